From an optimization exercise on the open Yosys and OpenROAD flow, aimed at a short achievable clock period and few clock cycles per item; shortcuts taken in it are not production practice.
The RTL was checked by simulation tests, not by an equivalence proof against the original design.
Order is by start time. A run may have started before the one above it ended, and the first run may already hold edits.
The series may have gaps, and a smaller design here may also do less where the tests do not look.
In runs 6 to 16 the design's own scripts or RTL, not TritonCTS, make the clock network.
No driver is modelled on the clock port, so clock power and skew are understated where the tree is cut down; a real chip needs a root buffer or a tree.

==> design.v <==
package cset_pkg;
  localparam int TIME_WIDTH      = 32;
  localparam int ID_WIDTH        = 6;
  localparam int CNT_WIDTH       = 7;
  localparam int TDATA_WIDTH     = 40;
  localparam int DEF_MAX_FUNCS   = 64;
  localparam int DEF_STACK_DEPTH = 64;
  localparam logic [CNT_WIDTH-1:0] FCOUNT_RESET = 7'd64;
  typedef enum logic [1:0] {
    STATUS_OK        = 2'd0,
    STATUS_OVERFLOW  = 2'd1,
    STATUS_UNDERFLOW = 2'd2,
    STATUS_RANGE     = 2'd3
  } status_e;
  typedef enum logic [2:0] {
    ST_CLEAR,
    ST_IDLE,
    ST_CHECK,
    ST_DUR,
    ST_EXCL,
    ST_COMMIT,
    ST_RESULT
  } state_e;
  typedef struct packed {
    logic clear;
    logic accept;
    logic check;
    logic push;
    logic dur;
    logic excl;
    logic commit;
    logic load_out;
  } cmd_t;
  typedef struct packed {
    logic clear_done;
    logic err;
    logic is_enter;
    logic out_free;
  } sts_t;
endpackage
module cset_ctrl
(
  input  logic clk_i,
  input  logic rst_ni,
  input  logic in_valid_i,
  output logic in_ready_o,
  input  cset_pkg::sts_t sts_i,
  output cset_pkg::cmd_t cmd_o
);
  cset_pkg::state_e state_q, state_d;
  always_ff @(posedge clk_i or negedge rst_ni) begin
    if (!rst_ni) begin
      state_q <= cset_pkg::ST_CLEAR;
    end else begin
      state_q <= state_d;
    end
  end
  always_comb begin
    state_d    = state_q;
    cmd_o      = '0;
    in_ready_o = 1'b0;
    case (state_q)
      cset_pkg::ST_CLEAR: begin
        cmd_o.clear = 1'b1;
        if (sts_i.clear_done) begin
          state_d = cset_pkg::ST_IDLE;
        end
      end
      cset_pkg::ST_IDLE: begin
        in_ready_o = 1'b1;
        if (in_valid_i) begin
          cmd_o.accept = 1'b1;
          state_d      = cset_pkg::ST_CHECK;
        end
      end
      cset_pkg::ST_CHECK: begin
        cmd_o.check = 1'b1;
        if (sts_i.err) begin
          state_d = cset_pkg::ST_RESULT;
        end else if (sts_i.is_enter) begin
          cmd_o.push = 1'b1;
          state_d    = cset_pkg::ST_IDLE;
        end else begin
          state_d = cset_pkg::ST_DUR;
        end
      end
      cset_pkg::ST_DUR: begin
        cmd_o.dur = 1'b1;
        state_d   = cset_pkg::ST_EXCL;
      end
      cset_pkg::ST_EXCL: begin
        cmd_o.excl = 1'b1;
        state_d    = cset_pkg::ST_COMMIT;
      end
      cset_pkg::ST_COMMIT: begin
        cmd_o.commit = 1'b1;
        state_d      = cset_pkg::ST_RESULT;
      end
      cset_pkg::ST_RESULT: begin
        if (sts_i.out_free) begin
          cmd_o.load_out = 1'b1;
          state_d        = cset_pkg::ST_IDLE;
        end
      end
      default: begin
        state_d = cset_pkg::ST_CLEAR;
      end
    endcase
  end
endmodule
module cset_dpath
#(
  parameter int MAX_FUNCS   = cset_pkg::DEF_MAX_FUNCS,
  parameter int STACK_DEPTH = cset_pkg::DEF_STACK_DEPTH
) (
  input  logic                  clk_i,
  input  logic                  rst_ni,
  input  cset_pkg::cmd_t                  cmd_i,
  output cset_pkg::sts_t                  sts_o,
  input  logic                  cfg_we_i,
  input  logic [cset_pkg::CNT_WIDTH-1:0]  cfg_wdata_i,
  input  logic                  in_kind_i,
  input  logic [cset_pkg::ID_WIDTH-1:0]   in_func_i,
  input  logic [cset_pkg::TIME_WIDTH-1:0] in_time_i,
  output logic                  out_valid_o,
  input  logic                  out_ready_i,
  output logic [cset_pkg::ID_WIDTH-1:0]   out_func_o,
  output logic [cset_pkg::TIME_WIDTH-1:0] out_total_o,
  output cset_pkg::status_e               out_status_o
);
  localparam int LW = $clog2(STACK_DEPTH + 1);
  localparam int SW = $clog2(STACK_DEPTH);
  localparam int FW = $clog2(MAX_FUNCS);
  localparam int XW = (FW > cset_pkg::ID_WIDTH) ? FW : cset_pkg::ID_WIDTH;
  localparam logic [cset_pkg::TIME_WIDTH-1:0] TMAX = '1;
  logic [cset_pkg::CNT_WIDTH-1:0] fcount_q;
  logic [LW-1:0]        level_q, level_d;
  logic [FW-1:0]        clr_q;
  logic                 out_valid_q;
  logic                  kind_q;
  logic [cset_pkg::ID_WIDTH-1:0]   id_q;
  logic [cset_pkg::TIME_WIDTH-1:0] ts_q;
  logic [cset_pkg::TIME_WIDTH:0]   ts1_q;
  cset_pkg::status_e               status_q, status_d;
  logic [cset_pkg::TIME_WIDTH-1:0] dur_q, dur_d;
  logic [cset_pkg::TIME_WIDTH-1:0] excl_q, excl_d;
  logic [cset_pkg::TIME_WIDTH-1:0] parent_q, parent_d;
  logic [cset_pkg::TIME_WIDTH-1:0] total_q, total_d;
  logic [cset_pkg::ID_WIDTH-1:0]   res_func_q;
  logic [cset_pkg::TIME_WIDTH-1:0] res_total_q;
  cset_pkg::status_e               res_status_q;
  logic [cset_pkg::TIME_WIDTH-1:0] start_mem [STACK_DEPTH];
  logic [cset_pkg::TIME_WIDTH-1:0] child_mem [STACK_DEPTH+1];
  logic [cset_pkg::TIME_WIDTH-1:0] tot_mem   [MAX_FUNCS];
  logic [cset_pkg::TIME_WIDTH-1:0] start_rd_q, child_rd_q, parent_rd_q, tot_rd_q;
  logic [XW-1:0] id_ext;
  logic [FW-1:0] id_addr;
  logic [LW-1:0] level_dec;
  logic          range_err;
  assign id_ext    = XW'(id_q);
  assign id_addr   = id_ext[FW-1:0];
  assign level_dec = level_q - LW'(1);
  assign range_err = ({1'b0, id_q} >= fcount_q) || (32'(id_q) >= 32'(MAX_FUNCS));
  always_comb begin
    if (range_err) begin
      status_d = cset_pkg::STATUS_RANGE;
    end else if (!kind_q) begin
      status_d = (level_q == LW'(STACK_DEPTH)) ? cset_pkg::STATUS_OVERFLOW : cset_pkg::STATUS_OK;
    end else begin
      status_d = (level_q == '0) ? cset_pkg::STATUS_UNDERFLOW : cset_pkg::STATUS_OK;
    end
  end
  assign sts_o.clear_done = (clr_q == FW'(MAX_FUNCS - 1));
  assign sts_o.err        = (status_d != cset_pkg::STATUS_OK);
  assign sts_o.is_enter   = !kind_q;
  assign sts_o.out_free   = !out_valid_q || out_ready_i;
  logic [cset_pkg::TIME_WIDTH+1:0] diff;
  assign diff = {1'b0, ts1_q} - {2'b00, start_rd_q};
  always_comb begin
    if (diff[cset_pkg::TIME_WIDTH+1] || (diff == '0)) begin
      dur_d = '0;
    end else if (diff[cset_pkg::TIME_WIDTH]) begin
      dur_d = TMAX;
    end else begin
      dur_d = diff[cset_pkg::TIME_WIDTH-1:0];
    end
  end
  logic [cset_pkg::TIME_WIDTH:0] excl_sub, parent_sum, total_sum;
  assign excl_sub   = {1'b0, dur_q} - {1'b0, child_rd_q};
  assign excl_d     = excl_sub[cset_pkg::TIME_WIDTH] ? '0 : excl_sub[cset_pkg::TIME_WIDTH-1:0];
  assign parent_sum = {1'b0, parent_rd_q} + {1'b0, dur_q};
  assign parent_d   = parent_sum[cset_pkg::TIME_WIDTH] ? TMAX : parent_sum[cset_pkg::TIME_WIDTH-1:0];
  assign total_sum  = {1'b0, tot_rd_q} + {1'b0, excl_q};
  assign total_d    = total_sum[cset_pkg::TIME_WIDTH] ? TMAX : total_sum[cset_pkg::TIME_WIDTH-1:0];
  always_comb begin
    level_d = level_q;
    if (cmd_i.push) begin
      level_d = level_q + LW'(1);
    end else if (cmd_i.commit) begin
      level_d = level_dec;
    end
  end
  always_ff @(posedge clk_i or negedge rst_ni) begin
    if (!rst_ni) begin
      fcount_q    <= cset_pkg::FCOUNT_RESET;
      level_q     <= '0;
      clr_q       <= '0;
      out_valid_q <= 1'b0;
    end else begin
      if (cfg_we_i) begin
        fcount_q <= cfg_wdata_i;
      end
      level_q <= level_d;
      if (cmd_i.clear && !sts_o.clear_done) begin
        clr_q <= clr_q + FW'(1);
      end
      if (cmd_i.load_out) begin
        out_valid_q <= 1'b1;
      end else if (out_ready_i) begin
        out_valid_q <= 1'b0;
      end
    end
  end
  always_ff @(posedge clk_i) begin
    if (cmd_i.accept) begin
      kind_q <= in_kind_i;
      id_q   <= in_func_i;
      ts_q   <= in_time_i;
    end
    if (cmd_i.check) begin
      status_q <= status_d;
      ts1_q    <= {1'b0, ts_q} + {{cset_pkg::TIME_WIDTH{1'b0}}, 1'b1};
    end
    if (cmd_i.dur) begin
      dur_q <= dur_d;
    end
    if (cmd_i.excl) begin
      excl_q   <= excl_d;
      parent_q <= parent_d;
    end
    if (cmd_i.commit) begin
      total_q <= total_d;
    end
    if (cmd_i.load_out) begin
      res_func_q   <= id_q;
      res_total_q  <= (status_q == cset_pkg::STATUS_OK) ? total_q : '0;
      res_status_q <= status_q;
    end
  end
  always_ff @(posedge clk_i) begin
    if (cmd_i.push) begin
      start_mem[level_q[SW-1:0]] <= ts_q;
    end
    start_rd_q <= start_mem[level_dec[SW-1:0]];
  end
  logic                  child_we;
  logic [LW-1:0]         child_waddr;
  logic [cset_pkg::TIME_WIDTH-1:0] child_wdata;
  always_comb begin
    child_we    = cmd_i.clear || cmd_i.push || cmd_i.commit;
    child_waddr = '0;
    child_wdata = '0;
    if (cmd_i.push) begin
      child_waddr = level_q + LW'(1);
    end else if (cmd_i.commit) begin
      child_waddr = level_dec;
      child_wdata = parent_q;
    end
  end
  always_ff @(posedge clk_i) begin
    if (child_we) begin
      child_mem[child_waddr] <= child_wdata;
    end
    child_rd_q  <= child_mem[level_q];
    parent_rd_q <= child_mem[level_dec];
  end
  logic                  tot_we;
  logic [FW-1:0]         tot_waddr;
  logic [cset_pkg::TIME_WIDTH-1:0] tot_wdata;
  always_comb begin
    tot_we    = cmd_i.clear || cmd_i.commit;
    tot_waddr = cmd_i.clear ? clr_q : id_addr;
    tot_wdata = cmd_i.clear ? '0 : total_d;
  end
  always_ff @(posedge clk_i) begin
    if (tot_we) begin
      tot_mem[tot_waddr] <= tot_wdata;
    end
    tot_rd_q <= tot_mem[id_addr];
  end
  assign out_valid_o  = out_valid_q;
  assign out_func_o   = res_func_q;
  assign out_total_o  = res_total_q;
  assign out_status_o = res_status_q;
endmodule
module call_stack_exclusive_time
#(
  parameter int MAX_FUNCS   = cset_pkg::DEF_MAX_FUNCS,
  parameter int STACK_DEPTH = cset_pkg::DEF_STACK_DEPTH
) (
  input  logic                   clk_i,
  input  logic                   rst_ni,
  input  logic                   cfg_we_i,
  input  logic [cset_pkg::CNT_WIDTH-1:0]   cfg_wdata_i,     
  input  logic                   s_axis_tvalid,
  output logic                   s_axis_tready,
  input  logic [cset_pkg::TDATA_WIDTH-1:0] s_axis_tdata,    
  input  logic [0:0]             s_axis_tuser,    
  output logic                   m_axis_tvalid,
  input  logic                   m_axis_tready,
  output logic [cset_pkg::TDATA_WIDTH-1:0] m_axis_tdata,    
  output logic [1:0]             m_axis_tuser     
);
  cset_pkg::cmd_t                  cmd;
  cset_pkg::sts_t                  sts;
  logic [cset_pkg::ID_WIDTH-1:0]   out_func;
  logic [cset_pkg::TIME_WIDTH-1:0] out_total;
  cset_pkg::status_e               out_status;
  cset_ctrl u_ctrl (
    .clk_i      (clk_i),
    .rst_ni     (rst_ni),
    .in_valid_i (s_axis_tvalid),
    .in_ready_o (s_axis_tready),
    .sts_i      (sts),
    .cmd_o      (cmd)
  );
  cset_dpath #(
    .MAX_FUNCS   (MAX_FUNCS),
    .STACK_DEPTH (STACK_DEPTH)
  ) u_dpath (
    .clk_i        (clk_i),
    .rst_ni       (rst_ni),
    .cmd_i        (cmd),
    .sts_o        (sts),
    .cfg_we_i     (cfg_we_i),
    .cfg_wdata_i  (cfg_wdata_i),
    .in_kind_i    (s_axis_tuser[0]),
    .in_func_i    (s_axis_tdata[cset_pkg::ID_WIDTH-1:0]),
    .in_time_i    (s_axis_tdata[cset_pkg::ID_WIDTH+cset_pkg::TIME_WIDTH-1:cset_pkg::ID_WIDTH]),
    .out_valid_o  (m_axis_tvalid),
    .out_ready_i  (m_axis_tready),
    .out_func_o   (out_func),
    .out_total_o  (out_total),
    .out_status_o (out_status)
  );
  assign m_axis_tdata = {{(cset_pkg::TDATA_WIDTH - cset_pkg::ID_WIDTH - cset_pkg::TIME_WIDTH){1'b0}}, out_total, out_func};
  assign m_axis_tuser = out_status;
endmodule
==> run.sh <==
#!/bin/bash
# synth_recipe.tcl (not shown) runs the flow's synth.tcl, then flattens the netlist and writes it again
# the make line also repeats each setting of config.mk as NAME=value (left out here)
make -C /OpenROAD-flow-scripts/flow DESIGN_CONFIG=/design/flow/config.mk WORK_HOME=/design/flow/orfs CLKGATE_MAP_FILE= SYNTH_SCRIPT=/design/flow/synth_recipe.tcl finish
==> config.mk <==
export PLATFORM = sky130hd
export DESIGN_NAME = call_stack_exclusive_time
export DESIGN_NICKNAME = call_stack_exclusive_time
export VERILOG_FILES = /design/flow/design.v
export SDC_FILE = /design/flow/constraint.sdc
export NUM_CORES = 4
export LEC_CHECK = 0
export CAP_MARGIN = 20
export CORE_MARGIN = 2
export CORE_UTILIZATION = 40
export SLEW_MARGIN = 20
==> constraint.sdc <==
create_clock -name core_clock -period 10.0 [get_ports {clk_i}]
set_input_delay 2.0000 -clock core_clock [delete_from_list [all_inputs] [get_ports {clk_i}]]
set_output_delay 2.0000 -clock core_clock [all_outputs]
set_load 0.01 [all_outputs]
==> notes.md, run 1 <==
* Largest net degree at the start of global routing at 142
* Clock sinks at 6570
* H-tree level count at 6
* Die Area at 673000 um2
* Hold Slack at 0.505 ns
* Post-synthesis sequential area ratio at 73.5%
* CTS tree: done
* Ranking of synthesized cells by area: edfxtp_1 (72%), mux4_2 (17%), a22oi_1 (2.3%)
* Maxcap violations at 0
* Vias in the first global route at 140000
* Routed len/inst at 35.6 um
* Ys Warns at 2
* Worst Tran Pin Value at 1.27 ns
* Synth unique cells at 81
* Core Footprint at 663000 um2
* Detailed Route Iter0 Violations at 21400
* Post-Route WL at 802000 um
* Synth Flop Type: edfxtp_1
* Rel. slew slack at 15.3%
* #FFs+latches synth at 6570
* Vias per cell at 6.31
* Register area at 196000 um2
* Global-route wire length before repair at 1110000 um
* Setup violators final at 0
* Min-delay worst type: reg2reg
* Placed wire-length estimate at 436000 um
* Number of cell rows at 299
* TNS Setup at 0 ns
* Slew Viols, Final at 0
* # fillers at 55100
* FFs w/ async S/R, synth at 0.365%
* Clock Latency Late Sink at 1.13 ns
* Cts hold-fix bufs at 0
* EDFF count, synth at 6418
* Routability Congestion at 0.854
* Worst EP arrival at 7.61 ns
* Largest area contributor in the netlist: edfxtp_1
* Setup CP Type: reg2reg
* # nets final at 13300
* Residual DRC at 0
* Antenna violations before repair at 64
* Routed via count at 142000
* Total CTS buffers at 676
* Avg Cell Area, Syn at 21.0 um2
* First-pass DRT Iterations at 8
* Worst setup EP type: flip-flop
* RSZ-0062 raised after global routing: no
* Outcome: no timing/DRC/antenna violations
* Io pins at 97
* Grt ovf at 0
* Total GRT Usage at 23.2%
* Final Hold Violating Endpoints at 0
* Placed cell area at 281000 um2
* Top-count cell post-synth: edfxtp_1
* P&R area growth vs syn at 13.5%
* Required time of the critical path at 10.69 ns
* Share of the synthesized area in the top cell type at 72.3%
* Die Width at 820 um
* Share of post-route cells with drive strength above 1 at 27.3%
* Multi-input logic area at 68700 um2
* Cell area after synthesis at 267000 um2
* Clock slew at reported path FFs at 0.06 ns
* Design Area, Final at 303000 um2
* Final Skew at 0.102 ns
* Critical Path Fanout Max at 43
* Tcrit/Tclk final at 69.2%
* Fmax at 0.145 GHz
* Die height at 820 um
* Min Tclk post-route at 6.92 ns
* Port bufs at 92
* Deepest clock path buffer count at 4
* Post-route ant nets at 0
* Synth Instances at 12700
* Synth cell count leaders: edfxtp_1 (6418), mux4_2 (2013), a22oi_1 (814), clkbuf_1 (409), nor2_1 (330)
* Setup bufs post-CTS at 0
* Post-CTS sizing at 0
* Root Buffer: clkbuf_16
* Starting density of the core at 40.2%
* Worst Setup Start Kind: flip-flop
* Reg-to-reg setup timing slack at 3.08 ns
[state kept, by name, summed over array words and instances (netlist names), 7 cells and up]
name and flops:
u_dpath.tot_rd_q 32, u_dpath.parent_q 32, u_dpath.start_rd_q 32, u_dpath.excl_q 32
u_dpath.parent_rd_q 32, u_dpath.total_q 32, u_dpath.child_mem 2080, u_dpath.tot_mem 2048
u_dpath.dur_q 32, u_dpath.ts1_q 33, u_dpath.level_q 7, u_dpath.start_mem 2048
u_dpath.child_rd_q 32, u_dpath.ts_q 32, u_dpath.fcount_q 7, u_dpath.res_total_q 32
[layer usage]
layer | part of all wire [%] | vias up | track usage, %
met5 | 0.017 | - | 0
met4 | 3.4 | 21 | 7.10
met3 | 11 | 1458 | 5.46
met2 | 46 | 8593 | 36.1
met1 | 40 | 76600 | 32.9
li1 | - | 55400 | -
[path summary, 6_finish.rpt]
| path | start | end | cells after the start |
|---|---|---|---|
| max | u_dpath.level_q[0] | u_dpath.child_mem[4][15] | 11 |
| min | u_dpath.child_mem[64][14] | u_dpath.parent_rd_q[14] | 1 |
| max reg2reg | u_dpath.level_q[0] | u_dpath.child_mem[4][15] | 11 |
| min reg2reg | u_dpath.child_mem[64][14] | u_dpath.parent_rd_q[14] | 1 |
| max in group asynchronous | rst_ni | u_dpath.level_q[0] | 1 |
| min in group asynchronous | rst_ni | u_dpath.level_q[4] | 1 |
[critical path: stages, from the launching register on]
cell and delay [ns]:
dfrtp_4 0.99, inv_2 0.31, ha_4 0.28, nand2b_1 0.20
nor2_8 0.15, a21oi_2 0.23, o2111ai_2 0.64, o221ai_1 0.39
a21boi_2 0.46, nand3_1 0.81, nor2_4 1.20, buf_4 0.74
[per-stage QoR]
step | setup WS (ns) | utilization (%) | cells
after floorplan | 2.71 | - | 12700
after global placement | 3.26 | 42.3 | 21300
after detailed placement | 3.24 | 42.3 | 21300
after CTS | 3.21 | 45.6 | 22500
after global routing | 2.93 | 45.6 | 22500
final | 3.08 | 45.6 | 22500
[cell families after synthesis]
logic type	Yosys count	share of synthesized area [%]
AOI/OAI and AO/OA	1736	4.72
xor gates and xnor gates	143	0.470
adders and majority gates	142	0.678
buffers and inverters	938	1.45
DFF	6570	73.5
muxes	2047	17.1
other	1	0.00141
and+or+nand+nor	1100	2.03
[area by class of cell]
class / count / share of cell area, %
Inverter: 139 / 0.173
Clock inverter: 382 / 1.28
Tap cell: 8879 / 3.67
Timing Repair Buffer: 520 / 1.52
Sequential cell: 6570 / 64.7
Antenna cell: 19 / 0.0157
Multi-Input combinational cell: 5170 / 22.7
Clock buffer: 857 / 5.90
[placed cells by master (no fill, tap or decap), drive strengths merged, types with 27 or more instances in the layout]
cell	n
edfxtp	6418
mux4	2013
clkbuf	857
a22oi	814
buf	429
nor2	331
clkinv	276
nand2	249
a21oi	206
nand4	196
inv	168
o21ai	141
ha	138
dfxtp	128
a221oi	113
a22o	105
clkdlybuf4s50	91
and2	90
xnor2	89
nand3	65
a31oi	64
a21o	58
xor2	54
bufinv	50
nand2b	41
o211ai	38
a41oi	35
clkinvlp	27
nor3	27
Testbench counts, summed over its fixed seeds: cycles 77,776, items 19,314.
Power of run 1 is not shown: the default activity estimate is doubtful for this run.
==> run 2, diff against run 1 <==
==> design.v (replaced) <==
package cset_pkg;
  localparam int TIME_WIDTH      = 32;
  localparam int ID_WIDTH        = 6;
  localparam int CNT_WIDTH       = 7;
  localparam int TDATA_WIDTH     = 40;
  localparam int DEF_MAX_FUNCS   = 64;
  localparam int DEF_STACK_DEPTH = 64;
  localparam logic [CNT_WIDTH-1:0] FCOUNT_RESET = 7'd64;
  localparam int QUEUE_DEPTH     = 16;
  localparam int QW              = $clog2(QUEUE_DEPTH);
  localparam int RESULT_WIDTH    = ID_WIDTH + TIME_WIDTH + 2;
  typedef enum logic [1:0] {
    STATUS_OK        = 2'd0,
    STATUS_OVERFLOW  = 2'd1,
    STATUS_UNDERFLOW = 2'd2,
    STATUS_RANGE     = 2'd3
  } status_e;
  typedef struct packed {
    logic [ID_WIDTH-1:0]   func;
    logic [TIME_WIDTH-1:0] total;
    status_e               status;
  } result_t;
endpackage
module cset_ctrl
(
  input  logic              clk_i,
  input  logic              rst_ni,
  input  logic              in_valid_i,
  output logic              in_ready_o,
  output logic              in_accept_o,
  input  logic              acc_i,         
  input  logic              drop_i,        
  input  logic              res_valid_i,
  input  cset_pkg::result_t res_i,
  output logic              out_valid_o,
  input  logic              out_ready_i,
  output cset_pkg::result_t out_o
);
  localparam int QD = cset_pkg::QUEUE_DEPTH;
  localparam int QW = cset_pkg::QW;
  localparam int OW = QW + 2;
  logic                       ready_q;
  logic                       take_q;
  logic [OW-1:0]              occ_q, occ_d;
  logic [QW:0]                wp_q, rp_q;
  logic                       out_valid_q;
  cset_pkg::result_t          out_q;
  logic [QD-1:0][cset_pkg::RESULT_WIDTH-1:0] mem_q;
  logic                       mem_ne;
  logic                       load;
  assign in_ready_o  = ready_q;
  assign in_accept_o = in_valid_i && ready_q;
  assign occ_d = occ_q + OW'(acc_i) - OW'(take_q) - OW'(drop_i);
  assign mem_ne = (wp_q != rp_q);
  assign load   = mem_ne && (!out_valid_q || out_ready_i);
  always_ff @(posedge clk_i or negedge rst_ni) begin
    if (!rst_ni) begin
      ready_q     <= 1'b1;
      take_q      <= 1'b0;
      occ_q       <= '0;
      wp_q        <= '0;
      rp_q        <= '0;
      out_valid_q <= 1'b0;
    end else begin
      ready_q     <= (occ_q <= OW'(QD - 2));
      take_q      <= out_valid_q && out_ready_i;
      occ_q       <= occ_d;
      if (res_valid_i) begin
        wp_q <= wp_q + (QW+1)'(1);
      end
      if (load) begin
        rp_q <= rp_q + (QW+1)'(1);
      end
      out_valid_q <= mem_ne || (out_valid_q && !out_ready_i);
    end
  end
  always_ff @(posedge clk_i) begin
    for (int i = 0; i < QD; i++) begin
      if (res_valid_i && (wp_q[QW-1:0] == QW'(i))) begin
        mem_q[i] <= res_i;
      end
    end
    if (load) begin
      out_q <= mem_q[rp_q[QW-1:0]];
    end
  end
  assign out_valid_o = out_valid_q;
  assign out_o       = out_q;
endmodule
module cset_dpath
#(
  parameter int MAX_FUNCS   = cset_pkg::DEF_MAX_FUNCS,
  parameter int STACK_DEPTH = cset_pkg::DEF_STACK_DEPTH
) (
  input  logic                            clk_i,
  input  logic                            rst_ni,
  input  logic                            cfg_we_i,
  input  logic [cset_pkg::CNT_WIDTH-1:0]  cfg_wdata_i,
  input  logic                            in_accept_i,
  input  logic                            in_kind_i,
  input  logic [cset_pkg::ID_WIDTH-1:0]   in_func_i,
  input  logic [cset_pkg::TIME_WIDTH-1:0] in_time_i,
  output logic                            acc_o,       
  output logic                            drop_o,      
  output logic                            res_valid_o,
  output cset_pkg::result_t               res_o
);
  localparam int TW = cset_pkg::TIME_WIDTH;
  localparam int IW = cset_pkg::ID_WIDTH;
  localparam int LW = $clog2(STACK_DEPTH + 1);
  localparam logic [TW-1:0] TMAX = '1;
  logic          p1_v;
  logic          p1_kind;
  logic [IW-1:0] p1_id;
  logic [TW-1:0] p1_ts;
  always_ff @(posedge clk_i or negedge rst_ni) begin
    if (!rst_ni) begin
      p1_v <= 1'b0;
    end else begin
      p1_v <= in_accept_i;
    end
  end
  always_ff @(posedge clk_i) begin
    p1_kind <= in_kind_i;
    p1_id   <= in_func_i;
    p1_ts   <= in_time_i;
  end
  assign acc_o = p1_v;
  logic [cset_pkg::CNT_WIDTH-1:0] fcount_q;
  logic [LW-1:0]                  level_q, level_d;
  logic                           full_q, empty_q;
  logic                           s1_range, s1_push, s1_pop;
  cset_pkg::status_e              s1_status;
  assign s1_range = ({1'b0, p1_id} >= fcount_q);
  assign s1_push  = p1_v && !p1_kind && !s1_range && !full_q;
  assign s1_pop   = p1_v &&  p1_kind && !s1_range && !empty_q;
  always_comb begin
    if (s1_range) begin
      s1_status = cset_pkg::STATUS_RANGE;
    end else if (!p1_kind) begin
      s1_status = full_q ? cset_pkg::STATUS_OVERFLOW : cset_pkg::STATUS_OK;
    end else begin
      s1_status = empty_q ? cset_pkg::STATUS_UNDERFLOW : cset_pkg::STATUS_OK;
    end
  end
  always_comb begin
    level_d = level_q;
    if (s1_push) begin
      level_d = level_q + LW'(1);
    end else if (s1_pop) begin
      level_d = level_q - LW'(1);
    end
  end
  logic              p2_v, p2_push, p2_pop, p2_res;
  cset_pkg::status_e p2_status;
  logic [IW-1:0]     p2_id;
  logic [TW-1:0]     p2_ts;
  logic [TW:0]       p2_ts1;
  always_ff @(posedge clk_i or negedge rst_ni) begin
    if (!rst_ni) begin
      fcount_q <= cset_pkg::FCOUNT_RESET;
      level_q  <= '0;
      full_q   <= 1'b0;
      empty_q  <= 1'b1;
      p2_v     <= 1'b0;
      p2_push  <= 1'b0;
      p2_pop   <= 1'b0;
      p2_res   <= 1'b0;
    end else begin
      if (cfg_we_i) begin
        fcount_q <= cfg_wdata_i;
      end
      level_q <= level_d;
      full_q  <= (level_d == LW'(STACK_DEPTH));
      empty_q <= (level_d == '0);
      p2_v    <= p1_v;
      p2_push <= s1_push;
      p2_pop  <= s1_pop;
      p2_res  <= p1_v && !s1_push;
    end
  end
  always_ff @(posedge clk_i) begin
    p2_status <= s1_status;
    p2_id     <= p1_id;
    p2_ts     <= p1_ts;
    p2_ts1    <= {1'b0, p1_ts} + {{TW{1'b0}}, 1'b1};
  end
  assign drop_o = p2_v && !p2_res;
  logic [STACK_DEPTH-1:0][TW-1:0] sstk;
  always_ff @(posedge clk_i) begin
    if (p2_push) begin
      sstk[0] <= p2_ts;
      for (int i = 1; i < STACK_DEPTH; i++) begin
        sstk[i] <= sstk[i-1];
      end
    end else if (p2_pop) begin
      for (int i = 0; i < STACK_DEPTH - 1; i++) begin
        sstk[i] <= sstk[i+1];
      end
    end
  end
  logic [TW+1:0] s2_diff;
  logic          s2_zero;
  logic [TW-1:0] s2_dur;
  assign s2_diff = {1'b0, p2_ts1} - {2'b00, sstk[0]};
  assign s2_zero = (p2_ts1 == {1'b0, sstk[0]});
  always_comb begin
    if (s2_diff[TW+1] || s2_zero) begin
      s2_dur = '0;
    end else if (s2_diff[TW]) begin
      s2_dur = TMAX;
    end else begin
      s2_dur = s2_diff[TW-1:0];
    end
  end
  logic                 p3_push, p3_pop, p3_res;
  cset_pkg::status_e    p3_status;
  logic [IW-1:0]        p3_id;
  logic [TW-1:0]        p3_dur;
  logic [MAX_FUNCS-1:0] p3_fhot;
  always_ff @(posedge clk_i or negedge rst_ni) begin
    if (!rst_ni) begin
      p3_push <= 1'b0;
      p3_pop  <= 1'b0;
      p3_res  <= 1'b0;
    end else begin
      p3_push <= p2_push;
      p3_pop  <= p2_pop;
      p3_res  <= p2_res;
    end
  end
  always_ff @(posedge clk_i) begin
    p3_status <= p2_status;
    p3_id     <= p2_id;
    p3_dur    <= s2_dur;
    for (int k = 0; k < MAX_FUNCS; k++) begin
      p3_fhot[k] <= (p2_id == IW'(k));
    end
  end
  logic [STACK_DEPTH-1:0][TW-1:0] cstk;
  logic [TW:0]                    s3_parent_sum;
  logic [TW:0]                    s3_excl_sub;
  logic [TW-1:0]                  s3_excl;
  assign s3_parent_sum = {1'b0, cstk[1]} + {1'b0, p3_dur};
  assign s3_excl_sub   = {1'b0, p3_dur} - {1'b0, cstk[0]};
  assign s3_excl       = s3_excl_sub[TW] ? '0 : s3_excl_sub[TW-1:0];
  always_ff @(posedge clk_i) begin
    if (p3_push) begin
      cstk[0] <= '0;
      for (int i = 1; i < STACK_DEPTH; i++) begin
        cstk[i] <= cstk[i-1];
      end
    end else if (p3_pop) begin
      cstk[0] <= s3_parent_sum[TW] ? TMAX : s3_parent_sum[TW-1:0];
      for (int i = 1; i < STACK_DEPTH - 1; i++) begin
        cstk[i] <= cstk[i+1];
      end
    end
  end
  logic [MAX_FUNCS-1:0][TW-1:0] tot_q;
  logic [TW-1:0]                s3_tot_rd;
  logic [TW-1:0]                s3_tot;
  logic [TW-1:0]                s4_sum;
  logic                 p4_pop, p4_res;
  cset_pkg::status_e    p4_status;
  logic [IW-1:0]        p4_id;
  logic [TW-1:0]        p4_excl;
  logic [TW-1:0]        p4_tot;
  logic [MAX_FUNCS-1:0] p4_fhot;
  logic                 p5_pop, p5_res;
  cset_pkg::status_e    p5_status;
  logic [IW-1:0]        p5_id;
  logic [TW-1:0]        p5_sum;
  logic [MAX_FUNCS-1:0] p5_fhot;
  always_comb begin
    s3_tot_rd = '0;
    for (int k = 0; k < MAX_FUNCS; k++) begin
      s3_tot_rd = s3_tot_rd | ({TW{p3_fhot[k]}} & tot_q[k]);
    end
  end
  always_comb begin
    if (p4_pop && (p4_id == p3_id)) begin
      s3_tot = s4_sum;
    end else if (p5_pop && (p5_id == p3_id)) begin
      s3_tot = p5_sum;
    end else begin
      s3_tot = s3_tot_rd;
    end
  end
  always_ff @(posedge clk_i or negedge rst_ni) begin
    if (!rst_ni) begin
      p4_pop <= 1'b0;
      p4_res <= 1'b0;
    end else begin
      p4_pop <= p3_pop;
      p4_res <= p3_res;
    end
  end
  always_ff @(posedge clk_i) begin
    p4_status <= p3_status;
    p4_id     <= p3_id;
    p4_excl   <= s3_excl;
    p4_tot    <= s3_tot;
    p4_fhot   <= p3_fhot;
  end
  logic [TW:0] s4_add;
  assign s4_add = {1'b0, p4_tot} + {1'b0, p4_excl};
  assign s4_sum = s4_add[TW] ? TMAX : s4_add[TW-1:0];
  always_ff @(posedge clk_i or negedge rst_ni) begin
    if (!rst_ni) begin
      p5_pop <= 1'b0;
      p5_res <= 1'b0;
    end else begin
      p5_pop <= p4_pop;
      p5_res <= p4_res;
    end
  end
  always_ff @(posedge clk_i) begin
    p5_status <= p4_status;
    p5_id     <= p4_id;
    p5_sum    <= s4_sum;
    p5_fhot   <= p4_fhot;
  end
  always_ff @(posedge clk_i or negedge rst_ni) begin
    if (!rst_ni) begin
      tot_q <= '0;
    end else begin
      for (int k = 0; k < MAX_FUNCS; k++) begin
        if (p5_pop && p5_fhot[k]) begin
          tot_q[k] <= p5_sum;
        end
      end
    end
  end
  assign res_valid_o  = p5_res;
  assign res_o.func   = p5_id;
  assign res_o.total  = p5_pop ? p5_sum : '0;
  assign res_o.status = p5_status;
endmodule
module call_stack_exclusive_time
#(
  parameter int MAX_FUNCS   = cset_pkg::DEF_MAX_FUNCS,
  parameter int STACK_DEPTH = cset_pkg::DEF_STACK_DEPTH
) (
  input  logic                   clk_i,
  input  logic                   rst_ni,
  input  logic                   cfg_we_i,
  input  logic [cset_pkg::CNT_WIDTH-1:0]   cfg_wdata_i,     
  input  logic                   s_axis_tvalid,
  output logic                   s_axis_tready,
  input  logic [cset_pkg::TDATA_WIDTH-1:0] s_axis_tdata,    
  input  logic [0:0]             s_axis_tuser,    
  output logic                   m_axis_tvalid,
  input  logic                   m_axis_tready,
  output logic [cset_pkg::TDATA_WIDTH-1:0] m_axis_tdata,    
  output logic [1:0]             m_axis_tuser     
);
  logic                        accept;
  logic                        acc, drop, res_valid;
  cset_pkg::result_t           res, out;
  cset_ctrl u_ctrl (
    .clk_i       (clk_i),
    .rst_ni      (rst_ni),
    .in_valid_i  (s_axis_tvalid),
    .in_ready_o  (s_axis_tready),
    .in_accept_o (accept),
    .acc_i       (acc),
    .drop_i      (drop),
    .res_valid_i (res_valid),
    .res_i       (res),
    .out_valid_o (m_axis_tvalid),
    .out_ready_i (m_axis_tready),
    .out_o       (out)
  );
  cset_dpath #(
    .MAX_FUNCS   (MAX_FUNCS),
    .STACK_DEPTH (STACK_DEPTH)
  ) u_dpath (
    .clk_i       (clk_i),
    .rst_ni      (rst_ni),
    .cfg_we_i    (cfg_we_i),
    .cfg_wdata_i (cfg_wdata_i),
    .in_accept_i (accept),
    .in_kind_i   (s_axis_tuser[0]),
    .in_func_i   (s_axis_tdata[cset_pkg::ID_WIDTH-1:0]),
    .in_time_i   (s_axis_tdata[cset_pkg::ID_WIDTH+cset_pkg::TIME_WIDTH-1:cset_pkg::ID_WIDTH]),
    .acc_o       (acc),
    .drop_o      (drop),
    .res_valid_o (res_valid),
    .res_o       (res)
  );
  assign m_axis_tdata = {{(cset_pkg::TDATA_WIDTH - cset_pkg::ID_WIDTH - cset_pkg::TIME_WIDTH){1'b0}}, out.total, out.func};
  assign m_axis_tuser = out.status;
endmodule
==> run 2 against run 1 <==
  * Non-clock buffer count is 91 lower
  * Register-to-register slack better by 2.2 ns
  * Via count is 11% higher
  * First-iteration DRC count is 14% lower
  * Wire length shrank 6.5%
  * Flip-flop and latch count grew 757
  * Global-route usage decreased by 4.3 points
  * Maximum frequency up 45%
  * Final cell count increased by 25%
  * Setup slack improved by 2.2 ns
==> notes.md, run 2 <==
* Die height at 873 um
* Io pins at 97
* Clock sinks at 7327
* Worst Tran Pin Value at 1.33 ns
* Synth Flop Type: edfxtp_1
* Setup violators final at 0
* Avg Cell Area, Syn at 17.2 um2
* Synth cell count leaders: mux2_2 (6072), edfxtp_1 (4744), dfrtp_1 (2092), clkbuf_1 (925), a221oi_1 (514)
* # fillers at 65600
* Vias in the first global route at 157000
* GR met3 Demand/Resource at 3.41%
* Global Route met1 Usage at 26.2%
* Post-CTS sizing at 0
* Number of cell rows at 319
* P&R area growth vs syn at 12.3%
* Clock slew at reported path FFs at 0.06 ns
* Setup bufs post-CTS at 0
* Die Area at 762000 um2
* M2 GR Usage at 29.0%
* FFs w/ async S/R, synth at 28.6%
* Synth unique cells at 78
* Fmax at 0.210 GHz
* Root Buffer: clkbuf_16
* Global-route wire length before repair at 1090000 um
* Starting density of the core at 40.1%
* Port bufs at 92
* Largest net degree at the start of global routing at 203
* Synth Instances at 17600
* Rel. slew slack at 11.2%
* Die Width at 873 um
* # nets final at 17800
* Min Tclk post-route at 4.76 ns
* Vias per cell at 5.62
* Critical Path Fanout Max at 144
* Share of the synthesized area in the top cell type at 47.1%
* Most frequent cells in the layout: mux2_2 (6072), edfxtp_1 (4744), dfrtp_1 (2085), clkbuf_16 (774), a221oi_1 (514)
* Commonest non-fill, non-tap cell in the layout: mux2_2
* Cts hold-fix bufs at 0
* Deepest clock path buffer count at 4
* Total GRT Usage at 18.9%
* Cell area after synthesis at 302000 um2
* Total CTS buffers at 763
* Register area at 205000 um2
* Placed wire-length estimate at 415000 um
* Ys Warns at 2
* Required time of the critical path at 10.87 ns
* Final Hold Violating Endpoints at 0
* Top-count cell post-synth: mux2_2
* Residual DRC at 0
* Worst Setup Start Kind: flip-flop
* Post-route ant nets at 0
* Slew Viols, Final at 0
* Routed via count at 158000
* Tcrit/Tclk final at 47.6%
* Maxcap violations at 0
* Grt ovf at 0
* Routability Congestion at 0.821
* H-tree level count at 6
* Antenna violations before repair at 38
* Setup CP Type: reg2reg
* Detailed Route Iter0 Violations at 18400
* First-pass DRT Iterations at 25
* Worst setup EP type: flip-flop
* Routed len/inst at 26.6 um
* Ranking of synthesized cells by area: edfxtp_1 (47%), mux2_2 (23%), dfrtp_1 (17%)
* Multi-input logic area at 93400 um2
* RSZ-0062 raised after global routing: no
* Share of post-route cells with drive strength above 1 at 43.2%
* Post-Route WL at 750000 um
* Final Skew at 0.122 ns
* Post-synthesis sequential area ratio at 67.7%
* Core Footprint at 754000 um2
* Largest area contributor in the netlist: edfxtp_1
* EDFF count, synth at 4744
* CTS tree: done
* #FFs+latches synth at 7327
* Min-delay worst type: reg2reg
* Outcome: no timing/DRC/antenna violations
* TNS Setup at 0 ns
* Clock Latency Late Sink at 1.18 ns
* Worst EP arrival at 5.63 ns
* Global routing's busiest layer: met2
## run 2: cell types whose count changed in the layout (fill, tap and decap cells not counted), sizes merged, moves of 91 or more
| cell | previous run | this run |
|---|---|---|
| mux2 | 23 | 6072 |
| edfxtp | 6418 | 4744 |
| clkbuf | 857 | 1075 |
| dfxtp | 128 | 488 |
| a22oi | 814 | 2 |
| a22o | 105 | 513 |
| nor2 | 331 | 214 |
| mux4 | 2013 | 200 |
| buf | 429 | 338 |
| a221oi | 113 | 514 |
| dfrtp | 23 | 2092 |
## run 2: layout make-up
type | instances | area share [%]
tap | 9951 | 3.67
sequential | 7327 | 60.4
clock inverter | 332 | 0.846
inverter | 125 | 0.138
clock buffer | 1075 | 6.30
timing repair buffer | 429 | 1.17
multi-input combinational | 8950 | 27.5
antenna | 11 | 0.00811
## run 2: through the flow
step / setup WS, ns / instances / util (%) / instance area (um2) / hold slack (ns)
6_report: 5.24 / 28200 / 45.0 / 339000 / 0.286
5_1_grt: 4.98 / 28200 / 45.0 / 339000 / 0.310
4_1_cts: 5.33 / 28200 / 45.0 / 339000 / 0.298
3_5_place_dp: 5.31 / 26800 / 41.8 / 315000 / 0.312
3_3_place_gp: 5.30 / 26800 / 41.8 / 315000 / 0.310
2_1_floorplan: -6.43 / 17600 / - / 302000 / 0.310
## run 2: cells by family after synthesis
| family | after synthesis | share of synthesized area (%) |
|---|---|---|
| compound gates | 1506 | 3.99 |
| other cells | 1 | 0.00124 |
| simple gates | 851 | 1.42 |
| xor+xnor | 161 | 0.467 |
| flops | 7327 | 67.7 |
| buf+inv | 1287 | 1.61 |
| fa+ha+maj | 156 | 0.661 |
| mux | 6274 | 24.1 |
## run 2: metal layers
layer  wire length [um]  part of all wire (%)
met1             321000                    43
met2             332000                    44
met3              54500                   7.3
met4              42100                   5.6
met5                 38                0.0051
## run 2: worst paths after layout
check,slack (ns),cells after the start,to,startpoint
hold reg to reg,0.29,0,u_dpath.p5_fhot[61],u_dpath.p4_fhot[61]
max in group asynchronous,6.85,3,u_dpath.tot_q[747],rst_ni
setup reg to reg,5.24,5,u_dpath.sstk[1821],u_dpath.p2_push
min in group asynchronous,0.73,1,u_ctrl.rp_q[0],rst_ni
hold / removal,0.29,0,u_dpath.p5_fhot[61],u_dpath.p4_fhot[61]
setup / recovery,5.24,5,u_dpath.sstk[1821],u_dpath.p2_push
## run 2: critical path, stage by stage, from the launching register on
cell and delay [ns]:
dfrtp_4 0.69, buf_12 0.49, buf_4 0.74, buf_4 0.83
buf_4 0.86, mux2_2 0.42
Testbench counts for the RTL of run 2, summed over its fixed seeds: cycles 19,370, items 19,314.
Power of run 2 is not shown: the default activity estimate is doubtful for this run.
==> run 3, diff against run 2 <==
--- a/design.v
+++ b/design.v
@@ -39,50 +39,58 @@
   localparam int QD = cset_pkg::QUEUE_DEPTH;
   localparam int QW = cset_pkg::QW;
   localparam int OW = QW + 2;
-  logic                       ready_q;
-  logic                       take_q;
-  logic [OW-1:0]              occ_q, occ_d;
-  logic [QW:0]                wp_q, rp_q;
-  logic                       out_valid_q;
-  cset_pkg::result_t          out_q;
-  logic [QD-1:0][cset_pkg::RESULT_WIDTH-1:0] mem_q;
-  logic                       mem_ne;
-  logic                       load;
+  localparam int RW = cset_pkg::RESULT_WIDTH;
+  logic                   ready_q;
+  logic                   take_q;
+  logic [OW-1:0]          occ_q, occ_d;
+  logic [QW-1:0]          wp_q, rp_q, rp_next;
+  logic [QW:0]            cnt_q, cnt_in;
+  logic                   out_valid_q;
+  logic [RW-1:0]          out_q;
+  logic [QD-1:0][RW-1:0]  mem_q;
+  logic [RW-1:0]          cand0, cand1;
+  logic                   take;
   assign in_ready_o  = ready_q;
   assign in_accept_o = in_valid_i && ready_q;
   assign occ_d = occ_q + OW'(acc_i) - OW'(take_q) - OW'(drop_i);
-  assign mem_ne = (wp_q != rp_q);
-  assign load   = mem_ne && (!out_valid_q || out_ready_i);
+  assign take    = out_valid_q && out_ready_i;
+  assign cnt_in  = cnt_q + (QW+1)'(res_valid_i);
+  assign rp_next = rp_q + QW'(1);
+  assign cand0 = (cnt_q == '0)        ? res_i : mem_q[rp_q];
+  assign cand1 = (cnt_q == (QW+1)'(1)) ? res_i : mem_q[rp_next];
   always_ff @(posedge clk_i or negedge rst_ni) begin
     if (!rst_ni) begin
-      ready_q     <= 1'b1;
+      ready_q     <= 1'b0;
       take_q      <= 1'b0;
       occ_q       <= '0;
       wp_q        <= '0;
       rp_q        <= '0;
+      cnt_q       <= '0;
       out_valid_q <= 1'b0;
     end else begin
-      ready_q     <= (occ_q <= OW'(QD - 2));
-      take_q      <= out_valid_q && out_ready_i;
+      ready_q     <= (occ_q <= OW'(QD - 3));
+      take_q      <= take;
       occ_q       <= occ_d;
       if (res_valid_i) begin
-        wp_q <= wp_q + (QW+1)'(1);
+        wp_q <= wp_q + QW'(1);
       end
-      if (load) begin
-        rp_q <= rp_q + (QW+1)'(1);
+      if (take) begin
+        rp_q        <= rp_next;
+        cnt_q       <= cnt_in - (QW+1)'(1);
+        out_valid_q <= (cnt_in > (QW+1)'(1));
+      end else begin
+        cnt_q       <= cnt_in;
+        out_valid_q <= (cnt_in != '0);
       end
-      out_valid_q <= mem_ne || (out_valid_q && !out_ready_i);
     end
   end
   always_ff @(posedge clk_i) begin
     for (int i = 0; i < QD; i++) begin
-      if (res_valid_i && (wp_q[QW-1:0] == QW'(i))) begin
+      if (res_valid_i && (wp_q == QW'(i))) begin
         mem_q[i] <= res_i;
       end
     end
-    if (load) begin
-      out_q <= mem_q[rp_q[QW-1:0]];
-    end
+    out_q <= take ? cand1 : cand0;
   end
   assign out_valid_o = out_valid_q;
   assign out_o       = out_q;
@@ -156,6 +164,7 @@
   logic [IW-1:0]     p2_id;
   logic [TW-1:0]     p2_ts;
   logic [TW:0]       p2_ts1;
+  logic [MAX_FUNCS-1:0] p2_fhot;
   always_ff @(posedge clk_i or negedge rst_ni) begin
     if (!rst_ni) begin
       fcount_q <= cset_pkg::FCOUNT_RESET;
@@ -184,6 +193,9 @@
     p2_id     <= p1_id;
     p2_ts     <= p1_ts;
     p2_ts1    <= {1'b0, p1_ts} + {{TW{1'b0}}, 1'b1};
+    for (int k = 0; k < MAX_FUNCS; k++) begin
+      p2_fhot[k] <= (p1_id == IW'(k));
+    end
   end
   assign drop_o = p2_v && !p2_res;
   logic [STACK_DEPTH-1:0][TW-1:0] sstk;
@@ -217,7 +229,23 @@
   cset_pkg::status_e    p3_status;
   logic [IW-1:0]        p3_id;
   logic [TW-1:0]        p3_dur;
-  logic [MAX_FUNCS-1:0] p3_fhot;
+  logic [TW-1:0]        p3_rd;
+  logic                 p3_f1, p3_f2, p3_f3;
+  logic [MAX_FUNCS-1:0][TW-1:0] tot_q;
+  logic [MAX_FUNCS-1:0]         tval_q;
+  logic [TW-1:0]                s2_tot_rd;
+  always_comb begin
+    s2_tot_rd = '0;
+    for (int k = 0; k < MAX_FUNCS; k++) begin
+      s2_tot_rd = s2_tot_rd | ({TW{p2_fhot[k] && tval_q[k]}} & tot_q[k]);
+    end
+  end
+  logic                 p4_pop, p4_res;
+  logic [IW-1:0]        p4_id;
+  logic                 p5_pop, p5_res;
+  logic [IW-1:0]        p5_id;
+  logic [TW-1:0]        p5_sum;
+  logic [TW-1:0]        p6_sum;
   always_ff @(posedge clk_i or negedge rst_ni) begin
     if (!rst_ni) begin
       p3_push <= 1'b0;
@@ -233,9 +261,10 @@
     p3_status <= p2_status;
     p3_id     <= p2_id;
     p3_dur    <= s2_dur;
-    for (int k = 0; k < MAX_FUNCS; k++) begin
-      p3_fhot[k] <= (p2_id == IW'(k));
-    end
+    p3_rd     <= s2_tot_rd;
+    p3_f1     <= p3_pop && (p3_id == p2_id);
+    p3_f2     <= p4_pop && (p4_id == p2_id);
+    p3_f3     <= p5_pop && (p5_id == p2_id);
   end
   logic [STACK_DEPTH-1:0][TW-1:0] cstk;
   logic [TW:0]                    s3_parent_sum;
@@ -257,34 +286,22 @@
       end
     end
   end
-  logic [MAX_FUNCS-1:0][TW-1:0] tot_q;
-  logic [TW-1:0]                s3_tot_rd;
   logic [TW-1:0]                s3_tot;
   logic [TW-1:0]                s4_sum;
-  logic                 p4_pop, p4_res;
   cset_pkg::status_e    p4_status;
-  logic [IW-1:0]        p4_id;
   logic [TW-1:0]        p4_excl;
   logic [TW-1:0]        p4_tot;
-  logic [MAX_FUNCS-1:0] p4_fhot;
-  logic                 p5_pop, p5_res;
   cset_pkg::status_e    p5_status;
-  logic [IW-1:0]        p5_id;
-  logic [TW-1:0]        p5_sum;
-  logic [MAX_FUNCS-1:0] p5_fhot;
-  always_comb begin
-    s3_tot_rd = '0;
-    for (int k = 0; k < MAX_FUNCS; k++) begin
-      s3_tot_rd = s3_tot_rd | ({TW{p3_fhot[k]}} & tot_q[k]);
-    end
-  end
+  logic [MAX_FUNCS-1:0] p5_we;
   always_comb begin
-    if (p4_pop && (p4_id == p3_id)) begin
+    if (p3_f1) begin
       s3_tot = s4_sum;
-    end else if (p5_pop && (p5_id == p3_id)) begin
+    end else if (p3_f2) begin
       s3_tot = p5_sum;
+    end else if (p3_f3) begin
+      s3_tot = p6_sum;
     end else begin
-      s3_tot = s3_tot_rd;
+      s3_tot = p3_rd;
     end
   end
   always_ff @(posedge clk_i or negedge rst_ni) begin
@@ -301,7 +318,6 @@
     p4_id     <= p3_id;
     p4_excl   <= s3_excl;
     p4_tot    <= s3_tot;
-    p4_fhot   <= p3_fhot;
   end
   logic [TW:0] s4_add;
   assign s4_add = {1'b0, p4_tot} + {1'b0, p4_excl};
@@ -310,28 +326,39 @@
     if (!rst_ni) begin
       p5_pop <= 1'b0;
       p5_res <= 1'b0;
+      p5_we  <= '0;
     end else begin
       p5_pop <= p4_pop;
       p5_res <= p4_res;
+      for (int k = 0; k < MAX_FUNCS; k++) begin
+        p5_we[k] <= p4_pop && (p4_id == IW'(k));
+      end
     end
   end
   always_ff @(posedge clk_i) begin
     p5_status <= p4_status;
     p5_id     <= p4_id;
     p5_sum    <= s4_sum;
-    p5_fhot   <= p4_fhot;
+    p6_sum    <= p5_sum;
   end
   always_ff @(posedge clk_i or negedge rst_ni) begin
     if (!rst_ni) begin
-      tot_q <= '0;
+      tval_q <= '0;
     end else begin
       for (int k = 0; k < MAX_FUNCS; k++) begin
-        if (p5_pop && p5_fhot[k]) begin
-          tot_q[k] <= p5_sum;
+        if (p5_we[k]) begin
+          tval_q[k] <= 1'b1;
         end
       end
     end
   end
+  always_ff @(posedge clk_i) begin
+    for (int k = 0; k < MAX_FUNCS; k++) begin
+      if (p5_we[k]) begin
+        tot_q[k] <= p5_sum;
+      end
+    end
+  end
   assign res_valid_o  = p5_res;
   assign res_o.func   = p5_id;
   assign res_o.total  = p5_pop ? p5_sum : '0;
==> flow/run.sh (new file) <==
#!/bin/bash
# The standard layout, with the timing repair steps aiming for more setup slack than the
# 10 ns clock needs, so that they size and buffer the design towards a shorter period.
# The constraints (constraint.sdc) are the design's, unchanged.
set -euo pipefail
bash standard.sh SETUP_SLACK_MARGIN=6.4 finish > standard_flow.log 2>&1
==> standard.sh (new file) <==
#!/bin/bash
# synth_recipe.tcl (not shown) runs the flow's synth.tcl, then flattens the netlist and writes it again
# the make line also repeats each setting of config.mk as NAME=value (left out here)
make -C /OpenROAD-flow-scripts/flow DESIGN_CONFIG=/design/flow/config.mk WORK_HOME=/design/flow/orfs CLKGATE_MAP_FILE= SYNTH_SCRIPT=/design/flow/synth_recipe.tcl "${@:-finish}"
--- a/config.mk
+++ b/config.mk
@@ -7,5 +7,8 @@
 export LEC_CHECK = 0
 export CAP_MARGIN = 20
 export CORE_MARGIN = 2
-export CORE_UTILIZATION = 40
+export CORE_UTILIZATION = 65
+export CTS_CLUSTER_DIAMETER = 60
+export CTS_CLUSTER_SIZE = 20
+export PLACE_DENSITY = 0.75
 export SLEW_MARGIN = 20
removed: run.sh
==> run 3 against run 2 <==
  * Maximum frequency is 28% higher
  * Synthesized area shrank 1.5%
  * Register-to-register slack gained 1.2 ns
  * Clock skew decreased by 0.030 ns
  * Non-clock buffer count fell by 30
  * Core utilization is 26 points higher
  * Count of clock-buffer cells in the layout is 398 lower
  * Highest routed layer unchanged
  * Critical path type is now reg2out
  * First-iteration DRC count is 24% higher
==> notes.md, run 3 <==
* Outcome: no timing/DRC/antenna violations
* Port bufs at 92
* Synth Flop Type: edfxtp_1
* Ranking of synthesized cells by area: edfxtp_1 (68%), mux2_2 (15%), dfxtp_1 (3.1%)
* CTS tree: done
* Synth cell count leaders: edfxtp_1 (6752), mux2_2 (4007), clkbuf_1 (791), a221oi_1 (546), a22o_1 (513)
* Slew Viols, Final at 0
* Global-route wire length before repair at 970000 um
* Share of the synthesized area in the top cell type at 68.1%
* Clock slew at reported path FFs at 0.07 ns
* Core Footprint at 456000 um2
* CP max-delay cell: dfrtp_2
* Required time of the critical path at 8.00 ns
* Die Area at 463000 um2
* Io pins at 97
* RSZ-0062 raised after global routing: yes
* # nets final at 16300
* Detailed Route Iter0 Violations at 22800
* Final Hold Violating Endpoints at 0
* Tcrit/Tclk final at 37.2%
* Number of cell rows at 248
* Largest net degree at the start of global routing at 220
* Cell area after synthesis at 298000 um2
* Share of post-route cells with drive strength above 1 at 35.2%
* Placed wire-length estimate at 348000 um
* Routability Congestion at 0.842
* Rel. slew slack at 11.2%
* Synth Instances at 16100
* EDFF count, synth at 6752
* TNS Setup at 0 ns
* Largest area contributor in the netlist: edfxtp_1
* Critical Path Fanout Max at 2
* Synth unique cells at 94
* Ys Warns at 2
* FFs w/ async S/R, synth at 2.41%
* Antenna violations before repair at 24
* Die Width at 681 um
* Total GRT Usage at 28.3%
* Post-Route WL at 673000 um
* Post-synthesis sequential area ratio at 72.8%
* Worst Tran Pin Value at 1.33 ns
* Critical path's top delay family: flip-flops
* Die height at 681 um
* Worst setup EP type: output pin
* Setup CP Type: reg2out
* Starting density of the core at 65.3%
* Min Tclk post-route at 3.72 ns
* Post-route ant nets at 0
* Clock sinks at 7397
* Routed via count at 153000
* Avg Cell Area, Syn at 18.5 um2
* Routed len/inst at 29.8 um
* Residual DRC at 0
* Clock Latency Late Sink at 1.15 ns
* Worst EP arrival at 1.72 ns
* Worst Setup Start Kind: flip-flop
* Grt ovf at 0
* Deepest clock path buffer count at 4
* Root Buffer: clkbuf_16
* Setup violators final at 0
* Min-delay worst type: reg2reg
* Top-count cell post-synth: edfxtp_1
* CP Buf/Inv Count at 1
* #FFs+latches synth at 7397
* Fmax at 0.268 GHz
* P&R area growth vs syn at 8.91%
* Total CTS buffers at 532
* Vias per cell at 6.76
* Commonest non-fill, non-tap cell in the layout: edfxtp_1
* H-tree level count at 6
* Final Skew at 0.0915 ns
* Crit-path cells: buf_6
* Most frequent cells in the layout: edfxtp_1 (6752), mux2_2 (4007), clkbuf_16 (560), a221oi_1 (546), a22o_1 (513)
* Maxcap violations at 0
* Vias in the first global route at 148000
* First-pass DRT Iterations at 6
* Critical Path Max Stage Delay at 0.47 ns
-- run 3: cell count changes after synthesis, moves of 166 or more --
cell | previous run | this run
mux2_2 | 6072 | 4007
edfxtp_1 | 4744 | 6752
dfrtp_1 | 2092 | 176
nor2_1 | 214 | 436
mux4_2 | 200 | 392
buf_1 | 227 | 61
-- run 3: kinds of logic after synthesis --
kind of cell | synth area share (%)
AND/OR/NAND/NOR | 1.98
adder cells (fa/ha/maj) | 0.692
XOR/XNOR | 0.512
multiplexers | 18.2
other | 0.00126
AO/OA/AOI/OAI | 4.48
flip-flops | 72.8
buffers and inverters | 1.34
-- run 3: final cells by class --
class / instances / area, um2
Fill cell: 27800 / 132000
Antenna cell: 52 / 130
Clock buffer: 677 / 14500
Clock inverter: 269 / 3100
Tap cell: 6000 / 7510
Timing Repair Buffer: 399 / 4240
Sequential cell: 7397 / 217000
Multi-Input combinational cell: 7651 / 77400
Inverter: 132 / 498
-- run 3: metrics by stage --
step | hold WS (ns) | setup WS [ns] | util [%] | std cells | cell area, um2
detailed placement | 0.312 | 5.31 | 67.0 | 21600 | 305000
finish | 0.329 | 6.28 | 71.1 | 22600 | 324000
global placement | 0.314 | 5.37 | 67.0 | 21600 | 305000
global route | 0.333 | 6.27 | 71.1 | 22600 | 324000
CTS | 0.330 | 6.23 | 71.0 | 22500 | 324000
floorplan | 0.310 | -6.43 | - | 16100 | 298000
-- run 3: worst paths after layout --
kind	startpoint	to	slack, ns	cells after the start
max	u_ctrl.out_valid_q	m_axis_tvalid	6.28	1
min	u_dpath.p4_status[1]	u_dpath.p5_status[1]	0.33	0
max reg2reg	u_dpath.p1_id[0]	u_dpath.full_q	6.49	11
min reg2reg	u_dpath.p4_status[1]	u_dpath.p5_status[1]	0.33	0
max in group asynchronous	rst_ni	u_dpath.p2_push	7.56	2
min in group asynchronous	rst_ni	u_ctrl.cnt_q[2]	0.91	1
-- run 3: worst register-to-register path, cell delays in order (launching register included) --
cell and delay, ns:
dfxtp_1 0.63, inv_1 0.15, ha_1 0.29, nand2b_1 0.14
a21o_1 0.17, a21o_1 0.20, a21oi_4 0.31, o2111ai_2 0.30
o32ai_1 0.42, xor2_1 0.13, or4_4 0.51, nor3b_2 0.16
-- run 3: timing repair --
item                                    4_1_cts  5_1_grt
endpoints found under the setup margin     2297     2407
resized for setup                           304       28
setup buffers                                 4        4
pin swaps                                     2        1
hold buffers                                  0        0
cloned                                       10        2
-- run 3: routing by layer --
layer | GRT usage (%) | vias to the layer above | routed length [um] | part of all wire (%)
li1 | - | 64600 | - | -
met1 | 38.3 | 76300 | 249000 | 37
met2 | 42.0 | 9209 | 295000 | 44
met3 | 8.33 | 2461 | 85000 | 13
met4 | 14.5 | 16 | 42500 | 6.3
met5 | 0 | - | 120 | 0.018
Testbench counts for the RTL of run 3, summed over its fixed seeds: cycles 19,370, items 19,314.
Power of run 3 is not shown: the default activity estimate is doubtful for this run.
==> run 4, diff against run 3 <==
--- a/config.mk
+++ b/config.mk
@@ -8,7 +8,5 @@
 export CAP_MARGIN = 20
 export CORE_MARGIN = 2
 export CORE_UTILIZATION = 65
-export CTS_CLUSTER_DIAMETER = 60
-export CTS_CLUSTER_SIZE = 20
 export PLACE_DENSITY = 0.75
 export SLEW_MARGIN = 20
==> run 4 against run 3 <==
  * First-iteration DRC count rose by 4.1%
  * Flip-flop and latch count did not move
  * Still clean on timing, DRC and antenna
  * Final cell count rose by 1.6%
  * Via count rose by 1.5%
  * Critical path depth did not move
==> notes.md, run 4 <==
* H-tree level count at 6
* Worst Setup SP: u_ctrl.out_valid_q
* CTS tree: done
* Ranking of synthesized cells by area: edfxtp_1 (68%), mux2_2 (15%), dfxtp_1 (3.1%)
* DRT met1 WL at 251000 um
* # nets final at 16500
* Share of the synthesized area in the top cell type at 68.1%
* EDFF count, synth at 6752
* Clock slew at reported path FFs at 0.06 ns
* Critical Path Max Stage Delay at 0.48 ns
* Final Hold Violating Endpoints at 0
* Share of post-route cells with drive strength above 1 at 35.6%
* Total GRT Usage at 28.7%
* Worst Setup Start Kind: flip-flop
* Global-route wire length before repair at 984000 um
* Routed len/inst at 29.7 um
* Synth Instances at 16100
* Setup violators final at 0
* Worst setup EP type: output pin
* CP max-delay cell: dfrtp_2
* Min Tclk post-route at 3.76 ns
* Setup CP Type: reg2out
* Maxcap violations at 0
* Rel. slew slack at 9.86%
* Most frequent cells in the layout: edfxtp_1 (6752), mux2_2 (4007), clkbuf_16 (736), a221oi_1 (546), a22o_1 (513)
* Largest area contributor in the netlist: edfxtp_1
* Deepest clock path buffer count at 4
* Fmax at 0.266 GHz
* Final Skew at 0.0934 ns
* Routed wl met3 at 89000 um
* Synth unique cells at 94
* Core Footprint at 456000 um2
* Largest net degree at the start of global routing at 220
* TNS Setup at 0 ns
* Root Buffer: clkbuf_16
* Required time of the critical path at 8.00 ns
* Die Area at 463000 um2
* Vias in the first global route at 151000
* Clock Latency Late Sink at 1.15 ns
* Placed wire-length estimate at 348000 um
* Worst Tran Pin Value at 1.35 ns
* Crit-path cells: buf_6
* Post-synthesis sequential area ratio at 72.8%
* Die height at 681 um
* Synth Flop Type: edfxtp_1
* Worst hold path startpoint: u_dpath.p2_status[1]
* Port bufs at 92
* CP Buf/Inv Count at 1
* Tcrit/Tclk final at 37.6%
* Number of cell rows at 248
* Outcome: no timing/DRC/antenna violations
* First-pass DRT Iterations at 6
* Detailed Route Iter0 Violations at 23700
* Ys Warns at 2
* P&R area growth vs syn at 10.7%
* Critical R2R Launch: u_dpath.p3_push
* Worst EP arrival at 1.76 ns
* Cell area after synthesis at 298000 um2
* Io pins at 97
* Routability Congestion at 0.842
* Critical path's top delay family: flip-flops
* Die Width at 681 um
* Grt ovf at 0
* Post-Route WL at 682000 um
* Vias per cell at 6.74
* Top-count cell post-synth: edfxtp_1
* Antenna violations before repair at 30
* Clock sinks at 7397
* Top sig layer: met5
* Commonest non-fill, non-tap cell in the layout: edfxtp_1
* Total CTS buffers at 716
* FFs w/ async S/R, synth at 2.41%
* Cts hold-fix bufs at 0
* #FFs+latches synth at 7397
* WL met2 at 298000 um
* Min-delay worst type: reg2reg
* Routed via count at 155000
* Avg Cell Area, Syn at 18.5 um2
* Critical Path Fanout Max at 2
* Starting density of the core at 65.3%
* Synth cell count leaders: edfxtp_1 (6752), mux2_2 (4007), clkbuf_1 (791), a221oi_1 (546), a22o_1 (513)
* Post-route ant nets at 0
* RSZ-0062 raised after global routing: yes
* Slew Viols, Final at 0
* Residual DRC at 0
-- run 4: cell types whose count changed in the layout (fill, tap and decap cells not counted), sizes merged --
cell / delta
buf: -1
clkbuf: +309
clkinv: +137
clkinvlp: -18
inv: -47
bufinv: -4
diode: -6
-- run 4: cells by family after synthesis --
group / count (synthesis) / synth area share (%)
adder cells (fa/ha/maj): 161 / 0.692
buffers and inverters: 1037 / 1.34
XOR/XNOR: 173 / 0.512
AND/OR/NAND/NOR: 1200 / 1.98
AO/OA/AOI/OAI: 1681 / 4.48
other: 1 / 0.00126
flip-flops: 7397 / 72.8
multiplexers: 4433 / 18.2
-- run 4: worst paths after layout --
path                                   endpoint  slack (ns)  depth (start not counted)
min in group asynchronous       u_ctrl.cnt_q[2]        0.88                          1
min                        u_dpath.p3_status[1]        0.33                          0
max in group asynchronous       u_dpath.p2_push        7.67                          2
min reg2reg                u_dpath.p3_status[1]        0.33                          0
max                               m_axis_tvalid        6.24                          1
max reg2reg                   u_dpath.cstk[316]        6.51                          3
-- run 4: metrics by stage --
step	setup slack (ns)	util (%)	cells	hold WS [ns]	cell area, um2
6_report	6.24	72.2	22900	0.326	329000
5_1_grt	6.22	72.2	22900	0.330	329000
4_1_cts	6.22	72.1	22900	0.326	329000
3_5_place_dp	5.31	67.0	21600	0.312	305000
3_3_place_gp	5.37	67.0	21600	0.314	305000
2_1_floorplan	-6.43	-	16100	0.310	298000
-- run 4: layout make-up --
type / count / area, um2
Antenna cell: 46 / 115
Clock buffer: 987 / 19800
Clock inverter: 337 / 3080
Fill cell: 27100 / 127000
Inverter: 132 / 498
Multi-Input combinational cell: 7651 / 77400
Sequential cell: 7397 / 217000
Tap cell: 6000 / 7510
Timing Repair Buffer: 397 / 4230
-- run 4: repair_timing --
item,in CTS,in global routing
setup buffers,5,2
setup endpoints to repair,2338,2313
hold endpoints to repair,0,0
gates cloned,10,2
pin swaps,2,0
resized for setup,300,32
-- run 4: metal layers --
layer | vias to the layer above | GRT usage, %
met4 | 40 | 15.1
met1 | 77100 | 38.5
met3 | 2699 | 9.21
met5 | - | 0
li1 | 65100 | -
met2 | 9829 | 42.2
Power of run 4 is not shown: the default activity estimate is doubtful for this run.
==> run 5, diff against run 4 <==
==> flow/run.sh (replaced) <==
#!/bin/bash
# The standard layout with two changes:
# - the clock tree is built by flow/mytree.tcl (a balanced tree from a recursive bisection
#   of the registers' positions, three buffer levels) instead of TritonCTS;
# - the timing repair steps aim for more setup slack than the 10 ns clock needs, so that
#   they size and buffer the design towards a shorter period.
# The constraints (constraint.sdc) are the design's, unchanged.
set -euo pipefail
W=$(pwd)
export CT_LEVELS="2 5 9"
bash standard.sh SETUP_SLACK_MARGIN=6.6 PRE_CTS_TCL="$W/flow/pre_cts.tcl" finish > standard_flow.log 2>&1
==> flow/mytree.tcl (new file) <==
# Clock tree built by recursive bisection of the registers' positions.
# The clock port drives a few root buffers; every level below splits its registers into two
# halves of equal count along the longer side of their bounding box, and buffers sit at the
# centre of the registers they serve. Every register gets the same number of buffers
# between it and the port.
#   CT_LEVELS: bisection depths at which buffers sit, e.g. {2 5 9}: 4 roots at depth 2,
#   a buffer per depth-5 group, a leaf buffer per depth-9 group.
set ct_buf   [expr {[info exists ::env(CT_BUF)] ? $::env(CT_BUF) : "sky130_fd_sc_hd__clkbuf_16"}]
set ct_levels [expr {[info exists ::env(CT_LEVELS)] ? $::env(CT_LEVELS) : {2 5 9}}]

set ct_db     [ord::get_db]
set ct_block  [ord::get_db_block]
set ct_master [$ct_db findMaster $ct_buf]
set ct_clk    [$ct_block findNet clk_i]
set ct_count  0

# sinks: {x y iterm}
set ct_sinks {}
foreach it [$ct_clk getITerms] {
  set inst [$it getInst]
  set bb [$inst getBBox]
  set x [expr {([$bb xMin] + [$bb xMax]) / 2}]
  set y [expr {([$bb yMin] + [$bb yMax]) / 2}]
  lappend ct_sinks [list $x $y $it]
}
puts "mytree: [llength $ct_sinks] clock sinks"

proc ct_split {items} {
  set xs [lmap i $items {lindex $i 0}]
  set ys [lmap i $items {lindex $i 1}]
  set dx [expr {[tcl::mathfunc::max {*}$xs] - [tcl::mathfunc::min {*}$xs]}]
  set dy [expr {[tcl::mathfunc::max {*}$ys] - [tcl::mathfunc::min {*}$ys]}]
  set k [expr {$dx >= $dy ? 0 : 1}]
  set sorted [lsort -integer -index $k $items]
  set h [expr {[llength $sorted] / 2}]
  return [list [lrange $sorted 0 [expr {$h - 1}]] [lrange $sorted $h end]]
}

# build the subtree for items at bisection depth d; returns {x y iterm} of its input pin,
# or the items themselves (a list of such triples) when no buffer sits at this depth
proc ct_build {items d} {
  global ct_levels
  set last [lindex $ct_levels end]
  if {$d == $last || [llength $items] <= 1} {
    set kids $items
  } else {
    lassign [ct_split $items] a b
    set kids [concat [ct_build $a [expr {$d + 1}]] [ct_build $b [expr {$d + 1}]]]
  }
  if {[lsearch -exact $ct_levels $d] >= 0} {
    return [list [ct_buffer $kids]]
  }
  return $kids
}

proc ct_buffer {kids} {
  global ct_block ct_master ct_count
  set sx 0; set sy 0
  foreach k $kids { set sx [expr {$sx + [lindex $k 0]}]; set sy [expr {$sy + [lindex $k 1]}] }
  set n [llength $kids]
  set x [expr {$sx / $n}]
  set y [expr {$sy / $n}]
  set name "ctbuf_$ct_count"
  set net [odb::dbNet_create $ct_block "ctnet_$ct_count"]
  $net setSigType CLOCK
  incr ct_count
  set inst [odb::dbInst_create $ct_block $ct_master $name]
  set w [[$inst getMaster] getWidth]
  set h [[$inst getMaster] getHeight]
  $inst setLocation [expr {$x - $w / 2}] [expr {$y - $h / 2}]
  $inst setPlacementStatus PLACED
  foreach k $kids {
    set it [lindex $k 2]
    $it disconnect
    $it connect $net
  }
  $inst setSourceType TIMING
  [$inst findITerm X] connect $net
  return [list $x $y [$inst findITerm A]]
}

set ct_top [ct_build $ct_sinks 0]
foreach k $ct_top {
  set it [lindex $k 2]
  $it connect $ct_clk
}
puts "mytree: $ct_count buffers, [llength $ct_top] driven by the clock port"
==> flow/pre_cts.tcl (new file) <==
# Runs before ORFS's CTS step: builds the clock tree (mytree.tcl) and turns the step's own
# clock_tree_synthesis call into marking the clock as propagated, which is what that call
# leaves behind. The rest of the CTS step (legalization, timing repair) runs as usual.
source [file join [file dirname [info script]] mytree.tcl]
rename clock_tree_synthesis orfs_clock_tree_synthesis
proc clock_tree_synthesis {args} {
  puts "clock tree built by mytree.tcl; not running clock_tree_synthesis $args"
  set_propagated_clock [all_clocks]
}
==> run 5 against run 4 <==
  * The run now fails in clock tree synthesis
  * Synthesized cell count stayed put
  * Synthesized area unchanged
==> notes.md, run 5 <==
* Outcome: aborted with a tool error
* Last stage: clock tree synthesis
* Error: Error: cts.tcl, 6 can't read "ct_levels": no such variable
* Number of cell rows at 248
* Cell area after synthesis at 298000 um2
* Placed wire-length estimate at 348000 um
* Avg Cell Area, Syn at 18.5 um2
* Routability Congestion at 0.842
* Synth cell count leaders: edfxtp_1 (6752), mux2_2 (4007), clkbuf_1 (791), a221oi_1 (546), a22o_1 (513)
* Share of the synthesized area in the top cell type at 68.1%
* Ranking of synthesized cells by area: edfxtp_1 (68%), mux2_2 (15%), dfxtp_1 (3.1%)
* FFs w/ async S/R, synth at 2.41%
* Die Width at 681 um
* Starting density of the core at 65.3%
* Post-synthesis sequential area ratio at 72.8%
* Synth Instances at 16100
* Die height at 681 um
* Top-count cell post-synth: edfxtp_1
* Port bufs at 92
* Synth unique cells at 94
* Synth Flop Type: edfxtp_1
* #FFs+latches synth at 7397
* EDFF count, synth at 6752
* Ys Warns at 2
* Io pins at 97
* Largest area contributor in the netlist: edfxtp_1
==> run 5: cell counts after synthesis <==
Identical to the previous run, type by type.
==> run 5: worst max-delay path by stage <==
stage / cells after the start / startpoint / end
detailed placement: 7 / m_axis_tready / u_ctrl.out_q[30]
global placement: 7 / m_axis_tready / u_ctrl.out_q[30]
floorplan: 5 / u_dpath.p2_push / u_dpath.sstk[0]
==> run 5: cell families after synthesis <==
logic type | Yosys count | synth area share (%)
buf+inv | 1037 | 1.34
other cells | 1 | 0.00126
mux | 4433 | 18.2
flops | 7397 | 72.8
compound gates | 1681 | 4.48
xor+xnor | 173 | 0.512
simple gates | 1200 | 1.98
fa+ha+maj | 161 | 0.692
==> run 5: per-stage QoR <==
step	std cells	cell area, um2	utilization [%]	worst slack [ns]	hold slack, ns
after detailed placement	21600	305000	67.0	5.31	0.312
after global placement	21600	305000	67.0	5.37	0.314
after floorplan	16100	298000	-	-6.43	0.310
==> run 6, diff against run 5 <==
--- a/design.v
+++ b/design.v
@@ -60,7 +60,6 @@
   assign cand1 = (cnt_q == (QW+1)'(1)) ? res_i : mem_q[rp_next];
   always_ff @(posedge clk_i or negedge rst_ni) begin
     if (!rst_ni) begin
-      ready_q     <= 1'b0;
       take_q      <= 1'b0;
       occ_q       <= '0;
       wp_q        <= '0;
@@ -68,7 +67,6 @@
       cnt_q       <= '0;
       out_valid_q <= 1'b0;
     end else begin
-      ready_q     <= (occ_q <= OW'(QD - 3));
       take_q      <= take;
       occ_q       <= occ_d;
       if (res_valid_i) begin
@@ -85,6 +83,9 @@
     end
   end
   always_ff @(posedge clk_i) begin
+    ready_q <= (occ_q <= OW'(QD - 3));
+  end
+  always_ff @(posedge clk_i) begin
     for (int i = 0; i < QD; i++) begin
       if (res_valid_i && (wp_q == QW'(i))) begin
         mem_q[i] <= res_i;
@@ -115,12 +116,13 @@
 );
   localparam int TW = cset_pkg::TIME_WIDTH;
   localparam int IW = cset_pkg::ID_WIDTH;
-  localparam int LW = $clog2(STACK_DEPTH + 1);
   localparam logic [TW-1:0] TMAX = '1;
   logic          p1_v;
   logic          p1_kind;
   logic [IW-1:0] p1_id;
   logic [TW-1:0] p1_ts;
+  logic          p1_range;
+  logic [cset_pkg::CNT_WIDTH-1:0] fcount_q;
   always_ff @(posedge clk_i or negedge rst_ni) begin
     if (!rst_ni) begin
       p1_v <= 1'b0;
@@ -132,14 +134,16 @@
     p1_kind <= in_kind_i;
     p1_id   <= in_func_i;
     p1_ts   <= in_time_i;
+    p1_range <= ({1'b0, in_func_i} >= fcount_q);
   end
   assign acc_o = p1_v;
-  logic [cset_pkg::CNT_WIDTH-1:0] fcount_q;
-  logic [LW-1:0]                  level_q, level_d;
+  logic [STACK_DEPTH:0]           lvl_q;
   logic                           full_q, empty_q;
   logic                           s1_range, s1_push, s1_pop;
   cset_pkg::status_e              s1_status;
-  assign s1_range = ({1'b0, p1_id} >= fcount_q);
+  assign full_q   = lvl_q[STACK_DEPTH];
+  assign empty_q  = lvl_q[0];
+  assign s1_range = p1_range;
   assign s1_push  = p1_v && !p1_kind && !s1_range && !full_q;
   assign s1_pop   = p1_v &&  p1_kind && !s1_range && !empty_q;
   always_comb begin
@@ -151,14 +155,6 @@
       s1_status = empty_q ? cset_pkg::STATUS_UNDERFLOW : cset_pkg::STATUS_OK;
     end
   end
-  always_comb begin
-    level_d = level_q;
-    if (s1_push) begin
-      level_d = level_q + LW'(1);
-    end else if (s1_pop) begin
-      level_d = level_q - LW'(1);
-    end
-  end
   logic              p2_v, p2_push, p2_pop, p2_res;
   cset_pkg::status_e p2_status;
   logic [IW-1:0]     p2_id;
@@ -168,9 +164,7 @@
   always_ff @(posedge clk_i or negedge rst_ni) begin
     if (!rst_ni) begin
       fcount_q <= cset_pkg::FCOUNT_RESET;
-      level_q  <= '0;
-      full_q   <= 1'b0;
-      empty_q  <= 1'b1;
+      lvl_q    <= (STACK_DEPTH+1)'(1);
       p2_v     <= 1'b0;
       p2_push  <= 1'b0;
       p2_pop   <= 1'b0;
@@ -179,9 +173,11 @@
       if (cfg_we_i) begin
         fcount_q <= cfg_wdata_i;
       end
-      level_q <= level_d;
-      full_q  <= (level_d == LW'(STACK_DEPTH));
-      empty_q <= (level_d == '0);
+      if (s1_push) begin
+        lvl_q <= {lvl_q[STACK_DEPTH-1:0], 1'b0};
+      end else if (s1_pop) begin
+        lvl_q <= {1'b0, lvl_q[STACK_DEPTH:1]};
+      end
       p2_v    <= p1_v;
       p2_push <= s1_push;
       p2_pop  <= s1_pop;
==> flow/mytree.tcl (replaced) <==
# Clock tree built by recursive bisection of the registers' positions.
# The clock port drives a few root buffers; every level below splits its registers into two
# halves of equal count along the longer side of their bounding box, and buffers sit at the
# centre of the registers they serve. Every register gets the same number of buffers
# between it and the port.
#   CT_LEVELS: bisection depths at which buffers sit, e.g. {2 5 9}: 4 roots at depth 2,
#   a buffer per depth-5 group, a leaf buffer per depth-9 group.
set ::ct_buf   [expr {[info exists ::env(CT_BUF)] ? $::env(CT_BUF) : "sky130_fd_sc_hd__clkbuf_16"}]
set ::ct_levels [expr {[info exists ::env(CT_LEVELS)] ? $::env(CT_LEVELS) : {2 5 9}}]

set ::ct_db     [ord::get_db]
set ::ct_block  [ord::get_db_block]
set ::ct_master [$::ct_db findMaster $::ct_buf]
set ::ct_clk    [$::ct_block findNet clk_i]
set ::ct_count  0

# sinks: {x y iterm}
set ::ct_sinks {}
foreach it [$::ct_clk getITerms] {
  set inst [$it getInst]
  set bb [$inst getBBox]
  set x [expr {([$bb xMin] + [$bb xMax]) / 2}]
  set y [expr {([$bb yMin] + [$bb yMax]) / 2}]
  lappend ::ct_sinks [list $x $y $it]
}
puts "mytree: [llength $::ct_sinks] clock sinks"

proc ct_split {items} {
  set xs [lmap i $items {lindex $i 0}]
  set ys [lmap i $items {lindex $i 1}]
  set dx [expr {[tcl::mathfunc::max {*}$xs] - [tcl::mathfunc::min {*}$xs]}]
  set dy [expr {[tcl::mathfunc::max {*}$ys] - [tcl::mathfunc::min {*}$ys]}]
  set k [expr {$dx >= $dy ? 0 : 1}]
  set sorted [lsort -integer -index $k $items]
  set h [expr {[llength $sorted] / 2}]
  return [list [lrange $sorted 0 [expr {$h - 1}]] [lrange $sorted $h end]]
}

# build the subtree for items at bisection depth d; returns {x y iterm} of its input pin,
# or the items themselves (a list of such triples) when no buffer sits at this depth
proc ct_build {items d} {
  set last [lindex $::ct_levels end]
  if {$d == $last || [llength $items] <= 1} {
    set kids $items
  } else {
    lassign [ct_split $items] a b
    set kids [concat [ct_build $a [expr {$d + 1}]] [ct_build $b [expr {$d + 1}]]]
  }
  if {[lsearch -exact $::ct_levels $d] >= 0} {
    return [list [ct_buffer $kids]]
  }
  return $kids
}

proc ct_buffer {kids} {
  set sx 0; set sy 0
  foreach k $kids { set sx [expr {$sx + [lindex $k 0]}]; set sy [expr {$sy + [lindex $k 1]}] }
  set n [llength $kids]
  set x [expr {$sx / $n}]
  set y [expr {$sy / $n}]
  set name "ctbuf_$::ct_count"
  set net [odb::dbNet_create $::ct_block "ctnet_$::ct_count"]
  $net setSigType CLOCK
  incr ::ct_count
  set inst [odb::dbInst_create $::ct_block $::ct_master $name]
  set w [[$inst getMaster] getWidth]
  set h [[$inst getMaster] getHeight]
  $inst setLocation [expr {$x - $w / 2}] [expr {$y - $h / 2}]
  $inst setPlacementStatus PLACED
  foreach k $kids {
    set it [lindex $k 2]
    $it disconnect
    $it connect $net
  }
  $inst setSourceType TIMING
  [$inst findITerm X] connect $net
  return [list $x $y [$inst findITerm A]]
}

set ::ct_top [ct_build $::ct_sinks 0]
foreach k $::ct_top {
  set it [lindex $k 2]
  $it connect $::ct_clk
}
puts "mytree: $::ct_count buffers, [llength $::ct_top] driven by the clock port"
==> run 6 against run 5 <==
  * Now clean on timing, DRC and antenna
  * Synthesized cell count grew 0.35%
  * Synthesized area is 0.66% higher
==> notes.md, run 6 <==
* Ranking of synthesized cells by area: edfxtp_1 (68%), mux2_2 (15%), dfxtp_1 (3.1%)
* Post-route ant nets at 0
* Number of cell rows at 249
* Setup CP Type: reg2reg
* Largest net degree at the start of global routing at 237
* Outcome: no timing/DRC/antenna violations
* Final Skew at 0.0417 ns
* Top-count cell post-synth: edfxtp_1
* Synth unique cells at 88
* CP max-delay cell: dfrtp_4
* Fmax at 0.287 GHz
* Routed via count at 151000
* Post-Route WL at 658000 um
* Final Hold Violating Endpoints at 0
* Vias in the first global route at 146000
* Largest area contributor in the netlist: edfxtp_1
* Setup violators final at 0
* Routed len/inst at 29.4 um
* Starting density of the core at 65.2%
* Critical Path Fanout Max at 142
* Grt ovf at 0
* Rel. slew slack at 8.22%
* Total GRT Usage at 27.4%
* Required time of the critical path at 10.52 ns
* Crit path top cell by count: buf_16
* Core Footprint at 460000 um2
* Antenna violations before repair at 21
* Worst Setup Start Kind: flip-flop
* Worst Setup SP: u_dpath.p2_push
* Vias per cell at 6.77
* Worst Tran Pin Value at 1.38 ns
* TNS Setup at 0 ns
* EDFF count, synth at 6752
* Clock slew at reported path FFs at 0.07 ns
* Min-delay worst type: reg2reg
* Crit-path cells: buf_16, buf_16, bufbuf_16, mux2_2
* #FFs+latches synth at 7454
* Worst EP arrival at 4.01 ns
* Cts hold-fix bufs at 0
* Die height at 683 um
* Commonest non-fill, non-tap cell in the layout: edfxtp_1
* Routability Congestion at 0.850
* RSZ-0062 raised after global routing: yes
* Synth cell count leaders: edfxtp_1 (6752), mux2_2 (4006), clkbuf_1 (817), a221oi_1 (515), a22o_1 (512)
* Critical R2R Launch: u_dpath.p2_push
* Detailed Route Iter0 Violations at 22600
* Clock Latency Late Sink at 0.79 ns
* Maxcap violations at 0
* Die Width at 683 um
* Share of the synthesized area in the top cell type at 67.7%
* Synth Instances at 16100
* Ys Warns at 2
* P&R area growth vs syn at 7.67%
* Worst hold path startpoint: u_dpath.p3_status[1]
* First-pass DRT Iterations at 6
* Share of post-route cells with drive strength above 1 at 34.6%
* Placed wire-length estimate at 344000 um
* Io pins at 97
* Min Tclk post-route at 3.49 ns
* # nets final at 16400
* Synth Flop Type: edfxtp_1
* Most frequent cells in the layout: edfxtp_1 (6752), mux2_2 (4006), clkbuf_16 (555), a221oi_1 (515), a22o_1 (512)
* Worst setup EP type: flip-flop
* Tcrit/Tclk final at 34.9%
* Cell area after synthesis at 300000 um2
* Residual DRC at 0
* Die Area at 466000 um2
* Critical Path Max Stage Delay at 0.80 ns
* Avg Cell Area, Syn at 18.6 um2
* Global-route wire length before repair at 953000 um
* Post-synthesis sequential area ratio at 72.7%
* FFs w/ async S/R, synth at 3.13%
* Port bufs at 92
* Slew Viols, Final at 0
[run 6: cell count changes after synthesis, sizes merged, moves of 22 or more]
| cell | change |
|---|---|
| nor2 | -66 |
| mux2i | +63 |
| dfrtp | +55 |
| o21ai | +49 |
| o22ai | -41 |
| a21oi | -35 |
| a211oi | +31 |
| a221oi | -30 |
| clkbuf | +26 |
| buf | -22 |
[run 6: per-layer routing]
| layer | GRT usage [%] | vias to the layer above | wire, um |
|---|---|---|---|
| li1 | - | 64300 | - |
| met1 | 38.3 | 76000 | 248000 |
| met2 | 41.0 | 8823 | 290000 |
| met3 | 7.30 | 2236 | 82700 |
| met4 | 12.0 | 20 | 37400 |
| met5 | 0.381 | - | 358 |
[run 6: repair_timing]
| action | in CTS | in global routing |
|---|---|---|
| gates resized for setup | 253 | 56 |
| setup buffers | 9 | 9 |
| pin swaps | 2 | 8 |
| endpoints found under the hold margin | 0 | 0 |
| cloned | 9 | 8 |
| endpoints found under the setup margin | 3321 | 3007 |
[run 6: through the flow]
step	hold slack, ns	util [%]	setup WS (ns)	cells	cell area [um2]
after floorplan	0.310	-	-6.43	16100	300000
after global placement	0.312	66.9	5.57	21800	308000
after detailed placement	0.312	66.9	5.59	21800	308000
after CTS	0.328	70.1	6.36	22300	322000
after global routing	0.334	70.2	6.44	22400	323000
final	0.327	70.2	6.51	22400	323000
[run 6: layout make-up, clock buffers not listed]
type | instances | area, um2
Tap cell | 6149 | 7690
Multi-Input combinational cell | 7657 | 78000
Inverter | 123 | 465
Antenna cell | 33 | 82.6
Fill cell | 28600 | 137000
Timing Repair Buffer | 416 | 4430
Sequential cell | 7454 | 218000
[run 6: worst max-delay path, delay by kind of cell, from the launching register on]
kind / cells / cell delay [ns]
buffers and inverters: 3 / 1.58
muxes: 1 / 0.39
DFF: 1 / 0.80
[run 6: cell families after synthesis]
logic type	count (synthesis)	synth area share [%]
compound gates	1671	4.45
simple gates	1152	1.91
buf+inv	1032	1.33
flops	7454	72.7
mux	4503	18.4
other cells	1	0.00125
fa+ha+maj	159	0.679
xor+xnor	168	0.494
[run 6: path summary, 6_finish.rpt]
| path | end | slack [ns] | depth (start not counted) |
|---|---|---|---|
| max | u_dpath.sstk[1552] | 6.51 | 4 |
| max in group asynchronous | u_dpath.p3_push | 7.20 | 2 |
| min in group asynchronous | u_ctrl.rp_q[3] | 1.25 | 1 |
| min reg2reg | u_dpath.p4_status[1] | 0.33 | 0 |
| max reg2reg | u_dpath.sstk[1552] | 6.51 | 4 |
| min | u_dpath.p4_status[1] | 0.33 | 0 |
Testbench counts for the RTL of run 6, summed over its fixed seeds: cycles 19,362, items 19,314.
Power of run 6 is not shown: the default activity estimate is doubtful for this run.
==> run 7, diff against run 6 <==
==> flow/run.sh (replaced) <==
#!/bin/bash
# The standard layout with two changes:
# - the clock tree is built by flow/mytree.tcl (a balanced tree from a recursive bisection
#   of the registers' positions, three buffer levels) instead of TritonCTS;
# - the resizer may swap cells of different footprints (MATCH_CELL_FOOTPRINT=0);
# - the timing repair steps aim for more setup slack than the 10 ns clock needs, so that
#   they size and buffer the design towards a shorter period.
# The constraints (constraint.sdc) are the design's, unchanged.
set -euo pipefail
W=$(pwd)
export CT_LEVELS="2 5 9"
bash standard.sh SETUP_SLACK_MARGIN=6.7 MATCH_CELL_FOOTPRINT=0 PRE_CTS_TCL="$W/flow/pre_cts.tcl" finish > standard_flow.log 2>&1
--- a/config.mk
+++ b/config.mk
@@ -9,4 +9,4 @@
 export CORE_MARGIN = 2
 export CORE_UTILIZATION = 65
 export PLACE_DENSITY = 0.75
-export SLEW_MARGIN = 20
+export SLEW_MARGIN = 60
==> run 7 against run 6 <==
  * Synthesized cell count stayed put
  * Final cell count is 0.95% higher
  * Synthesized area stayed put
  * First-iteration DRC count is 0.20% lower
  * Critical path depth is 3 lower
  * Clock skew hardly changed
  * Core utilization is 1.3 points higher
  * Sequential share of layout area is 1.2 points lower
  * Die area stayed put
  * Critical endpoint is now m_axis_tvalid
  * Worst hold slack worse by 0.00070 ns
==> notes.md, run 7 <==
* Number of cell rows at 249
* Grt ovf at 0
* Critical R2R Launch: u_dpath.p4_excl[0]
* Ys Warns at 2
* Starting density of the core at 65.2%
* WHS Path Cells at 0
* Worst Setup Start Kind: flip-flop
* Synth Instances at 16100
* Reg-to-reg setup timing slack at 6.76 ns
* Detailed Route Iter0 Violations at 22500
* Die Width at 683 um
* FFs w/ async S/R, synth at 3.13%
* Antenna violations before repair at 23
* Worst Tran Pin Value at 0.712 ns
* Post-route ant nets at 0
* Setup violators final at 0
* Cts hold-fix bufs at 0
* Commonest non-fill, non-tap cell in the layout: edfxtp_1
* Hold EP: u_dpath.p5_status[1]
* Slack of the critical path at 6.62 ns
* Synth cell count leaders: edfxtp_1 (6752), mux2_2 (4006), clkbuf_1 (817), a221oi_1 (515), a22o_1 (512)
* Die height at 683 um
* Largest net degree at the start of global routing at 130
* Top-count cell post-synth: edfxtp_1
* Min-delay worst type: reg2reg
* Final Skew at 0.0412 ns
* Total GRT Usage at 28.1%
* Fmax at 0.296 GHz
* First-pass DRT Iterations at 6
* Clock Latency Late Sink at 0.80 ns
* Cell area after synthesis at 300000 um2
* Synth unique cells at 88
* Post-synthesis sequential area ratio at 72.7%
* Routability Congestion at 0.848
* Clock slew at reported path FFs at 0.07 ns
* Worst hold path startpoint: u_dpath.p4_status[1]
* Reg-to-reg endpoint: u_dpath.p4_tot[26]
* Design Area, Final at 328000 um2
* Placement Setup Slack at 5.69 ns
* Maxcap violations at 0
* Die Area at 466000 um2
* CP max-delay cell: dfrtp_2
* RSZ-0062 raised after global routing: yes
* Routed via count at 153000
* Critical Path Max Stage Delay at 0.45 ns
* Required time of the critical path at 8.00 ns
* Min Tclk post-route at 3.38 ns
* Tcrit/Tclk final at 33.8%
* Share of post-route cells with drive strength above 1 at 35.8%
* Share of the synthesized area in the top cell type at 67.7%
* Critical Path Fanout Max at 2
* Io pins at 97
* Rel. slew slack at 52.5%
* Final Hold Violating Endpoints at 0
* Global-route wire length before repair at 977000 um
* Hold Slack at 0.327 ns
* # nets final at 16600
* Synth Flop Type: edfxtp_1
* Vias per cell at 6.79
* Worst setup EP type: output pin
* TNS Setup at 0 ns
* Residual DRC at 0
* P&R area growth vs syn at 9.63%
* Post-Route WL at 676000 um
* Slew Viols, Final at 0
* Setup CP Type: reg2out
* Core Footprint at 460000 um2
* CP Buf/Inv Count at 1
* Vias in the first global route at 150000
* Avg Cell Area, Syn at 18.6 um2
* Most frequent cells in the layout: edfxtp_1 (6752), mux2_2 (4006), clkbuf_16 (580), a221oi_1 (515), a22o_1 (512)
* Worst Reg-to-Reg Cells at 12
* Port bufs at 92
* Worst EP arrival at 1.38 ns
* Routed len/inst at 29.9 um
* Crit-path cells: buf_6
* Placed cell area at 312000 um2
* #FFs+latches synth at 7454
* Ranking of synthesized cells by area: edfxtp_1 (68%), mux2_2 (15%), dfxtp_1 (3.1%)
* Critical path's top delay family: flip-flops
* Placed wire-length estimate at 371000 um
* Outcome: no timing/DRC/antenna violations
* Largest area contributor in the netlist: edfxtp_1
* EDFF count, synth at 6752
-- run 7: worst max-delay path by stage --
stage	start	to	slack (ns)	cells after the start
after floorplan	u_dpath.p2_push	u_dpath.sstk[0]	-6.33	5
after global placement	m_axis_tready	u_ctrl.out_q[6]	5.56	8
after detailed placement	u_dpath.p2_push	u_dpath.sstk[1784]	5.69	9
after CTS	u_ctrl.out_valid_q	m_axis_tvalid	6.61	1
after global routing	u_ctrl.out_valid_q	m_axis_tvalid	6.59	1
final	u_ctrl.out_valid_q	m_axis_tvalid	6.62	1
-- run 7: layout make-up, clock buffers not listed --
class | count | area [um2]
Sequential cell | 7454 | 218000
Fill cell | 27500 | 131000
Timing Repair Buffer | 632 | 10300
Antenna cell | 32 | 80.1
Tap cell | 6149 | 7690
Inverter | 123 | 465
Multi-Input combinational cell | 7655 | 78100
-- run 7: per-layer routing --
layer / track usage, % / vias to the layer above / part of all wire, %
met5: 0 / - / 0.012
met4: 14.2 / 8 / 6.4
met3: 7.48 / 2474 / 12
met2: 42.1 / 9197 / 44
met1: 38.5 / 77000 / 37
li1: - / 64800 / -
-- run 7: kinds of logic after synthesis --
kind of cell / count (synthesis) / share of synthesized area [%]
AO/OA/AOI/OAI: 1671 / 4.45
buffers and inverters: 1032 / 1.33
AND/OR/NAND/NOR: 1152 / 1.91
other: 1 / 0.00125
adder cells (fa/ha/maj): 159 / 0.679
multiplexers: 4503 / 18.4
flip-flops: 7454 / 72.7
XOR/XNOR: 168 / 0.494
-- run 7: through the flow --
stage	instances	util [%]
4_1_cts	22500	71.1
2_1_floorplan	16100	-
3_3_place_gp	21800	67.0
6_report	22600	71.5
3_5_place_dp	21900	68.0
5_1_grt	22600	71.5
-- run 7: repair_timing --
action	4_1_cts	5_1_grt
pin swaps	4	11
gates resized for setup	208	33
gates cloned	21	15
endpoints found under the hold margin	0	0
setup buffers	11	9
endpoints found under the setup margin	1214	712
Power of run 7 is not shown: the default activity estimate is doubtful for this run.
==> run 8, diff against run 7 <==
--- a/design.v
+++ b/design.v
@@ -137,12 +137,12 @@
     p1_range <= ({1'b0, in_func_i} >= fcount_q);
   end
   assign acc_o = p1_v;
-  logic [STACK_DEPTH:0]           lvl_q;
+  logic [STACK_DEPTH:0]           th_q;
   logic                           full_q, empty_q;
   logic                           s1_range, s1_push, s1_pop;
   cset_pkg::status_e              s1_status;
-  assign full_q   = lvl_q[STACK_DEPTH];
-  assign empty_q  = lvl_q[0];
+  assign full_q   = th_q[STACK_DEPTH];
+  assign empty_q  = !th_q[1];
   assign s1_range = p1_range;
   assign s1_push  = p1_v && !p1_kind && !s1_range && !full_q;
   assign s1_pop   = p1_v &&  p1_kind && !s1_range && !empty_q;
@@ -156,6 +156,8 @@
     end
   end
   logic              p2_v, p2_push, p2_pop, p2_res;
+  logic [STACK_DEPTH-1:1] p2_spush;
+  logic [STACK_DEPTH-2:0] p2_spop;
   cset_pkg::status_e p2_status;
   logic [IW-1:0]     p2_id;
   logic [TW-1:0]     p2_ts;
@@ -164,7 +166,7 @@
   always_ff @(posedge clk_i or negedge rst_ni) begin
     if (!rst_ni) begin
       fcount_q <= cset_pkg::FCOUNT_RESET;
-      lvl_q    <= (STACK_DEPTH+1)'(1);
+      th_q     <= (STACK_DEPTH+1)'(1);
       p2_v     <= 1'b0;
       p2_push  <= 1'b0;
       p2_pop   <= 1'b0;
@@ -174,9 +176,9 @@
         fcount_q <= cfg_wdata_i;
       end
       if (s1_push) begin
-        lvl_q <= {lvl_q[STACK_DEPTH-1:0], 1'b0};
+        th_q <= {th_q[STACK_DEPTH-1:0], 1'b1};
       end else if (s1_pop) begin
-        lvl_q <= {1'b0, lvl_q[STACK_DEPTH:1]};
+        th_q <= {1'b0, th_q[STACK_DEPTH:1]};
       end
       p2_v    <= p1_v;
       p2_push <= s1_push;
@@ -189,6 +191,12 @@
     p2_id     <= p1_id;
     p2_ts     <= p1_ts;
     p2_ts1    <= {1'b0, p1_ts} + {{TW{1'b0}}, 1'b1};
+    for (int i = 1; i < STACK_DEPTH; i++) begin
+      p2_spush[i] <= s1_push && th_q[i];
+    end
+    for (int i = 0; i < STACK_DEPTH - 1; i++) begin
+      p2_spop[i] <= s1_pop && th_q[i+2];
+    end
     for (int k = 0; k < MAX_FUNCS; k++) begin
       p2_fhot[k] <= (p1_id == IW'(k));
     end
@@ -198,14 +206,19 @@
   always_ff @(posedge clk_i) begin
     if (p2_push) begin
       sstk[0] <= p2_ts;
-      for (int i = 1; i < STACK_DEPTH; i++) begin
+    end else if (p2_spop[0]) begin
+      sstk[0] <= sstk[1];
+    end
+    for (int i = 1; i < STACK_DEPTH - 1; i++) begin
+      if (p2_spush[i]) begin
         sstk[i] <= sstk[i-1];
-      end
-    end else if (p2_pop) begin
-      for (int i = 0; i < STACK_DEPTH - 1; i++) begin
+      end else if (p2_spop[i]) begin
         sstk[i] <= sstk[i+1];
       end
     end
+    if (p2_spush[STACK_DEPTH-1]) begin
+      sstk[STACK_DEPTH-1] <= sstk[STACK_DEPTH-2];
+    end
   end
   logic [TW+1:0] s2_diff;
   logic          s2_zero;
@@ -222,6 +235,8 @@
     end
   end
   logic                 p3_push, p3_pop, p3_res;
+  logic [STACK_DEPTH-1:1] p3_cpush;
+  logic [STACK_DEPTH-2:1] p3_cpop;
   cset_pkg::status_e    p3_status;
   logic [IW-1:0]        p3_id;
   logic [TW-1:0]        p3_dur;
@@ -257,6 +272,13 @@
     p3_status <= p2_status;
     p3_id     <= p2_id;
     p3_dur    <= s2_dur;
+    p3_cpush[1] <= p2_push;
+    for (int j = 2; j < STACK_DEPTH; j++) begin
+      p3_cpush[j] <= p2_spush[j-1];
+    end
+    for (int j = 1; j < STACK_DEPTH - 1; j++) begin
+      p3_cpop[j] <= p2_spop[j];
+    end
     p3_rd     <= s2_tot_rd;
     p3_f1     <= p3_pop && (p3_id == p2_id);
     p3_f2     <= p4_pop && (p4_id == p2_id);
@@ -272,15 +294,19 @@
   always_ff @(posedge clk_i) begin
     if (p3_push) begin
       cstk[0] <= '0;
-      for (int i = 1; i < STACK_DEPTH; i++) begin
-        cstk[i] <= cstk[i-1];
-      end
     end else if (p3_pop) begin
       cstk[0] <= s3_parent_sum[TW] ? TMAX : s3_parent_sum[TW-1:0];
-      for (int i = 1; i < STACK_DEPTH - 1; i++) begin
-        cstk[i] <= cstk[i+1];
+    end
+    for (int j = 1; j < STACK_DEPTH - 1; j++) begin
+      if (p3_cpush[j]) begin
+        cstk[j] <= cstk[j-1];
+      end else if (p3_cpop[j]) begin
+        cstk[j] <= cstk[j+1];
       end
     end
+    if (p3_cpush[STACK_DEPTH-1]) begin
+      cstk[STACK_DEPTH-1] <= cstk[STACK_DEPTH-2];
+    end
   end
   logic [TW-1:0]                s3_tot;
   logic [TW-1:0]                s4_sum;
==> flow/run.sh (replaced) <==
#!/bin/bash
# The standard layout with two changes:
# - the clock tree is built by flow/mytree.tcl (a balanced tree from a recursive bisection
#   of the registers' positions, three buffer levels) instead of TritonCTS;
# - the timing repair steps aim for more setup slack than the 10 ns clock needs, so that
#   they size and buffer the design towards a shorter period.
# The constraints (constraint.sdc) are the design's, unchanged.
set -euo pipefail
W=$(pwd)
export CT_LEVELS="2 5 9"
bash standard.sh SETUP_SLACK_MARGIN=6.7 PRE_CTS_TCL="$W/flow/pre_cts.tcl" finish > standard_flow.log 2>&1
--- a/config.mk
+++ b/config.mk
@@ -9,4 +9,4 @@
 export CORE_MARGIN = 2
 export CORE_UTILIZATION = 65
 export PLACE_DENSITY = 0.75
-export SLEW_MARGIN = 60
+export SLEW_MARGIN = 20
==> run 8 against run 7 <==
  * Still clean
  * Final area increased by 0.26%
  * Via count increased by 3.6%
  * Maximum frequency decreased by 0.62%
  * Core utilization decreased by 1.4 points
  * Worst hold slack improved by 0.0031 ns
  * Wire length increased by 12%
  * Sequential share of layout area increased by 1.4 points
  * Synthesized cell count increased by 4.3%
  * Global-route usage increased by 2.6 points
  * Final cell count increased by 2.3%
  * First-iteration DRC count increased by 2.5%
  * Setup slack got worse by 0.021 ns
  * Critical endpoint is now u_dpath.p4_excl[29]
  * Highest routed layer unchanged
==> notes.md, run 8 <==
* Outcome: no timing/DRC/antenna violations
* TNS Setup at 0 ns
* Synth Instances at 16800
* Antenna violations before repair at 35
* Placed wire-length estimate at 431000 um
* Synth Flop Type: edfxtp_1
* Critical Path Max Stage Delay at 0.47 ns
* Largest area contributor in the netlist: edfxtp_1
* Port bufs at 92
* Io pins at 97
* #FFs+latches synth at 7705
* Min Tclk post-route at 3.40 ns
* Post-Route WL at 755000 um
* Synth unique cells at 80
* Die height at 690 um
* Post-route ant nets at 0
* RSZ-0062 raised after global routing: yes
* Reg-to-reg endpoint: u_dpath.p4_excl[29]
* Vias per cell at 6.88
* Required time of the critical path at 10.70 ns
* First-pass DRT Iterations at 8
* Routability Congestion at 0.871
* EDFF count, synth at 6752
* Clock slew at reported path FFs at 0.08 ns
* Critical R2R Launch: u_dpath.cstk[6]
* Clock Latency Late Sink at 0.81 ns
* Worst EP arrival at 4.10 ns
* CP max-delay cell: a2111oi_4
* Routed via count at 159000
* Tcrit/Tclk final at 34.0%
* P&R area growth vs syn at 7.53%
* Share of post-route cells with drive strength above 1 at 34.9%
* Setup violators final at 0
* Vias in the first global route at 163000
* Total GRT Usage at 30.8%
* Worst setup EP type: flip-flop
* Synth cell count leaders: edfxtp_1 (6752), mux2_2 (4004), clkbuf_1 (909), dfxtp_1 (720), a221oi_1 (513)
* Slew Viols, Final at 0
* Residual DRC at 0
* CP Buf/Inv Count at 1
* Worst Setup Start Kind: flip-flop
* Min-delay worst type: reg2reg
* Crit path top cell by count: a2111oi_4
* Worst Reg-to-Reg Cells at 11
* Core Footprint at 470000 um2
* Top-count cell post-synth: edfxtp_1
* Starting density of the core at 65.2%
* WHS Path Cells at 0
* Setup CP Type: reg2reg
* Hold EP: u_dpath.p5_status[1]
* Critical Path Fanout Max at 4
* Critical path's top delay family: compound AO/OA/AOI/OAI gates
* Ranking of synthesized cells by area: edfxtp_1 (66%), mux2_2 (15%), dfxtp_1 (4.7%)
* Commonest non-fill, non-tap cell in the layout: edfxtp_1
* FFs w/ async S/R, synth at 3.02%
* Fmax at 0.294 GHz
* Cell area after synthesis at 306000 um2
* Die Width at 690 um
* Worst hold path startpoint: u_dpath.p4_status[1]
* Routed len/inst at 32.6 um
* Most frequent cells in the layout: edfxtp_1 (6752), mux2_2 (4004), dfxtp_1 (639), clkbuf_16 (550)
* Largest net degree at the start of global routing at 142
* Ys Warns at 2
* Global-route wire length before repair at 1090000 um
* Die Area at 477000 um2
* Post-synthesis sequential area ratio at 72.8%
* Cts hold-fix bufs at 0
* Crit-path cells: inv_4, ha_4, a2111o_1, a2bb2oi_2, a22o_4, a2111oi_4, nor4_4, or3_4, a2111oi_4, xor2_2, nor2_2
* Worst Tran Pin Value at 1.34 ns
* Maxcap violations at 0
* Share of the synthesized area in the top cell type at 66.2%
* Grt ovf at 0
* Avg Cell Area, Syn at 18.2 um2
* Reg-to-reg setup timing slack at 6.60 ns
* Final Skew at 0.0776 ns
* Rel. slew slack at 10.9%
* # nets final at 17100
* Detailed Route Iter0 Violations at 23100
* Final Hold Violating Endpoints at 0
* Number of cell rows at 252
==> run 8: changes by cell type after synthesis, sizes merged, moves of 21 or more <==
cell | previous run | this run
nand2 | 220 | 170
dfxtp | 469 | 720
a21boi | 11 | 32
clkbuf | 817 | 909
nor2 | 370 | 468
o22ai | 40 | 80
and2 | 104 | 241
mux2i | 97 | 34
o21bai | 16 | 71
o21ai | 158 | 119
a21oi | 180 | 253
or2 | 72 | 207
==> run 8: layout make-up, clock buffers not listed <==
cell class	count	area, um2
multi-input combinational	8015	79900
fill	29200	141000
timing repair buffer	475	4180
sequential	7705	223000
tap	6223	7790
antenna	17	42.5
inverter	128	495
==> run 8: per-layer routing <==
layer / share of wire [%] / global-route usage, % / vias to the layer above
met5: 0.022 / 0 / -
li1: - / - / 66300
met1: 36 / 40.8 / 80500
met2: 46 / 48.6 / 9540
met3: 11 / 7.08 / 2609
met4: 6.4 / 15.0 / 22
==> run 8: worst register-to-register path: cells and delay by family, from the launching register on <==
family / cells / cell delay [ns]
adders and majority gates: 1 / 0.24
xor gates and xnor gates: 1 / 0.35
buffers and inverters: 1 / 0.04
AOI/OAI and AO/OA: 5 / 1.67
and+or+nand+nor: 3 / 0.60
DFF: 1 / 0.37
==> run 8: kinds of logic after synthesis <==
family                   count (synthesis)  synth area share, %
multiplexers                          4430                 17.7
buffers and inverters                 1113                 1.37
flip-flops                            7705                 72.8
AND/OR/NAND/NOR                       1468                 2.46
adder cells (fa/ha/maj)                159                0.664
AO/OA/AOI/OAI                         1781                 4.49
other                                    1              0.00122
XOR/XNOR                               170                0.489
==> run 8: how the worst max path moves through the flow <==
stage,startpoint,to,slack [ns],cells past startpoint
finish,u_dpath.cstk[6],u_dpath.p4_excl[29],6.60,11
global route,u_dpath.cstk[6],u_dpath.p4_excl[29],6.57,11
CTS,u_dpath.p3_dur[1],u_dpath.p4_excl[29],6.60,11
detailed placement,u_ctrl.rp_q[0],u_ctrl.out_q[12],4.92,9
global placement,u_ctrl.rp_q[0],u_ctrl.out_q[15],4.97,9
floorplan,u_ctrl.wp_q[0],u_ctrl.mem_q[400],6.04,4
==> run 8: through the flow <==
step / cell area, um2 / std cells / worst slack [ns] / hold WS (ns) / utilization, %
floorplan: 306000 / 16800 / 6.04 / 0.310 / -
global placement: 314000 / 22500 / 4.97 / 0.314 / 66.8
detailed placement: 314000 / 22500 / 4.92 / 0.312 / 66.8
CTS: 329000 / 23100 / 6.60 / 0.330 / 69.9
global route: 329000 / 23100 / 6.57 / 0.335 / 70.0
finish: 329000 / 23100 / 6.60 / 0.330 / 70.1
==> run 8: what timing repair did <==
| item | 4_1_cts | 5_1_grt |
|---|---|---|
| resized for setup | 339 | 49 |
| hold endpoints to repair | 0 | 0 |
| cloned | 6 | 5 |
| pin swaps | 25 | 26 |
| setup buffers | 29 | 13 |
| setup endpoints to repair | 234 | 189 |
Testbench counts for the RTL of run 8, summed over its fixed seeds: cycles 19,362, items 19,314.
Power of run 8 is not shown: the default activity estimate is doubtful for this run.
==> run 9, diff against run 8 <==
--- a/design.v
+++ b/design.v
@@ -222,16 +222,44 @@
   end
   logic [TW+1:0] s2_diff;
   logic          s2_zero;
-  logic [TW-1:0] s2_dur;
   assign s2_diff = {1'b0, p2_ts1} - {2'b00, sstk[0]};
   assign s2_zero = (p2_ts1 == {1'b0, sstk[0]});
+  logic                   p2b_push, p2b_pop, p2b_res;
+  logic [STACK_DEPTH-1:1] p2b_spush;
+  logic [STACK_DEPTH-2:0] p2b_spop;
+  cset_pkg::status_e      p2b_status;
+  logic [IW-1:0]          p2b_id;
+  logic [MAX_FUNCS-1:0]   p2b_fhot;
+  logic [TW+1:0]          p2b_diff;
+  logic                   p2b_zero;
+  always_ff @(posedge clk_i or negedge rst_ni) begin
+    if (!rst_ni) begin
+      p2b_push <= 1'b0;
+      p2b_pop  <= 1'b0;
+      p2b_res  <= 1'b0;
+    end else begin
+      p2b_push <= p2_push;
+      p2b_pop  <= p2_pop;
+      p2b_res  <= p2_res;
+    end
+  end
+  always_ff @(posedge clk_i) begin
+    p2b_spush  <= p2_spush;
+    p2b_spop   <= p2_spop;
+    p2b_status <= p2_status;
+    p2b_id     <= p2_id;
+    p2b_fhot   <= p2_fhot;
+    p2b_diff   <= s2_diff;
+    p2b_zero   <= s2_zero;
+  end
+  logic [TW-1:0] s2_dur;
   always_comb begin
-    if (s2_diff[TW+1] || s2_zero) begin
+    if (p2b_diff[TW+1] || p2b_zero) begin
       s2_dur = '0;
-    end else if (s2_diff[TW]) begin
+    end else if (p2b_diff[TW]) begin
       s2_dur = TMAX;
     end else begin
-      s2_dur = s2_diff[TW-1:0];
+      s2_dur = p2b_diff[TW-1:0];
     end
   end
   logic                 p3_push, p3_pop, p3_res;
@@ -248,7 +276,7 @@
   always_comb begin
     s2_tot_rd = '0;
     for (int k = 0; k < MAX_FUNCS; k++) begin
-      s2_tot_rd = s2_tot_rd | ({TW{p2_fhot[k] && tval_q[k]}} & tot_q[k]);
+      s2_tot_rd = s2_tot_rd | ({TW{p2b_fhot[k] && tval_q[k]}} & tot_q[k]);
     end
   end
   logic                 p4_pop, p4_res;
@@ -263,34 +291,32 @@
       p3_pop  <= 1'b0;
       p3_res  <= 1'b0;
     end else begin
-      p3_push <= p2_push;
-      p3_pop  <= p2_pop;
-      p3_res  <= p2_res;
+      p3_push <= p2b_push;
+      p3_pop  <= p2b_pop;
+      p3_res  <= p2b_res;
     end
   end
   always_ff @(posedge clk_i) begin
-    p3_status <= p2_status;
-    p3_id     <= p2_id;
+    p3_status <= p2b_status;
+    p3_id     <= p2b_id;
     p3_dur    <= s2_dur;
-    p3_cpush[1] <= p2_push;
+    p3_cpush[1] <= p2b_push;
     for (int j = 2; j < STACK_DEPTH; j++) begin
-      p3_cpush[j] <= p2_spush[j-1];
+      p3_cpush[j] <= p2b_spush[j-1];
     end
     for (int j = 1; j < STACK_DEPTH - 1; j++) begin
-      p3_cpop[j] <= p2_spop[j];
+      p3_cpop[j] <= p2b_spop[j];
     end
     p3_rd     <= s2_tot_rd;
-    p3_f1     <= p3_pop && (p3_id == p2_id);
-    p3_f2     <= p4_pop && (p4_id == p2_id);
-    p3_f3     <= p5_pop && (p5_id == p2_id);
+    p3_f1     <= p3_pop && (p3_id == p2b_id);
+    p3_f2     <= p4_pop && (p4_id == p2b_id);
+    p3_f3     <= p5_pop && (p5_id == p2b_id);
   end
   logic [STACK_DEPTH-1:0][TW-1:0] cstk;
   logic [TW:0]                    s3_parent_sum;
   logic [TW:0]                    s3_excl_sub;
-  logic [TW-1:0]                  s3_excl;
   assign s3_parent_sum = {1'b0, cstk[1]} + {1'b0, p3_dur};
   assign s3_excl_sub   = {1'b0, p3_dur} - {1'b0, cstk[0]};
-  assign s3_excl       = s3_excl_sub[TW] ? '0 : s3_excl_sub[TW-1:0];
   always_ff @(posedge clk_i) begin
     if (p3_push) begin
       cstk[0] <= '0;
@@ -311,7 +337,7 @@
   logic [TW-1:0]                s3_tot;
   logic [TW-1:0]                s4_sum;
   cset_pkg::status_e    p4_status;
-  logic [TW-1:0]        p4_excl;
+  logic [TW:0]          p4_excl_sub;
   logic [TW-1:0]        p4_tot;
   cset_pkg::status_e    p5_status;
   logic [MAX_FUNCS-1:0] p5_we;
@@ -338,11 +364,13 @@
   always_ff @(posedge clk_i) begin
     p4_status <= p3_status;
     p4_id     <= p3_id;
-    p4_excl   <= s3_excl;
+    p4_excl_sub <= s3_excl_sub;
     p4_tot    <= s3_tot;
   end
-  logic [TW:0] s4_add;
-  assign s4_add = {1'b0, p4_tot} + {1'b0, p4_excl};
+  logic [TW-1:0] s4_excl;
+  logic [TW:0]   s4_add;
+  assign s4_excl = p4_excl_sub[TW] ? '0 : p4_excl_sub[TW-1:0];
+  assign s4_add  = {1'b0, p4_tot} + {1'b0, s4_excl};
   assign s4_sum = s4_add[TW] ? TMAX : s4_add[TW-1:0];
   always_ff @(posedge clk_i or negedge rst_ni) begin
     if (!rst_ni) begin
==> flow/run.sh (replaced) <==
#!/bin/bash
# The standard layout with two changes:
# - the clock tree is built by flow/mytree.tcl (a balanced tree from a recursive bisection
#   of the registers' positions, three buffer levels) instead of TritonCTS;
# - the resizer may swap cells of different footprints (MATCH_CELL_FOOTPRINT=0);
# - the timing repair steps aim for more setup slack than the 10 ns clock needs, so that
#   they size and buffer the design towards a shorter period.
# The constraints (constraint.sdc) are the design's, unchanged.
set -euo pipefail
W=$(pwd)
export CT_LEVELS="2 5 9"
bash standard.sh SETUP_SLACK_MARGIN=6.8 MATCH_CELL_FOOTPRINT=0 PRE_CTS_TCL="$W/flow/pre_cts.tcl" finish > standard_flow.log 2>&1
--- a/config.mk
+++ b/config.mk
@@ -9,4 +9,4 @@
 export CORE_MARGIN = 2
 export CORE_UTILIZATION = 65
 export PLACE_DENSITY = 0.75
-export SLEW_MARGIN = 20
+export SLEW_MARGIN = 60
==> run 9 against run 8 <==
  * Synthesized area rose by 1.3%
  * Critical path type is now reg2out
  * Register-to-register slack improved by 0.14 ns
  * Still clean on timing, DRC and antenna
  * Synthesized cell count grew 0.11%
  * Sequential share of layout area down 0.44 points
  * Highest routed layer unchanged
  * Die area up 1.3%
  * Worst hold slack got worse by 0.059 ns
==> notes.md, run 9 <==
* Outcome: no timing/DRC/antenna violations
* Detailed Route Iter0 Violations at 22700
* Io pins at 97
* Reg-to-reg setup timing slack at 6.74 ns
* Grt ovf at 0
* RSZ-0062 raised after global routing: yes
* CP max-delay cell: dfxtp_4
* Adder-Cell Fraction of Synth Area at 0.655%
* Worst Setup Start Kind: flip-flop
* Clock Latency Late Sink at 0.82 ns
* Multi-input logic area at 80100 um2
* First-pass DRT Iterations at 10
* Die Width at 695 um
* Ranking of synthesized cells by area: edfxtp_1 (65%), mux2_2 (15%), dfxtp_1 (6.1%)
* Die Area at 483000 um2
* Worst setup EP type: output pin
* Vias in the first global route at 164000
* Synth cell count leaders: edfxtp_1 (6752), mux2_2 (4009), dfxtp_1 (952), clkbuf_1 (878), a221oi_1 (516)
* Placed wire-length estimate at 457000 um
* Global Route met1 Usage at 40.8%
* Critical Path Fanout Max at 1
* Post-Route WL at 762000 um
* Most frequent cells in the layout: edfxtp_1 (6752), mux2_2 (4006), dfxtp_1 (857), clkbuf_16 (554), a221oi_1 (515)
* Mux cell area share after synthesis at 17.6%
* GR met3 Demand/Resource at 7.67%
* Worst Tran Pin Value at 0.784 ns
* Global routing's busiest layer: met2
* Reg-to-reg endpoint: u_dpath.p4_tot[29]
* Global-route wire length before repair at 1090000 um
* Vias per cell at 6.82
* Largest area contributor in the netlist: edfxtp_1
* Post-synthesis sequential area ratio at 73.4%
* Number of cell rows at 253
* Routed len/inst at 32.5 um
* Worst EP arrival at 1.34 ns
* Critical R2R Launch: u_dpath.p4_excl_sub[32]
* Avg Cell Area, Syn at 18.4 um2
* Routed via count at 160000
* Total GRT Usage at 30.8%
* Starting density of the core at 65.3%
* Post-route ant nets at 0
* Largest family of logic cells by synthesized area: multiplexers
* Worst Setup SP: u_ctrl.out_q[37]
* #FFs+latches synth at 7940
* Share of post-route cells with drive strength above 1 at 35.9%
* Share of the synthesized area in the top cell type at 65.3%
* Fmax at 0.300 GHz
* Core Footprint at 475000 um2
* Final Hold Violating Endpoints at 0
* TNS Setup at 0 ns
* Maxcap violations at 0
* Ys Warns at 2
* Antenna violations before repair at 31
* Setup violators final at 0
* Die height at 695 um
* Cell area after synthesis at 310000 um2
* CP endpoint: m_axis_tdata[3]
* Final Skew at 0.0856 ns
* Synth Instances at 16800
* Port bufs at 92
* Cts hold-fix bufs at 0
* Critical path's top delay family: flip-flops
* CP Buf/Inv Count at 1
* # nets final at 17300
* Residual DRC at 0
* Clock slew at reported path FFs at 0.07 ns
* Crit-path cells: buf_6
* Setup CP Type: reg2out
* P&R area growth vs syn at 9.08%
* Min-delay worst type: reg2reg
* # fillers at 28600
* Routability Congestion at 0.858
* EDFF count, synth at 6752
* Synth Flop Type: edfxtp_1
* M2 GR Usage at 48.0%
* Critical Path Max Stage Delay at 0.42 ns
* Required time of the critical path at 8.00 ns
* FFs w/ async S/R, synth at 2.97%
* Commonest non-fill, non-tap cell in the layout: edfxtp_1
* Rel. slew slack at 47.8%
* Synth unique cells at 78
* XOR/XNOR share of the synthesized area at 0.457%
* Crit path depth at 1
* Slew Viols, Final at 0
* Worst Reg-to-Reg Cells at 13
* Simple-gate area share of the yosys netlist at 2.33%
* Compound-Gate Fraction of Synth Area at 4.30%
* Top-count cell post-synth: edfxtp_1
* Register area at 228000 um2
* Largest net degree at the start of global routing at 99
* Tcrit/Tclk final at 33.4%
* Min Tclk post-route at 3.34 ns
-- run 9: cell count changes in the layout (fill, tap and decap cells not counted), moves of 80 or more --
cell and delta:
nor2_1 -114, dfxtp_1 +218, buf_4 -183, or2_4 +125
or2_2 -121, buf_12 +80
-- run 9: cells by family (layout without fill, tap and decap cells) --
logic type                 after synthesis  count (layout)
and+or+nand+nor                       1341            1343
xor gates and xnor gates               162             162
muxes                                 4447            4447
buffers and inverters                 1088            1283
adders and majority gates              159             159
AOI/OAI and AO/OA                     1707            1713
other                                    1              25
DFF                                   7940            7940
-- run 9: per-layer routing --
metal | vias up | share of wire, % | routed length [um]
li1 | 66600 | - | -
met1 | 81000 | 37 | 279000
met2 | 9478 | 46 | 349000
met3 | 2676 | 11 | 86200
met4 | 17 | 6.2 | 47500
met5 | - | 0.039 | 294
-- run 9: metrics by stage --
step,std cells,utilization (%),cell area (um2),setup WS [ns],hold WS (ns)
after floorplan,16800,-,310000,6.80,0.310
after global placement,22700,67.0,319000,5.39,0.309
after detailed placement,22800,67.8,322000,5.62,0.312
after CTS,23400,70.8,336000,6.63,0.316
after global routing,23400,71.2,339000,6.63,0.327
final,23400,71.3,339000,6.66,0.271
-- run 9: how the worst min path moves through the flow --
stage / slack (ns) / cells after the start / end / from
2_1_floorplan: 0.31 / 0 / u_dpath.p2b_fhot[0] / u_dpath.p2_fhot[0]
3_3_place_gp: 0.31 / 0 / u_dpath.p3_cpop[38] / u_dpath.p2b_spop[38]
3_5_place_dp: 0.31 / 0 / u_dpath.p2b_fhot[28] / u_dpath.p2_fhot[28]
4_1_cts: 0.32 / 0 / u_dpath.p5_status[1] / u_dpath.p4_status[1]
5_1_grt: 0.33 / 0 / u_dpath.p5_status[1] / u_dpath.p4_status[1]
6_report: 0.27 / 0 / u_dpath.p5_status[1] / u_dpath.p4_status[1]
-- run 9: timing repair --
| action | CTS | global route |
|---|---|---|
| resized for setup | 260 | 115 |
| gates cloned | 12 | 2 |
| pin swaps | 24 | 44 |
| setup buffers | 24 | 13 |
| endpoints found under the setup margin | 168 | 160 |
-- run 9: area by class of cell, clock buffers not listed --
class	count	area share (%)
Tap cell	6375	2.36
Sequential cell	7940	67.3
Multi-Input combinational cell	7826	23.7
Antenna cell	23	0.0170
Inverter	131	0.146
Timing Repair Buffer	604	2.42
Testbench counts for the RTL of run 9, summed over its fixed seeds: cycles 19,370, items 19,314.
Power of run 9 is not shown: the default activity estimate is doubtful for this run.
==> run 10, diff against run 9 <==
--- a/flow/run.sh
+++ b/flow/run.sh
@@ -8,5 +8,5 @@
 # The constraints (constraint.sdc) are the design's, unchanged.
 set -euo pipefail
 W=$(pwd)
-export CT_LEVELS="2 5 9"
+export CT_LEVELS="2 5 8"
 bash standard.sh SETUP_SLACK_MARGIN=6.8 MATCH_CELL_FOOTPRINT=0 PRE_CTS_TCL="$W/flow/pre_cts.tcl" finish > standard_flow.log 2>&1
==> run 10 against run 9 <==
  * Synthesized cell count stayed put
  * Final cell count fell by 0.98%
  * Maximum frequency shrank 0.82%
  * Sequential share of layout area is 1.3 points higher
  * Wire length shrank 1.4%
  * Core utilization is 1.3 points lower
  * First-iteration DRC count grew 6.1%
  * Setup slack worse by 0.028 ns
  * Critical path depth unchanged
  * Via count shrank 0.50%
  * Synthesized area did not move
  * Largest cell class unchanged
==> notes.md, run 10 <==
* Adder-Cell Fraction of Synth Area at 0.655%
* Critical path's top delay family: flip-flops
* Most frequent cells in the layout: edfxtp_1 (6752), mux2_2 (4003), dfxtp_1 (858), a221oi_1 (515), a22o_1 (513)
* Setup violators final at 0
* Die Width at 695 um
* WHS Path Cells at 0
* Routed len/inst at 32.4 um
* CP endpoint: m_axis_tdata[2]
* Critical Path Fanout Max at 1
* Post-synthesis sequential area ratio at 73.4%
* Cell area after synthesis at 310000 um2
* Routed via count at 159000
* Clock Latency Late Sink at 0.80 ns
* Critical Path Max Stage Delay at 0.44 ns
* Slew Viols, Final at 0
* Synth Flop Type: edfxtp_1
* Reg-to-reg endpoint: u_dpath.p4_tot[27]
* Residual DRC at 0
* Hold Slack at 0.290 ns
* Io pins at 97
* Critical R2R Launch: u_dpath.p4_excl_sub[32]
* Fmax at 0.297 GHz
* Synth cell count leaders: edfxtp_1 (6752), mux2_2 (4009), dfxtp_1 (952), clkbuf_1 (878), a221oi_1 (516)
* Min Tclk post-route at 3.36 ns
* Core Footprint at 475000 um2
* Worst Reg-to-Reg Cells at 15
* Antenna violations before repair at 32
* Post-route ant nets at 0
* Clock slew at reported path FFs at 0.12 ns
* Largest area contributor in the netlist: edfxtp_1
* Post-Route WL at 752000 um
* TNS Setup at 0 ns
* Final Skew at 0.0630 ns
* Die Area at 483000 um2
* Rel. slew slack at 50.7%
* Vias per cell at 6.85
* CP Buf/Inv Count at 1
* Min-delay worst type: reg2reg
* # nets final at 17000
* Vias in the first global route at 160000
* RSZ-0062 raised after global routing: yes
* Placed wire-length estimate at 457000 um
* Crit path depth at 1
* Commonest non-fill, non-tap cell in the layout: edfxtp_1
* Worst setup EP type: output pin
* Global-route wire length before repair at 1080000 um
* Maxcap violations at 0
* Top-count cell post-synth: edfxtp_1
* First-pass DRT Iterations at 9
* Synth Instances at 16800
* #FFs+latches synth at 7940
* Share of post-route cells with drive strength above 1 at 35.1%
* CP max-delay cell: dfxtp_4
* Avg Cell Area, Syn at 18.4 um2
* Simple-gate area share of the yosys netlist at 2.33%
* Routability Congestion at 0.858
* Mux cell area share after synthesis at 17.6%
* Final Hold Violating Endpoints at 0
* EDFF count, synth at 6752
* Ys Warns at 2
* Tcrit/Tclk final at 33.6%
* Total GRT Usage at 30.3%
* Cts hold-fix bufs at 0
* Grt ovf at 0
* P&R area growth vs syn at 7.08%
* Synth unique cells at 78
* Setup CP Type: reg2out
* Worst Tran Pin Value at 0.740 ns
* # fillers at 29400
* Port bufs at 92
* Worst EP arrival at 1.36 ns
* Required time of the critical path at 8.00 ns
* Compound-Gate Fraction of Synth Area at 4.30%
* XOR/XNOR share of the synthesized area at 0.457%
* Worst Setup Start Kind: flip-flop
* Detailed Route Iter0 Violations at 24100
* Outcome: no timing/DRC/antenna violations
* Ranking of synthesized cells by area: edfxtp_1 (65%), mux2_2 (15%), dfxtp_1 (6.1%)
* Largest net degree at the start of global routing at 99
* Die height at 695 um
* Number of cell rows at 253
* Share of the synthesized area in the top cell type at 65.3%
* Worst Setup SP: u_ctrl.out_q[36]
* Reg-to-reg setup timing slack at 6.74 ns
* Crit-path cells: buf_6
* Starting density of the core at 65.3%
* Largest family of logic cells by synthesized area: multiplexers
* FFs w/ async S/R, synth at 2.97%
-- run 10: repair_timing --
item	in CTS	in global routing
gates cloned	13	2
gates resized for setup	272	129
setup endpoints to repair	169	163
setup buffers	31	21
pin swaps	50	34
-- run 10: logic make-up after synthesis --
kind of cell	Yosys count
AO/OA/AOI/OAI	1707
XOR/XNOR	162
adder cells (fa/ha/maj)	159
buffers and inverters	1088
flip-flops	7940
multiplexers	4447
other	1
AND/OR/NAND/NOR	1341
-- run 10: per-stage QoR --
step                      worst slack (ns)  cells  util, %  cell area, um2
after floorplan                       6.80  16800        -          310000
after global placement                5.39  22700     67.0          319000
after detailed placement              5.62  22800     67.8          322000
after CTS                             6.66  23100     69.5          330000
after global routing                  6.62  23200     69.9          332000
final                                 6.64  23200     70.0          332000
-- run 10: worst min-delay path by stage --
stage                                      from                   end
after floorplan              u_dpath.p2_fhot[0]   u_dpath.p2b_fhot[0]
after global placement     u_dpath.p2b_spop[38]   u_dpath.p3_cpop[38]
after detailed placement    u_dpath.p2_fhot[28]  u_dpath.p2b_fhot[28]
after CTS                  u_dpath.p2b_spop[38]   u_dpath.p3_cpop[38]
after global routing      u_dpath.p2b_spush[46]  u_dpath.p3_cpush[47]
final                      u_dpath.p4_status[1]  u_dpath.p5_status[1]
-- run 10: cell type report, clock buffers not listed --
| class | count | area [um2] | area share [%] |
|---|---|---|---|
| timing repair buffer | 618 | 8270 | 2.49 |
| multi-input combinational | 7827 | 80200 | 24.1 |
| tap | 6375 | 7980 | 2.40 |
| antenna | 35 | 87.6 | 0.0264 |
| inverter | 131 | 495 | 0.149 |
| sequential | 7940 | 228000 | 68.6 |
-- run 10: metal layers --
layer | track usage, % | wire length [um] | vias up
met5 | 0 | 92 | -
met4 | 14.6 | 46000 | 12
met3 | 6.90 | 81800 | 2561
met2 | 47.5 | 346000 | 9253
met1 | 40.7 | 278000 | 81100
li1 | - | - | 66100
Power of run 10 is not shown: the default activity estimate is doubtful for this run.
==> run 11, diff against run 10 <==
==> flow/run.sh (replaced) <==
#!/bin/bash
# The standard layout with these changes:
# - the clock tree is built by flow/mytree.tcl (a balanced tree from a recursive bisection
#   of the registers' positions, three buffer levels) instead of TritonCTS;
# - each output port's buffer is placed next to the register that drives it
#   (flow/outbuf.tcl, run with the clock tree before the CTS step);
# - the resizer may swap cells of different footprints (MATCH_CELL_FOOTPRINT=0);
# - the timing repair steps aim for more setup slack than the 10 ns clock needs, so that
#   they size and buffer the design towards a shorter period.
# The constraints (constraint.sdc) are the design's, unchanged.
set -euo pipefail
W=$(pwd)
export CT_LEVELS="2 5 9"
bash standard.sh SETUP_SLACK_MARGIN=7.0 MATCH_CELL_FOOTPRINT=0 PRE_CTS_TCL="$W/flow/pre_cts.tcl" finish > standard_flow.log 2>&1
==> flow/outbuf.tcl (new file) <==
# Moves each output port's buffer next to the register that drives it, so that the
# register sees a short wire and the buffer drives the long one to the pin.
set ::ob_block [ord::get_db_block]
set ::ob_moved 0
foreach bt [$::ob_block getBTerms] {
  if {[$bt getIoType] ne "OUTPUT"} continue
  set net [$bt getNet]
  if {$net eq "NULL"} continue
  foreach it [$net getITerms] {
    if {![$it isOutputSignal]} continue
    set buf [$it getInst]
    set a [$buf findITerm A]
    if {$a eq "NULL" || [$a getNet] eq "NULL"} continue
    foreach it2 [[$a getNet] getITerms] {
      if {![$it2 isOutputSignal]} continue
      set ff [$it2 getInst]
      if {![string match "*__df*" [[$ff getMaster] getName]]} continue
      lassign [$ff getLocation] fx fy
      set fw [[$ff getMaster] getWidth]
      $buf setLocation [expr {$fx + $fw}] $fy
      incr ::ob_moved
    }
  }
}
puts "outbuf: moved $::ob_moved output buffers next to their registers"
==> flow/pre_cts.tcl (replaced) <==
# Runs before ORFS's CTS step: moves each output port's buffer next to the register driving
# it (outbuf.tcl), builds the clock tree (mytree.tcl) and turns the step's own
# clock_tree_synthesis call into marking the clock as propagated, which is what that call
# leaves behind. The rest of the CTS step (legalization, timing repair) runs as usual.
source [file join [file dirname [info script]] outbuf.tcl]
source [file join [file dirname [info script]] mytree.tcl]
rename clock_tree_synthesis orfs_clock_tree_synthesis
proc clock_tree_synthesis {args} {
  puts "clock tree built by mytree.tcl; not running clock_tree_synthesis $args"
  set_propagated_clock [all_clocks]
}
==> run 11 against run 10 <==
  * Clock skew increased by 0.029 ns
  * Sequential share of layout area shrank 1.5 points
  * Register-to-register slack better by 0.04 ns
  * Critical path depth did not move
  * Synthesized cell count is the same
  * Via count up 1.4%
  * Setup slack better by 0.049 ns
  * Worst hold slack worse by 0.0018 ns
  * Final cell count up 1.3%
  * Core utilization increased by 1.5 points
  * Wire length grew 1.5%
  * Global-route usage increased by 0.50 points
  * Critical path type unchanged
  * Critical endpoint is now m_axis_tvalid
  * Highest routed layer unchanged
==> notes.md, run 11 <==
* Critical Path Fanout Max at 2
* Maxcap violations at 0
* Synth unique cells at 78
* # nets final at 17300
* Synth Flop Type: edfxtp_1
* Final Non-Filler Cells at 23500
* Final Skew at 0.0920 ns
* Starting density of the core at 65.3%
* Residual DRC at 0
* Worst setup EP type: output pin
* Min Tclk post-route at 3.31 ns
* Largest net degree at the start of global routing at 84
* Min-delay worst type: reg2reg
* Detailed Route Iter0 Violations at 23600
* Number of cell rows at 253
* DP Cell Count at 22800
* Top-count cell post-synth: edfxtp_1
* Vias in the first global route at 165000
* Hold Slack at 0.288 ns
* Routed via count at 161000
* Post-Route WL at 763000 um
* P&R area growth vs syn at 9.45%
* Tcrit/Tclk final at 33.1%
* Worst EP arrival at 1.31 ns
* Critical path's top delay family: flip-flops
* Reg-to-reg setup timing slack at 6.78 ns
* Cts hold-fix bufs at 0
* Final Util at 71.5%
* #FFs+latches synth at 7940
* Outcome: no timing/DRC/antenna violations
* Ranking of synthesized cells by area: edfxtp_1 (65%), mux2_2 (15%), dfxtp_1 (6.1%)
* Routability Congestion at 0.863
* Commonest non-fill, non-tap cell in the layout: edfxtp_1
* Die height at 695 um
* Ys Warns at 2
* WHS Path Cells at 0
* EDFF count, synth at 6752
* # fillers at 28300
* Setup violators final at 0
* Global-route wire length before repair at 1100000 um
* Critical R2R Launch: u_dpath.p4_excl_sub[32]
* TNS Setup at 0 ns
* Core Footprint at 475000 um2
* Synth Instances at 16800
* Crit path depth at 1
* Final Hold Violating Endpoints at 0
* Rel. slew slack at 48.9%
* Port bufs at 92
* Worst Setup SP: u_ctrl.out_valid_q
* Clock Latency Late Sink at 0.84 ns
* Vias per cell at 6.86
* Share of post-route cells with drive strength above 1 at 36.5%
* Worst Tran Pin Value at 0.767 ns
* Die Width at 695 um
* Reg-to-reg endpoint: u_dpath.p4_tot[30]
* Antenna violations before repair at 30
* First-pass DRT Iterations at 9
* Die Area at 483000 um2
* Synth cell count leaders: edfxtp_1 (6752), mux2_2 (4009), dfxtp_1 (952), clkbuf_1 (878), a221oi_1 (516)
* Crit-path cells: buf_6
* Worst Reg-to-Reg Cells at 12
* Required time of the critical path at 8.00 ns
* FFs w/ async S/R, synth at 2.97%
* RSZ-0062 raised after global routing: yes
* Io pins at 97
* Placed wire-length estimate at 457000 um
* Largest area contributor in the netlist: edfxtp_1
* Clock slew at reported path FFs at 0.07 ns
* Fmax at 0.302 GHz
* Setup CP Type: reg2out
* CP max-delay cell: dfrtp_1
* Share of the synthesized area in the top cell type at 65.3%
* Cell area after synthesis at 310000 um2
* Slew Viols, Final at 0
* Worst Setup Start Kind: flip-flop
* Post-synthesis sequential area ratio at 73.4%
* CP Buf/Inv Count at 1
* Total GRT Usage at 30.8%
* CP endpoint: m_axis_tvalid
* Most frequent cells in the layout: edfxtp_1 (6752), mux2_2 (4004), dfxtp_1 (860), clkbuf_16 (563), a221oi_1 (515)
* Critical Path Max Stage Delay at 0.39 ns
* Routed len/inst at 32.5 um
* Post-route ant nets at 0
* Grt ovf at 0
* Avg Cell Area, Syn at 18.4 um2
-- run 11: cell counts after synthesis --
No cell type changed its count.
-- run 11: how the worst min path moves through the flow --
stage	from	endpoint	slack (ns)
final	u_dpath.p2b_status[0]	u_dpath.p3_status[0]	0.29
after global routing	u_dpath.p2b_spop[21]	u_dpath.p3_cpop[21]	0.33
after CTS	u_dpath.p2b_spop[21]	u_dpath.p3_cpop[21]	0.32
after detailed placement	u_dpath.p2_fhot[16]	u_dpath.p2b_fhot[16]	0.31
after global placement	u_dpath.p2b_spush[54]	u_dpath.p3_cpush[55]	0.31
after floorplan	u_dpath.p2_fhot[0]	u_dpath.p2b_fhot[0]	0.31
-- run 11: stage by stage --
step	worst slack [ns]	instance area (um2)
6_report	6.69	340000
5_1_grt	6.64	340000
4_1_cts	6.65	337000
3_5_place_dp	5.63	322000
3_3_place_gp	5.51	319000
2_1_floorplan	6.93	310000
-- run 11: final cells by class, clock buffers not listed --
cell class                 count  area (um2)  share of cell area (%)
antenna                       36        90.1                  0.0265
inverter                     131         503                   0.148
multi-input combinational   7828       80700                    23.7
sequential                  7940      228000                    67.1
tap                         6375        7980                    2.35
timing repair buffer         657        8790                    2.59
-- run 11: logic make-up after synthesis --
family,synth area share (%)
compound gates,4.30
fa+ha+maj,0.655
xor+xnor,0.457
buf+inv,1.32
other cells,0.00121
mux,17.6
flops,73.4
simple gates,2.33
-- run 11: metal layers --
metal,GRT usage [%],vias up,share of wire (%)
met5,0.120,-,0.020
met3,7.81,2867,11
li1,-,66800,-
met2,48.1,9894,46
met4,15.3,22,6.5
met1,40.8,81700,36
-- run 11: repair_timing --
item,4_1_cts,5_1_grt
pin swaps,60,81
resized for setup,342,152
gates cloned,20,7
setup endpoints to repair,185,191
setup buffers,53,35
Power of run 11 is not shown: the default activity estimate is doubtful for this run.
==> run 12, diff against run 11 <==
--- a/design.v
+++ b/design.v
@@ -367,11 +367,9 @@
     p4_excl_sub <= s3_excl_sub;
     p4_tot    <= s3_tot;
   end
-  logic [TW-1:0] s4_excl;
   logic [TW:0]   s4_add;
-  assign s4_excl = p4_excl_sub[TW] ? '0 : p4_excl_sub[TW-1:0];
-  assign s4_add  = {1'b0, p4_tot} + {1'b0, s4_excl};
-  assign s4_sum = s4_add[TW] ? TMAX : s4_add[TW-1:0];
+  assign s4_add = {1'b0, p4_tot} + {1'b0, p4_excl_sub[TW-1:0]};
+  assign s4_sum = p4_excl_sub[TW] ? p4_tot : (s4_add[TW] ? TMAX : s4_add[TW-1:0]);
   always_ff @(posedge clk_i or negedge rst_ni) begin
     if (!rst_ni) begin
       p5_pop <= 1'b0;
==> run 12 against run 11 <==
  * Core utilization down 0.24 points
  * Worst hold slack better by 0.033 ns
  * First-iteration DRC count down 5.7%
  * Largest cell class unchanged
  * Highest routed layer unchanged
  * Via count down 1.1%
  * Synthesized cell count about the same
  * Critical path depth up 13
  * Synthesized area about the same
  * Flip-flop and latch count unchanged
  * Setup slack worse by 0.043 ns
  * Critical endpoint is now u_dpath.cstk[14]
==> notes.md, run 12 <==
* Outcome: no timing/DRC/antenna violations
* Most frequent cells in the layout: edfxtp_1 (6752), mux2_2 (4003), dfxtp_1 (860), clkbuf_16 (556)
* Worst Setup Start Kind: flip-flop
* RSZ-0062 raised after global routing: yes
* Slew Viols, Final at 0
* # fillers at 28700
* First-pass DRT Iterations at 8
* Synth unique cells at 85
* Reg-to-reg setup timing slack at 6.64 ns
* Global Route met1 Usage at 40.1%
* Commonest non-fill, non-tap cell in the layout: edfxtp_1
* Worst hold path startpoint: u_dpath.p2b_spop[39]
* # nets final at 17300
* Critical R2R Launch: u_dpath.cstk[32]
* DP Cell Count at 22800
* Die Width at 695 um
* Critical Path Fanout Max at 8
* Worst Reg-to-Reg Cells at 14
* Share of the synthesized area in the top cell type at 65.3%
* Largest net degree at the start of global routing at 84
* Worst setup EP type: flip-flop
* Clock slew at reported path FFs at 0.08 ns
* Worst EP arrival at 4.01 ns
* Fmax at 0.298 GHz
* Synth Flop Type: edfxtp_1
* Placed wire-length estimate at 455000 um
* Rel. slew slack at 53.3%
* Clock Latency Late Sink at 0.83 ns
* Cell area after synthesis at 310000 um2
* Post-synthesis sequential area ratio at 73.4%
* Synth Instances at 16900
* Vias in the first global route at 164000
* Total GRT Usage at 30.5%
* Required time of the critical path at 10.65 ns
* Final Skew at 0.0894 ns
* Worst Tran Pin Value at 0.701 ns
* Synth cell count leaders: edfxtp_1 (6752), mux2_2 (4003), dfxtp_1 (952), clkbuf_1 (879), a221oi_1 (514)
* Slack of the critical path at 6.64 ns
* Global routing's busiest layer: met2
* FFs w/ async S/R, synth at 2.97%
* Avg Cell Area, Syn at 18.4 um2
* Routability Congestion at 0.865
* Placement Setup Slack at 5.89 ns
* Vias per cell at 6.80
* EDFF count, synth at 6752
* Die Area at 483000 um2
* P&R area growth vs syn at 9.08%
* Post-Route WL at 754000 um
* Min-delay worst type: reg2reg
* Post-route ant nets at 0
* Design Area, Final at 339000 um2
* Grt ovf at 0
* Global-route wire length before repair at 1090000 um
* Core Footprint at 475000 um2
* M2 GR Usage at 47.7%
* GR met3 Demand/Resource at 7.81%
* Residual DRC at 0
* Antenna violations before repair at 44
* CP endpoint: u_dpath.cstk[14]
* Maxcap violations at 0
* Worst Setup SP: u_dpath.cstk[32]
* Port bufs at 92
* Number of cell rows at 253
* Placed cell area at 322000 um2
* #FFs+latches synth at 7940
* Detailed Route Iter0 Violations at 22200
* Top-count cell post-synth: edfxtp_1
* Ranking of synthesized cells by area: edfxtp_1 (65%), mux2_2 (15%), dfxtp_1 (6.1%)
* Largest area contributor in the netlist: edfxtp_1
* Routed len/inst at 32.1 um
* Ys Warns at 2
* TNS Setup at 0 ns
* Starting density of the core at 65.3%
* Io pins at 97
* Min Tclk post-route at 3.36 ns
* Routed via count at 160000
* Die height at 695 um
* Reg-to-reg endpoint: u_dpath.cstk[14]
* Setup violators final at 0
* Final Hold Violating Endpoints at 0
* Tcrit/Tclk final at 33.6%
* Final Non-Filler Cells at 23500
* Share of post-route cells with drive strength above 1 at 36.2%
* Setup CP Type: reg2reg
==> run 12: cell count changes in the layout (fill, tap and decap cells not counted), moves of 23 or more <==
| cell | previous run | this run |
|---|---|---|
| buf_4 | 211 | 188 |
| inv_1 | 127 | 158 |
| o21ai_1 | 37 | 13 |
| a21oi_1 | 162 | 208 |
| a211oi_1 | 33 | 10 |
| o22ai_1 | 39 | 71 |
==> run 12: routing by layer <==
layer  routed length, um  up-vias  share of wire (%)
met1              277000    80900                 37
met4               48300       26                6.4
met5                 298        -              0.040
met3               83800     2769                 11
met2              344000     9209                 46
li1                    -    66600                  -
==> run 12: worst max-delay path, cell delays in order (launching register included) <==
cell	delay (ns)
edfxtp_1	0.42
ha_2	0.21
inv_2	0.06
fa_2	0.22
nor2b_4	0.05
o2111ai_4	0.23
a2111oi_4	0.13
o31a_1	0.37
o21ai_4	0.20
a31oi_4	0.12
a41o_1	0.23
a21o_4	0.24
a31oi_4	0.39
clkbuf_16	0.27
a211oi_2	0.07
==> run 12: repair_timing <==
action                     CTS  global route
cloned                       8             6
setup buffers               27            15
gates resized for setup    296            90
hold buffers                 0             0
setup endpoints to repair  201           184
pin swaps                   21            41
hold endpoints to repair     0             0
==> run 12: final cells by class, clock buffers not listed <==
type                            instances  area [um2]  area share [%]
Antenna cell                           32        80.1          0.0237
Inverter                              164         627           0.185
Multi-Input combinational cell       7788       79900            23.6
Sequential cell                      7940      228000            67.3
Tap cell                             6375        7980            2.36
Timing Repair Buffer                  617        8280            2.45
==> run 12: logic make-up (layout without fill, tap and decap cells) <==
family / count (synthesis) / after routing / share of synthesized area [%]
multiplexers: 4437 / 4437 / 17.5
XOR/XNOR: 167 / 167 / 0.471
other: 1 / 34 / 0.00121
adder cells (fa/ha/maj): 159 / 159 / 0.655
AO/OA/AOI/OAI: 1741 / 1741 / 4.41
buffers and inverters: 1126 / 1329 / 1.38
AND/OR/NAND/NOR: 1281 / 1282 / 2.18
flip-flops: 7940 / 7940 / 73.4
==> run 12: worst min path at each step <==
stage,endpoint,slack (ns),cells past startpoint
final,u_dpath.p3_cpop[39],0.32,0
after global routing,u_dpath.p3_cpush[46],0.32,0
after CTS,u_dpath.p3_cpop[39],0.32,0
after detailed placement,u_dpath.p2b_fhot[12],0.31,0
after global placement,u_dpath.p3_cpush[16],0.31,0
after floorplan,u_dpath.p2b_fhot[0],0.31,0
==> run 12: stage by stage <==
stage	utilization, %	hold WS (ns)
2_1_floorplan	-	0.310
3_3_place_gp	67.0	0.310
3_5_place_dp	67.8	0.312
4_1_cts	70.9	0.323
5_1_grt	71.2	0.319
6_report	71.3	0.321
Testbench counts for the RTL of run 12, summed over its fixed seeds: cycles 19,370, items 19,314.
Power of run 12 is not shown: the default activity estimate is doubtful for this run.
==> run 13, diff against run 12 <==
--- a/design.v
+++ b/design.v
@@ -367,9 +367,11 @@
     p4_excl_sub <= s3_excl_sub;
     p4_tot    <= s3_tot;
   end
+  logic [TW-1:0] s4_excl;
   logic [TW:0]   s4_add;
-  assign s4_add = {1'b0, p4_tot} + {1'b0, p4_excl_sub[TW-1:0]};
-  assign s4_sum = p4_excl_sub[TW] ? p4_tot : (s4_add[TW] ? TMAX : s4_add[TW-1:0]);
+  assign s4_excl = p4_excl_sub[TW] ? '0 : p4_excl_sub[TW-1:0];
+  assign s4_add  = {1'b0, p4_tot} + {1'b0, s4_excl};
+  assign s4_sum = s4_add[TW] ? TMAX : s4_add[TW-1:0];
   always_ff @(posedge clk_i or negedge rst_ni) begin
     if (!rst_ni) begin
       p5_pop <= 1'b0;
--- a/flow/run.sh
+++ b/flow/run.sh
@@ -1,7 +1,7 @@
 #!/bin/bash
 # The standard layout with these changes:
 # - the clock tree is built by flow/mytree.tcl (a balanced tree from a recursive bisection
-#   of the registers' positions, three buffer levels) instead of TritonCTS;
+#   of the registers' positions, three buffer levels, clkbuf_8 at the leaves) instead of TritonCTS;
 # - each output port's buffer is placed next to the register that drives it
 #   (flow/outbuf.tcl, run with the clock tree before the CTS step);
 # - the resizer may swap cells of different footprints (MATCH_CELL_FOOTPRINT=0);
@@ -11,4 +11,5 @@
 set -euo pipefail
 W=$(pwd)
 export CT_LEVELS="2 5 9"
+export CT_BUFS="sky130_fd_sc_hd__clkbuf_16 sky130_fd_sc_hd__clkbuf_16 sky130_fd_sc_hd__clkbuf_8"
 bash standard.sh SETUP_SLACK_MARGIN=7.0 MATCH_CELL_FOOTPRINT=0 PRE_CTS_TCL="$W/flow/pre_cts.tcl" finish > standard_flow.log 2>&1
--- a/flow/mytree.tcl
+++ b/flow/mytree.tcl
@@ -11,6 +11,8 @@
 set ::ct_db     [ord::get_db]
 set ::ct_block  [ord::get_db_block]
 set ::ct_master [$::ct_db findMaster $::ct_buf]
+# optional buffer cell per level, in the order of CT_LEVELS
+set ::ct_bufs [expr {[info exists ::env(CT_BUFS)] ? $::env(CT_BUFS) : {}}]
 set ::ct_clk    [$::ct_block findNet clk_i]
 set ::ct_count  0
 
@@ -47,12 +49,15 @@
     set kids [concat [ct_build $a [expr {$d + 1}]] [ct_build $b [expr {$d + 1}]]]
   }
   if {[lsearch -exact $::ct_levels $d] >= 0} {
-    return [list [ct_buffer $kids]]
+    set m $::ct_master
+    set li [lsearch -exact $::ct_levels $d]
+    if {[llength $::ct_bufs] > $li} { set m [$::ct_db findMaster [lindex $::ct_bufs $li]] }
+    return [list [ct_buffer $kids $m]]
   }
   return $kids
 }
 
-proc ct_buffer {kids} {
+proc ct_buffer {kids master} {
   set sx 0; set sy 0
   foreach k $kids { set sx [expr {$sx + [lindex $k 0]}]; set sy [expr {$sy + [lindex $k 1]}] }
   set n [llength $kids]
@@ -62,7 +67,7 @@
   set net [odb::dbNet_create $::ct_block "ctnet_$::ct_count"]
   $net setSigType CLOCK
   incr ::ct_count
-  set inst [odb::dbInst_create $::ct_block $::ct_master $name]
+  set inst [odb::dbInst_create $::ct_block $master $name]
   set w [[$inst getMaster] getWidth]
   set h [[$inst getMaster] getHeight]
   $inst setLocation [expr {$x - $w / 2}] [expr {$y - $h / 2}]
==> run 13 against run 12 <==
  * Global-route usage rose by 0.065 points
  * Die area hardly changed
  * Flip-flop and latch count did not move
  * Critical endpoint is now u_dpath.p4_tot[2]
==> notes.md, run 13 <==
* Min-delay worst type: reg2reg
* #FFs+latches synth at 7940
* Clock Latency Late Sink at 0.80 ns
* Residual DRC at 0
* Register area at 228000 um2
* Number of cell rows at 253
* Die Area at 483000 um2
* Largest net degree at the start of global routing at 84
* Synth unique cells at 78
* Post-route ant nets at 0
* Tcrit/Tclk final at 33.2%
* Required time of the critical path at 10.68 ns
* Detailed Route Iter0 Violations at 23400
* Final Skew at 0.0893 ns
* Top-count cell post-synth: edfxtp_1
* Starting density of the core at 65.3%
* FFs w/ async S/R, synth at 2.97%
* Setup CP Type: reg2reg
* Critical R2R Launch: u_dpath.p4_excl_sub[32]
* Total GRT Usage at 30.5%
* Worst Tran Pin Value at 0.725 ns
* Post-Route WL at 758000 um
* Synth cell count leaders: edfxtp_1 (6752), mux2_2 (4009), dfxtp_1 (952), clkbuf_1 (878), a221oi_1 (516)
* Post-synthesis sequential area ratio at 73.4%
* Multi-input logic area at 80500 um2
* Grt ovf at 0
* Reg-to-reg setup timing slack at 6.68 ns
* Routability Congestion at 0.863
* Worst Reg-to-Reg Cells at 13
* Die Width at 695 um
* Crit-path cells: clkbuf_16, nor2b_1, ha_1, a21oi_1, o21ai_0, o21a_2, o31ai_4, o21ai_2, a41o_4, o221ai_4, buf_6, o21ai_4, mux2_4
* # fillers at 29200
* Worst Setup Start Kind: flip-flop
* Final Util at 70.2%
* Avg Cell Area, Syn at 18.4 um2
* Final Hold Violating Endpoints at 0
* TNS Setup at 0 ns
* Slack of the critical path at 6.68 ns
* Worst Setup SP: u_dpath.p4_excl_sub[32]
* Critical Path Fanout Max at 6
* Commonest non-fill, non-tap cell in the layout: edfxtp_1
* First-pass DRT Iterations at 9
* EDFF count, synth at 6752
* P&R area growth vs syn at 7.50%
* Critical Path Max Stage Delay at 0.38 ns
* WHS Path Cells at 0
* Antenna violations before repair at 33
* Ranking of synthesized cells by area: edfxtp_1 (65%), mux2_2 (15%), dfxtp_1 (6.1%)
* Worst EP arrival at 4.00 ns
* Vias per cell at 6.81
* Die height at 695 um
* Maxcap violations at 0
* Port bufs at 92
* Min Tclk post-route at 3.32 ns
* Global-route wire length before repair at 1090000 um
* Share of post-route cells with drive strength above 1 at 36.4%
* Synth Flop Type: edfxtp_1
* Outcome: no timing/DRC/antenna violations
* Slew Viols, Final at 0
* Most frequent cells in the layout: edfxtp_1 (6752), mux2_2 (4004), dfxtp_1 (857), clkbuf_8 (549), a221oi_1 (515)
* Share of the synthesized area in the top cell type at 65.3%
* Placement Setup Slack at 5.63 ns
* Routed len/inst at 32.3 um
* Core Footprint at 475000 um2
* Hold EP: u_dpath.p3_status[0]
* Cell area after synthesis at 310000 um2
* RSZ-0062 raised after global routing: yes
* Reg-to-reg endpoint: u_dpath.p4_tot[2]
* Io pins at 97
* Largest area contributor in the netlist: edfxtp_1
* Routed via count at 160000
* CP max-delay cell: dfxtp_4
* Worst hold path startpoint: u_dpath.p2b_status[0]
* Vias in the first global route at 164000
* Fmax at 0.301 GHz
* Placed wire-length estimate at 457000 um
* Worst setup EP type: flip-flop
* Synth Instances at 16800
* Cts hold-fix bufs at 0
* # nets final at 17300
* Setup violators final at 0
* Clock slew at reported path FFs at 0.09 ns
* Rel. slew slack at 51.7%
* Ys Warns at 2
run 13: worst max-delay path by stage:
stage,endpoint,slack (ns),cells after the start
5_1_grt,u_dpath.p4_tot[2],6.60,15
3_5_place_dp,u_ctrl.out_q[19],5.63,7
2_1_floorplan,u_dpath.p1_range,6.93,10
4_1_cts,m_axis_tvalid,6.68,1
6_report,u_dpath.p4_tot[2],6.68,13
3_3_place_gp,u_ctrl.out_q[9],5.51,7
run 13: metal layers:
layer / track usage [%] / vias up / wire, um
li1: - / 66600 / -
met1: 40.5 / 81000 / 277000
met2: 47.6 / 9651 / 346000
met3: 7.79 / 2679 / 87400
met4: 15.0 / 40 / 46600
met5: 0 / - / 252
run 13: cell type report, clock buffers not listed:
| cell class | instances | area share [%] |
|---|---|---|
| tap | 6375 | 2.39 |
| antenna | 23 | 0.0172 |
| sequential | 7940 | 68.3 |
| inverter | 131 | 0.151 |
| multi-input combinational | 7830 | 24.1 |
| timing repair buffer | 648 | 2.62 |
run 13: metrics by stage:
stage	instances	instance area [um2]	hold slack (ns)
after detailed placement	22800	322000	0.312
after floorplan	16800	310000	0.310
after global placement	22700	319000	0.310
after global routing	23500	334000	0.328
after CTS	23400	332000	0.322
final	23500	334000	0.286
run 13: worst max-delay path: cells and delay by family, from the launching register on:
| family | cells | cell delay [ns] |
|---|---|---|
| adders and majority gates | 1 | 0.37 |
| buffers and inverters | 2 | 0.35 |
| muxes | 1 | 0.26 |
| DFF | 1 | 0.38 |
| and+or+nand+nor | 1 | 0.22 |
| AOI/OAI and AO/OA | 8 | 1.64 |
run 13: kinds of logic after synthesis:
| logic type | synth area share, % |
|---|---|
| DFF | 73.4 |
| xor gates and xnor gates | 0.457 |
| buffers and inverters | 1.32 |
| AOI/OAI and AO/OA | 4.30 |
| adders and majority gates | 0.655 |
| and+or+nand+nor | 2.33 |
| other | 0.00121 |
| muxes | 17.6 |
run 13: timing repair:
| item | in CTS | in global routing |
|---|---|---|
| setup buffers | 49 | 24 |
| cloned | 22 | 12 |
| setup endpoints to repair | 186 | 189 |
| pin swaps | 52 | 58 |
| resized for setup | 326 | 130 |
Testbench counts for the RTL of run 13, summed over its fixed seeds: cycles 19,370, items 19,314.
Power of run 13 is not shown: the default activity estimate is doubtful for this run.
==> run 14, diff against run 13 <==
--- a/design.v
+++ b/design.v
@@ -283,8 +283,8 @@
   logic [IW-1:0]        p4_id;
   logic                 p5_pop, p5_res;
   logic [IW-1:0]        p5_id;
-  logic [TW-1:0]        p5_sum;
-  logic [TW-1:0]        p6_sum;
+  logic [TW:0]          p5_sum;     
+  logic [TW:0]          p6_sum;
   always_ff @(posedge clk_i or negedge rst_ni) begin
     if (!rst_ni) begin
       p3_push <= 1'b0;
@@ -312,16 +312,17 @@
     p3_f2     <= p4_pop && (p4_id == p2b_id);
     p3_f3     <= p5_pop && (p5_id == p2b_id);
   end
-  logic [STACK_DEPTH-1:0][TW-1:0] cstk;
+  logic [STACK_DEPTH-1:0][TW:0]   cstk;
   logic [TW:0]                    s3_parent_sum;
   logic [TW:0]                    s3_excl_sub;
-  assign s3_parent_sum = {1'b0, cstk[1]} + {1'b0, p3_dur};
-  assign s3_excl_sub   = {1'b0, p3_dur} - {1'b0, cstk[0]};
+  assign s3_parent_sum = {1'b0, cstk[1][TW-1:0]} + {1'b0, p3_dur};
+  assign s3_excl_sub   = cstk[0][TW] ? {1'b1, {TW{1'b0}}}
+                                     : {1'b0, p3_dur} - {1'b0, cstk[0][TW-1:0]};
   always_ff @(posedge clk_i) begin
     if (p3_push) begin
       cstk[0] <= '0;
     end else if (p3_pop) begin
-      cstk[0] <= s3_parent_sum[TW] ? TMAX : s3_parent_sum[TW-1:0];
+      cstk[0] <= {cstk[1][TW] || s3_parent_sum[TW], s3_parent_sum[TW-1:0]};
     end
     for (int j = 1; j < STACK_DEPTH - 1; j++) begin
       if (p3_cpush[j]) begin
@@ -334,11 +335,11 @@
       cstk[STACK_DEPTH-1] <= cstk[STACK_DEPTH-2];
     end
   end
-  logic [TW-1:0]                s3_tot;
-  logic [TW-1:0]                s4_sum;
+  logic [TW:0]                  s3_tot;
+  logic [TW:0]                  s4_sum;
   cset_pkg::status_e    p4_status;
   logic [TW:0]          p4_excl_sub;
-  logic [TW-1:0]        p4_tot;
+  logic [TW:0]          p4_tot;
   cset_pkg::status_e    p5_status;
   logic [MAX_FUNCS-1:0] p5_we;
   always_comb begin
@@ -349,7 +350,7 @@
     end else if (p3_f3) begin
       s3_tot = p6_sum;
     end else begin
-      s3_tot = p3_rd;
+      s3_tot = {1'b0, p3_rd};
     end
   end
   always_ff @(posedge clk_i or negedge rst_ni) begin
@@ -367,11 +368,11 @@
     p4_excl_sub <= s3_excl_sub;
     p4_tot    <= s3_tot;
   end
-  logic [TW-1:0] s4_excl;
   logic [TW:0]   s4_add;
-  assign s4_excl = p4_excl_sub[TW] ? '0 : p4_excl_sub[TW-1:0];
-  assign s4_add  = {1'b0, p4_tot} + {1'b0, s4_excl};
-  assign s4_sum = s4_add[TW] ? TMAX : s4_add[TW-1:0];
+  assign s4_add = {1'b0, p4_tot[TW-1:0]} + {1'b0, p4_excl_sub[TW-1:0]};
+  assign s4_sum = p4_excl_sub[TW] ? p4_tot : {p4_tot[TW] || s4_add[TW], s4_add[TW-1:0]};
+  logic [TW-1:0] p5_total;
+  assign p5_total = p5_sum[TW] ? TMAX : p5_sum[TW-1:0];
   always_ff @(posedge clk_i or negedge rst_ni) begin
     if (!rst_ni) begin
       p5_pop <= 1'b0;
@@ -405,13 +406,13 @@
   always_ff @(posedge clk_i) begin
     for (int k = 0; k < MAX_FUNCS; k++) begin
       if (p5_we[k]) begin
-        tot_q[k] <= p5_sum;
+        tot_q[k] <= p5_total;
       end
     end
   end
   assign res_valid_o  = p5_res;
   assign res_o.func   = p5_id;
-  assign res_o.total  = p5_pop ? p5_sum : '0;
+  assign res_o.total  = p5_pop ? p5_total : '0;
   assign res_o.status = p5_status;
 endmodule
 module call_stack_exclusive_time
==> run 14 against run 13 <==
  * Still clean on timing, DRC and antenna
  * Final area is 0.80% higher
  * Final cell count grew 1.1%
  * First-iteration DRC count decreased by 13%
  * Worst hold slack gained 0.027 ns
  * Synthesized cell count grew 1.5%
  * Die area grew 1.0%
  * Wire length shrank 0.11%
  * Maximum frequency is 1.5% higher
  * Critical path depth shrank 12
  * Sequential share of layout area is essentially flat
  * Flip-flop and latch count up 67
  * Setup slack better by 0.048 ns
  * Critical endpoint is now m_axis_tvalid
==> notes.md, run 14 <==
* Worst setup EP type: output pin
* Worst hold path startpoint: u_dpath.p2b_spush[1]
* Share of post-route cells with drive strength above 1 at 36.0%
* Cts hold-fix bufs at 0
* Total GRT Usage at 30.2%
* # nets final at 17500
* Commonest non-fill, non-tap cell in the layout: edfxtp_1
* Slew Viols, Final at 0
* Critical R2R Launch: u_dpath.cstk[34]
* Fmax at 0.306 GHz
* Synth Flop Type: edfxtp_1
* Share of the synthesized area in the top cell type at 65.3%
* Ranking of synthesized cells by area: edfxtp_1 (65%), mux2_2 (15%), dfxtp_1 (6.1%)
* Cell area after synthesis at 314000 um2
* Rel. slew slack at 36.5%
* Antenna violations before repair at 37
* Outcome: no timing/DRC/antenna violations
* Critical path's top delay family: flip-flops
* Worst Reg-to-Reg Cells at 13
* #FFs+latches synth at 8007
* Crit-path cells: clkbuf_2
* P&R area growth vs syn at 7.24%
* XOR/XNOR share of the synthesized area at 0.385%
* Multi-input logic area at 81100 um2
* Placed wire-length estimate at 461000 um
* Synth unique cells at 89
* Routability Congestion at 0.864
* Adder-Cell Fraction of Synth Area at 0.649%
* Min-delay worst type: reg2reg
* Reg-to-reg endpoint: u_dpath.cstk[28]
* Largest area contributor in the netlist: edfxtp_1
* Die Width at 699 um
* Vias per cell at 6.76
* Compound-Gate Fraction of Synth Area at 4.30%
* First-pass DRT Iterations at 9
* Clock Latency Late Sink at 0.78 ns
* Clock slew at reported path FFs at 0.12 ns
* Mux cell area share after synthesis at 17.7%
* Synth Instances at 17100
* Most frequent cells in the layout: edfxtp_1 (6815), mux2_2 (4075), dfxtp_1 (892), clkbuf_8 (554), a221oi_1 (515)
* Routed via count at 160000
* Residual DRC at 0
* Largest register by flop count: u_dpath.cstk
* Detailed Route Iter0 Violations at 20300
* Max reg flops at 2112
* Number of cell rows at 255
* Io pins at 97
* Required time of the critical path at 8.00 ns
* Post-route ant nets at 0
* Setup CP Type: reg2out
* CP Buf/Inv Count at 1
* Global-route wire length before repair at 1090000 um
* Worst Setup Start Kind: flip-flop
* Register area at 230000 um2
* Synth cell count leaders: edfxtp_1 (6815), mux2_2 (4075), dfxtp_1 (956), clkbuf_1 (820), a221oi_1 (517)
* Hold EP: u_dpath.p3_cpush[2]
* Die Area at 488000 um2
* TNS Setup at 0 ns
* Post-Route WL at 757000 um
* Die height at 699 um
* Largest net degree at the start of global routing at 114
* Port bufs at 92
* CP max-delay cell: dfrtp_1
* Post-synthesis sequential area ratio at 73.2%
* Min Tclk post-route at 3.27 ns
* # fillers at 30000
* Worst Tran Pin Value at 0.949 ns
* Final Hold Violating Endpoints at 0
* Maxcap violations at 0
* Grt ovf at 0
* Tcrit/Tclk final at 32.7%
* Setup violators final at 0
* Routed len/inst at 31.9 um
* EDFF count, synth at 6815
* Final Skew at 0.0697 ns
* WHS Path Cells at 0
* Vias in the first global route at 165000
* Largest family of logic cells by synthesized area: multiplexers
* Critical Path Fanout Max at 2
* Worst EP arrival at 1.27 ns
* RSZ-0062 raised after global routing: yes
* Ys Warns at 2
* Worst Setup SP: u_ctrl.out_valid_q
* Starting density of the core at 65.1%
* Avg Cell Area, Syn at 18.4 um2
* Core Footprint at 481000 um2
* Reg-to-reg setup timing slack at 6.91 ns
* Critical Path Max Stage Delay at 0.39 ns
* Top-count cell post-synth: edfxtp_1
* FFs w/ async S/R, synth at 2.95%
* Simple-gate area share of the yosys netlist at 2.42%
[run 14: changes by cell type in the layout (fill, tap and decap cells not counted), sizes merged, moves of 19 or more]
cell,change
a211oi,-26
edfxtp,+63
nand2,+59
nor3,+19
nor2b,-29
mux2,+66
[run 14: repair_timing]
action / in CTS / in global routing
endpoints found under the setup margin: 123 / 115
endpoints found under the hold margin: 0 / 0
gates cloned: 7 / 1
resized for setup: 320 / 70
setup buffers: 39 / 23
pin swaps: 29 / 47
[run 14: cell type report, clock buffers not listed]
type / count / share of cell area [%]
multi-input cells: 7974 / 24.1
flip-flops and latches: 8007 / 68.4
well taps: 6425 / 2.39
diodes: 15 / 0.0112
inverters: 141 / 0.165
repair buffers: 640 / 2.60
[run 14: per-layer routing]
layer | GRT usage [%] | vias to the layer above | share of wire [%]
li1 | - | 67400 | -
met5 | 0.0686 | - | 0.033
met3 | 7.37 | 2626 | 11
met4 | 15.1 | 26 | 6.4
met1 | 40.3 | 81400 | 37
met2 | 47.1 | 9055 | 45
[run 14: worst reg2reg max path: cells and delay by family (launching register included)]
family / cells / cell delay [ns]
adder cells (fa/ha/maj): 1 / 0.42
AND/OR/NAND/NOR: 2 / 0.24
AO/OA/AOI/OAI: 6 / 1.23
multiplexers: 1 / 0.15
flip-flops: 1 / 0.48
buffers and inverters: 3 / 0.43
[run 14: worst max-delay path by stage]
stage	to	cells after the start
5_1_grt	m_axis_tvalid	1
4_1_cts	m_axis_tvalid	1
2_1_floorplan	u_dpath.p1_range	10
6_report	m_axis_tvalid	1
3_5_place_dp	u_ctrl.out_q[13]	7
3_3_place_gp	u_ctrl.out_q[9]	7
[run 14: logic make-up (layout without fill, tap and decap cells)]
family,after synthesis,in the layout
XOR/XNOR,138,138
AO/OA/AOI/OAI,1714,1714
AND/OR/NAND/NOR,1432,1434
multiplexers,4527,4527
buffers and inverters,1112,1329
adder cells (fa/ha/maj),159,159
flip-flops,8007,8007
other,1,17
[run 14: metrics by stage]
stage | cells | utilization, % | hold WS [ns] | setup slack [ns] | instance area, um2
finish | 23800 | 69.9 | 0.313 | 6.73 | 336000
global placement | 23000 | 66.8 | 0.310 | 4.89 | 322000
CTS | 23700 | 69.5 | 0.322 | 6.67 | 335000
floorplan | 17100 | - | 0.310 | 6.93 | 314000
detailed placement | 23100 | 67.6 | 0.312 | 5.88 | 326000
global route | 23700 | 69.8 | 0.331 | 6.69 | 336000
Testbench counts for the RTL of run 14, summed over its fixed seeds: cycles 19,370, items 19,314.
Power of run 14 is not shown: the default activity estimate is doubtful for this run.
==> run 15, diff against run 14 <==
==> flow/run.sh (replaced) <==
#!/bin/bash
# The standard layout with these changes:
# - the clock tree is built by flow/mytree.tcl (a balanced tree from a recursive bisection
#   of the registers' positions, three buffer levels) instead of TritonCTS;
# - each output port's buffer is placed next to the register that drives it
#   (flow/outbuf.tcl, run with the clock tree before the CTS step);
# - the resizer may swap cells of different footprints (MATCH_CELL_FOOTPRINT=0);
# - the timing repair steps aim for more setup slack than the 10 ns clock needs, so that
#   they size and buffer the design towards a shorter period.
# The constraints (constraint.sdc) are the design's, unchanged.
set -euo pipefail
W=$(pwd)
export CT_LEVELS="2 5 9"
bash standard.sh SETUP_SLACK_MARGIN=7.0 MATCH_CELL_FOOTPRINT=0 PRE_CTS_TCL="$W/flow/pre_cts.tcl" finish > standard_flow.log 2>&1
--- a/flow/mytree.tcl
+++ b/flow/mytree.tcl
@@ -11,8 +11,6 @@
 set ::ct_db     [ord::get_db]
 set ::ct_block  [ord::get_db_block]
 set ::ct_master [$::ct_db findMaster $::ct_buf]
-# optional buffer cell per level, in the order of CT_LEVELS
-set ::ct_bufs [expr {[info exists ::env(CT_BUFS)] ? $::env(CT_BUFS) : {}}]
 set ::ct_clk    [$::ct_block findNet clk_i]
 set ::ct_count  0
 
@@ -49,15 +47,12 @@
     set kids [concat [ct_build $a [expr {$d + 1}]] [ct_build $b [expr {$d + 1}]]]
   }
   if {[lsearch -exact $::ct_levels $d] >= 0} {
-    set m $::ct_master
-    set li [lsearch -exact $::ct_levels $d]
-    if {[llength $::ct_bufs] > $li} { set m [$::ct_db findMaster [lindex $::ct_bufs $li]] }
-    return [list [ct_buffer $kids $m]]
+    return [list [ct_buffer $kids]]
   }
   return $kids
 }
 
-proc ct_buffer {kids master} {
+proc ct_buffer {kids} {
   set sx 0; set sy 0
   foreach k $kids { set sx [expr {$sx + [lindex $k 0]}]; set sy [expr {$sy + [lindex $k 1]}] }
   set n [llength $kids]
@@ -67,7 +62,7 @@
   set net [odb::dbNet_create $::ct_block "ctnet_$::ct_count"]
   $net setSigType CLOCK
   incr ::ct_count
-  set inst [odb::dbInst_create $::ct_block $master $name]
+  set inst [odb::dbInst_create $::ct_block $::ct_master $name]
   set w [[$inst getMaster] getWidth]
   set h [[$inst getMaster] getHeight]
   $inst setLocation [expr {$x - $w / 2}] [expr {$y - $h / 2}]
==> run 15 against run 14 <==
  * Clock skew rose by 0.043 ns
  * Worst hold slack lost 0.0066 ns
  * Highest routed layer unchanged
  * Register-to-register slack got worse by 0.02 ns
  * Wire length up 0.96%
  * Synthesized cell count is the same
  * Maximum frequency fell by 0.80%
==> notes.md, run 15 <==
* Die Width at 699 um
* Routability Congestion at 0.864
* Worst hold path startpoint: u_dpath.p2_fhot[60]
* Critical Path Max Stage Delay at 0.38 ns
* FFs w/ async S/R, synth at 2.95%
* Largest register by flop count: u_dpath.cstk
* Vias per cell at 6.81
* Number of cell rows at 255
* Total GRT Usage at 30.5%
* Largest net degree at the start of global routing at 114
* Post-route ant nets at 0
* Routed len/inst at 32.1 um
* CP Buf/Inv Count at 1
* Max reg flops at 2112
* Critical path's top delay family: flip-flops
* Fmax at 0.303 GHz
* Global-route wire length before repair at 1110000 um
* #FFs+latches synth at 8007
* Avg Cell Area, Syn at 18.4 um2
* Slew Viols, Final at 0
* Post-Route WL at 764000 um
* Post-synthesis sequential area ratio at 73.2%
* Placed wire-length estimate at 461000 um
* Maxcap violations at 0
* P&R area growth vs syn at 9.18%
* Synth unique cells at 89
* Share of post-route cells with drive strength above 1 at 36.1%
* Synth Flop Type: edfxtp_1
* Io pins at 97
* Residual DRC at 0
* Starting density of the core at 65.1%
* Ys Warns at 2
* Die Area at 488000 um2
* Final Skew at 0.113 ns
* TNS Setup at 0 ns
* Clock Latency Late Sink at 0.89 ns
* Cell area after synthesis at 314000 um2
* Worst Setup Start Kind: flip-flop
* Critical R2R Launch: u_dpath.cstk[33]
* Top-count cell post-synth: edfxtp_1
* Share of the synthesized area in the top cell type at 65.3%
* First-pass DRT Iterations at 9
* Die height at 699 um
* Worst Tran Pin Value at 0.776 ns
* Outcome: no timing/DRC/antenna violations
* Most frequent cells in the layout: edfxtp_1 (6815), mux2_2 (4075), dfxtp_1 (891), clkbuf_16 (557), a221oi_1 (515)
* Detailed Route Iter0 Violations at 21300
* RSZ-0062 raised after global routing: yes
* Tcrit/Tclk final at 33.0%
* Worst setup EP type: output pin
* Min-delay worst type: reg2reg
* Setup CP Type: reg2out
* Commonest non-fill, non-tap cell in the layout: edfxtp_1
* CP max-delay cell: dfrtp_1
* Clock slew at reported path FFs at 0.07 ns
* Ranking of synthesized cells by area: edfxtp_1 (65%), mux2_2 (15%), dfxtp_1 (6.1%)
* Core Footprint at 481000 um2
* Antenna violations before repair at 35
* Synth Instances at 17100
* Port bufs at 92
* Final Hold Violating Endpoints at 0
* Rel. slew slack at 48.3%
* Vias in the first global route at 167000
* Largest area contributor in the netlist: edfxtp_1
* Grt ovf at 0
* Worst EP arrival at 1.30 ns
* Routed via count at 162000
* Crit-path cells: clkbuf_2
* Min Tclk post-route at 3.30 ns
* Critical Path Fanout Max at 2
* Final Util at 71.1%
* Setup violators final at 0
* Synth cell count leaders: edfxtp_1 (6815), mux2_2 (4075), dfxtp_1 (956), clkbuf_1 (820), a221oi_1 (517)
* Required time of the critical path at 8.00 ns
* Worst Setup SP: u_ctrl.out_valid_q
* EDFF count, synth at 6815
* # nets final at 17500
-- run 15: cell count changes in the layout (fill, tap and decap cells not counted), sizes merged --
cell,change
clkbuf,+3
diode,+2
buf,+22
-- run 15: metal layers --
metal,part of all wire [%],GRT usage (%),wire [um]
met3,11,7.63,85100
met1,37,40.5,281000
met5,0.026,0.0196,201
met2,46,47.7,348000
met4,6.4,15.2,49100
-- run 15: layout make-up, clock buffers not listed --
type	instances	area [um2]
diodes	17	42.5
fillers	29100	139000
inverters	141	554
multi-input cells	7974	81100
flip-flops and latches	8007	230000
well taps	6425	8040
repair buffers	665	9040
-- run 15: metrics by stage --
step | hold slack, ns | cells | cell area [um2] | setup slack [ns]
after global routing | 0.328 | 23800 | 342000 | 6.66
final | 0.307 | 23800 | 342000 | 6.70
after detailed placement | 0.312 | 23100 | 326000 | 5.88
after CTS | 0.321 | 23700 | 340000 | 6.65
after global placement | 0.310 | 23000 | 322000 | 4.89
after floorplan | 0.310 | 17100 | 314000 | 6.93
-- run 15: kinds of logic after synthesis --
kind of cell               synth area share (%)
AOI/OAI and AO/OA                          4.30
xor gates and xnor gates                  0.385
adders and majority gates                 0.649
buffers and inverters                      1.34
DFF                                        73.2
muxes                                      17.7
other                                   0.00120
and+or+nand+nor                            2.42
-- run 15: worst paths after layout --
| kind | endpoint | slack (ns) | cells past startpoint |
|---|---|---|---|
| max | m_axis_tvalid | 6.70 | 1 |
| min | u_dpath.p2b_fhot[60] | 0.31 | 0 |
| max reg2reg | u_dpath.cstk[28] | 6.89 | 14 |
| min reg2reg | u_dpath.p2b_fhot[60] | 0.31 | 0 |
| max in group asynchronous | u_dpath.p5_we[57] | 7.72 | 5 |
| min in group asynchronous | u_ctrl.cnt_q[4] | 1.14 | 2 |
-- run 15: repair_timing --
action                                  4_1_cts  5_1_grt
hold buffers                                  0        0
setup buffers                                36       41
endpoints found under the setup margin      123      124
gates resized for setup                     306       89
pin swaps                                    28       53
cloned                                        6       10
Power of run 15 is not shown: the default activity estimate is doubtful for this run.
==> run 16, diff against run 15 <==
--- a/flow/run.sh
+++ b/flow/run.sh
@@ -1,7 +1,7 @@
 #!/bin/bash
 # The standard layout with these changes:
 # - the clock tree is built by flow/mytree.tcl (a balanced tree from a recursive bisection
-#   of the registers' positions, three buffer levels) instead of TritonCTS;
+#   of the registers' positions, three buffer levels, clkbuf_8 at the leaves) instead of TritonCTS;
 # - each output port's buffer is placed next to the register that drives it
 #   (flow/outbuf.tcl, run with the clock tree before the CTS step);
 # - the resizer may swap cells of different footprints (MATCH_CELL_FOOTPRINT=0);
@@ -11,4 +11,5 @@
 set -euo pipefail
 W=$(pwd)
 export CT_LEVELS="2 5 9"
+export CT_BUFS="sky130_fd_sc_hd__clkbuf_16 sky130_fd_sc_hd__clkbuf_16 sky130_fd_sc_hd__clkbuf_8"
 bash standard.sh SETUP_SLACK_MARGIN=7.0 MATCH_CELL_FOOTPRINT=0 PRE_CTS_TCL="$W/flow/pre_cts.tcl" finish > standard_flow.log 2>&1
--- a/flow/mytree.tcl
+++ b/flow/mytree.tcl
@@ -11,6 +11,8 @@
 set ::ct_db     [ord::get_db]
 set ::ct_block  [ord::get_db_block]
 set ::ct_master [$::ct_db findMaster $::ct_buf]
+# optional buffer cell per level, in the order of CT_LEVELS
+set ::ct_bufs [expr {[info exists ::env(CT_BUFS)] ? $::env(CT_BUFS) : {}}]
 set ::ct_clk    [$::ct_block findNet clk_i]
 set ::ct_count  0
 
@@ -47,12 +49,15 @@
     set kids [concat [ct_build $a [expr {$d + 1}]] [ct_build $b [expr {$d + 1}]]]
   }
   if {[lsearch -exact $::ct_levels $d] >= 0} {
-    return [list [ct_buffer $kids]]
+    set m $::ct_master
+    set li [lsearch -exact $::ct_levels $d]
+    if {[llength $::ct_bufs] > $li} { set m [$::ct_db findMaster [lindex $::ct_bufs $li]] }
+    return [list [ct_buffer $kids $m]]
   }
   return $kids
 }
 
-proc ct_buffer {kids} {
+proc ct_buffer {kids master} {
   set sx 0; set sy 0
   foreach k $kids { set sx [expr {$sx + [lindex $k 0]}]; set sy [expr {$sy + [lindex $k 1]}] }
   set n [llength $kids]
@@ -62,7 +67,7 @@
   set net [odb::dbNet_create $::ct_block "ctnet_$::ct_count"]
   $net setSigType CLOCK
   incr ::ct_count
-  set inst [odb::dbInst_create $::ct_block $::ct_master $name]
+  set inst [odb::dbInst_create $::ct_block $master $name]
   set w [[$inst getMaster] getWidth]
   set h [[$inst getMaster] getHeight]
   $inst setLocation [expr {$x - $w / 2}] [expr {$y - $h / 2}]
--- a/config.mk
+++ b/config.mk
@@ -7,6 +7,6 @@
 export LEC_CHECK = 0
 export CAP_MARGIN = 20
 export CORE_MARGIN = 2
-export CORE_UTILIZATION = 65
-export PLACE_DENSITY = 0.75
+export CORE_UTILIZATION = 70
+export PLACE_DENSITY = 0.78
 export SLEW_MARGIN = 60
==> run 16 against run 15 <==
  * Die area shrank 7.1%
  * Wire length is 0.96% lower
  * Synthesized cell count did not move
  * Global-route usage up 2.1 points
  * Final area shrank 1.9%
  * Critical path depth stayed put
  * Clock skew decreased by 0.016 ns
  * Final cell count fell by 2.2%
  * Via count up 0.25%
  * Maximum frequency increased by 0.90%
  * Critical path type unchanged
  * Highest routed layer unchanged
==> notes.md, run 16 <==
* Antenna violations before repair at 44
* Required time of the critical path at 8.00 ns
* Detailed Route Iter0 Violations at 22800
* Slew Viols, Final at 0
* Clock Latency Late Sink at 0.79 ns
* Maxcap violations at 0
* Post-Route WL at 757000 um
* Fmax at 0.306 GHz
* CP Buf/Inv Count at 1
* TNS Setup at 0 ns
* Placed wire-length estimate at 464000 um
* Largest net degree at the start of global routing at 82
* Grt ovf at 0
* First-pass DRT Iterations at 13
* Worst setup EP type: output pin
* Avg Cell Area, Syn at 18.4 um2
* Total GRT Usage at 32.7%
* Top-count cell post-synth: edfxtp_1
* # fillers at 25000
* Cts hold-fix bufs at 0
* Worst Tran Pin Value at 0.739 ns
* Die Width at 673 um
* Starting density of the core at 70.4%
* Outcome: no timing/DRC/antenna violations
* Final Skew at 0.0964 ns
* WHS Path Cells at 0
* Synth Instances at 17100
* Die Area at 453000 um2
* Share of post-route cells with drive strength above 1 at 36.1%
* EDFF count, synth at 6815
* Setup CP Type: reg2out
* Post-synthesis sequential area ratio at 73.2%
* Slack of the critical path at 6.73 ns
* # nets final at 17500
* Worst EP arrival at 1.27 ns
* Vias per cell at 6.98
* Critical Path Fanout Max at 2
* Placement Setup Slack at 5.53 ns
* Io pins at 97
* Synth cell count leaders: edfxtp_1 (6815), mux2_2 (4075), dfxtp_1 (956), clkbuf_1 (820), a221oi_1 (517)
* Most frequent cells in the layout: edfxtp_1 (6815), mux2_2 (4075), dfxtp_1 (886), clkbuf_8 (554), a221oi_1 (515)
* Post-route ant nets at 0
* Die height at 673 um
* Worst Reg-to-Reg Cells at 12
* Tcrit/Tclk final at 32.7%
* FFs w/ async S/R, synth at 2.95%
* Rel. slew slack at 50.7%
* #FFs+latches synth at 8007
* CP max-delay cell: dfrtp_1
* Routed len/inst at 32.5 um
* Ranking of synthesized cells by area: edfxtp_1 (65%), mux2_2 (15%), dfxtp_1 (6.1%)
* Worst Setup Start Kind: flip-flop
* Min Tclk post-route at 3.27 ns
* Ys Warns at 2
* Clock slew at reported path FFs at 0.09 ns
* Commonest non-fill, non-tap cell in the layout: edfxtp_1
* Crit path depth at 1
* RSZ-0062 raised after global routing: yes
* Port bufs at 92
* Residual DRC at 0
* Share of the synthesized area in the top cell type at 65.3%
* Routability Congestion at 0.881
* Cell area after synthesis at 314000 um2
* P&R area growth vs syn at 7.08%
* Synth unique cells at 89
* Routed via count at 162000
* Largest register by flop count: u_dpath.cstk
* Vias in the first global route at 166000
* Critical Path Max Stage Delay at 0.38 ns
* Number of cell rows at 245
* Core Footprint at 446000 um2
* Min-delay worst type: reg2reg
* Largest area contributor in the netlist: edfxtp_1
* Global-route wire length before repair at 1090000 um
* Critical path's top delay family: flip-flops
* Synth Flop Type: edfxtp_1
* Setup violators final at 0
* Crit-path cells: clkbuf_2
* Max reg flops at 2112
* Final Hold Violating Endpoints at 0
[run 16: worst paths after layout]
check	startpoint	end	slack [ns]
max in group asynchronous	rst_ni	u_dpath.p5_we[27]	7.61
hold reg to reg	u_dpath.p2_fhot[2]	u_dpath.p2b_fhot[2]	0.28
hold / removal	u_dpath.p2_fhot[2]	u_dpath.p2b_fhot[2]	0.28
setup / recovery	u_ctrl.out_valid_q	m_axis_tvalid	6.73
setup reg to reg	u_ctrl.rp_q[0]	u_ctrl.out_q[7]	6.97
min in group asynchronous	rst_ni	u_ctrl.out_valid_q	1.12
[run 16: final cells by class, clock buffers not listed]
type | instances | area [um2] | share of cell area, %
Timing Repair Buffer | 635 | 8690 | 2.59
Antenna cell | 25 | 62.6 | 0.0186
Inverter | 141 | 554 | 0.165
Sequential cell | 8007 | 230000 | 68.5
Multi-Input combinational cell | 7972 | 81200 | 24.2
Tap cell | 5928 | 7420 | 2.21
[run 16: per-stage QoR]
stage                     cells  instance area [um2]  hold WS [ns]  util, %
after detailed placement  22600               325000         0.312     72.8
final                     23300               336000         0.280     75.3
after floorplan           17100               314000         0.310        -
after global routing      23200               336000         0.317     75.3
after CTS                 23100               333000         0.319     74.8
after global placement    22400               321000         0.310     72.0
[run 16: cell families after synthesis]
group | share of synthesized area (%)
flops | 73.2
mux | 17.7
compound gates | 4.30
simple gates | 2.42
buf+inv | 1.34
fa+ha+maj | 0.649
xor+xnor | 0.385
other cells | 0.00120
[run 16: layer usage]
layer  up-vias  share of wire, %  global-route usage, %
met3      3053                12                   8.93
met1     81900                36                   43.2
met4        26               6.8                   16.3
li1      67400                 -                      -
met5         -             0.035                  0.170
met2      9919                46                   50.6
[run 16: repair_timing]
action	4_1_cts	5_1_grt
setup buffers	24	36
endpoints found under the setup margin	127	125
pin swaps	12	48
gates resized for setup	312	127
cloned	12	9
Power of run 16 is not shown: the default activity estimate is doubtful for this run.

port drivers added, routing unchanged:
The flow's constraints put no driver on any port. The routed layouts listed below were extracted and timed again, unchanged, in two steps.
Step 1 (the two cells are an assumption about what drives the block):
set clk [get_ports {clk_i}]
set_driving_cell -lib_cell sky130_fd_sc_hd__clkbuf_16 $clk
set_driving_cell -lib_cell sky130_fd_sc_hd__buf_2 [delete_from_list [all_inputs] $clk]
Step 2, shift: input delay + t, output delay - t, t = (earliest + latest rising clock arrival at the registers) / 2. This alone moves slack from input paths to output paths.
Slacks: ideal ports / drivers / drivers and shift; pairs: ideal ports / drivers.
run | t, ns | slack for setup (ns) | pins driven straight from the clock port
run 1 | 1.221 | 3.080 / 3.080 / 3.080 | 1
run 2 | 1.250 | 5.243 / 5.243 / 5.243 | 1
run 3 | 1.230 | 6.276 / 6.132 / 5.507 | 1
run 4 | 1.225 | 6.236 / 6.114 / 5.420 | 1
run 6 | 1.054 | 6.511 / 6.337 / 5.869 | 4
run 7 | 1.040 | 6.620 / 6.354 / 5.855 | 4
run 8 | 1.032 | 6.599 / 6.410 / 6.050 | 4
run 9 | 1.050 | 6.664 / 6.398 / 6.059 | 4
run 10 | 0.992 | 6.636 / 6.427 / 6.114 | 4
run 11 | 1.042 | 6.685 / 6.434 / 6.223 | 4
run 12 | 1.046 | 6.642 / 6.440 / 6.284 | 4
run 13 | 0.993 | 6.683 / 6.466 / 6.222 | 4
run 14 | 1.020 | 6.731 / 6.458 / 6.258 | 4
run 15 | 1.073 | 6.705 / 6.440 / 6.223 | 4
run 16 | 1.001 | 6.734 / 6.478 / 6.248 | 4
After both steps every run listed still meets setup and hold. For run 4, which loses most, drivers alone change the setup slack by -0.122 ns; drivers and shift together by -0.816 ns.
